Source: an optimization exercise on an open RTL-to-GDS flow (aim: small area and a short achievable clock period). Production flows keep margins and buffers that such runs may drop.
Where RTL was checked, it was by simulation tests only, not by an equivalence proof against the original.
Order is by start time. A run may have started before the one above it ended, and the first run may already hold edits.
The series may have gaps, and a smaller design here may also do less where the tests do not look.
For runs 3 to 5, 8, 10, 14, 15, 17, 18 and 22 to 24, only the layout was checked, not whether the RTL still works.

## flow/design.v

```verilog
`default_nettype none
module psram_spi_responder #(
    parameter int         ADDR_W = 8,
    parameter logic [7:0] MF_ID  = 8'h0D,
    parameter logic [7:0] KGD_ID = 8'h5D
) (
    input  logic sys_clk,
    input  logic sys_reset_n,
    input  logic ce_n,
    input  logic sclk,
    input  logic si,
    output logic so,
    output logic so_oe,
    output logic busy,
    output logic rst_evt,
    output logic cmd_err
);
    localparam int               DEPTH   = 1 << ADDR_W;
    localparam logic [ADDR_W-1:0] PTR_ONE = {{(ADDR_W-1){1'b0}}, 1'b1};
    typedef enum logic [2:0] {
        S_IDLE, S_CMD, S_ADDR, S_DUMMY, S_RD, S_WR, S_ID, S_IGNORE
    } state_t;
    typedef enum logic [1:0] {K_RD, K_WR, K_ID, K_FRD} kind_t;
    logic [1:0]        ce_sync_q;
    logic [2:0]        sclk_sync_q;
    logic [1:0]        si_sync_q;
    state_t            state_q;
    kind_t             kind_q;
    logic [4:0]        bitcnt_q;
    logic [6:0]        sh_q;
    logic [ADDR_W-2:0] addr_sh_q;
    logic [ADDR_W-1:0] ptr_q;
    logic [6:0]        out_sh_q;
    logic [2:0]        outcnt_q;
    logic [1:0]        id_idx_q;
    logic              reset_armed_q;
    logic              so_q, so_oe_q, busy_q, rst_evt_q, cmd_err_q;
    logic              we_q;
    logic [ADDR_W-1:0] waddr_q;
    logic [7:0]        wdata_q;
    logic [7:0]        mem [DEPTH];
    logic              ce_s, sclk_rise, sclk_fall, si_s;
    logic [7:0]        byte_in;
    logic [ADDR_W-1:0] addr_in;
    logic [7:0]        out_byte;
    assign ce_s      = ce_sync_q[1];
    assign si_s      = si_sync_q[1];
    assign sclk_rise =  sclk_sync_q[1] & ~sclk_sync_q[2];
    assign sclk_fall = ~sclk_sync_q[1] &  sclk_sync_q[2];
    assign byte_in   = {sh_q, si_s};
    assign addr_in   = {addr_sh_q, si_s};
    always_comb begin
        out_byte = mem[ptr_q];
        if (state_q == S_ID) begin
            case (id_idx_q)
                2'd0:    out_byte = MF_ID;
                2'd1:    out_byte = KGD_ID;
                default: out_byte = 8'h00;
            endcase
        end
    end
    always_ff @(posedge sys_clk or negedge sys_reset_n) begin
        if (!sys_reset_n) begin
            ce_sync_q   <= 2'b11;
            sclk_sync_q <= '0;
            si_sync_q   <= '0;
        end else begin
            ce_sync_q   <= {ce_sync_q[0], ce_n};
            sclk_sync_q <= {sclk_sync_q[1:0], sclk};
            si_sync_q   <= {si_sync_q[0], si};
        end
    end
    always_ff @(posedge sys_clk or negedge sys_reset_n) begin
        if (!sys_reset_n) begin
            state_q       <= S_IDLE;
            kind_q        <= K_RD;
            bitcnt_q      <= '0;
            sh_q          <= '0;
            addr_sh_q     <= '0;
            ptr_q         <= '0;
            out_sh_q      <= '0;
            outcnt_q      <= '0;
            id_idx_q      <= '0;
            reset_armed_q <= 1'b0;
            so_q          <= 1'b0;
            so_oe_q       <= 1'b0;
            busy_q        <= 1'b0;
            rst_evt_q     <= 1'b0;
            cmd_err_q     <= 1'b0;
            we_q          <= 1'b0;
            waddr_q       <= '0;
            wdata_q       <= '0;
        end else begin
            rst_evt_q <= 1'b0;
            cmd_err_q <= 1'b0;
            we_q      <= 1'b0;
            if (ce_s) begin
                state_q  <= S_IDLE;
                so_q     <= 1'b0;
                so_oe_q  <= 1'b0;
                busy_q   <= 1'b0;
                bitcnt_q <= '0;
                outcnt_q <= '0;
            end else begin
                busy_q <= 1'b1;
                case (state_q)
                    S_IDLE: begin
                        state_q  <= S_CMD;
                        bitcnt_q <= '0;
                    end
                    S_CMD: if (sclk_rise) begin
                        sh_q     <= byte_in[6:0];
                        bitcnt_q <= bitcnt_q + 5'd1;
                        if (bitcnt_q == 5'd7) begin
                            bitcnt_q      <= '0;
                            reset_armed_q <= 1'b0;
                            state_q       <= S_IGNORE;
                            case (byte_in)
                                8'h03: begin kind_q <= K_RD;  state_q <= S_ADDR; end
                                8'h02: begin kind_q <= K_WR;  state_q <= S_ADDR; end
                                8'h9F: begin kind_q <= K_ID;  state_q <= S_ADDR; end
                                8'h66: reset_armed_q <= 1'b1;
                                8'h99: if (reset_armed_q) begin
                                    rst_evt_q <= 1'b1;
                                    ptr_q     <= '0;
                                    outcnt_q  <= '0;
                                end
                                default: cmd_err_q <= 1'b1;
                            endcase
                        end
                    end
                    S_ADDR: if (sclk_rise) begin
                        addr_sh_q <= addr_in[ADDR_W-2:0];
                        bitcnt_q  <= bitcnt_q + 5'd1;
                        if (bitcnt_q == 5'd23) begin
                            bitcnt_q <= '0;
                            ptr_q    <= addr_in;
                            outcnt_q <= '0;
                            id_idx_q <= '0;
                            case (kind_q)
                                K_WR:    state_q <= S_WR;
                                K_ID:    state_q <= S_ID;
                                K_FRD:   state_q <= S_DUMMY;
                                default: state_q <= S_RD;
                            endcase
                        end
                    end
                    S_DUMMY: if (sclk_rise) begin
                        bitcnt_q <= bitcnt_q + 5'd1;
                        if (bitcnt_q == 5'd7) begin
                            bitcnt_q <= '0;
                            state_q  <= S_RD;
                        end
                    end
                    S_RD, S_ID: if (sclk_fall) begin
                        so_oe_q  <= 1'b1;
                        outcnt_q <= outcnt_q + 3'd1;
                        if (outcnt_q == 3'd0) begin
                            so_q     <= out_byte[7];
                            out_sh_q <= out_byte[6:0];
                        end else begin
                            so_q     <= out_sh_q[6];
                            out_sh_q <= {out_sh_q[5:0], 1'b0};
                        end
                        if (outcnt_q == 3'd7) begin
                            if (state_q == S_RD)
                                ptr_q <= ptr_q + PTR_ONE;
                            else if (id_idx_q != 2'd2)
                                id_idx_q <= id_idx_q + 2'd1;
                        end
                    end
                    S_WR: if (sclk_rise) begin
                        sh_q     <= byte_in[6:0];
                        bitcnt_q <= bitcnt_q + 5'd1;
                        if (bitcnt_q == 5'd7) begin
                            bitcnt_q <= '0;
                            we_q     <= 1'b1;
                            waddr_q  <= ptr_q;
                            wdata_q  <= byte_in;
                            ptr_q    <= ptr_q + PTR_ONE;
                        end
                    end
                    S_IGNORE: ;
                    default: state_q <= S_IDLE;
                endcase
            end
        end
    end
    always_ff @(posedge sys_clk) begin
        if (we_q)
            mem[waddr_q] <= wdata_q;
    end
    assign so      = so_q;
    assign so_oe   = so_oe_q;
    assign busy    = busy_q;
    assign rst_evt = rst_evt_q;
    assign cmd_err = cmd_err_q;
endmodule
`default_nettype wire
```

## flow/run.sh

```bash
#!/bin/bash
# synth_recipe.tcl (not shown) runs the flow's synth.tcl, then flattens the netlist and writes it again
# the make line also repeats each setting of config.mk as NAME=value (left out here)
make -C /OpenROAD-flow-scripts/flow DESIGN_CONFIG=/design/flow/config.mk WORK_HOME=/design/flow/orfs CLKGATE_MAP_FILE= SYNTH_SCRIPT=/design/flow/synth_recipe.tcl finish
```

## flow/config.mk

```make
export PLATFORM = sky130hd
export DESIGN_NAME = psram_spi_responder
export DESIGN_NICKNAME = psram_spi_responder
export VERILOG_FILES = /design/flow/design.v
export SDC_FILE = /design/flow/constraint.sdc
export NUM_CORES = 4
export LEC_CHECK = 0
export CAP_MARGIN = 20
export CORE_MARGIN = 2
export CORE_UTILIZATION = 40
export SLEW_MARGIN = 20
```

## flow/constraint.sdc

```tcl
create_clock -name core_clock -period 5.0 [get_ports {sys_clk}]
set_input_delay 1.0000 -clock core_clock [delete_from_list [all_inputs] [get_ports {sys_clk}]]
set_output_delay 1.0000 -clock core_clock [all_outputs]
set_load 0.01 [all_outputs]
```

==> results_dict.tcl, run 1 <==
set metrics [dict create \
    ys_ff_latch 2122 \
    die_x_um 460.9 \
    async_reset_ff_frac 0.03487 \
    htree_num_levels 4 \
    grt_pass1_vias 42020 \
    drt-pass1-iter-count 8 \
    cts_tree "done" \
    fin_crit_ns 4.078 \
    drc 0 \
    synth_edf_count 2048 \
    die_area_um2 212400 \
    crit_slowest_cell "dfrtp_4" \
    drv_slew 0 \
    track_usage 0.2050 \
    rows 167 \
    worst_clock_skew_ns 0.03769 \
    endpoint_kind "flip-flop" \
    fin_crit_sh 0.8157 \
    antenna_found_initial 6 \
    ys_seq_area_frac 0.7588 \
    ctsHoldBuffers 0 \
    netlist_instances 4248 \
    nets 4396 \
    hold_viol 0 \
    grt_max_degree 207 \
    synth_cell_types 73 \
    start_kind "flip-flop" \
    final_cell_mix "2048 x edfxtp_1, 415 x mux4_2, 336 x nor2_1, 300 x mux2i_1, 215 x clkbuf_16" \
    routedWlPerCell_um 29.71 \
    syn_area_per_cell_um2 19.66 \
    syn_nets 4261 \
    core_area_um2 207300 \
    globalplace.congestion 0.8661 \
    clkTransAtPathRegs_ns 0.06 \
    area_growth_pct 12.58 \
    wl_um 218300 \
    critPathMaxStageDelay_ns 0.87 \
    hold_path_class "in -> async" \
    yosysWarnings 1 \
    worst_slew_pin_slew_ns 1.136 \
    ant_nets 0 \
    final_common_cell "edfxtp_1" \
    drive_above_1_share 0.2021 \
    arrival_ns 4.84 \
    cts_buffers 210 \
    slew_headroom 0.2421 \
    synth_top_cell_by_area "edfxtp_1" \
    max_freq_mhz 245.2 \
    worst_path_most_repeated_cell "o22ai_1" \
    insertion_delay_ns 0.84 \
    hpwl_um 132400 \
    critPathKind "reg -> reg" \
    first_iter_violations 4955 \
    rr_worst_depth 8 \
    cp_max_fo 40 \
    viasPerCell 5.836 \
    rsz0062_at_grt "false" \
    ios 10 \
    postCtsSetupBuffers 0 \
    initial_core_util 0.4028 \
    syn_area_um2 83500 \
    worstPathCellList "nand2_4 -> o22ai_1 -> a2111oi_0 -> a211oi_1 -> o22ai_1 -> nor3_1 -> o31ai_1 -> a31oi_1" \
    clkSinkCount 2122 \
    synthFlopType "edfxtp_1" \
    required_ns 5.76 \
    ctsLongestPathBuffers 3 \
    root_buffer "clkbuf_16" \
    die_h_um 460.9 \
    netlist.area_leader.share 0.7365 \
    setup_viol 0 \
    port-buffer-count 9 \
    overflow 0 \
    fin_tns_setup_ns 0 \
    drv_cap 0 \
    status "complete, no violations" \
    cts_resized 0 \
    vias 42880 \
    yosys-top-cells-area "edfxtp_1 74%, mux4_2 11%, mux2i_1 3.6%" \
    grt_pass1_wl_um 312700 \
]
[routing by layer]
layer	vias up	GRT usage	wire length (µm)
met4	0	0.05649	5884
li1	17800	-	-
met1	22760	0.2963	90970
met5	-	0	0
met3	305	0.04207	19610
met2	2010	0.3163	101800
[synthesized netlist by cell type, types with 9 or more instances]
cell and instances:
dfrtp_1 72, nor4_1 9, edfxtp_1 2048, clkbuf_1 123, buf_4 33, nor2b_1 15
a31oi_1 9, nor2_1 337, mux2_2 10, buf_6 44, buf_2 36, mux2i_1 300
nor3_1 46, o21ai_0 57, nand3_1 41, buf_1 17, o22ai_1 81, nand2_1 157
a21oi_1 94, a211oi_1 9, o221ai_1 122, nand4_1 16, inv_1 15, mux4_2 415
a2111oi_0 12
[worst paths after layout]
path                              start      endpoint  slack [ns]
setup / recovery               ptr_q[1]          so_q        0.92
max in group asynchronous   sys_reset_n      ptr_q[0]        3.88
hold reg to reg            ce_sync_q[0]  ce_sync_q[1]        0.36
hold / removal              sys_reset_n       sh_q[4]        0.14
min in group core_clock    ce_sync_q[0]  ce_sync_q[1]        0.36
setup reg to reg               ptr_q[1]          so_q        0.92
[worst max-delay path, delay by kind of cell, from the launching register on]
family          cells  cell delay [ns]
compound gates      6             1.63
flops               1             0.87
simple gates        2             1.45
[logic make-up (layout without fill, tap and decap cells)]
group,count (synthesis),count (layout),share of synthesized area
adders and majority gates,8,8,0.001199
muxes,725,725,0.1493
AOI/OAI and AO/OA,452,452,0.03758
buffers and inverters,278,588,0.01921
and+or+nand+nor,660,660,0.03369
other,0,1,0
xor gates and xnor gates,3,3,0.0003147
DFF,2122,2122,0.7588
[flip-flops by register name, indices dropped and copies added (netlist names)]
register	count
sh_q	7
kind_q	2
waddr_q	8
si_sync_q	2
state_q	3
cmd_err_q	1
sclk_sync_q	3
so_q	1
so_oe_q	1
ce_sync_q	2
wdata_q	8
bitcnt_q	5
we_q	1
reset_armed_q	1
outcnt_q	3
mem	2048
addr_sh_q	7
busy_q	1
out_sh_q	7
id_idx_q	2
ptr_q	8
rst_evt_q	1
[final cells by class]
type | instances | area [µm²]
well taps | 2788 | 3488
repair buffers | 181 | 1784
multi-input cells | 1848 | 18580
clock inverters | 123 | 1071
inverters | 20 | 85.08
diodes | 1 | 2.502
fillers | 17410 | 113300
flip-flops and latches | 2122 | 63400
clock buffers | 264 | 5594
[stage by stage]
stage	util	hold WS (ns)	cell area [µm²]	cells	setup WS [ns]
floorplan	-	0.3312	83500	4248	1.013
global placement	0.4212	0.3412	87300	6957	0.8860
detailed placement	0.4212	0.3418	87310	6958	1.044
CTS	0.4534	0.1084	93970	7345	1.031
global route	0.4535	0.1602	94000	7346	0.7437
finish	0.4535	0.1449	94000	7347	0.9216
Power of run 1 is not shown: the default activity estimate is doubtful for this run.
==> run 2, diff against run 1 <==
==> flow/design.v (replaced) <==
`default_nettype none
module psram_spi_responder #(
    parameter int         ADDR_W = 8,
    parameter logic [7:0] MF_ID  = 8'h0D,
    parameter logic [7:0] KGD_ID = 8'h5D
) (
    input  logic sys_clk,
    input  logic sys_reset_n,
    input  logic ce_n,
    input  logic sclk,
    input  logic si,
    output logic so,
    output logic so_oe,
    output logic busy,
    output logic rst_evt,
    output logic cmd_err
);
    localparam int DEPTH = 256;
    typedef enum logic [2:0] {
        S_IDLE, S_CMD, S_ADDR, S_RD, S_WR, S_ID, S_IGNORE
    } state_t;
    typedef enum logic [1:0] {K_RD, K_WR, K_ID} kind_t;
    logic [1:0]        ce_sync_q;
    logic [2:0]        sclk_sync_q;
    logic [1:0]        si_sync_q;
    state_t            state_q;
    kind_t             kind_q;
    logic [4:0]        bitcnt_q;
    logic [6:0]        sh_q;
    logic [6:0]        out_sh_q;
    logic [2:0]        outcnt_q;
    logic [1:0]        id_idx_q;
    logic              reset_armed_q;
    logic              so_q, so_oe_q, busy_q, rst_evt_q, cmd_err_q;
    logic              we_q;
    logic [7:0]        rot_q;       
    logic [7:0]        pos_q;       
    logic              sel_q;       
    logic [7:0]        c0_q, c1_q;  
    logic              pend_q;      
    logic [7:0]        wdata_q;
    logic [8*DEPTH-1:0] ring_q;
    logic              ce_s, sclk_rise, sclk_fall, si_s;
    logic [7:0]        byte_in;
    logic [7:0]        tap;
    logic [7:0]        cur_byte;
    logic [7:0]        out_byte;
    logic              advance, load_pos, ins;
    assign ce_s      = ce_sync_q[1];
    assign si_s      = si_sync_q[1];
    assign sclk_rise =  sclk_sync_q[1] & ~sclk_sync_q[2];
    assign sclk_fall = ~sclk_sync_q[1] &  sclk_sync_q[2];
    assign byte_in   = {sh_q, si_s};
    assign tap      = ring_q[{pos_q[7:3], 3'b000, 3'b000} +: 8];
    assign cur_byte = sel_q ? c1_q : c0_q;
    always_comb begin
        out_byte = cur_byte;
        if (state_q == S_ID) begin
            case (id_idx_q)
                2'd0:    out_byte = MF_ID;
                2'd1:    out_byte = KGD_ID;
                default: out_byte = 8'h00;
            endcase
        end
    end
    always_ff @(posedge sys_clk or negedge sys_reset_n) begin
        if (!sys_reset_n) begin
            ce_sync_q   <= 2'b11;
            sclk_sync_q <= '0;
            si_sync_q   <= '0;
        end else begin
            ce_sync_q   <= {ce_sync_q[0], ce_n};
            sclk_sync_q <= {sclk_sync_q[1:0], sclk};
            si_sync_q   <= {si_sync_q[0], si};
        end
    end
    assign load_pos = !ce_s && state_q == S_ADDR && sclk_rise && bitcnt_q == 5'd22;
    assign advance  = !ce_s && ((state_q == S_RD && sclk_fall && outcnt_q == 3'd0) ||
                                (state_q == S_WR && sclk_rise && bitcnt_q == 5'd7));
    always_ff @(posedge sys_clk or negedge sys_reset_n) begin
        if (!sys_reset_n) begin
            state_q       <= S_IDLE;
            kind_q        <= K_RD;
            bitcnt_q      <= '0;
            sh_q          <= '0;
            out_sh_q      <= '0;
            outcnt_q      <= '0;
            id_idx_q      <= '0;
            reset_armed_q <= 1'b0;
            so_q          <= 1'b0;
            so_oe_q       <= 1'b0;
            busy_q        <= 1'b0;
            rst_evt_q     <= 1'b0;
            cmd_err_q     <= 1'b0;
            we_q          <= 1'b0;
        end else begin
            rst_evt_q <= 1'b0;
            cmd_err_q <= 1'b0;
            we_q      <= 1'b0;
            if (ce_s) begin
                state_q  <= S_IDLE;
                so_q     <= 1'b0;
                so_oe_q  <= 1'b0;
                busy_q   <= 1'b0;
                bitcnt_q <= '0;
                outcnt_q <= '0;
            end else begin
                busy_q <= 1'b1;
                if (sclk_rise)
                    sh_q <= byte_in[6:0];
                case (state_q)
                    S_IDLE: begin
                        state_q  <= S_CMD;
                        bitcnt_q <= '0;
                    end
                    S_CMD: if (sclk_rise) begin
                        bitcnt_q <= bitcnt_q + 5'd1;
                        if (bitcnt_q == 5'd7) begin
                            bitcnt_q      <= '0;
                            reset_armed_q <= 1'b0;
                            state_q       <= S_IGNORE;
                            case (byte_in)
                                8'h03: begin kind_q <= K_RD;  state_q <= S_ADDR; end
                                8'h02: begin kind_q <= K_WR;  state_q <= S_ADDR; end
                                8'h9F: begin kind_q <= K_ID;  state_q <= S_ADDR; end
                                8'h66: reset_armed_q <= 1'b1;
                                8'h99: if (reset_armed_q) rst_evt_q <= 1'b1;
                                default: cmd_err_q <= 1'b1;
                            endcase
                        end
                    end
                    S_ADDR: if (sclk_rise) begin
                        bitcnt_q <= bitcnt_q + 5'd1;
                        if (bitcnt_q == 5'd23) begin
                            bitcnt_q <= '0;
                            outcnt_q <= '0;
                            id_idx_q <= '0;
                            case (kind_q)
                                K_WR:    state_q <= S_WR;
                                K_ID:    state_q <= S_ID;
                                default: state_q <= S_RD;
                            endcase
                        end
                    end
                    S_RD, S_ID: if (sclk_fall) begin
                        so_oe_q  <= 1'b1;
                        outcnt_q <= outcnt_q + 3'd1;
                        if (outcnt_q == 3'd0) begin
                            so_q     <= out_byte[7];
                            out_sh_q <= out_byte[6:0];
                        end else begin
                            so_q     <= out_sh_q[6];
                            out_sh_q <= {out_sh_q[5:0], 1'b0};
                        end
                        if (outcnt_q == 3'd7 && state_q == S_ID && id_idx_q != 2'd2)
                            id_idx_q <= id_idx_q + 2'd1;
                    end
                    S_WR: if (sclk_rise) begin
                        bitcnt_q <= bitcnt_q + 5'd1;
                        if (bitcnt_q == 5'd7) begin
                            bitcnt_q <= '0;
                            we_q     <= 1'b1;
                        end
                    end
                    S_IGNORE: ;
                    default: state_q <= S_IDLE;
                endcase
            end
        end
    end
    assign ins = (we_q | pend_q) && pos_q[4:0] == 5'd0;
    always_ff @(posedge sys_clk) begin
        rot_q  <= rot_q + 8'd1;
        pend_q <= (we_q | pend_q) & ~(pos_q[4:0] == 5'd0);
        if (load_pos)
            pos_q <= {sh_q[5:0], si_s, 1'b1} + rot_q;
        else if (advance)
            pos_q <= pos_q + {6'd0, sel_q, ~sel_q};
        else
            pos_q <= pos_q + 8'd1;
        if (advance)
            sel_q <= 1'b1;
        else if (!ce_s && state_q == S_ADDR && sclk_rise && bitcnt_q == 5'd23)
            sel_q <= si_s;
        if (pos_q[2:0] == 3'd1) c0_q <= tap;
        if (pos_q[2:0] == 3'd0) c1_q <= tap;
        if (!ce_s && state_q == S_WR && sclk_rise && bitcnt_q == 5'd7)
            wdata_q <= byte_in;
    end
    genvar p;
    generate
        for (p = 0; p < DEPTH; p++) begin : g_ring
            if (p % 32 == 0) begin : g_ins
                always_ff @(posedge sys_clk)
                    ring_q[8*p +: 8] <= (ins && pos_q[7:5] == 3'(p / 32)) ? wdata_q
                                        : ring_q[8*((p + DEPTH - 1) % DEPTH) +: 8];
            end else begin : g_sh
                always_ff @(posedge sys_clk)
                    ring_q[8*p +: 8] <= ring_q[8*(p - 1) +: 8];
            end
        end
    endgenerate
    assign so      = so_q;
    assign so_oe   = so_oe_q;
    assign busy    = busy_q;
    assign rst_evt = rst_evt_q;
    assign cmd_err = cmd_err_q;
endmodule
`default_nettype wire
==> results_dict.tcl, run 2 <==
set metrics [dict create \
    globalplace.congestion 0.7769 \
    final_cell_mix "2062 x dfxtp_1, 183 x clkbuf_16, 77 x mux2_2, 56 x mux2i_1, 50 x clkbuf_8" \
    synth_top_cell_by_area "dfxtp_1" \
    drive_above_1_share 0.1532 \
    nets 2884 \
    start_kind "flip-flop" \
    fin_tns_setup_ns 0 \
    final_common_cell "dfxtp_1" \
    track_usage 0.1198 \
    crit_slowest_cell "nor4_4" \
    grt_pass1_wl_um 109600 \
    fin_crit_ns 3.175 \
    ys_seq_area_frac 0.8987 \
    worst_clock_skew_ns 0.02790 \
    area_growth_pct 17.31 \
    ant_nets 0 \
    antenna_found_initial 5 \
    cts_resized 0 \
    syn_area_per_cell_um2 17.81 \
    netlist_instances 2697 \
    slew_headroom 0.3113 \
    setup_viol 0 \
    arrival_ns 3.81 \
    endpoint_kind "flip-flop" \
    root_buffer "clkbuf_16" \
    worstPathCellList "clkinv_1 -> nor4_4 -> mux2_2" \
    viasPerCell 4.034 \
    clkSinkCount 2133 \
    required_ns 5.63 \
    wl_um 72450 \
    cts_buffers 181 \
    rows 127 \
    critical_path_buf_inv_count 1 \
    netlist.area_leader.share 0.8612 \
    drv_slew 0 \
    insertion_delay_ns 0.76 \
    synth_edf_count 24 \
    critPathKind "reg -> reg" \
    r2r_slack_ns 1.83 \
    ys_ff_latch 2133 \
    cp_top_family "simple AND/OR/NAND/NOR gates" \
    cp_max_fo 23 \
    clkTransAtPathRegs_ns 0.06 \
    netlist_top_cells_count "2066 x dfxtp_1, 77 x mux2_2, 56 x mux2i_1" \
    ctsHoldBuffers 0 \
    drt-pass1-iter-count 5 \
    drc 0 \
    core_area_um2 119500 \
    yosys-top-cells-area "dfxtp_1 86%, dfrtp_1 2.1%, mux4_2 2.0%" \
    htree_num_levels 4 \
    fin_crit_sh 0.6350 \
    dp.cells 4287 \
    hpwl_um 44060 \
    synthMostInstantiatedCell "dfxtp_1" \
    yosysWarnings 1 \
    max_freq_mhz 315.0 \
    die_x_um 350.5 \
    largest_reg_flops 2048 \
    rr_worst_depth 3 \
    vias 18650 \
    status "complete, no violations" \
    syn_area_um2 48030 \
    synth_cell_types 72 \
    overflow 0 \
    grt_pass1_vias 18480 \
    final_area_um2 56340 \
    r2r_start "pos_q[6]" \
    ctsLongestPathBuffers 3 \
    postCtsSetupBuffers 0 \
    synthFlopType "dfxtp_1" \
    drv_cap 0 \
    critPathMaxStageDelay_ns 1.04 \
    layoutNonFillerInstCount 4624 \
    regMostFlops "ring_q" \
    cts_tree "done" \
    async_reset_ff_frac 0.02016 \
    ios 10 \
    die_h_um 350.5 \
    place_area_um2 50010 \
    grt_max_degree 50 \
    routedWlPerCell_um 15.67 \
    rsz0062_at_grt "false" \
    port-buffer-count 9 \
    initial_core_util 0.4019 \
    hold_viol 0 \
    first_iter_violations 1049 \
    syn_nets 2722 \
    worst_slew_pin_slew_ns 1.025 \
    reg2reg_to "ring_q[517]" \
    die_area_um2 122900 \
    hold_path_class "in -> async" \
]
==> run 2: worst max path at each step <==
stage          cells after the start          end         start  slack (ns)
2_1_floorplan                     12     pos_q[6]   bitcnt_q[0]        2.27
3_3_place_gp                      11     pos_q[5]  ce_sync_q[1]        1.87
3_5_place_dp                       9     pos_q[6]  ce_sync_q[1]        1.86
4_1_cts                            3  ring_q[517]      pos_q[6]        1.80
5_1_grt                            9     pos_q[6]  ce_sync_q[1]        1.50
6_report                           3  ring_q[517]      pos_q[6]        1.83
==> run 2: kinds of logic after synthesis <==
| kind of cell | share of synthesized area |
|---|---|
| AOI/OAI and AO/OA | 0.01628 |
| xor gates and xnor gates | 0.003283 |
| adders and majority gates | 0.005732 |
| buffers and inverters | 0.005549 |
| DFF | 0.8987 |
| muxes | 0.05036 |
| and+or+nand+nor | 0.02014 |
==> run 2: metal layers <==
metal / share of wire / global-route usage / vias up
li1: - / - / 9208
met1: 0.52 / 0.1735 / 8996
met2: 0.41 / 0.1701 / 307
met3: 0.045 / 0.03123 / 139
met4: 0.028 / 0.04791 / 2
met5: 0.00015 / 0 / -
==> run 2: area by class of cell <==
cell class | instances | area (µm²)
clock inverters | 73 | 924.6
repair buffers | 19 | 180.2
flip-flops and latches | 2133 | 43170
clock buffers | 261 | 5373
diodes | 2 | 5.005
multi-input cells | 507 | 4606
well taps | 1612 | 2017
inverters | 17 | 63.81
fillers | 10120 | 63160
==> run 2: metrics by stage <==
stage / hold slack, ns / setup slack [ns] / util
after floorplan: 0.3096 / 2.271 / -
final: 0.2001 / 1.825 / 0.4715
after global placement: 0.3095 / 1.871 / 0.4185
after detailed placement: 0.3121 / 1.860 / 0.4185
after global routing: 0.1880 / 1.503 / 0.4714
after CTS: 0.2995 / 1.802 / 0.4712
Power of run 2 is not shown: the default activity estimate is doubtful for this run.
==> run 3, diff against run 2 <==
--- a/flow/design.v
+++ b/flow/design.v
@@ -40,6 +40,7 @@
     logic              pend_q;      
     logic [7:0]        wdata_q;
     logic [8*DEPTH-1:0] ring_q;
+    logic [7:0]        ins_q;       
     logic              ce_s, sclk_rise, sclk_fall, si_s;
     logic [7:0]        byte_in;
     logic [7:0]        tap;
@@ -171,6 +172,8 @@
     assign ins = (we_q | pend_q) && pos_q[4:0] == 5'd0;
     always_ff @(posedge sys_clk) begin
         rot_q  <= rot_q + 8'd1;
+        for (int k = 0; k < 8; k++)
+            ins_q[k] <= ins && pos_q[7:5] == 3'(k);
         pend_q <= (we_q | pend_q) & ~(pos_q[4:0] == 5'd0);
         if (load_pos)
             pos_q <= {sh_q[5:0], si_s, 1'b1} + rot_q;
@@ -190,9 +193,9 @@
     genvar p;
     generate
         for (p = 0; p < DEPTH; p++) begin : g_ring
-            if (p % 32 == 0) begin : g_ins
+            if (p % 32 == 1) begin : g_ins
                 always_ff @(posedge sys_clk)
-                    ring_q[8*p +: 8] <= (ins && pos_q[7:5] == 3'(p / 32)) ? wdata_q
+                    ring_q[8*p +: 8] <= ins_q[p / 32] ? wdata_q
                                         : ring_q[8*((p + DEPTH - 1) % DEPTH) +: 8];
             end else begin : g_sh
                 always_ff @(posedge sys_clk)
--- a/flow/config.mk
+++ b/flow/config.mk
@@ -7,5 +7,8 @@
 export LEC_CHECK = 0
 export CAP_MARGIN = 20
 export CORE_MARGIN = 2
-export CORE_UTILIZATION = 40
+export CORE_UTILIZATION = 65
+export CTS_BUF_LIST = sky130_fd_sc_hd__clkbuf_4 sky130_fd_sc_hd__clkbuf_8
+export CTS_CLUSTER_SIZE = 30
+export SETUP_SLACK_MARGIN = 2.7
 export SLEW_MARGIN = 20
==> results_dict.tcl, run 3 <==
set metrics [dict create \
    rr_worst_depth 12 \
    synthMostInstantiatedCell "dfxtp_1" \
    worstHoldPathCells 0 \
    use_met2 0.2928 \
    final_cell_mix "2004 x dfxtp_1, 362 x clkbuf_8, 102 x clkbuf_4, 73 x mux2_2, 46 x mux4_2" \
    ctsHoldBuffers 0 \
    clkSinkCount 2076 \
    grt_pass1_vias 19960 \
    synthFlopType "dfxtp_1" \
    grt_max_degree 44 \
    status "complete, no violations" \
    syn_area_um2 46760 \
    drv_slew 0 \
    antenna_found_initial 5 \
    synth_edf_count 24 \
    slew_headroom 0.2480 \
    netlist.area_leader.share 0.8601 \
    die_h_um 272.2 \
    max_freq_mhz 418.7 \
    ys_ff_latch 2076 \
    ios 10 \
    drv_cap 0 \
    rsz0062_at_grt "true" \
    final_common_cell "dfxtp_1" \
    root_buffer "clkbuf_8" \
    ant_nets 0 \
    cts_tree "done" \
    hpwl_um 43040 \
    syn_area_per_cell_um2 17.71 \
    insertion_delay_ns 0.89 \
    netlist_top_cells_count "2009 x dfxtp_1, 73 x mux2_2, 46 x mux4_2" \
    syn_nets 2666 \
    busiest_layer "met1" \
    vias 19350 \
    drc 0 \
    viasPerCell 4.725 \
    endpoint_kind "flip-flop" \
    yosys-top-cells-area "dfxtp_1 86%, mux4_2 2.2%, dfrtp_1 2.2%" \
    setup_viol 0 \
    grt_util_met1 0.3032 \
    cp_max_fo 3 \
    first_iter_violations 1106 \
    ys_seq_area_frac 0.8986 \
    worst_slew_pin_slew_ns 1.126 \
    cts_buffers 300 \
    overflow 0 \
    area_growth_pct 16.20 \
    rows 98 \
    yosysWarnings 2 \
    globalplace.congestion 0.8263 \
    largest_reg_flops 1984 \
    async_reset_ff_frac 0.02071 \
    routedWlPerCell_um 18.13 \
    nets 2968 \
    grt_use_met3 0.04981 \
    fin_crit_ns 2.388 \
    arrival_ns 3.10 \
    synth_top_cell_by_area "dfxtp_1" \
    initial_core_util 0.6553 \
    drt-pass1-iter-count 5 \
    worst_clock_skew_ns 0.06532 \
    required_ns 5.71 \
    wl_um 74250 \
    synth_cell_types 71 \
    hold_viol 0 \
    critPathKind "reg -> reg" \
    drive_above_1_share 0.2263 \
    fin_tns_setup_ns 0 \
    hold_path_class "reg -> reg" \
    track_usage 0.2066 \
    netlist_instances 2641 \
    ctsLongestPathBuffers 4 \
    fin_crit_sh 0.4776 \
    clkTransAtPathRegs_ns 0.06 \
    start_kind "flip-flop" \
    fillerInstances 4196 \
    core_area_um2 71360 \
    grt_pass1_wl_um 113800 \
    die_x_um 272.2 \
    htree_num_levels 5 \
    port-buffer-count 9 \
    regMostFlops "ring_q" \
    die_area_um2 74100 \
]
## run 3: cell types whose count changed after synthesis, moves of 7 or more
| cell | before | now |
|---|---|---|
| a221oi_1 | 1 | 10 |
| clkbuf_1 | 15 | 22 |
| dfxtp_1 | 2066 | 2009 |
| mux2i_1 | 56 | 24 |
| nor2b_1 | 8 | 22 |
| o22ai_1 | 21 | 13 |
## run 3: timing repair
item	CTS	global route
cloned	0	0
setup buffers	24	5
setup endpoints to repair	32	30
gates resized for setup	40	17
pin swaps	6	5
## run 3: final timing paths
check	start	end	slack (ns)
min	ring_q[382]	ring_q[390]	0.28
max	outcnt_q[1]	pos_q[7]	2.61
min reg2reg	ring_q[382]	ring_q[390]	0.28
max reg2reg	outcnt_q[1]	pos_q[7]	2.61
min in group asynchronous	sys_reset_n	out_sh_q[3]	0.30
max in group asynchronous	sys_reset_n	state_q[2]	4.01
## run 3: cells by family after synthesis
logic type,after synthesis,share of synthesized area
and+or+nand+nor,189,0.02133
buffers and inverters,68,0.006689
adders and majority gates,21,0.005887
muxes,144,0.04519
xor gates and xnor gates,19,0.003719
DFF,2076,0.8986
AOI/OAI and AO/OA,124,0.01862
## run 3: critical path: stages (launching register included)
cell     delay (ns)
dfrtp_1        0.39
inv_2          0.08
ha_4           0.14
nand2_4        0.04
or3b_4         0.38
a21oi_4        0.20
and2_1         0.16
ha_1           0.23
a21o_1         0.21
nand3_1        0.13
nor2_1         0.07
xnor2_1        0.14
mux2i_1        0.08
## run 3: area by class of cell
class	count	area (µm²)	share of cell area
sequential	2076	42040	0.7737
clock buffer	464	5748	0.1058
multi-input combinational	497	4538	0.08352
tap	950	1189	0.02188
timing repair buffer	47	454.2	0.008359
clock inverter	37	279.0	0.005135
inverter	21	78.83	0.001451
antenna	3	7.507	0.0001382
## run 3: routing by layer
layer | share of wire | vias to the layer above
li1 | - | 9321
met5 | 0 | -
met1 | 0.49 | 9395
met3 | 0.051 | 163
met2 | 0.43 | 470
met4 | 0.030 | 0
## run 3: stage by stage
step | setup slack (ns) | util | cell area [µm²] | cells | hold WS (ns)
2_1_floorplan | 2.707 | - | 46780 | 2641 | 0.3096
3_3_place_gp | 2.028 | 0.6713 | 47910 | 3562 | 0.3096
3_5_place_dp | 1.981 | 0.6713 | 47910 | 3562 | 0.3121
4_1_cts | 2.568 | 0.7598 | 54220 | 4087 | 0.2561
5_1_grt | 2.458 | 0.7613 | 54330 | 4093 | 0.2779
6_report | 2.612 | 0.7614 | 54340 | 4095 | 0.2838
Power of run 3 is not shown: the default activity estimate is doubtful for this run.
==> run 4, diff against run 3 <==
--- a/flow/config.mk
+++ b/flow/config.mk
@@ -8,7 +8,5 @@
 export CAP_MARGIN = 20
 export CORE_MARGIN = 2
 export CORE_UTILIZATION = 65
-export CTS_BUF_LIST = sky130_fd_sc_hd__clkbuf_4 sky130_fd_sc_hd__clkbuf_8
-export CTS_CLUSTER_SIZE = 30
 export SETUP_SLACK_MARGIN = 2.7
 export SLEW_MARGIN = 20
==> results_dict.tcl, run 4 <==
set metrics [dict create \
    status "complete, no violations" \
    synthMostInstantiatedCell "dfxtp_1" \
    final_cell_mix "2004 x dfxtp_1, 180 x clkbuf_16, 73 x mux2_2, 46 x mux4_2, 44 x clkbuf_8" \
    fin_ws_ns 2.600 \
    cts_tree "done" \
    hold_viol 0 \
    synthXorXnorAreaFrac 0.003719 \
    htree_num_levels 4 \
    synth_mux_area_frac 0.04519 \
    fillerInstances 4074 \
    arrival_ns 2.99 \
    ctsHoldBuffers 0 \
    worst_slew_pin_slew_ns 1.112 \
    netlist_top_cells_count "2009 x dfxtp_1, 73 x mux2_2, 46 x mux4_2" \
    synth_fa_ha_area_frac 0.005887 \
    synth_edf_count 24 \
    first_iter_violations 1256 \
    area_growth_pct 16.41 \
    synth_comb_area_leader "multiplexers" \
    hold_end "ring_q[348]" \
    vias 18740 \
    clkTransAtPathRegs_ns 0.06 \
    r2r_slack_ns 2.60 \
    critPathMaxStageDelay_ns 0.39 \
    synth_compound_area_frac 0.01862 \
    synth_cell_types 71 \
    ctsLongestPathBuffers 3 \
    die_x_um 272.2 \
    drt-pass1-iter-count 7 \
    antenna_found_initial 2 \
    rows 98 \
    grt_pass1_wl_um 116600 \
    yosysWarnings 2 \
    worstHoldPathCells 0 \
    ios 10 \
    setup_viol 0 \
    hold_path_class "reg -> reg" \
    clkSinkCount 2076 \
    track_usage 0.2131 \
    yosys-top-cells-area "dfxtp_1 86%, mux4_2 2.2%, dfrtp_1 2.2%" \
    synth_top_cell_by_area "dfxtp_1" \
    endpoint_kind "flip-flop" \
    cp_max_fo 3 \
    worstPathCellList "inv_2 -> ha_4 -> nand2_4 -> or3b_4 -> a21oi_4 -> nand2_2 -> fa_2 -> nor2b_2 -> nand3_1 -> xnor2_1 -> nor2_1 -> a21oi_1" \
    critPathKind "reg -> reg" \
    drv_slew 0 \
    cts_buffers 176 \
    r2r_start "outcnt_q[1]" \
    root_buffer "clkbuf_16" \
    fin_crit_ns 2.400 \
    initial_core_util 0.6553 \
    required_ns 5.59 \
    worstHoldStart "ring_q[340]" \
    drv_cap 0 \
    netlist_instances 2641 \
    async_reset_ff_frac 0.02071 \
    globalplace.congestion 0.8263 \
    fin_crit_sh 0.4799 \
    hpwl_um 43040 \
    nets 2844 \
    wl_um 76770 \
    final_common_cell "dfxtp_1" \
    port-buffer-count 9 \
    grt_max_degree 44 \
    reg2reg_to "pos_q[6]" \
    place_area_um2 47910 \
    antenna_cells 0 \
    ys_ff_latch 2076 \
    syn_area_per_cell_um2 17.71 \
    cp_top_family "simple AND/OR/NAND/NOR gates" \
    drive_above_1_share 0.1666 \
    overflow 0 \
    grt_pass1_vias 19340 \
    synthFlopType "dfxtp_1" \
    max_freq_mhz 416.7 \
    insertion_delay_ns 0.74 \
    regMostFlops "ring_q" \
    die_area_um2 74100 \
    place_ws_ns 1.981 \
    crit_slowest_cell "dfrtp_1" \
    start_kind "flip-flop" \
    ys_seq_area_frac 0.8986 \
    largest_reg_flops 1984 \
    netlist.area_leader.share 0.8601 \
    drc 0 \
    rsz0062_at_grt "true" \
    fin_tns_setup_ns 0 \
    final_area_um2 54440 \
    worst_clock_skew_ns 0.01855 \
    critical_path_buf_inv_count 1 \
    syn_nets 2666 \
    viasPerCell 4.802 \
    die_h_um 272.2 \
    ant_nets 0 \
    rr_worst_depth 12 \
    slew_headroom 0.2574 \
    syn_area_um2 46760 \
    core_area_um2 71360 \
    synthSimpleGateAreaFrac 0.02133 \
    routedWlPerCell_um 19.67 \
]
run 4: worst max-delay path by stage:
stage	start	to	slack (ns)	cells past startpoint
floorplan	outcnt_q[0]	pos_q[6]	2.71	12
global placement	pos_q[3]	c0_q[7]	2.03	6
detailed placement	pos_q[3]	c1_q[2]	1.98	6
CTS	outcnt_q[1]	pos_q[6]	2.56	12
global route	outcnt_q[1]	pos_q[6]	2.46	12
finish	outcnt_q[1]	pos_q[6]	2.60	12
run 4: area by class of cell:
cell class | count | area (µm²) | share of cell area
clock inverter | 56 | 894.6 | 0.01643
inverter | 21 | 78.83 | 0.001448
timing repair buffer | 47 | 435.4 | 0.007999
sequential | 2076 | 42040 | 0.7723
clock buffer | 256 | 5230 | 0.09608
tap | 950 | 1189 | 0.02184
multi-input combinational | 497 | 4567 | 0.08389
run 4: worst reg2reg max path: cells and delay by family (launching register included):
kind | cells | cell delay [ns]
compound gates | 2 | 0.26
xor+xnor | 1 | 0.14
fa+ha+maj | 2 | 0.52
buf+inv | 1 | 0.08
flops | 1 | 0.39
simple gates | 6 | 0.87
run 4: kinds of logic (layout without fill, tap and decap cells):
| family | count (synthesis) | after routing |
|---|---|---|
| buffers and inverters | 68 | 380 |
| DFF | 2076 | 2076 |
| AOI/OAI and AO/OA | 124 | 124 |
| adders and majority gates | 21 | 21 |
| and+or+nand+nor | 189 | 189 |
| xor gates and xnor gates | 19 | 19 |
| muxes | 144 | 144 |
run 4: what timing repair did:
action	4_1_cts	5_1_grt
endpoints found under the hold margin	0	0
gates cloned	0	0
endpoints found under the setup margin	31	18
setup buffers	25	4
resized for setup	45	12
pin swaps	9	6
run 4: per-stage QoR:
step | hold WS, ns | std cells | utilization
final | 0.3105 | 3903 | 0.7628
after global placement | 0.3096 | 3562 | 0.6713
after detailed placement | 0.3121 | 3562 | 0.6713
after CTS | 0.3114 | 3899 | 0.7616
after global routing | 0.3197 | 3903 | 0.7628
after floorplan | 0.3096 | 2641 | -
run 4: per-layer routing:
layer / up-vias / wire [µm] / global-route usage
met5: - / 0 / 0
met2: 416 / 34070 / 0.3169
met1: 9175 / 37210 / 0.3104
met3: 133 / 3536 / 0.04646
li1: 9017 / - / -
met4: 0 / 1953 / 0.07967
Power of run 4 is not shown: the default activity estimate is doubtful for this run.
==> run 5, diff against run 4 <==
--- a/flow/config.mk
+++ b/flow/config.mk
@@ -7,6 +7,9 @@
 export LEC_CHECK = 0
 export CAP_MARGIN = 20
 export CORE_MARGIN = 2
-export CORE_UTILIZATION = 65
+export CORE_UTILIZATION = 70
+export CTS_BUF_LIST = sky130_fd_sc_hd__clkbuf_8 sky130_fd_sc_hd__clkbuf_16
+export CTS_CLUSTER_DIAMETER = 40
+export CTS_CLUSTER_SIZE = 25
 export SETUP_SLACK_MARGIN = 2.7
 export SLEW_MARGIN = 20
==> results_dict.tcl, run 5 <==
set metrics [dict create \
    status "complete, no violations" \
    drive_above_1_share 0.1583 \
    final_cell_mix "2005 x dfxtp_1, 151 x clkbuf_16, 73 x mux2_2, 46 x mux4_2, 39 x nor2_1" \
    htree_num_levels 4 \
    rows 94 \
    layoutNonFillerInstCount 3759 \
    antenna_found_initial 5 \
    rsz0062_at_grt "true" \
    die_h_um 262.5 \
    syn_nets 2666 \
    drv_cap 0 \
    slew_headroom 0.2827 \
    clkSinkCount 2076 \
    dp.cells 3478 \
    routedWlPerCell_um 20.22 \
    drt-pass1-iter-count 5 \
    cp_max_fo 3 \
    fin_tns_setup_ns 0 \
    worst_slew_pin_slew_ns 1.074 \
    die_area_um2 68890 \
    regMostFlops "ring_q" \
    reg2reg_to "pos_q[6]" \
    clkTransAtPathRegs_ns 0.09 \
    die_x_um 262.5 \
    netlist_top_cells_count "2009 x dfxtp_1, 73 x mux2_2, 46 x mux4_2" \
    core_area_um2 65980 \
    first_iter_violations 1102 \
    ys_ff_latch 2076 \
    ys_seq_area_frac 0.8986 \
    ios 10 \
    yosys-top-cells-area "dfxtp_1 86%, mux4_2 2.2%, dfrtp_1 2.2%" \
    fin_util 0.8052 \
    fillerInstances 3248 \
    drc 0 \
    setup_viol 0 \
    cts_buffers 144 \
    syn_area_um2 46760 \
    r2r_slack_ns 2.59 \
    ant_nets 0 \
    hold_path_class "reg -> reg" \
    max_freq_mhz 414.4 \
    viasPerCell 4.948 \
    synthFlopType "dfxtp_1" \
    arrival_ns 2.97 \
    netlist.area_leader.share 0.8601 \
    fin_crit_ns 2.413 \
    async_reset_ff_frac 0.02071 \
    globalplace.congestion 0.8157 \
    worst_clock_skew_ns 0.03035 \
    worstPathCellList "inv_2 -> ha_4 -> nand2_4 -> or3b_4 -> a21oi_4 -> nand2_2 -> fa_2 -> nor2b_4 -> nand3_1 -> xnor2_1 -> nor2_1 -> a21oi_1" \
    synth_cell_types 71 \
    synth_edf_count 24 \
    area_growth_pct 13.62 \
    rr_worst_depth 12 \
    synth_top_cell_by_area "dfxtp_1" \
    nets 2803 \
    grt_pass1_wl_um 115800 \
    crit_slowest_cell "fa_2" \
    hpwl_um 42680 \
    port-buffer-count 9 \
    netlist_instances 2641 \
    hold_viol 0 \
    cts_tree "done" \
    critPathKind "reg -> reg" \
    ctsHoldBuffers 0 \
    fin_crit_sh 0.4827 \
    endpoint_kind "flip-flop" \
    yosysWarnings 2 \
    insertion_delay_ns 0.72 \
    ctsLongestPathBuffers 3 \
    grt_pass1_vias 19610 \
    vias 18600 \
    cp-endpoint "pos_q[6]" \
    final_common_cell "dfxtp_1" \
    crit_start "outcnt_q[1]" \
    synthMostInstantiatedCell "dfxtp_1" \
    root_buffer "clkbuf_16" \
    r2r_start "outcnt_q[1]" \
    overflow 0 \
    drv_slew 0 \
    syn_area_per_cell_um2 17.71 \
    critPathMaxStageDelay_ns 0.41 \
    fin_hold_ws_ns 0.3102 \
    largest_reg_flops 1984 \
    start_kind "flip-flop" \
    wl_um 76020 \
    required_ns 5.56 \
    track_usage 0.2253 \
    grt_max_degree 46 \
    initial_core_util 0.7087 \
]
-- run 5: cell counts after synthesis --
No cell type changed its count.
-- run 5: worst min path at each step --
stage / cells past startpoint / slack, ns / to / startpoint
3_5_place_dp: 0 / 0.31 / ring_q[1327] / ring_q[1319]
4_1_cts: 0 / 0.31 / ring_q[623] / ring_q[615]
6_report: 0 / 0.31 / ring_q[1777] / ring_q[1769]
2_1_floorplan: 0 / 0.31 / ring_q[1000] / ring_q[992]
3_3_place_gp: 0 / 0.31 / ring_q[925] / ring_q[917]
5_1_grt: 0 / 0.32 / ring_q[1767] / ring_q[1759]
-- run 5: what timing repair did --
item	4_1_cts	5_1_grt
resized for setup	50	5
endpoints found under the setup margin	33	20
setup buffers	17	1
hold endpoints to repair	0	0
pin swaps	7	0
-- run 5: routing by layer --
metal  vias up  wire length, µm  part of all wire  track usage
met4         2             1892             0.025      0.07906
met5         -               14           0.00018            0
met2       378            34340              0.45       0.3475
li1       8953                -                 -            -
met1      9118            36910              0.49       0.3266
met3       150             2864             0.038      0.04067
-- run 5: layout make-up --
cell class | count | area [µm²] | share of cell area
Clock inverter | 109 | 1279 | 0.02407
Clock buffer | 153 | 3806 | 0.07164
Sequential cell | 2076 | 42040 | 0.7912
Multi-Input combinational cell | 497 | 4538 | 0.08541
Tap cell | 864 | 1081 | 0.02035
Inverter | 21 | 78.83 | 0.001484
Antenna cell | 1 | 2.502 | 0.00004710
Timing Repair Buffer | 38 | 310.3 | 0.005840
-- run 5: kinds of logic after synthesis --
kind of cell	after synthesis	synth area share
AND/OR/NAND/NOR	189	0.02133
XOR/XNOR	19	0.003719
AO/OA/AOI/OAI	124	0.01862
buffers and inverters	68	0.006689
multiplexers	144	0.04519
adder cells (fa/ha/maj)	21	0.005887
flip-flops	2076	0.8986
-- run 5: metrics by stage --
step                setup slack, ns  cell area (µm²)
CTS                           2.619            53100
floorplan                     2.707            46780
global route                  2.466            53130
detailed placement            1.909            47810
global placement              2.008            47810
finish                        2.587            53130
-- run 5: critical path: cells and delay by family (launching register included) --
kind,cells,cell delay [ns]
buffers and inverters,1,0.08
xor gates and xnor gates,1,0.15
and+or+nand+nor,6,0.88
adders and majority gates,2,0.55
AOI/OAI and AO/OA,2,0.21
DFF,1,0.39
Power of run 5 is not shown: the default activity estimate is doubtful for this run.
==> run 6, diff against run 5 <==
--- a/flow/design.v
+++ b/flow/design.v
@@ -27,7 +27,6 @@
     kind_t             kind_q;
     logic [4:0]        bitcnt_q;
     logic [6:0]        sh_q;
-    logic [6:0]        out_sh_q;
     logic [2:0]        outcnt_q;
     logic [1:0]        id_idx_q;
     logic              reset_armed_q;
@@ -36,33 +35,38 @@
     logic [7:0]        rot_q;       
     logic [7:0]        pos_q;       
     logic              sel_q;       
-    logic [7:0]        c0_q, c1_q;  
+    logic              got_q;       
+    logic              b7a_q;       
+    logic              b7b_q;       
+    logic [6:0]        lo_q;        
     logic              pend_q;      
-    logic [7:0]        wdata_q;
+    logic [7:0]        ins_q;       
     logic [8*DEPTH-1:0] ring_q;
-    logic [7:0]        ins_q;       
     logic              ce_s, sclk_rise, sclk_fall, si_s;
+    logic              in_addr, in_rd, in_wr, in_id;
     logic [7:0]        byte_in;
     logic [7:0]        tap;
-    logic [7:0]        cur_byte;
-    logic [7:0]        out_byte;
-    logic              advance, load_pos, ins;
+    logic [7:0]        id_byte;
+    logic              consume, commit, load_pos, last_addr, ins, at0, at1;
+    logic [7:0]        pos_p1, pos_p2, pos_ld;
     assign ce_s      = ce_sync_q[1];
     assign si_s      = si_sync_q[1];
     assign sclk_rise =  sclk_sync_q[1] & ~sclk_sync_q[2];
     assign sclk_fall = ~sclk_sync_q[1] &  sclk_sync_q[2];
     assign byte_in   = {sh_q, si_s};
-    assign tap      = ring_q[{pos_q[7:3], 3'b000, 3'b000} +: 8];
-    assign cur_byte = sel_q ? c1_q : c0_q;
+    assign in_addr = state_q == S_ADDR;
+    assign in_rd   = state_q == S_RD;
+    assign in_wr   = state_q == S_WR;
+    assign in_id   = state_q == S_ID;
+    assign tap = ring_q[{pos_q[7:3], 3'b000, 3'b000} +: 8];
+    assign at0 = pos_q[2:0] == 3'd0;    
+    assign at1 = pos_q[2:0] == 3'd1;    
     always_comb begin
-        out_byte = cur_byte;
-        if (state_q == S_ID) begin
-            case (id_idx_q)
-                2'd0:    out_byte = MF_ID;
-                2'd1:    out_byte = KGD_ID;
-                default: out_byte = 8'h00;
-            endcase
-        end
+        case (id_idx_q)
+            2'd0:    id_byte = MF_ID;
+            2'd1:    id_byte = KGD_ID;
+            default: id_byte = 8'h00;
+        endcase
     end
     always_ff @(posedge sys_clk or negedge sys_reset_n) begin
         if (!sys_reset_n) begin
@@ -75,16 +79,16 @@
             si_sync_q   <= {si_sync_q[0], si};
         end
     end
-    assign load_pos = !ce_s && state_q == S_ADDR && sclk_rise && bitcnt_q == 5'd22;
-    assign advance  = !ce_s && ((state_q == S_RD && sclk_fall && outcnt_q == 3'd0) ||
-                                (state_q == S_WR && sclk_rise && bitcnt_q == 5'd7));
+    assign load_pos  = !ce_s && in_addr && sclk_rise && bitcnt_q == 5'd22;
+    assign last_addr = !ce_s && in_addr && sclk_rise && bitcnt_q == 5'd23;
+    assign consume   = !ce_s && in_rd && sclk_fall && outcnt_q == 3'd0;
+    assign commit    = !ce_s && in_wr && sclk_rise && bitcnt_q == 5'd7;
     always_ff @(posedge sys_clk or negedge sys_reset_n) begin
         if (!sys_reset_n) begin
             state_q       <= S_IDLE;
             kind_q        <= K_RD;
             bitcnt_q      <= '0;
             sh_q          <= '0;
-            out_sh_q      <= '0;
             outcnt_q      <= '0;
             id_idx_q      <= '0;
             reset_armed_q <= 1'b0;
@@ -147,11 +151,12 @@
                         so_oe_q  <= 1'b1;
                         outcnt_q <= outcnt_q + 3'd1;
                         if (outcnt_q == 3'd0) begin
-                            so_q     <= out_byte[7];
-                            out_sh_q <= out_byte[6:0];
+                            if (state_q == S_ID)
+                                so_q <= id_byte[7];
+                            else
+                                so_q <= (sel_q | got_q) ? b7b_q : b7a_q;
                         end else begin
-                            so_q     <= out_sh_q[6];
-                            out_sh_q <= {out_sh_q[5:0], 1'b0};
+                            so_q <= lo_q[6];
                         end
                         if (outcnt_q == 3'd7 && state_q == S_ID && id_idx_q != 2'd2)
                             id_idx_q <= id_idx_q + 2'd1;
@@ -169,37 +174,56 @@
             end
         end
     end
-    assign ins = (we_q | pend_q) && pos_q[4:0] == 5'd0;
+    assign ins    = (we_q | pend_q) && pos_q[4:0] == 5'd0;
+    assign pos_p1 = pos_q + 8'd1;
+    assign pos_p2 = pos_q + 8'd2;
+    assign pos_ld = {sh_q[5:0], si_s, 1'b1} + rot_q;
     always_ff @(posedge sys_clk) begin
         rot_q  <= rot_q + 8'd1;
+        pend_q <= (we_q | pend_q) & ~(pos_q[4:0] == 5'd0);
         for (int k = 0; k < 8; k++)
             ins_q[k] <= ins && pos_q[7:5] == 3'(k);
-        pend_q <= (we_q | pend_q) & ~(pos_q[4:0] == 5'd0);
         if (load_pos)
-            pos_q <= {sh_q[5:0], si_s, 1'b1} + rot_q;
-        else if (advance)
-            pos_q <= pos_q + {6'd0, sel_q, ~sel_q};
+            pos_q <= pos_ld;
+        else if (consume || commit)
+            pos_q <= pos_p2;
+        else if (last_addr && !si_s)
+            pos_q <= pos_q;
         else
-            pos_q <= pos_q + 8'd1;
-        if (advance)
+            pos_q <= pos_p1;
+        if (last_addr) begin
+            sel_q <= si_s;
+            got_q <= 1'b0;
+        end else if (consume) begin
             sel_q <= 1'b1;
-        else if (!ce_s && state_q == S_ADDR && sclk_rise && bitcnt_q == 5'd23)
-            sel_q <= si_s;
-        if (pos_q[2:0] == 3'd1) c0_q <= tap;
-        if (pos_q[2:0] == 3'd0) c1_q <= tap;
-        if (!ce_s && state_q == S_WR && sclk_rise && bitcnt_q == 5'd7)
-            wdata_q <= byte_in;
+        end else if (in_rd && at0) begin
+            got_q <= 1'b1;
+        end
+        if (in_addr && at1)
+            b7a_q <= tap[7];
+        if (commit)
+            b7b_q <= byte_in[7];
+        else if ((in_addr || in_rd) && at0)
+            b7b_q <= tap[7];
+        if (commit)
+            lo_q <= byte_in[6:0];
+        else if (!ce_s && in_id && sclk_fall && outcnt_q == 3'd0)
+            lo_q <= id_byte[6:0];
+        else if (!ce_s && (in_rd || in_id) && sclk_fall && outcnt_q != 3'd0)
+            lo_q <= {lo_q[5:0], 1'b0};
+        else if (in_rd && ((outcnt_q == 3'd0 && at0) || (outcnt_q == 3'd1 && at1)))
+            lo_q <= tap[6:0];
     end
     genvar p;
     generate
         for (p = 0; p < DEPTH; p++) begin : g_ring
             if (p % 32 == 1) begin : g_ins
                 always_ff @(posedge sys_clk)
-                    ring_q[8*p +: 8] <= ins_q[p / 32] ? wdata_q
-                                        : ring_q[8*((p + DEPTH - 1) % DEPTH) +: 8];
+                    ring_q[8*p +: 8] <= ins_q[p / 32] ? {b7b_q, lo_q}
+                                        : ring_q[8*(p - 1) +: 8];
             end else begin : g_sh
                 always_ff @(posedge sys_clk)
-                    ring_q[8*p +: 8] <= ring_q[8*(p - 1) +: 8];
+                    ring_q[8*p +: 8] <= ring_q[8*((p + DEPTH - 1) % DEPTH) +: 8];
             end
         end
     endgenerate
==> flow/config.mk (replaced) <==
export PLATFORM = sky130hd
export DESIGN_NAME = psram_spi_responder
export DESIGN_NICKNAME = psram_spi_responder
export VERILOG_FILES = /design/flow/design.v
export SDC_FILE = /design/flow/constraint.sdc
export NUM_CORES = 4
export LEC_CHECK = 0
export CAP_MARGIN = 20
export CORE_MARGIN = 2
export CORE_UTILIZATION = 80
export CTS_CLUSTER_DIAMETER = 60
export CTS_CLUSTER_SIZE = 34
export SETUP_SLACK_MARGIN = 2.7
export SLEW_MARGIN = 20
==> results_dict.tcl, run 6 <==
set metrics [dict create \
    ctsHoldBuffers 0 \
    ctsLongestPathBuffers 3 \
    die_x_um 248.0 \
    netlist_top_cells_count "2066 x dfxtp_1, 81 x mux2_2, 53 x nand2_1" \
    netlist_instances 2695 \
    hpwl_um 51110 \
    status "aborted with a tool error" \
    cts_buffers 73 \
    htree_num_levels 3 \
    synth_top_cell_by_area "dfxtp_1" \
    cts_resized 82 \
    ios 10 \
    ys_ff_latch 2120 \
    syn_area_um2 47630 \
    synth_edf_count 18 \
    yosys-top-cells-area "dfxtp_1 87%, mux4_2 2.2%, mux2_2 1.9%" \
    synthMostInstantiatedCell "dfxtp_1" \
    port-buffer-count 9 \
    async_reset_ff_frac 0.01698 \
    synthFlopType "dfxtp_1" \
    stop_stage "4_1_cts" \
    stop_error "[ERROR DPL-0033] detailed placement checks failed during check placement." \
    syn_nets 2722 \
    die_h_um 248.0 \
    postCtsSetupBuffers 32 \
    root_buffer "clkbuf_16" \
    netlist.area_leader.share 0.8684 \
    initial_core_util 0.8085 \
    yosysWarnings 1 \
    clkSinkCount 2120 \
    synth_cell_types 70 \
    ys_seq_area_frac 0.8987 \
    globalplace.congestion 0.9241 \
    rows 89 \
    dp.cells 3442 \
    syn_area_per_cell_um2 17.67 \
]
## run 6: changes by cell type after synthesis, sizes merged, moves of 7 or more
cell   change
mux2       +7
nand2     +13
dfxtp     +57
nand3     +11
dfrtp      -7
nor2b     -11
mux2i     +11
o22ai      -8
## run 6: cells by family after synthesis
group	after synthesis	share of synthesized area
flops	2120	0.8987
simple gates	192	0.02052
mux	163	0.04873
compound gates	112	0.01629
buf+inv	65	0.005885
fa+ha+maj	23	0.006148
xor+xnor	20	0.003678
## run 6: worst min path at each step
stage	startpoint	slack [ns]	cells after the start	to
detailed placement	ring_q[1062]	0.31	0	ring_q[1070]
global placement	ring_q[1599]	0.31	0	ring_q[1607]
floorplan	ring_q[2040]	0.31	0	ring_q[0]
## run 6: through the flow
step | cell area, µm² | hold slack, ns | setup slack (ns)
floorplan | 47630 | 0.3096 | 2.808
global placement | 48570 | 0.3096 | 2.500
detailed placement | 48570 | 0.3121 | 2.307
==> run 7, diff against run 6 <==
--- a/flow/config.mk
+++ b/flow/config.mk
@@ -7,8 +7,8 @@
 export LEC_CHECK = 0
 export CAP_MARGIN = 20
 export CORE_MARGIN = 2
-export CORE_UTILIZATION = 80
+export CORE_UTILIZATION = 70
 export CTS_CLUSTER_DIAMETER = 60
-export CTS_CLUSTER_SIZE = 34
+export CTS_CLUSTER_SIZE = 32
 export SETUP_SLACK_MARGIN = 2.7
 export SLEW_MARGIN = 20
==> results_dict.tcl, run 7 <==
set metrics [dict create \
    worstHoldPathCells 0 \
    largest_reg_flops 2048 \
    grt_pass1_vias 18980 \
    synth_mux_area_frac 0.04873 \
    vias 18320 \
    drive_above_1_share 0.1180 \
    drc 0 \
    die_area_um2 70140 \
    drv_cap 0 \
    wl_um 74370 \
    final_cell_mix "2066 x dfxtp_1, 87 x clkbuf_16, 81 x mux2_2, 52 x nand2_1, 47 x mux4_2" \
    antenna_found_initial 4 \
    max_freq_mhz 417.4 \
    root_buffer "clkbuf_16" \
    globalplace.congestion 0.8334 \
    setup_viol 0 \
    critical_path_buf_inv_count 1 \
    worst_path_most_repeated_cell "a31oi_1" \
    r2r_start "pos_q[3]" \
    final_common_cell "dfxtp_1" \
    hold_end "ring_q[353]" \
    drt-pass1-iter-count 6 \
    ys_seq_area_frac 0.8987 \
    synth_top_cell_by_area "dfxtp_1" \
    start_kind "flip-flop" \
    cts_buffers 83 \
    syn_area_per_cell_um2 17.67 \
    clkTransAtPathRegs_ns 0.11 \
    worst_slew_pin_slew_ns 1.178 \
    routedWlPerCell_um 20.12 \
    r2r_slack_ns 2.60 \
    hpwl_um 42870 \
    worstPathCellList "buf_4 -> mux4_2 -> nand2_1 -> a21oi_1 -> a31oi_1 -> a31oi_1 -> a221o_1" \
    nets 2810 \
    critPathMaxStageDelay_ns 0.53 \
    hold_path_class "reg -> reg" \
    rows 95 \
    netlist.area_leader.share 0.8684 \
    yosys-top-cells-area "dfxtp_1 87%, mux4_2 2.2%, mux2_2 1.9%" \
    netlist_top_cells_count "2066 x dfxtp_1, 81 x mux2_2, 53 x nand2_1" \
    ios 10 \
    area_growth_pct 8.709 \
    ys_ff_latch 2120 \
    yosysWarnings 1 \
    synthFlopType "dfxtp_1" \
    hold_viol 0 \
    fin_crit_sh 0.4791 \
    cp_max_fo 10 \
    required_ns 5.44 \
    synth_fa_ha_area_frac 0.006148 \
    place_area_um2 48670 \
    crit_slowest_cell "mux4_2" \
    syn_nets 2722 \
    regMostFlops "ring_q" \
    ctsHoldBuffers 0 \
    port-buffer-count 9 \
    endpoint_kind "flip-flop" \
    arrival_ns 2.83 \
    htree_num_levels 3 \
    viasPerCell 4.956 \
    drv_slew 0 \
    fillerInstances 3689 \
    worstHoldStart "ring_q[345]" \
    synthXorXnorAreaFrac 0.003678 \
    reg2reg_to "lo_q[0]" \
    rsz0062_at_grt "true" \
    synth_cell_types 70 \
    regArea_um2 42810 \
    fin_crit_ns 2.396 \
    rr_worst_depth 7 \
    track_usage 0.2158 \
    initial_core_util 0.7079 \
    netlist_instances 2695 \
    die_h_um 264.8 \
    synthMostInstantiatedCell "dfxtp_1" \
    multi_input_comb_area_um2 4688 \
    async_reset_ff_frac 0.01698 \
    overflow 0 \
    first_iter_violations 1104 \
    worst_clock_skew_ns 0.03702 \
    synth_comb_area_leader "multiplexers" \
    die_x_um 264.8 \
    clkSinkCount 2120 \
    insertion_delay_ns 0.67 \
    grt_max_degree 37 \
    ctsLongestPathBuffers 3 \
    grt_pass1_wl_um 112600 \
    cts_tree "done" \
    synthSimpleGateAreaFrac 0.02052 \
    core_area_um2 67280 \
    critPathKind "reg -> reg" \
    slew_headroom 0.2136 \
    synth_edf_count 18 \
    final_area_um2 51770 \
    syn_area_um2 47630 \
    ant_nets 0 \
    status "complete, no violations" \
    synth_compound_area_frac 0.01629 \
    cp_top_family "compound AO/OA/AOI/OAI gates" \
    fin_tns_setup_ns 0 \
]
[run 7: cell counts after synthesis]
Identical to the previous run, type by type.
[run 7: metrics by stage]
step                utilization  hold slack (ns)  setup slack, ns  std cells
CTS                      0.7661           0.3042            2.661       3681
global placement         0.7234           0.3096            2.048       3540
finish                   0.7696           0.3105            2.604       3696
global route             0.7695           0.3041            2.581       3695
detailed placement       0.7234           0.3121            2.003       3540
floorplan                     -           0.3096            2.808       2695
[run 7: worst max path at each step]
stage	from	endpoint	slack, ns	cells past startpoint
6_report	pos_q[3]	lo_q[0]	2.60	7
3_5_place_dp	pos_q[3]	lo_q[0]	2.00	7
2_1_floorplan	bitcnt_q[0]	pos_q[6]	2.81	9
3_3_place_gp	pos_q[3]	lo_q[0]	2.05	7
4_1_cts	pos_q[3]	lo_q[0]	2.66	7
5_1_grt	pos_q[3]	lo_q[0]	2.58	7
[run 7: layout make-up]
cell class,count,area share
repair buffers,47,0.009643
multi-input cells,510,0.09055
clock inverters,26,0.006743
flip-flops and latches,2120,0.8270
well taps,873,0.02110
clock buffers,98,0.04323
inverters,21,0.001716
diodes,1,0.00004833
[run 7: per-layer routing]
layer | vias to the layer above | wire length [µm] | share of wire | track usage
li1 | 8888 | - | - | -
met1 | 8976 | 35800 | 0.48 | 0.3148
met2 | 315 | 33540 | 0.45 | 0.3372
met3 | 135 | 3050 | 0.041 | 0.03734
met4 | 4 | 1950 | 0.026 | 0.06367
met5 | - | 28 | 0.00038 | 0
[run 7: timing repair]
action | CTS | global route
gates cloned | 4 | 0
resized for setup | 44 | 25
endpoints found under the setup margin | 35 | 28
setup buffers | 13 | 14
pin swaps | 3 | 4
[run 7: cell families after synthesis]
group,Yosys count
compound gates,112
xor+xnor,20
fa+ha+maj,23
buf+inv,65
flops,2120
mux,163
simple gates,192
Power of run 7 is not shown: the default activity estimate is doubtful for this run.
==> run 8, diff against run 7 <==
--- a/flow/design.v
+++ b/flow/design.v
@@ -48,7 +48,9 @@
     logic [7:0]        tap;
     logic [7:0]        id_byte;
     logic              consume, commit, load_pos, last_addr, ins, at0, at1;
-    logic [7:0]        pos_p1, pos_p2, pos_ld;
+    logic [7:0]        pos_ld;
+    logic [1:0]        pos_inc;
+    logic              lo_cap;
     assign ce_s      = ce_sync_q[1];
     assign si_s      = si_sync_q[1];
     assign sclk_rise =  sclk_sync_q[1] & ~sclk_sync_q[2];
@@ -175,8 +177,9 @@
         end
     end
     assign ins    = (we_q | pend_q) && pos_q[4:0] == 5'd0;
-    assign pos_p1 = pos_q + 8'd1;
-    assign pos_p2 = pos_q + 8'd2;
+    assign pos_inc = (consume || commit) ? 2'd2 : (last_addr && !si_s) ? 2'd0 : 2'd1;
+    assign lo_cap  = in_rd && ((outcnt_q == 3'd0 && at0) ||
+                               (outcnt_q == 3'd1 && at1 && !sclk_fall));
     assign pos_ld = {sh_q[5:0], si_s, 1'b1} + rot_q;
     always_ff @(posedge sys_clk) begin
         rot_q  <= rot_q + 8'd1;
@@ -185,12 +188,8 @@
             ins_q[k] <= ins && pos_q[7:5] == 3'(k);
         if (load_pos)
             pos_q <= pos_ld;
-        else if (consume || commit)
-            pos_q <= pos_p2;
-        else if (last_addr && !si_s)
-            pos_q <= pos_q;
         else
-            pos_q <= pos_p1;
+            pos_q <= pos_q + pos_inc;
         if (last_addr) begin
             sel_q <= si_s;
             got_q <= 1'b0;
@@ -205,14 +204,14 @@
             b7b_q <= byte_in[7];
         else if ((in_addr || in_rd) && at0)
             b7b_q <= tap[7];
-        if (commit)
+        if (lo_cap)
+            lo_q <= tap[6:0];
+        else if (commit)
             lo_q <= byte_in[6:0];
         else if (!ce_s && in_id && sclk_fall && outcnt_q == 3'd0)
             lo_q <= id_byte[6:0];
         else if (!ce_s && (in_rd || in_id) && sclk_fall && outcnt_q != 3'd0)
             lo_q <= {lo_q[5:0], 1'b0};
-        else if (in_rd && ((outcnt_q == 3'd0 && at0) || (outcnt_q == 3'd1 && at1)))
-            lo_q <= tap[6:0];
     end
     genvar p;
     generate
==> results_dict.tcl, run 8 <==
set metrics [dict create \
    status "complete, no violations" \
    drv_slew 0 \
    ys_ff_latch 2120 \
    viasPerCell 4.952 \
    hpwl_um 43140 \
    netlist_instances 2644 \
    place_ws_ns 1.944 \
    drive_above_1_share 0.1209 \
    insertion_delay_ns 0.67 \
    synthMostInstantiatedCell "dfxtp_1" \
    syn_nets 2670 \
    final_cell_mix "2070 x dfxtp_1, 88 x clkbuf_16, 78 x mux2_2, 46 x buf_4, 34 x nor2_1" \
    regMostFlops "ring_q" \
    grt_max_degree 40 \
    r2r_start "bitcnt_q[3]" \
    die_x_um 264.7 \
    worstHoldStart "ring_q[484]" \
    ios 10 \
    die_h_um 264.7 \
    grt_pass1_vias 18590 \
    arrival_ns 2.93 \
    synth_edf_count 10 \
    worstHoldPathCells 0 \
    use_met2 0.3280 \
    fin_tns_setup_ns 0 \
    setup_viol 0 \
    grt_use_met3 0.03353 \
    cts_buffers 84 \
    grt_util_met1 0.3246 \
    clkTransAtPathRegs_ns 0.11 \
    place_area_um2 48680 \
    vias 18130 \
    synthXorXnorAreaFrac 0.003497 \
    nets 2779 \
    ys_seq_area_frac 0.8978 \
    initial_core_util 0.7073 \
    synth_top_cell_by_area "dfxtp_1" \
    fin_hold_ws_ns 0.3195 \
    ant_nets 0 \
    syn_area_per_cell_um2 18.00 \
    die_area_um2 70080 \
    slew_headroom 0.2487 \
    busiest_layer "met2" \
    max_freq_mhz 424.5 \
    rsz0062_at_grt "true" \
    antenna_found_initial 2 \
    drc 0 \
    largest_reg_flops 2048 \
    cp_max_fo 7 \
    clkSinkCount 2120 \
    overflow 0 \
    fin_crit_sh 0.4712 \
    synth_cell_types 66 \
    start_kind "flip-flop" \
    reg2reg_to "pos_q[6]" \
    root_buffer "clkbuf_16" \
    first_iter_violations 1000 \
    worst_slew_pin_slew_ns 1.125 \
    drt-pass1-iter-count 5 \
    rr_worst_depth 12 \
    port-buffer-count 9 \
    ctsHoldBuffers 0 \
    wl_um 74610 \
    synthFlopType "dfxtp_1" \
    syn_area_um2 47590 \
    yosysWarnings 1 \
    synth_comb_area_leader "multiplexers" \
    track_usage 0.2149 \
    fin_ws_ns 2.644 \
    final_area_um2 51800 \
    rows 95 \
    critPathKind "reg -> reg" \
    drv_cap 0 \
    netlist.area_leader.share 0.8725 \
    cts_tree "done" \
    grt_pass1_wl_um 111900 \
    fin_crit_ns 2.356 \
    worst_clock_skew_ns 0.02682 \
    yosys-top-cells-area "dfxtp_1 87%, mux2_2 1.8%, dfrtp_1 1.8%" \
    async_reset_ff_frac 0.01698 \
    synth_compound_area_frac 0.01604 \
    final_common_cell "dfxtp_1" \
    area_growth_pct 8.850 \
    endpoint_kind "flip-flop" \
    htree_num_levels 3 \
    ctsLongestPathBuffers 3 \
    globalplace.congestion 0.8685 \
    required_ns 5.57 \
    hold_viol 0 \
    synth_mux_area_frac 0.05214 \
    synth_fa_ha_area_frac 0.006048 \
    netlist_top_cells_count "2074 x dfxtp_1, 78 x mux2_2, 35 x nand2_1, 35 x nor2_1, 34 x dfrtp_1" \
    core_area_um2 67280 \
    r2r_slack_ns 2.64 \
    synthSimpleGateAreaFrac 0.01727 \
    hold_path_class "reg -> reg" \
    routedWlPerCell_um 20.38 \
    hold_end "ring_q[492]" \
]
run 8: how the worst max path moves through the flow:
stage	start	endpoint	slack, ns
finish	bitcnt_q[3]	pos_q[6]	2.64
global route	sclk_sync_q[2]	pos_q[6]	2.55
CTS	pos_q[3]	lo_q[1]	2.60
detailed placement	pos_q[3]	lo_q[1]	1.94
global placement	pos_q[3]	lo_q[1]	1.97
floorplan	ce_sync_q[1]	pos_q[6]	2.58
run 8: cells by family (layout without fill, tap and decap cells):
logic type | Yosys count | count (layout)
buffers and inverters | 61 | 204
xor gates and xnor gates | 19 | 19
and+or+nand+nor | 155 | 155
DFF | 2120 | 2120
AOI/OAI and AO/OA | 109 | 109
other | 0 | 1
adders and majority gates | 22 | 22
muxes | 158 | 158
run 8: area by class of cell:
class / count / area, µm²
Antenna cell: 1 / 2.502
Inverter: 18 / 67.56
Clock inverter: 28 / 386.6
Multi-Input combinational cell: 463 / 4702
Sequential cell: 2120 / 42740
Tap cell: 873 / 1092
Clock buffer: 92 / 2185
Timing Repair Buffer: 66 / 619.3
Fill cell: 3703 / 15480
run 8: per-stage QoR:
step / instances / utilization
4_1_cts: 3645 / 0.7663
6_report: 3661 / 0.7699
3_3_place_gp: 3498 / 0.7236
5_1_grt: 3660 / 0.7699
3_5_place_dp: 3498 / 0.7236
2_1_floorplan: 2644 / -
run 8: worst max-delay path: stages, from the launching register on:
cell      delay, ns
dfrtp_2        0.48
nor4bb_4       0.36
nand4_1        0.15
buf_6          0.15
o21ai_4        0.05
nor2b_1        0.06
ha_2           0.18
fa_2           0.34
and3_4         0.16
nand3_2        0.08
xnor2_2        0.10
nand2_1        0.07
o31ai_1        0.07
run 8: layer usage:
metal  vias to the layer above  share of wire
met5                         -              0
met4                         0          0.022
met1                      8944           0.51
met3                       102          0.036
li1                       8805              -
met2                       278           0.44
run 8: timing repair:
| item | in CTS | in global routing |
|---|---|---|
| endpoints found under the setup margin | 32 | 21 |
| gates cloned | 0 | 2 |
| resized for setup | 50 | 24 |
| setup buffers | 27 | 13 |
| pin swaps | 9 | 6 |
Power of run 8 is not shown: the default activity estimate is doubtful for this run.
==> run 9, diff against run 8 <==
--- a/flow/design.v
+++ b/flow/design.v
@@ -49,7 +49,8 @@
     logic [7:0]        id_byte;
     logic              consume, commit, load_pos, last_addr, ins, at0, at1;
     logic [7:0]        pos_ld;
-    logic [1:0]        pos_inc;
+    logic [7:0]        pos_p1, pos_p2;
+    logic              bc7_q, bc22_q, bc23_q, oc0_q;
     logic              lo_cap;
     assign ce_s      = ce_sync_q[1];
     assign si_s      = si_sync_q[1];
@@ -81,10 +82,23 @@
             si_sync_q   <= {si_sync_q[0], si};
         end
     end
-    assign load_pos  = !ce_s && in_addr && sclk_rise && bitcnt_q == 5'd22;
-    assign last_addr = !ce_s && in_addr && sclk_rise && bitcnt_q == 5'd23;
-    assign consume   = !ce_s && in_rd && sclk_fall && outcnt_q == 3'd0;
-    assign commit    = !ce_s && in_wr && sclk_rise && bitcnt_q == 5'd7;
+    always_ff @(posedge sys_clk or negedge sys_reset_n) begin
+        if (!sys_reset_n) begin
+            bc7_q  <= 1'b0;
+            bc22_q <= 1'b0;
+            bc23_q <= 1'b0;
+            oc0_q  <= 1'b1;
+        end else begin
+            bc7_q  <= bitcnt_q == 5'd7;
+            bc22_q <= bitcnt_q == 5'd22;
+            bc23_q <= bitcnt_q == 5'd23;
+            oc0_q  <= outcnt_q == 3'd0;
+        end
+    end
+    assign load_pos  = !ce_s && in_addr && sclk_rise && bc22_q;
+    assign last_addr = !ce_s && in_addr && sclk_rise && bc23_q;
+    assign consume   = !ce_s && in_rd && sclk_fall && oc0_q;
+    assign commit    = !ce_s && in_wr && sclk_rise && bc7_q;
     always_ff @(posedge sys_clk or negedge sys_reset_n) begin
         if (!sys_reset_n) begin
             state_q       <= S_IDLE;
@@ -177,7 +191,8 @@
         end
     end
     assign ins    = (we_q | pend_q) && pos_q[4:0] == 5'd0;
-    assign pos_inc = (consume || commit) ? 2'd2 : (last_addr && !si_s) ? 2'd0 : 2'd1;
+    assign pos_p1 = pos_q + 8'd1;
+    assign pos_p2 = pos_q + 8'd2;
     assign lo_cap  = in_rd && ((outcnt_q == 3'd0 && at0) ||
                                (outcnt_q == 3'd1 && at1 && !sclk_fall));
     assign pos_ld = {sh_q[5:0], si_s, 1'b1} + rot_q;
@@ -188,8 +203,12 @@
             ins_q[k] <= ins && pos_q[7:5] == 3'(k);
         if (load_pos)
             pos_q <= pos_ld;
+        else if (consume || commit)
+            pos_q <= pos_p2;
+        else if (last_addr && !si_s)
+            pos_q <= pos_q;
         else
-            pos_q <= pos_q + pos_inc;
+            pos_q <= pos_p1;
         if (last_addr) begin
             sel_q <= si_s;
             got_q <= 1'b0;
==> results_dict.tcl, run 9 <==
set metrics [dict create \
    status "complete, no violations" \
    initial_core_util 0.7085 \
    antenna_found_initial 0 \
    crit_start "pos_q[3]" \
    fin_crit_ns 2.319 \
    synthFlopType "dfxtp_1" \
    grt_pass1_wl_um 105500 \
    core_area_um2 67400 \
    rsz0062_at_grt "true" \
    globalplace.congestion 0.8748 \
    routedWlPerCell_um 18.98 \
    async_reset_ff_frac 0.01883 \
    netlist.area_leader.share 0.8662 \
    die_area_um2 70320 \
    insertion_delay_ns 0.66 \
    htree_num_levels 3 \
    hpwl_um 39840 \
    r2r_start "pos_q[3]" \
    nets 2758 \
    hold_viol 0 \
    worst_clock_skew_ns 0.02035 \
    final_common_cell "dfxtp_1" \
    fillerInstances 3824 \
    final_cell_mix "2065 x dfxtp_1, 89 x clkbuf_16, 74 x mux2_2, 69 x mux4_2, 35 x nand2_1" \
    synth_cell_types 71 \
    track_usage 0.1990 \
    critPathMaxStageDelay_ns 0.57 \
    ys_ff_latch 2124 \
    netlist_top_cells_count "2066 x dfxtp_1, 74 x mux2_2, 69 x mux4_2" \
    synth_edf_count 18 \
    place_ws_ns 2.390 \
    area_growth_pct 8.393 \
    largest_reg_flops 2048 \
    synthMostInstantiatedCell "dfxtp_1" \
    regArea_um2 42910 \
    root_buffer "clkbuf_16" \
    hold_path_class "reg -> reg" \
    endpoint_kind "flip-flop" \
    cts_buffers 83 \
    die_x_um 265.2 \
    fin_ws_ns 2.681 \
    worstHoldStart "ring_q[1378]" \
    ctsLongestPathBuffers 3 \
    ant_nets 0 \
    ios 10 \
    yosysWarnings 1 \
    syn_area_um2 47750 \
    drive_above_1_share 0.1223 \
    vias 17840 \
    grt_max_degree 41 \
    drt-pass1-iter-count 5 \
    worstPathCellList "buf_4 -> buf_8 -> mux4_2 -> a22oi_1 -> a21oi_1 -> a21oi_2 -> o21ai_1" \
    yosys-top-cells-area "dfxtp_1 87%, mux4_2 3.3%, dfrtp_1 1.9%" \
    syn_area_per_cell_um2 18.05 \
    fin_tns_setup_ns 0 \
    viasPerCell 4.907 \
    drv_slew 0 \
    synth_top_cell_by_area "dfxtp_1" \
    critPathKind "reg -> reg" \
    slew_headroom 0.2298 \
    ctsHoldBuffers 0 \
    critical_path_buf_inv_count 2 \
    first_iter_violations 1073 \
    drv_cap 0 \
    regMostFlops "ring_q" \
    rows 95 \
    die_h_um 265.2 \
    crit_slowest_cell "mux4_2" \
    drc 0 \
    arrival_ns 2.72 \
    ys_seq_area_frac 0.8985 \
    clkTransAtPathRegs_ns 0.11 \
    clkSinkCount 2124 \
    wl_um 69020 \
    worst_slew_pin_slew_ns 1.154 \
    antenna_cells 0 \
    cp_top_family "compound AO/OA/AOI/OAI gates" \
    grt_pass1_vias 18200 \
    cp_max_fo 13 \
    max_freq_mhz 431.3 \
    port-buffer-count 9 \
    syn_nets 2673 \
    fin_crit_sh 0.4638 \
    required_ns 5.40 \
    setup_viol 0 \
    start_kind "flip-flop" \
    overflow 0 \
    cts_tree "done" \
    netlist_instances 2646 \
    multi_input_comb_area_um2 4633 \
]
## run 9: cell types whose count changed after synthesis, sizes merged, moves of 5 or more
cell | before | now
mux2i | 24 | 16
o221ai | 7 | 1
nor2 | 35 | 30
clkbuf | 19 | 26
xnor2 | 12 | 7
nand3b | 8 | 2
dfxtp | 2074 | 2066
edfxtp | 10 | 18
mux4 | 56 | 69
## run 9: cells by family after synthesis
family	after synthesis	synth area share
flip-flops	2124	0.8985
multiplexers	159	0.05335
AND/OR/NAND/NOR	159	0.01779
AO/OA/AOI/OAI	100	0.01462
buffers and inverters	66	0.006813
adder cells (fa/ha/maj)	23	0.006132
XOR/XNOR	15	0.002751
## run 9: path summary, 6_finish.rpt
kind / slack, ns / cells after the start / to
min in group asynchronous: 0.46 / 1 / bitcnt_q[0]
hold / removal: 0.32 / 0 / ring_q[1386]
setup reg to reg: 2.68 / 7 / lo_q[0]
hold reg to reg: 0.32 / 0 / ring_q[1386]
max in group asynchronous: 3.87 / 1 / state_q[2]
setup / recovery: 2.68 / 7 / lo_q[0]
## run 9: timing repair
action	4_1_cts	5_1_grt
pin swaps	1	5
setup buffers	7	16
cloned	2	2
gates resized for setup	37	25
setup endpoints to repair	29	29
## run 9: layout make-up
class,count,share of cell area
repair buffers,47,0.01020
clock inverters,26,0.005995
well taps,873,0.02110
flip-flops and latches,2124,0.8291
inverters,19,0.001378
multi-input cells,456,0.08952
clock buffers,91,0.04274
## run 9: metrics by stage
step / utilization / std cells / hold slack [ns] / cell area (µm²)
6_report: 0.7680 / 3636 / 0.3187 / 51760
5_1_grt: 0.7680 / 3636 / 0.3206 / 51760
4_1_cts: 0.7636 / 3618 / 0.3190 / 51460
3_5_place_dp: 0.7236 / 3492 / 0.3121 / 48770
3_3_place_gp: 0.7236 / 3492 / 0.3097 / 48770
2_1_floorplan: - / 2646 / 0.3096 / 47750
## run 9: metal layers
layer / GRT usage / up-vias / share of wire
li1: - / 8739 / -
met1: 0.2898 / 8661 / 0.49
met2: 0.3065 / 312 / 0.44
met3: 0.03518 / 131 / 0.037
met4: 0.06948 / 0 / 0.032
met5: 0 / - / 0
Power of run 9 is not shown: the default activity estimate is doubtful for this run.
==> run 10, diff against run 9 <==
--- a/flow/design.v
+++ b/flow/design.v
@@ -38,7 +38,7 @@
     logic              got_q;       
     logic              b7a_q;       
     logic              b7b_q;       
-    logic [6:0]        lo_q;        
+    logic [6:0]        cur_q;       
     logic              pend_q;      
     logic [7:0]        ins_q;       
     logic [8*DEPTH-1:0] ring_q;
@@ -51,7 +51,8 @@
     logic [7:0]        pos_ld;
     logic [7:0]        pos_p1, pos_p2;
     logic              bc7_q, bc22_q, bc23_q, oc0_q;
-    logic              lo_cap;
+    logic [6:0]        cap;
+    logic [7:0]        tap8, tap16, tap32;
     assign ce_s      = ce_sync_q[1];
     assign si_s      = si_sync_q[1];
     assign sclk_rise =  sclk_sync_q[1] & ~sclk_sync_q[2];
@@ -61,7 +62,10 @@
     assign in_rd   = state_q == S_RD;
     assign in_wr   = state_q == S_WR;
     assign in_id   = state_q == S_ID;
-    assign tap = ring_q[{pos_q[7:3], 3'b000, 3'b000} +: 8];
+    assign tap8  = ring_q[{pos_q[7:3], 3'b000, 3'b000} +: 8];
+    assign tap16 = ring_q[{pos_q[7:4], 4'b0000, 3'b000} +: 8];
+    assign tap32 = ring_q[{pos_q[7:5], 5'b00000, 3'b000} +: 8];
+    assign tap   = {tap8[7:5], tap16[4:3], tap32[2:0]};
     assign at0 = pos_q[2:0] == 3'd0;    
     assign at1 = pos_q[2:0] == 3'd1;    
     always_comb begin
@@ -166,14 +170,12 @@
                     S_RD, S_ID: if (sclk_fall) begin
                         so_oe_q  <= 1'b1;
                         outcnt_q <= outcnt_q + 3'd1;
-                        if (outcnt_q == 3'd0) begin
-                            if (state_q == S_ID)
-                                so_q <= id_byte[7];
-                            else
-                                so_q <= (sel_q | got_q) ? b7b_q : b7a_q;
-                        end else begin
-                            so_q <= lo_q[6];
-                        end
+                        if (state_q == S_ID)
+                            so_q <= id_byte[3'd7 - outcnt_q];
+                        else if (outcnt_q == 3'd0)
+                            so_q <= (sel_q | got_q) ? b7b_q : b7a_q;
+                        else
+                            so_q <= cur_q[3'd7 - outcnt_q];
                         if (outcnt_q == 3'd7 && state_q == S_ID && id_idx_q != 2'd2)
                             id_idx_q <= id_idx_q + 2'd1;
                     end
@@ -193,8 +195,15 @@
     assign ins    = (we_q | pend_q) && pos_q[4:0] == 5'd0;
     assign pos_p1 = pos_q + 8'd1;
     assign pos_p2 = pos_q + 8'd2;
-    assign lo_cap  = in_rd && ((outcnt_q == 3'd0 && at0) ||
-                               (outcnt_q == 3'd1 && at1 && !sclk_fall));
+    always_comb begin
+        for (int k = 0; k < 7; k++) begin
+            logic       prev;
+            logic [4:0] ph;
+            prev = outcnt_q != 3'd0 && outcnt_q <= 3'(7 - k);
+            ph   = k >= 5 ? {2'b00, pos_q[2:0]} : k >= 3 ? {1'b0, pos_q[3:0]} : pos_q[4:0];
+            cap[k] = in_rd && ph == (prev ? 5'd1 : 5'd0);
+        end
+    end
     assign pos_ld = {sh_q[5:0], si_s, 1'b1} + rot_q;
     always_ff @(posedge sys_clk) begin
         rot_q  <= rot_q + 8'd1;
@@ -223,21 +232,19 @@
             b7b_q <= byte_in[7];
         else if ((in_addr || in_rd) && at0)
             b7b_q <= tap[7];
-        if (lo_cap)
-            lo_q <= tap[6:0];
-        else if (commit)
-            lo_q <= byte_in[6:0];
-        else if (!ce_s && in_id && sclk_fall && outcnt_q == 3'd0)
-            lo_q <= id_byte[6:0];
-        else if (!ce_s && (in_rd || in_id) && sclk_fall && outcnt_q != 3'd0)
-            lo_q <= {lo_q[5:0], 1'b0};
+        for (int k = 0; k < 7; k++) begin
+            if (commit)
+                cur_q[k] <= byte_in[k];
+            else if (cap[k])
+                cur_q[k] <= tap[k];
+        end
     end
     genvar p;
     generate
         for (p = 0; p < DEPTH; p++) begin : g_ring
             if (p % 32 == 1) begin : g_ins
                 always_ff @(posedge sys_clk)
-                    ring_q[8*p +: 8] <= ins_q[p / 32] ? {b7b_q, lo_q}
+                    ring_q[8*p +: 8] <= ins_q[p / 32] ? {b7b_q, cur_q}
                                         : ring_q[8*(p - 1) +: 8];
             end else begin : g_sh
                 always_ff @(posedge sys_clk)
==> results_dict.tcl, run 10 <==
set metrics [dict create \
    regArea_um2 42910 \
    worstPathCellList "buf_2" \
    cp_max_fo 2 \
    critPathKind "reg -> out" \
    core_area_um2 66920 \
    drv_slew 0 \
    cp_top_family "flip-flops" \
    hold_viol 0 \
    largest_reg_flops 2048 \
    grt_pass1_wl_um 98560 \
    fillerInstances 3765 \
    hpwl_um 38110 \
    syn_area_per_cell_um2 18.03 \
    netlist.area_leader.share 0.8787 \
    setup_viol 0 \
    max_freq_mhz 439.8 \
    vias 17260 \
    port-buffer-count 9 \
    ios 10 \
    antenna_cells 0 \
    syn_area_um2 47070 \
    initial_core_util 0.7034 \
    final_cell_mix "2064 x dfxtp_1, 88 x clkbuf_16, 75 x mux2_2, 38 x nand2_1, 33 x nor2_1" \
    async_reset_ff_frac 0.01883 \
    rows 95 \
    grt_pass1_vias 17470 \
    worst_clock_skew_ns 0.03147 \
    die_x_um 263.3 \
    routedWlPerCell_um 17.85 \
    antenna_found_initial 10 \
    ctsLongestPathBuffers 3 \
    clkTransAtPathRegs_ns 0.11 \
    clkSinkCount 2124 \
    endpoint_kind "output pin" \
    overflow 0 \
    htree_num_levels 3 \
    status "complete, no violations" \
    nets 2728 \
    root_buffer "clkbuf_16" \
    drc 0 \
    yosysWarnings 1 \
    area_growth_pct 8.294 \
    critical_path_buf_inv_count 1 \
    track_usage 0.1877 \
    ys_seq_area_frac 0.9115 \
    insertion_delay_ns 0.67 \
    r2r_slack_ns 2.74 \
    die_area_um2 69330 \
    synthFlopType "dfxtp_1" \
    multi_input_comb_area_um2 3938 \
    synthMostInstantiatedCell "dfxtp_1" \
    synth_top_cell_by_area "dfxtp_1" \
    fin_crit_sh 0.4547 \
    place_area_um2 48090 \
    start_kind "flip-flop" \
    critPathMaxStageDelay_ns 0.45 \
    die_h_um 263.3 \
    synth_cell_types 72 \
    drt-pass1-iter-count 6 \
    r2r_start "pos_q[3]" \
    final_common_cell "dfxtp_1" \
    drive_above_1_share 0.1038 \
    yosys-top-cells-area "dfxtp_1 88%, dfrtp_1 2.0%, mux2_2 1.8%" \
    syn_nets 2639 \
    hold_path_class "reg -> reg" \
    final_area_um2 50970 \
    fin_tns_setup_ns 0 \
    rsz0062_at_grt "true" \
    grt_max_degree 41 \
    drv_cap 0 \
    netlist_top_cells_count "2066 x dfxtp_1, 75 x mux2_2, 38 x nand2_1" \
    crit_slowest_cell "dfrtp_1" \
    fin_crit_ns 2.274 \
    viasPerCell 4.783 \
    worst_slew_pin_slew_ns 0.9931 \
    regMostFlops "ring_q" \
    fin_hold_ws_ns 0.3036 \
    ys_ff_latch 2124 \
    slew_headroom 0.3379 \
    worstHoldStart "ring_q[918]" \
    synth_edf_count 18 \
    required_ns 4.00 \
    crit_start "so_oe_q" \
    ant_nets 0 \
    first_iter_violations 1107 \
    netlist_instances 2610 \
    wl_um 64430 \
    arrival_ns 1.27 \
    cts_tree "done" \
    globalplace.congestion 0.8474 \
    ctsHoldBuffers 0 \
    fin_util 0.7617 \
    cts_buffers 83 \
]
## run 10: changes by cell type in the layout (fill, tap and decap cells not counted), sizes merged, moves of 4 or more
cell / change
clkbuf: +4
mux4: -28
clkinvlp: -4
or3: -4
o31ai: +5
o21ai: +11
and2: -4
nor2: +4
a22oi: -9
xnor2: +9
clkinv: +4
nor3: -6
nand3: +5
a221oi: -4
## run 10: layout make-up
type	instances	area share
repair buffers	41	0.006603
clock buffers	97	0.04384
inverters	24	0.001767
clock inverters	25	0.007217
well taps	873	0.02143
multi-input cells	425	0.07725
flip-flops and latches	2124	0.8419
## run 10: cells by family (layout without fill, tap and decap cells)
family	count (synthesis)	count (layout)	synth area share
xor+xnor	24	24	0.004466
flops	2124	2124	0.9115
fa+ha+maj	25	25	0.006752
simple gates	143	144	0.01550
mux	132	132	0.04187
compound gates	100	100	0.01374
buf+inv	62	187	0.006140
## run 10: worst reg2reg max path, stage by stage, from the launching register on
cell	delay, ns
edfxtp_1	0.43
buf_12	0.17
buf_4	0.14
mux4_1	0.54
mux4_2	0.48
mux2i_1	0.15
a21oi_1	0.10
## run 10: final timing paths
kind                                    end  cells past startpoint
max in group asynchronous        state_q[0]                      1
worst max register to register     cur_q[5]                      6
worst max-delay path                  so_oe                      1
min in group asynchronous         rst_evt_q                      1
worst min register to register  ring_q[926]                      0
worst min-delay path            ring_q[926]                      0
## run 10: metrics by stage
stage | worst slack, ns | std cells
floorplan | 2.891 | 2610
global placement | 2.104 | 3460
detailed placement | 2.012 | 3460
CTS | 2.607 | 3591
global route | 2.635 | 3609
finish | 2.726 | 3609
## run 10: metal layers
metal	track usage	vias up	wire [µm]
met3	0.03152	115	2599
met1	0.2854	8296	32870
met5	0	-	0
met2	0.2795	306	27290
met4	0.05977	0	1671
li1	-	8546	-
## run 10: timing repair
action	CTS	global route
setup buffers	8	17
pin swaps	2	2
endpoints found under the hold margin	0	0
cloned	1	1
gates resized for setup	31	13
endpoints found under the setup margin	29	21
Power of run 10 is not shown: the default activity estimate is doubtful for this run.
==> run 11, diff against run 10 <==
--- a/flow/design.v
+++ b/flow/design.v
@@ -195,15 +195,14 @@
     assign ins    = (we_q | pend_q) && pos_q[4:0] == 5'd0;
     assign pos_p1 = pos_q + 8'd1;
     assign pos_p2 = pos_q + 8'd2;
-    always_comb begin
-        for (int k = 0; k < 7; k++) begin
-            logic       prev;
-            logic [4:0] ph;
-            prev = outcnt_q != 3'd0 && outcnt_q <= 3'(7 - k);
-            ph   = k >= 5 ? {2'b00, pos_q[2:0]} : k >= 3 ? {1'b0, pos_q[3:0]} : pos_q[4:0];
-            cap[k] = in_rd && ph == (prev ? 5'd1 : 5'd0);
-        end
-    end
+    genvar k;
+    generate
+        for (k = 0; k < 7; k++) begin : g_cap
+            localparam int PW = k >= 5 ? 3 : k >= 3 ? 4 : 5;    
+            wire prev = outcnt_q != 3'd0 && outcnt_q <= 3'(7 - k);
+            assign cap[k] = in_rd && pos_q[PW-1:0] == (prev ? PW'(1) : PW'(0));
+        end
+    endgenerate
     assign pos_ld = {sh_q[5:0], si_s, 1'b1} + rot_q;
     always_ff @(posedge sys_clk) begin
         rot_q  <= rot_q + 8'd1;
==> results_dict.tcl, run 11 <==
set metrics [dict create \
    yosysWarnings 1 \
    ys_seq_area_frac 0.9120 \
    viasPerCell 4.761 \
    final_common_cell "dfxtp_1" \
    synth_edf_count 18 \
    cts_buffers 83 \
    hpwl_um 37610 \
    syn_nets 2660 \
    ant_nets 0 \
    ctsLongestPathBuffers 3 \
    netlist_instances 2632 \
    hold_end "ring_q[1782]" \
    hold_viol 0 \
    area_growth_pct 7.798 \
    worstHoldStart "ring_q[1774]" \
    grt_pass1_wl_um 99230 \
    status "complete, no violations" \
    setup_viol 0 \
    max_freq_mhz 447.1 \
    worst_slew_pin_slew_ns 0.9950 \
    arrival_ns 1.24 \
    synth_top_cell_by_area "dfxtp_1" \
    endpoint_kind "output pin" \
    fin_crit_ns 2.237 \
    drt-pass1-iter-count 4 \
    reg2reg_to "cur_q[5]" \
    netlist.area_leader.share 0.8791 \
    overflow 0 \
    fillerInstances 3783 \
    ios 10 \
    drv_cap 0 \
    port-buffer-count 9 \
    largest_reg_flops 2048 \
    fin_tns_setup_ns 0 \
    rr_worst_depth 7 \
    core_area_um2 66800 \
    cts_tree "done" \
    root_buffer "clkbuf_16" \
    synth_cell_types 70 \
    crit_slowest_cell "dfrtp_1" \
    wl_um 63760 \
    worstPathCellList "clkdlybuf4s15_1" \
    ys_ff_latch 2124 \
    nets 2732 \
    die_area_um2 69300 \
    grt_pass1_vias 17560 \
    worstHoldPathCells 0 \
    syn_area_per_cell_um2 17.87 \
    regMostFlops "ring_q" \
    clkTransAtPathRegs_ns 0.11 \
    netlist_top_cells_count "2066 x dfxtp_1, 70 x mux2_2, 47 x nand2_1" \
    critPathKind "reg -> out" \
    routedWlPerCell_um 17.67 \
    r2r_slack_ns 2.81 \
    critPathMaxStageDelay_ns 0.37 \
    drv_slew 0 \
    vias 17180 \
    slew_headroom 0.3358 \
    initial_core_util 0.7043 \
    r2r_start "pos_q[3]" \
    synthFlopType "dfxtp_1" \
    syn_area_um2 47050 \
    rows 95 \
    die_h_um 263.2 \
    insertion_delay_ns 0.64 \
    track_usage 0.1880 \
    final_cell_mix "2066 x dfxtp_1, 87 x clkbuf_16, 70 x mux2_2, 47 x nand2_1, 33 x mux4_2" \
    synthMostInstantiatedCell "dfxtp_1" \
    first_iter_violations 993 \
    antenna_found_initial 7 \
    worst_clock_skew_ns 0.01652 \
    htree_num_levels 3 \
    cp_max_fo 1 \
    async_reset_ff_frac 0.01883 \
    rsz0062_at_grt "true" \
    cp_top_family "flip-flops" \
    globalplace.congestion 0.8394 \
    clkSinkCount 2124 \
    required_ns 4.00 \
    drc 0 \
    die_x_um 263.2 \
    grt_max_degree 41 \
    start_kind "flip-flop" \
    yosys-top-cells-area "dfxtp_1 88%, dfrtp_1 2.0%, mux2_2 1.7%" \
    hold_path_class "reg -> reg" \
    drive_above_1_share 0.09327 \
    critical_path_buf_inv_count 1 \
    fin_crit_sh 0.4474 \
]
-- run 11: cell count changes after synthesis, moves of 7 or more --
cell	change
clkbuf_1	-7
mux2i_1	+11
mux4_1	-11
o31ai_1	-7
nand2_1	+9
o21ai_1	+10
-- run 11: through the flow --
step / hold slack (ns) / setup slack [ns] / instances / util / instance area (µm²)
after CTS: 0.3225 / 2.706 / 3607 / 0.7591 / 50710
final: 0.3225 / 2.763 / 3608 / 0.7592 / 50710
after global placement: 0.3095 / 2.359 / 3484 / 0.7200 / 48100
after floorplan: 0.3096 / 2.944 / 2632 / - / 47050
after global routing: 0.3269 / 2.672 / 3607 / 0.7592 / 50710
after detailed placement: 0.3121 / 2.314 / 3484 / 0.7200 / 48100
-- run 11: per-layer routing --
layer | part of all wire | up-vias | track usage
li1 | - | 8535 | -
met4 | 0.026 | 0 | 0.06255
met1 | 0.50 | 8313 | 0.2769
met5 | 0 | - | 0
met3 | 0.032 | 107 | 0.02825
met2 | 0.44 | 222 | 0.2911
-- run 11: worst max path at each step --
stage,cells past startpoint,end,start,slack [ns]
global placement,5,cur_q[4],pos_q[5],2.36
finish,1,busy,busy_q,2.76
CTS,1,so_oe,so_oe_q,2.71
detailed placement,5,cur_q[4],pos_q[5],2.31
global route,7,cur_q[5],pos_q[3],2.67
floorplan,5,cur_q[3],pos_q[5],2.94
-- run 11: timing repair --
item	CTS	global route
resized for setup	18	6
setup buffers	8	0
hold buffers	0	0
gates cloned	0	0
pin swaps	0	0
endpoints found under the setup margin	22	17
-- run 11: logic make-up (layout without fill, tap and decap cells) --
group           count (synthesis)  count (layout)  synth area share
other cells                     0               1                 0
compound gates                 95              95           0.01314
buf+inv                        59             161          0.005532
xor+xnor                       27              27          0.005027
fa+ha+maj                      24              24          0.006516
flops                        2124            2124            0.9120
simple gates                  169             169           0.01854
mux                           134             134           0.03928
-- run 11: final cells by class --
type                            instances  area [µm²]  share of cell area
Sequential cell                      2124       42910              0.8461
Multi-Input combinational cell        449        3896             0.07683
Clock buffer                           92        2206             0.04350
Tap cell                              873        1092             0.02154
Clock inverter                         23       307.8            0.006069
Timing Repair Buffer                   24       216.5            0.004268
Inverter                               22       82.58            0.001628
Antenna cell                            1       2.502          0.00004934
Power of run 11 is not shown: the default activity estimate is doubtful for this run.
==> run 12, diff against run 11 <==
--- a/flow/config.mk
+++ b/flow/config.mk
@@ -8,7 +8,8 @@
 export CAP_MARGIN = 20
 export CORE_MARGIN = 2
 export CORE_UTILIZATION = 70
-export CTS_CLUSTER_DIAMETER = 60
-export CTS_CLUSTER_SIZE = 32
+export CTS_BUF_LIST = sky130_fd_sc_hd__clkbuf_8
+export CTS_CLUSTER_DIAMETER = 50
+export CTS_CLUSTER_SIZE = 20
 export SETUP_SLACK_MARGIN = 2.7
 export SLEW_MARGIN = 20
==> results_dict.tcl, run 12 <==
set metrics [dict create \
    yosysWarnings 1 \
    viasPerCell 4.721 \
    hold_viol 0 \
    routedWlPerCell_um 16.65 \
    rows 95 \
    ctsHoldBuffers 0 \
    syn_nets 2660 \
    grt_util_met1 0.2663 \
    start_kind "flip-flop" \
    rr_worst_depth 4 \
    hold_path_class "reg -> reg" \
    netlist_top_cells_count "2066 x dfxtp_1, 70 x mux2_2, 47 x nand2_1" \
    slew_headroom 0.3225 \
    r2r_slack_ns 2.80 \
    syn_area_per_cell_um2 17.87 \
    layoutNonFillerInstCount 3683 \
    critical_path_buf_inv_count 1 \
    nets 2783 \
    synthMostInstantiatedCell "dfxtp_1" \
    initial_core_util 0.7043 \
    drv_slew 0 \
    critPathMaxStageDelay_ns 0.39 \
    root_buffer "clkbuf_8" \
    worstPathCellList "buf_2" \
    grt_pass1_vias 17550 \
    critPathKind "reg -> out" \
    worstHoldPathCells 0 \
    globalplace.congestion 0.8394 \
    setup_viol 0 \
    critical_path_depth 1 \
    grt_max_degree 41 \
    synthFlopType "dfxtp_1" \
    yosys-top-cells-area "dfxtp_1 88%, dfrtp_1 2.0%, mux2_2 1.7%" \
    drc 0 \
    htree_num_levels 4 \
    die_x_um 263.2 \
    use_met2 0.2703 \
    netlist_instances 2632 \
    largest_reg_flops 2048 \
    cp_top_family "flip-flops" \
    ys_ff_latch 2124 \
    busiest_layer "met2" \
    overflow 0 \
    fin_crit_sh 0.4624 \
    crit_slowest_cell "dfrtp_1" \
    area_growth_pct 7.670 \
    insertion_delay_ns 0.79 \
    grt_use_met3 0.03564 \
    grt_pass1_wl_um 95840 \
    vias 17390 \
    required_ns 4.00 \
    async_reset_ff_frac 0.01883 \
    regMostFlops "ring_q" \
    drive_above_1_share 0.1168 \
    worst_clock_skew_ns 0.03833 \
    max_freq_mhz 432.5 \
    final_cell_mix "2066 x dfxtp_1, 153 x clkbuf_8, 70 x mux2_2, 47 x nand2_1" \
    netlist.area_leader.share 0.8791 \
    status "complete, no violations" \
    fin_crit_ns 2.312 \
    syn_area_um2 47050 \
    arrival_ns 1.31 \
    hpwl_um 37610 \
    clkTransAtPathRegs_ns 0.12 \
    place_ws_ns 2.314 \
    die_area_um2 69300 \
    ctsLongestPathBuffers 3 \
    fin_tns_setup_ns 0 \
    ant_nets 0 \
    first_iter_violations 878 \
    synth_top_cell_by_area "dfxtp_1" \
    antenna_found_initial 5 \
    wl_um 61320 \
    endpoint_kind "output pin" \
    track_usage 0.1824 \
    cts_tree "done" \
    fin_ws_ns 2.688 \
    clkSinkCount 2124 \
    cts_buffers 132 \
    synth_edf_count 18 \
    port-buffer-count 9 \
    ys_seq_area_frac 0.9120 \
    fin_util 0.7583 \
    core_area_um2 66800 \
    ios 10 \
    rsz0062_at_grt "true" \
    cp_max_fo 2 \
    drt-pass1-iter-count 4 \
    final_common_cell "dfxtp_1" \
    drv_cap 0 \
    dp.cells 3484 \
    synth_cell_types 70 \
    worst_slew_pin_slew_ns 1.015 \
    die_h_um 263.2 \
    fillerInstances 3859 \
]
[run 12: cell count changes in the layout (fill, tap and decap cells not counted), sizes merged]
cell / change
buf: +4
inv: +6
clkinvlp: +4
bufinv: +3
clkdlybuf4s15: -3
clkinv: -1
clkbuf: +62
[run 12: metal layers]
| metal | vias to the layer above | wire length [µm] |
|---|---|---|
| met5 | - | 0 |
| met4 | 0 | 1919 |
| met3 | 125 | 2426 |
| met2 | 273 | 26550 |
| met1 | 8346 | 30420 |
| li1 | 8643 | - |
[run 12: logic make-up (layout without fill, tap and decap cells)]
| family | count (synthesis) | in the layout | synth area share |
|---|---|---|---|
| AOI/OAI and AO/OA | 95 | 95 | 0.01314 |
| xor gates and xnor gates | 27 | 27 | 0.005027 |
| adders and majority gates | 24 | 24 | 0.006516 |
| buffers and inverters | 59 | 236 | 0.005532 |
| DFF | 2124 | 2124 | 0.9120 |
| muxes | 134 | 134 | 0.03928 |
| other | 0 | 1 | 0 |
| and+or+nand+nor | 169 | 169 | 0.01854 |
[run 12: final timing paths]
path	endpoint	startpoint
max reg2reg	pos_q[2]	sclk_sync_q[2]
min in group asynchronous	busy_q	sys_reset_n
min reg2reg	ring_q[1509]	ring_q[1501]
min	ring_q[1509]	ring_q[1501]
max	so_oe	so_oe_q
max in group asynchronous	outcnt_q[0]	sys_reset_n
[run 12: cell type report]
class	instances	area [µm²]	share of cell area
clock buffer	153	2106	0.04157
inverter	22	82.58	0.001630
tap	873	1092	0.02156
sequential	2124	42910	0.8471
antenna	1	2.502	0.00004940
timing repair buffer	26	207.7	0.004100
multi-input combinational	449	3896	0.07692
clock inverter	35	357.8	0.007064
[run 12: metrics by stage]
stage / area, µm² / hold WS, ns
2_1_floorplan: 47050 / 0.3096
3_5_place_dp: 48100 / 0.3121
3_3_place_gp: 48100 / 0.3095
5_1_grt: 50650 / 0.3208
4_1_cts: 50640 / 0.2824
6_report: 50650 / 0.3183
[run 12: what timing repair did]
item / CTS / global route
setup buffers: 10 / 0
gates resized for setup: 22 / 8
endpoints found under the hold margin: 0 / 0
setup endpoints to repair: 22 / 20
Power of run 12 is not shown: the default activity estimate is doubtful for this run.
==> run 13, diff against run 12 <==
--- a/flow/design.v
+++ b/flow/design.v
@@ -40,7 +40,6 @@
     logic              b7b_q;       
     logic [6:0]        cur_q;       
     logic              pend_q;      
-    logic [7:0]        ins_q;       
     logic [8*DEPTH-1:0] ring_q;
     logic              ce_s, sclk_rise, sclk_fall, si_s;
     logic              in_addr, in_rd, in_wr, in_id;
@@ -86,18 +85,11 @@
             si_sync_q   <= {si_sync_q[0], si};
         end
     end
-    always_ff @(posedge sys_clk or negedge sys_reset_n) begin
-        if (!sys_reset_n) begin
-            bc7_q  <= 1'b0;
-            bc22_q <= 1'b0;
-            bc23_q <= 1'b0;
-            oc0_q  <= 1'b1;
-        end else begin
-            bc7_q  <= bitcnt_q == 5'd7;
-            bc22_q <= bitcnt_q == 5'd22;
-            bc23_q <= bitcnt_q == 5'd23;
-            oc0_q  <= outcnt_q == 3'd0;
-        end
+    always_ff @(posedge sys_clk) begin
+        bc7_q  <= bitcnt_q == 5'd7;
+        bc22_q <= bitcnt_q == 5'd22;
+        bc23_q <= bitcnt_q == 5'd23;
+        oc0_q  <= outcnt_q == 3'd0;
     end
     assign load_pos  = !ce_s && in_addr && sclk_rise && bc22_q;
     assign last_addr = !ce_s && in_addr && sclk_rise && bc23_q;
@@ -108,7 +100,6 @@
             state_q       <= S_IDLE;
             kind_q        <= K_RD;
             bitcnt_q      <= '0;
-            sh_q          <= '0;
             outcnt_q      <= '0;
             id_idx_q      <= '0;
             reset_armed_q <= 1'b0;
@@ -131,8 +122,6 @@
                 outcnt_q <= '0;
             end else begin
                 busy_q <= 1'b1;
-                if (sclk_rise)
-                    sh_q <= byte_in[6:0];
                 case (state_q)
                     S_IDLE: begin
                         state_q  <= S_CMD;
@@ -204,11 +193,12 @@
         end
     endgenerate
     assign pos_ld = {sh_q[5:0], si_s, 1'b1} + rot_q;
+    always_ff @(posedge sys_clk)
+        if (!ce_s && sclk_rise)
+            sh_q <= byte_in[6:0];
     always_ff @(posedge sys_clk) begin
         rot_q  <= rot_q + 8'd1;
         pend_q <= (we_q | pend_q) & ~(pos_q[4:0] == 5'd0);
-        for (int k = 0; k < 8; k++)
-            ins_q[k] <= ins && pos_q[7:5] == 3'(k);
         if (load_pos)
             pos_q <= pos_ld;
         else if (consume || commit)
@@ -241,10 +231,10 @@
     genvar p;
     generate
         for (p = 0; p < DEPTH; p++) begin : g_ring
-            if (p % 32 == 1) begin : g_ins
+            if (p % 32 == 0) begin : g_ins
                 always_ff @(posedge sys_clk)
-                    ring_q[8*p +: 8] <= ins_q[p / 32] ? {b7b_q, cur_q}
-                                        : ring_q[8*(p - 1) +: 8];
+                    ring_q[8*p +: 8] <= (ins && pos_q[7:5] == 3'(p / 32)) ? {b7b_q, cur_q}
+                                        : ring_q[8*((p + DEPTH - 1) % DEPTH) +: 8];
             end else begin : g_sh
                 always_ff @(posedge sys_clk)
                     ring_q[8*p +: 8] <= ring_q[8*((p + DEPTH - 1) % DEPTH) +: 8];
--- a/flow/config.mk
+++ b/flow/config.mk
@@ -8,8 +8,7 @@
 export CAP_MARGIN = 20
 export CORE_MARGIN = 2
 export CORE_UTILIZATION = 70
-export CTS_BUF_LIST = sky130_fd_sc_hd__clkbuf_8
-export CTS_CLUSTER_DIAMETER = 50
-export CTS_CLUSTER_SIZE = 20
+export CTS_CLUSTER_DIAMETER = 60
+export CTS_CLUSTER_SIZE = 32
 export SETUP_SLACK_MARGIN = 2.7
 export SLEW_MARGIN = 20
==> results_dict.tcl, run 13 <==
set metrics [dict create \
    ctsLongestPathBuffers 3 \
    drc 0 \
    cts_tree "done" \
    cp_max_fo 2 \
    track_usage 0.2005 \
    drv_slew 0 \
    ctsHoldBuffers 0 \
    fin_tns_setup_ns 0 \
    synthFlopType "dfxtp_1" \
    drive_above_1_share 0.1096 \
    regMostFlops "ring_q" \
    routedWlPerCell_um 19.02 \
    hold_path_class "reg -> reg" \
    async_reset_ff_frac 0.01371 \
    wl_um 68500 \
    worstHoldStart "ring_q[500]" \
    rsz0062_at_grt "true" \
    clkTransAtPathRegs_ns 0.11 \
    htree_num_levels 3 \
    grt_pass1_wl_um 104400 \
    grt_pass1_vias 17700 \
    synthMostInstantiatedCell "dfxtp_1" \
    max_freq_mhz 441.9 \
    drt-pass1-iter-count 5 \
    die_x_um 262.9 \
    worst_slew_pin_slew_ns 0.5695 \
    required_ns 4.00 \
    ios 10 \
    core_area_um2 66100 \
    r2r_start "pos_q[0]" \
    area_growth_pct 8.763 \
    vias 17270 \
    status "complete, no violations" \
    syn_area_um2 46900 \
    crit_start "so_oe_q" \
    ys_ff_latch 2116 \
    hpwl_um 39050 \
    first_iter_violations 867 \
    grt_max_degree 45 \
    drv_cap 0 \
    netlist.area_leader.share 0.8801 \
    insertion_delay_ns 0.66 \
    syn_area_per_cell_um2 18.07 \
    worst_clock_skew_ns 0.02559 \
    arrival_ns 1.26 \
    largest_reg_flops 2048 \
    setup_viol 0 \
    yosysWarnings 1 \
    reg_top3 "ring_q (2048), pos_q (8), rot_q (8)" \
    viasPerCell 4.795 \
    netlist_instances 2596 \
    critPathMaxStageDelay_ns 0.47 \
    ys_seq_area_frac 0.9116 \
    fin_crit_ns 2.263 \
    die_area_um2 69090 \
    hold_viol 0 \
    start_kind "flip-flop" \
    rows 94 \
    final_cell_mix "2062 x dfxtp_1, 86 x clkbuf_16, 69 x mux2_2, 42 x buf_4, 38 x mux2i_1" \
    overflow 0 \
    globalplace.congestion 0.8711 \
    critPathKind "reg -> out" \
    worstPathCellList "buf_6" \
    initial_core_util 0.7096 \
    nets 2733 \
    slew_headroom 0.6204 \
    clkSinkCount 2116 \
    cp_top_family "flip-flops" \
    crit_slowest_cell "dfrtp_2" \
    final_common_cell "dfxtp_1" \
    synth_edf_count 25 \
    synth_cell_types 76 \
    root_buffer "clkbuf_16" \
    critical_path_buf_inv_count 1 \
    port-buffer-count 9 \
    syn_nets 2624 \
    yosys-top-cells-area "dfxtp_1 88%, mux2_2 1.7%, edfxtp_1 1.6%" \
    antenna_found_initial 9 \
    cts_buffers 83 \
    die_h_um 262.9 \
    ant_nets 0 \
    endpoint_kind "output pin" \
    fin_crit_sh 0.4526 \
    synth_top_cell_by_area "dfxtp_1" \
    netlist_top_cells_count "2062 x dfxtp_1, 69 x mux2_2, 38 x mux2i_1" \
]
run 13: logic make-up (layout without fill, tap and decap cells):
logic type	Yosys count	in the layout	synth area share
flip-flops	2116	2116	0.9116
multiplexers	138	138	0.04028
AND/OR/NAND/NOR	137	138	0.01694
AO/OA/AOI/OAI	98	98	0.01398
buffers and inverters	57	196	0.005815
XOR/XNOR	26	26	0.004855
adder cells (fa/ha/maj)	24	24	0.006535
other	0	1	0
run 13: per-stage QoR:
stage | instances | hold WS, ns | utilization | instance area [µm²] | worst slack (ns)
6_report | 3601 | 0.3138 | 0.7718 | 51020 | 2.737
5_1_grt | 3601 | 0.3221 | 0.7718 | 51020 | 2.628
4_1_cts | 3581 | 0.3187 | 0.7679 | 50760 | 2.699
3_5_place_dp | 3441 | 0.3121 | 0.7251 | 47930 | 2.073
3_3_place_gp | 3441 | 0.3095 | 0.7251 | 47930 | 2.106
2_1_floorplan | 2596 | 0.3096 | - | 46910 | 2.773
run 13: final cells by class:
| cell class | count | area, µm² |
|---|---|---|
| tap | 864 | 1081 |
| fill | 3491 | 15080 |
| inverter | 24 | 93.84 |
| clock inverter | 26 | 387.9 |
| sequential | 2116 | 42770 |
| clock buffer | 90 | 2156 |
| multi-input combinational | 424 | 4018 |
| timing repair buffer | 56 | 504.2 |
| antenna | 1 | 2.502 |
run 13: path summary, 6_finish.rpt:
kind | slack (ns) | to | depth (start not counted)
max reg2reg | 2.74 | ring_q[0] | 9
max | 2.74 | so_oe | 1
max in group asynchronous | 3.94 | outcnt_q[1] | 2
min in group asynchronous | 0.73 | kind_q[1] | 2
min | 0.31 | ring_q[508] | 0
min reg2reg | 0.31 | ring_q[508] | 0
run 13: layer usage:
layer	GRT usage	wire length, µm	vias up
met3	0.02577	1937	92
met5	0	0	-
li1	-	-	8554
met1	0.2807	32330	8385
met2	0.3331	32780	235
met4	0.05884	1448	0
run 13: timing repair:
| item | CTS | global route |
|---|---|---|
| setup endpoints to repair | 104 | 81 |
| pin swaps | 5 | 3 |
| gates resized for setup | 38 | 28 |
| gates cloned | 1 | 0 |
| setup buffers | 23 | 19 |
Power of run 13 is not shown: the default activity estimate is doubtful for this run.
==> run 14, diff against run 13 <==
--- a/flow/design.v
+++ b/flow/design.v
@@ -41,6 +41,7 @@
     logic [6:0]        cur_q;       
     logic              pend_q;      
     logic [8*DEPTH-1:0] ring_q;
+    logic [7:0]        ins_q;       
     logic              ce_s, sclk_rise, sclk_fall, si_s;
     logic              in_addr, in_rd, in_wr, in_id;
     logic [7:0]        byte_in;
@@ -198,6 +199,8 @@
             sh_q <= byte_in[6:0];
     always_ff @(posedge sys_clk) begin
         rot_q  <= rot_q + 8'd1;
+        for (int k = 0; k < 8; k++)
+            ins_q[k] <= ins && pos_q[7:5] == 3'(k);
         pend_q <= (we_q | pend_q) & ~(pos_q[4:0] == 5'd0);
         if (load_pos)
             pos_q <= pos_ld;
@@ -231,10 +234,10 @@
     genvar p;
     generate
         for (p = 0; p < DEPTH; p++) begin : g_ring
-            if (p % 32 == 0) begin : g_ins
+            if (p % 32 == 1) begin : g_ins
                 always_ff @(posedge sys_clk)
-                    ring_q[8*p +: 8] <= (ins && pos_q[7:5] == 3'(p / 32)) ? {b7b_q, cur_q}
-                                        : ring_q[8*((p + DEPTH - 1) % DEPTH) +: 8];
+                    ring_q[8*p +: 8] <= ins_q[p / 32] ? {b7b_q, cur_q}
+                                        : ring_q[8*(p - 1) +: 8];
             end else begin : g_sh
                 always_ff @(posedge sys_clk)
                     ring_q[8*p +: 8] <= ring_q[8*((p + DEPTH - 1) % DEPTH) +: 8];
==> results_dict.tcl, run 14 <==
set metrics [dict create \
    r2r_start "pos_q[3]" \
    ctsHoldBuffers 0 \
    clkTransAtPathRegs_ns 0.11 \
    cp_max_fo 2 \
    root_buffer "clkbuf_16" \
    drt-pass1-iter-count 4 \
    cp_top_family "flip-flops" \
    die_x_um 262.8 \
    final_cell_mix "2070 x dfxtp_1, 82 x clkbuf_16, 70 x mux2_2, 38 x mux4_2, 36 x nor2_1" \
    insertion_delay_ns 0.66 \
    antenna_cells 0 \
    required_ns 4.00 \
    htree_num_levels 3 \
    cts_tree "done" \
    worst_clock_skew_ns 0.02631 \
    netlist_instances 2591 \
    crit_start "so_q" \
    initial_core_util 0.7104 \
    synth_top_cell_by_area "dfxtp_1" \
    track_usage 0.1951 \
    drive_above_1_share 0.09688 \
    ys_ff_latch 2124 \
    synthMostInstantiatedCell "dfxtp_1" \
    async_reset_ff_frac 0.01365 \
    syn_nets 2619 \
    worstPathCellList "buf_6" \
    ios 10 \
    grt_pass1_vias 17550 \
    yosysWarnings 1 \
    rows 94 \
    die_area_um2 69050 \
    netlist_top_cells_count "2070 x dfxtp_1, 70 x mux2_2, 38 x mux4_2" \
    critPathKind "reg -> out" \
    status "complete, no violations" \
    critical_path_buf_inv_count 1 \
    grt_pass1_wl_um 101800 \
    clkSinkCount 2124 \
    wl_um 66260 \
    synth_cell_types 71 \
    first_iter_violations 882 \
    core_area_um2 65980 \
    fin_ws_ns 2.730 \
    antenna_found_initial 6 \
    cts_buffers 80 \
    critPathMaxStageDelay_ns 0.48 \
    synth_edf_count 25 \
    endpoint_kind "output pin" \
    r2r_slack_ns 2.76 \
    setup_viol 0 \
    largest_reg_flops 2048 \
    die_h_um 262.8 \
    syn_area_um2 46870 \
    routedWlPerCell_um 18.62 \
    overflow 0 \
    viasPerCell 4.828 \
    yosys-top-cells-area "dfxtp_1 88%, mux4_2 1.8%, mux2_2 1.7%" \
    hold_viol 0 \
    start_kind "flip-flop" \
    globalplace.congestion 0.8475 \
    syn_area_per_cell_um2 18.09 \
    vias 17180 \
    port-buffer-count 9 \
    ctsLongestPathBuffers 3 \
    rsz0062_at_grt "true" \
    drv_cap 0 \
    fin_crit_ns 2.270 \
    ant_nets 0 \
    fin_tns_setup_ns 0 \
    final_common_cell "dfxtp_1" \
    drv_slew 0 \
    netlist.area_leader.share 0.8841 \
    fin_crit_sh 0.4539 \
    crit_slowest_cell "dfrtp_2" \
    worst_slew_pin_slew_ns 0.9372 \
    slew_headroom 0.3743 \
    place_ws_ns 2.003 \
    hold_path_class "reg -> reg" \
    drc 0 \
    area_growth_pct 7.597 \
    nets 2700 \
    regMostFlops "ring_q" \
    synthFlopType "dfxtp_1" \
    worstHoldStart "ring_q[811]" \
    ys_seq_area_frac 0.9156 \
    hpwl_um 37570 \
    grt_max_degree 34 \
    max_freq_mhz 440.6 \
    arrival_ns 1.27 \
]
## run 14: cell count changes in the layout (fill, tap and decap cells not counted), moves of 5 or more
cell / change
o21ai_0: +7
mux4_2: +22
xnor2_1: -5
nor2_1: +13
mux4_1: -11
mux2i_1: -31
nand2_1: +10
buf_4: -20
dfxtp_1: +8
nand3_1: -10
## run 14: layout make-up
cell class / instances / area [µm²]
fill: 3580 / 15550
timing repair buffer: 33 / 264.0
clock inverter: 17 / 232.7
sequential: 2124 / 42930
multi-input combinational: 412 / 3769
tap: 864 / 1081
clock buffer: 87 / 2081
inverter: 21 / 78.83
## run 14: metrics by stage
step	utilization	hold slack, ns	cell area, µm²	instances
after floorplan	-	0.3096	46870	2591
after detailed placement	0.7262	0.3121	47920	3435
after CTS	0.7629	0.3168	50340	3551
after global placement	0.7262	0.3095	47920	3435
after global routing	0.7644	0.3184	50430	3558
final	0.7644	0.3210	50430	3558
## run 14: layer usage
metal / wire length [µm] / vias to the layer above / share of wire / GRT usage
met3: 2318 / 110 / 0.035 / 0.03139
met4: 1659 / 0 / 0.025 / 0.05887
li1: - / 8419 / - / -
met1: 33560 / 8378 / 0.51 / 0.2983
met5: 0 / - / 0 / 0
met2: 28720 / 272 / 0.43 / 0.2909
## run 14: path summary, 6_finish.rpt
kind                                end  cells past startpoint
setup / recovery                     so                      1
max in group asynchronous  ce_sync_q[1]                      2
hold / removal              ring_q[819]                      0
min in group asynchronous  si_sync_q[0]                      2
setup reg to reg                  b7b_q                      6
hold reg to reg             ring_q[819]                      0
## run 14: cells by family (layout without fill, tap and decap cells)
kind of cell	Yosys count	in the layout	synth area share
fa+ha+maj	24	24	0.006513
mux	120	120	0.03849
flops	2124	2124	0.9156
buf+inv	56	158	0.005365
compound gates	97	97	0.01281
xor+xnor	25	25	0.004671
simple gates	145	146	0.01652
## run 14: timing repair
item | in CTS | in global routing
gates cloned | 1 | 0
setup buffers | 11 | 7
endpoints found under the setup margin | 31 | 20
pin swaps | 2 | 3
gates resized for setup | 27 | 14
Power of run 14 is not shown: the default activity estimate is doubtful for this run.
==> run 15, diff against run 14 <==
--- a/flow/config.mk
+++ b/flow/config.mk
@@ -10,5 +10,5 @@
 export CORE_UTILIZATION = 70
 export CTS_CLUSTER_DIAMETER = 60
 export CTS_CLUSTER_SIZE = 32
-export SETUP_SLACK_MARGIN = 2.7
+export SETUP_SLACK_MARGIN = 3.0
 export SLEW_MARGIN = 20
==> results_dict.tcl, run 15 <==
set metrics [dict create \
    netlist_instances 2591 \
    fin_crit_ns 2.301 \
    insertion_delay_ns 0.66 \
    globalplace.congestion 0.7913 \
    synth_comb_area_leader "multiplexers" \
    antenna_cells 0 \
    synthMostInstantiatedCell "dfxtp_1" \
    track_usage 0.1973 \
    ctsLongestPathBuffers 3 \
    synthXorXnorAreaFrac 0.004671 \
    clkTransAtPathRegs_ns 0.11 \
    antenna_found_initial 1 \
    grt_pass1_wl_um 103200 \
    nets 2725 \
    drc 0 \
    synth_fa_ha_area_frac 0.006513 \
    die_x_um 262.8 \
    final_common_cell "dfxtp_1" \
    synth_compound_area_frac 0.01281 \
    hold_viol 0 \
    cp_top_family "flip-flops" \
    required_ns 4.00 \
    routedWlPerCell_um 18.77 \
    ios 10 \
    critPathMaxStageDelay_ns 0.50 \
    status "complete, no violations" \
    ys_seq_area_frac 0.9156 \
    reg2reg_to "b7b_q" \
    syn_area_per_cell_um2 18.09 \
    synth_cell_types 71 \
    hold_end "ring_q[55]" \
    first_iter_violations 1038 \
    final_cell_mix "2068 x dfxtp_1, 83 x clkbuf_16, 69 x mux2_2, 39 x mux4_2, 35 x buf_4" \
    hpwl_um 37760 \
    root_buffer "clkbuf_16" \
    yosys-top-cells-area "dfxtp_1 88%, mux4_2 1.8%, mux2_2 1.7%" \
    worstPathCellList "buf_6" \
    overflow 0 \
    clkSinkCount 2124 \
    async_reset_ff_frac 0.01365 \
    fin_tns_setup_ns 0 \
    fin_ws_ns 2.699 \
    synth_mux_area_frac 0.03849 \
    largest_reg_flops 2048 \
    ys_ff_latch 2124 \
    wl_um 67260 \
    fillerInstances 3517 \
    rr_worst_depth 6 \
    r2r_start "pos_q[3]" \
    die_h_um 262.8 \
    critical_path_buf_inv_count 1 \
    fin_crit_sh 0.4602 \
    place_ws_ns 2.047 \
    grt_pass1_vias 17790 \
    cp_max_fo 2 \
    area_growth_pct 8.862 \
    synthSimpleGateAreaFrac 0.01652 \
    max_freq_mhz 434.6 \
    synth_edf_count 25 \
    start_kind "flip-flop" \
    hold_path_class "reg -> reg" \
    crit_slowest_cell "dfrtp_2" \
    worstHoldStart "ring_q[47]" \
    synthFlopType "dfxtp_1" \
    vias 17390 \
    worst_clock_skew_ns 0.02650 \
    port-buffer-count 9 \
    r2r_slack_ns 2.76 \
    critPathKind "reg -> out" \
    drt-pass1-iter-count 5 \
    endpoint_kind "output pin" \
    grt_max_degree 34 \
    arrival_ns 1.30 \
    fin_util 0.7734 \
    syn_area_um2 46870 \
    yosysWarnings 1 \
    cts_buffers 81 \
    rsz0062_at_grt "true" \
    initial_core_util 0.7104 \
    viasPerCell 4.851 \
    drv_slew 0 \
    die_area_um2 69050 \
    regMostFlops "ring_q" \
    cts_tree "done" \
    synth_top_cell_by_area "dfxtp_1" \
    ant_nets 0 \
    netlist_top_cells_count "2070 x dfxtp_1, 70 x mux2_2, 38 x mux4_2" \
    core_area_um2 65980 \
    rows 94 \
    netlist.area_leader.share 0.8841 \
    syn_nets 2619 \
    worstHoldPathCells 0 \
    worst_slew_pin_slew_ns 1.069 \
    drv_cap 0 \
    drive_above_1_share 0.1217 \
    setup_viol 0 \
    slew_headroom 0.2865 \
    htree_num_levels 3 \
]
run 15: cell types whose count changed in the layout (fill, tap and decap cells not counted), moves of 4 or more:
cell and delta:
a21oi_1 -5, a21oi_2 +5, a22oi_1 -7, a22oi_2 +7, buf_12 +5, buf_4 +13, ha_1 -4, o21ai_0 -4
run 15: cell type report:
class                           instances  area [µm²]  share of cell area
Sequential cell                      2124       42930              0.8414
Timing Repair Buffer                   57       588.1             0.01152
Clock inverter                         18       245.2            0.004806
Clock buffer                           88        2106             0.04127
Inverter                               21       78.83            0.001545
Tap cell                              864        1081             0.02119
Multi-Input combinational cell        412        3994             0.07827
run 15: worst max-delay path by stage:
| stage | from | to | slack, ns | cells after the start |
|---|---|---|---|---|
| global placement | ce_sync_q[1] | pos_q[6] | 2.16 | 6 |
| floorplan | pos_q[3] | b7b_q | 2.97 | 6 |
| global route | so_q | so | 2.68 | 1 |
| detailed placement | ce_sync_q[1] | pos_q[6] | 2.05 | 6 |
| finish | so_q | so | 2.70 | 1 |
| CTS | so_q | so | 2.67 | 1 |
run 15: logic make-up after synthesis:
family / Yosys count
AOI/OAI and AO/OA: 97
and+or+nand+nor: 145
muxes: 120
adders and majority gates: 24
xor gates and xnor gates: 25
buffers and inverters: 56
DFF: 2124
run 15: stage by stage:
stage | hold WS [ns] | instances | area, µm²
global route | 0.3171 | 3584 | 51030
detailed placement | 0.3121 | 3435 | 47910
finish | 0.3085 | 3584 | 51030
floorplan | 0.3096 | 2591 | 46870
global placement | 0.3096 | 3435 | 47910
CTS | 0.3184 | 3575 | 50750
run 15: per-layer routing:
layer	wire, µm	global-route usage
met5	0	0
met4	1870	0.06446
met3	2297	0.02999
met2	29930	0.3060
met1	33160	0.2900
run 15: what timing repair did:
action | CTS | global route
endpoints found under the setup margin | 41 | 42
cloned | 4 | 0
setup buffers | 30 | 9
hold buffers | 0 | 0
pin swaps | 14 | 15
gates resized for setup | 64 | 45
Power of run 15 is not shown: the default activity estimate is doubtful for this run.
==> run 16, diff against run 15 <==
--- a/flow/design.v
+++ b/flow/design.v
@@ -41,7 +41,6 @@
     logic [6:0]        cur_q;       
     logic              pend_q;      
     logic [8*DEPTH-1:0] ring_q;
-    logic [7:0]        ins_q;       
     logic              ce_s, sclk_rise, sclk_fall, si_s;
     logic              in_addr, in_rd, in_wr, in_id;
     logic [7:0]        byte_in;
@@ -199,8 +198,6 @@
             sh_q <= byte_in[6:0];
     always_ff @(posedge sys_clk) begin
         rot_q  <= rot_q + 8'd1;
-        for (int k = 0; k < 8; k++)
-            ins_q[k] <= ins && pos_q[7:5] == 3'(k);
         pend_q <= (we_q | pend_q) & ~(pos_q[4:0] == 5'd0);
         if (load_pos)
             pos_q <= pos_ld;
@@ -234,10 +231,10 @@
     genvar p;
     generate
         for (p = 0; p < DEPTH; p++) begin : g_ring
-            if (p % 32 == 1) begin : g_ins
+            if (p % 32 == 0) begin : g_ins
                 always_ff @(posedge sys_clk)
-                    ring_q[8*p +: 8] <= ins_q[p / 32] ? {b7b_q, cur_q}
-                                        : ring_q[8*(p - 1) +: 8];
+                    ring_q[8*p +: 8] <= (ins && pos_q[7:5] == 3'(p / 32)) ? {b7b_q, cur_q}
+                                        : ring_q[8*((p + DEPTH - 1) % DEPTH) +: 8];
             end else begin : g_sh
                 always_ff @(posedge sys_clk)
                     ring_q[8*p +: 8] <= ring_q[8*((p + DEPTH - 1) % DEPTH) +: 8];
==> results_dict.tcl, run 16 <==
set metrics [dict create \
    crit_slowest_cell "dfrtp_1" \
    largest_reg_flops 2048 \
    worst_slew_pin_slew_ns 0.4749 \
    fin_crit_sh 0.4380 \
    hold_path_class "reg -> reg" \
    drive_above_1_share 0.1402 \
    final_cell_mix "2059 x dfxtp_1, 87 x clkbuf_16, 74 x buf_4, 57 x mux2_2, 35 x mux2i_1" \
    drv_slew 0 \
    wl_um 69330 \
    arrival_ns 1.19 \
    vias 17570 \
    area_growth_pct 10.28 \
    setup_viol 0 \
    regArea_um2 42780 \
    async_reset_ff_frac 0.01371 \
    ctsLongestPathBuffers 3 \
    final_common_cell "dfxtp_1" \
    grt_pass1_wl_um 104500 \
    ios 10 \
    die_h_um 262.9 \
    worstHoldStart "ring_q[1832]" \
    worst_clock_skew_ns 0.02429 \
    nets 2777 \
    max_freq_mhz 456.6 \
    globalplace.congestion 0.8125 \
    multi_input_comb_area_um2 4329 \
    drv_cap 0 \
    synthFlopType "dfxtp_1" \
    overflow 0 \
    rr_worst_depth 7 \
    first_iter_violations 989 \
    rsz0062_at_grt "true" \
    r2r_start "pos_q[4]" \
    required_ns 4.00 \
    synth_cell_types 76 \
    fillerInstances 3499 \
    routedWlPerCell_um 19.01 \
    reg_top3 "ring_q (2048), pos_q (8), rot_q (8)" \
    synthMostInstantiatedCell "dfxtp_1" \
    initial_core_util 0.7096 \
    r2r_slack_ns 2.90 \
    drc 0 \
    yosys-top-cells-area "dfxtp_1 88%, mux2_2 1.7%, edfxtp_1 1.6%" \
    worstHoldPathCells 0 \
    synth_top_cell_by_area "dfxtp_1" \
    critPathKind "reg -> out" \
    rows 94 \
    drt-pass1-iter-count 5 \
    crit_start "so_q" \
    root_buffer "clkbuf_16" \
    hpwl_um 39960 \
    track_usage 0.2004 \
    syn_nets 2624 \
    antenna_found_initial 8 \
    grt_max_degree 34 \
    ys_ff_latch 2116 \
    fin_tns_setup_ns 0 \
    status "complete, no violations" \
    reg2reg_to "cur_q[5]" \
    clkTransAtPathRegs_ns 0.11 \
    clkSinkCount 2116 \
    netlist_instances 2596 \
    start_kind "flip-flop" \
    netlist_top_cells_count "2062 x dfxtp_1, 69 x mux2_2, 38 x mux2i_1" \
    insertion_delay_ns 0.67 \
    fin_crit_ns 2.190 \
    endpoint_kind "output pin" \
    hold_viol 0 \
    die_x_um 262.9 \
    regMostFlops "ring_q" \
    synth_edf_count 25 \
    cp_max_fo 2 \
    die_area_um2 69090 \
    slew_headroom 0.6790 \
    viasPerCell 4.818 \
    port-buffer-count 9 \
    grt_pass1_vias 18060 \
    critPathMaxStageDelay_ns 0.40 \
    syn_area_per_cell_um2 18.07 \
    cts_buffers 83 \
    ant_nets 0 \
    syn_area_um2 46900 \
    hold_end "ring_q[1840]" \
    netlist.area_leader.share 0.8801 \
    cts_tree "done" \
    htree_num_levels 3 \
    core_area_um2 66100 \
    cp_top_family "flip-flops" \
    yosysWarnings 1 \
    worstPathCellList "buf_2" \
    ys_seq_area_frac 0.9116 \
    critical_path_buf_inv_count 1 \
]
[run 16: metal layers]
layer	global-route usage	wire length, µm	vias up
met5	0	13	-
met2	0.3244	32390	311
met1	0.2829	32710	8497
met3	0.03036	2503	124
li1	-	-	8631
met4	0.06440	1712	2
[run 16: timing repair]
item / CTS / global route
gates cloned: 1 / 2
setup buffers: 43 / 39
hold buffers: 0 / 0
gates resized for setup: 90 / 52
pin swaps: 14 / 24
endpoints found under the setup margin: 115 / 89
[run 16: worst max-delay path by stage]
stage | to | cells after the start
after floorplan | cur_q[4] | 5
after global placement | pos_q[5] | 6
after detailed placement | pos_q[5] | 6
after CTS | so | 1
after global routing | so | 1
final | so | 1
[run 16: cell families after synthesis]
kind of cell               count (synthesis)  synth area share
DFF                                     2116            0.9116
muxes                                    138           0.04028
and+or+nand+nor                          137           0.01694
AOI/OAI and AO/OA                         98           0.01398
buffers and inverters                     57          0.005815
xor gates and xnor gates                  26          0.004855
adders and majority gates                 24          0.006535
[run 16: layout make-up]
class                   instances  area share
diodes                          1  0.00004838
clock buffers                  89     0.04180
inverters                      24    0.001983
clock inverters                28    0.007522
multi-input cells             424     0.08369
repair buffers                100     0.01708
well taps                     864     0.02090
flip-flops and latches       2116      0.8270
[run 16: per-stage QoR]
stage | cell area [µm²] | utilization | hold WS (ns) | setup slack (ns) | std cells
4_1_cts | 51140 | 0.7736 | 0.3240 | 2.759 | 3604
5_1_grt | 51730 | 0.7826 | 0.3215 | 2.774 | 3645
3_3_place_gp | 48000 | 0.7261 | 0.3095 | 1.979 | 3443
2_1_floorplan | 46980 | - | 0.3096 | 2.965 | 2596
6_report | 51730 | 0.7826 | 0.3215 | 2.810 | 3646
3_5_place_dp | 48000 | 0.7261 | 0.3121 | 1.942 | 3443
Power of run 16 is not shown: the default activity estimate is doubtful for this run.
==> run 17, diff against run 16 <==
--- a/flow/design.v
+++ b/flow/design.v
@@ -41,6 +41,7 @@
     logic [6:0]        cur_q;       
     logic              pend_q;      
     logic [8*DEPTH-1:0] ring_q;
+    logic [7:0]        ins_q;       
     logic              ce_s, sclk_rise, sclk_fall, si_s;
     logic              in_addr, in_rd, in_wr, in_id;
     logic [7:0]        byte_in;
@@ -198,6 +199,8 @@
             sh_q <= byte_in[6:0];
     always_ff @(posedge sys_clk) begin
         rot_q  <= rot_q + 8'd1;
+        for (int k = 0; k < 8; k++)
+            ins_q[k] <= ins && pos_q[7:5] == 3'(k);
         pend_q <= (we_q | pend_q) & ~(pos_q[4:0] == 5'd0);
         if (load_pos)
             pos_q <= pos_ld;
@@ -231,10 +234,10 @@
     genvar p;
     generate
         for (p = 0; p < DEPTH; p++) begin : g_ring
-            if (p % 32 == 0) begin : g_ins
+            if (p % 32 == 1) begin : g_ins
                 always_ff @(posedge sys_clk)
-                    ring_q[8*p +: 8] <= (ins && pos_q[7:5] == 3'(p / 32)) ? {b7b_q, cur_q}
-                                        : ring_q[8*((p + DEPTH - 1) % DEPTH) +: 8];
+                    ring_q[8*p +: 8] <= ins_q[p / 32] ? {b7b_q, cur_q}
+                                        : ring_q[8*(p - 1) +: 8];
             end else begin : g_sh
                 always_ff @(posedge sys_clk)
                     ring_q[8*p +: 8] <= ring_q[8*((p + DEPTH - 1) % DEPTH) +: 8];
--- a/flow/config.mk
+++ b/flow/config.mk
@@ -5,6 +5,7 @@
 export SDC_FILE = /design/flow/constraint.sdc
 export NUM_CORES = 4
 export LEC_CHECK = 0
+export ABC_AREA = 1
 export CAP_MARGIN = 20
 export CORE_MARGIN = 2
 export CORE_UTILIZATION = 70
==> results_dict.tcl, run 17 <==
set metrics [dict create \
    syn_area_um2 47340 \
    fin_tns_setup_ns 0 \
    largest_reg_flops 2048 \
    grt_pass1_wl_um 105500 \
    final_common_cell "dfxtp_1" \
    ant_nets 0 \
    root_buffer "clkbuf_16" \
    drv_cap 0 \
    die_area_um2 69720 \
    final_cell_mix "2070 x dfxtp_1, 279 x nand2_1, 117 x inv_1, 117 x o21ai_0, 84 x clkbuf_16" \
    area_growth_pct 8.419 \
    grt_pass1_vias 19120 \
    ys_ff_latch 2124 \
    fin_crit_ns 2.270 \
    rr_worst_depth 7 \
    synth_cell_types 47 \
    insertion_delay_ns 0.65 \
    worstHoldPathCells 0 \
    port-buffer-count 9 \
    crit_slowest_cell "dfrtp_1" \
    worstHoldStart "ring_q[728]" \
    synth_compound_area_frac 0.02516 \
    critPathKind "reg -> out" \
    hpwl_um 40420 \
    viasPerCell 4.776 \
    drt-pass1-iter-count 5 \
    regMostFlops "ring_q" \
    multi_input_comb_area_um2 3842 \
    worst_clock_skew_ns 0.02400 \
    clkTransAtPathRegs_ns 0.11 \
    netlist_top_cells_count "2070 x dfxtp_1, 281 x nand2_1, 122 x inv_1" \
    globalplace.congestion 0.8082 \
    routedWlPerCell_um 17.07 \
    synth_comb_area_leader "simple AND/OR/NAND/NOR gates" \
    cp_max_fo 2 \
    max_freq_mhz 440.5 \
    synthMostInstantiatedCell "dfxtp_1" \
    hold_viol 0 \
    clkSinkCount 2124 \
    die_h_um 264.0 \
    drive_above_1_share 0.07190 \
    hold_path_class "reg -> reg" \
    fin_crit_sh 0.4540 \
    initial_core_util 0.7061 \
    ys_seq_area_frac 0.9067 \
    antenna_found_initial 4 \
    netlist.area_leader.share 0.8754 \
    grt_max_degree 57 \
    synth_fa_ha_area_frac 0.006238 \
    cts_tree "done" \
    synth_edf_count 25 \
    critical_path_buf_inv_count 1 \
    nets 3157 \
    worst_slew_pin_slew_ns 0.9664 \
    ios 10 \
    drv_slew 0 \
    ctsLongestPathBuffers 3 \
    fillerInstances 3936 \
    yosysWarnings 1 \
    start_kind "flip-flop" \
    first_iter_violations 1322 \
    cp_top_family "flip-flops" \
    netlist_instances 3035 \
    hold_end "ring_q[736]" \
    vias 19250 \
    rsz0062_at_grt "true" \
    overflow 0 \
    synthSimpleGateAreaFrac 0.04068 \
    slew_headroom 0.3548 \
    async_reset_ff_frac 0.01365 \
    wl_um 68800 \
    r2r_slack_ns 3.05 \
    required_ns 4.00 \
    synthXorXnorAreaFrac 0.004441 \
    yosys-top-cells-area "dfxtp_1 88%, nand2_1 2.2%, edfxtp_1 1.6%" \
    track_usage 0.1974 \
    htree_num_levels 3 \
    die_x_um 264.0 \
    status "complete, no violations" \
    regArea_um2 42920 \
    endpoint_kind "output pin" \
    synth_top_cell_by_area "dfxtp_1" \
    drc 0 \
    cts_buffers 82 \
    core_area_um2 67040 \
    reg2reg_to "cur_q[4]" \
    rows 95 \
    worstPathCellList "buf_2" \
    critPathMaxStageDelay_ns 0.46 \
    syn_nets 3063 \
    arrival_ns 1.27 \
    synth_mux_area_frac 0.001903 \
    setup_viol 0 \
    syn_area_per_cell_um2 15.60 \
    r2r_start "outcnt_q[0]" \
    synthFlopType "dfxtp_1" \
]
run 17: changes by cell type after synthesis, sizes merged, moves of 17 or more:
cell	previous run	this run
mux2	71	8
o21ai	21	128
nand3	21	57
mux2i	38	0
a21oi	27	52
mux4	29	0
nand2	21	284
inv	23	130
nor2	27	82
clkbuf	11	28
run 17: what timing repair did:
action	CTS	global route
hold endpoints to repair	0	0
endpoints found under the setup margin	47	38
gates resized for setup	51	28
gates cloned	2	2
pin swaps	3	2
hold buffers	0	0
setup buffers	11	26
run 17: kinds of logic after synthesis:
logic type               count (synthesis)
AO/OA/AOI/OAI                          218
buffers and inverters                  180
XOR/XNOR                                24
flip-flops                            2124
multiplexers                             8
AND/OR/NAND/NOR                        458
adder cells (fa/ha/maj)                 23
run 17: worst max-delay path by stage:
stage / start / end / slack (ns) / cells past startpoint
after floorplan: sclk_sync_q[2] / pos_q[1] / 3.07 / 9
after global placement: sclk_sync_q[2] / pos_q[3] / 1.87 / 9
after detailed placement: sclk_sync_q[2] / pos_q[3] / 1.78 / 9
after CTS: so_oe_q / so_oe / 2.72 / 1
after global routing: so_oe_q / so_oe / 2.71 / 1
final: so_q / so / 2.73 / 1
run 17: layout make-up:
type	count	share of cell area
clock inverter	24	0.006144
inverter	133	0.01017
sequential	2124	0.8364
multi-input combinational	733	0.07487
tap	873	0.02128
clock buffer	88	0.04123
timing repair buffer	54	0.009703
timing repair inverter	1	0.0001463
antenna	1	0.00004876
run 17: stage by stage:
stage / cells / utilization / instance area, µm² / worst slack [ns] / hold slack [ns]
final: 4031 / 0.7655 / 51320 / 2.730 / 0.3155
after global placement: 3877 / 0.7214 / 48370 / 1.874 / 0.3095
after detailed placement: 3877 / 0.7214 / 48370 / 1.782 / 0.3121
after global routing: 4030 / 0.7655 / 51320 / 2.708 / 0.3206
after CTS: 4002 / 0.7605 / 50990 / 2.720 / 0.3167
after floorplan: 3035 / - / 47340 / 3.071 / 0.3096
run 17: routing by layer:
metal  track usage  up-vias  wire, µm
met5             0        -        13
met4       0.06265        2      1918
li1              -     9623         -
met2        0.2941      342     29140
met3       0.03682      127      2929
met1        0.2968     9157     34810
Power of run 17 is not shown: the default activity estimate is doubtful for this run.
==> run 18, diff against run 17 <==
--- a/flow/config.mk
+++ b/flow/config.mk
@@ -5,10 +5,9 @@
 export SDC_FILE = /design/flow/constraint.sdc
 export NUM_CORES = 4
 export LEC_CHECK = 0
-export ABC_AREA = 1
 export CAP_MARGIN = 20
 export CORE_MARGIN = 2
-export CORE_UTILIZATION = 70
+export CORE_UTILIZATION = 60
 export CTS_CLUSTER_DIAMETER = 60
 export CTS_CLUSTER_SIZE = 32
 export SETUP_SLACK_MARGIN = 3.0
==> results_dict.tcl, run 18 <==
set metrics [dict create \
    die_x_um 283.5 \
    vias 17320 \
    cts_tree "done" \
    hpwl_um 37690 \
    grt_max_degree 34 \
    place_ws_ns 1.913 \
    die_area_um2 80380 \
    ys_ff_latch 2124 \
    fin_crit_sh 0.4542 \
    drv_cap 0 \
    clkTransAtPathRegs_ns 0.11 \
    cts_buffers 92 \
    rsz0062_at_grt "true" \
    initial_core_util 0.6061 \
    first_iter_violations 1022 \
    start_kind "flip-flop" \
    core_area_um2 77340 \
    ys_seq_area_frac 0.9156 \
    drv_slew 0 \
    final_area_um2 52150 \
    rows 102 \
    antenna_cells 0 \
    crit_start "so_q" \
    globalplace.congestion 0.7832 \
    async_reset_ff_frac 0.01365 \
    synth_cell_types 71 \
    endpoint_kind "output pin" \
    clkSinkCount 2124 \
    syn_area_um2 46870 \
    crit_slowest_cell "dfrtp_2" \
    hold_viol 0 \
    track_usage 0.1612 \
    viasPerCell 4.537 \
    port-buffer-count 9 \
    status "complete, no violations" \
    overflow 0 \
    ctsHoldBuffers 0 \
    netlist_top_cells_count "2070 x dfxtp_1, 70 x mux2_2, 38 x mux4_2" \
    largest_reg_flops 2048 \
    ios 10 \
    htree_num_levels 3 \
    fin_ws_ns 2.729 \
    critPathKind "reg -> out" \
    drt-pass1-iter-count 6 \
    synthFlopType "dfxtp_1" \
    grt_pass1_wl_um 100100 \
    synth_top_cell_by_area "dfxtp_1" \
    drc 0 \
    final_common_cell "dfxtp_1" \
    routedWlPerCell_um 16.54 \
    worstHoldStart "ring_q[765]" \
    netlist_instances 2591 \
    die_h_um 283.5 \
    synth_edf_count 25 \
    cp_max_fo 2 \
    slew_headroom 0.3772 \
    wl_um 63140 \
    place_area_um2 48130 \
    ctsLongestPathBuffers 3 \
    nets 2750 \
    cp_top_family "flip-flops" \
    insertion_delay_ns 0.67 \
    antenna_found_initial 2 \
    root_buffer "clkbuf_16" \
    syn_area_per_cell_um2 18.09 \
    syn_nets 2619 \
    regMostFlops "ring_q" \
    critical_path_buf_inv_count 1 \
    yosysWarnings 1 \
    worst_clock_skew_ns 0.03233 \
    grt_pass1_vias 17570 \
    worst_slew_pin_slew_ns 0.9330 \
    synthMostInstantiatedCell "dfxtp_1" \
    worstPathCellList "buf_6" \
    final_cell_mix "2068 x dfxtp_1, 96 x clkbuf_16, 68 x mux2_2, 50 x buf_4, 40 x mux4_2" \
    drive_above_1_share 0.1393 \
    hold_path_class "reg -> reg" \
    fin_crit_ns 2.271 \
    fin_tns_setup_ns 0 \
    fillerInstances 5322 \
    required_ns 4.00 \
    critPathMaxStageDelay_ns 0.47 \
    netlist.area_leader.share 0.8841 \
    ant_nets 0 \
    max_freq_mhz 440.3 \
    r2r_start "pos_q[5]" \
    yosys-top-cells-area "dfxtp_1 88%, mux4_2 1.8%, mux2_2 1.7%" \
    arrival_ns 1.27 \
    area_growth_pct 11.26 \
    setup_viol 0 \
]
run 18: routing by layer:
metal,up-vias,wire length [µm],GRT usage
li1,8572,-,-
met4,0,1873,0.04987
met3,123,2115,0.02926
met2,261,26960,0.2412
met1,8368,32190,0.2409
met5,-,0,0
run 18: final timing paths:
| check | cells after the start | endpoint | slack (ns) |
|---|---|---|---|
| setup / recovery | 1 | so | 2.73 |
| hold / removal | 0 | ring_q[773] | 0.32 |
| setup reg to reg | 4 | cur_q[3] | 2.76 |
| hold reg to reg | 0 | ring_q[773] | 0.32 |
| max in group asynchronous | 1 | sclk_sync_q[2] | 3.93 |
| min in group asynchronous | 1 | busy_q | 0.43 |
run 18: logic make-up (layout without fill, tap and decap cells):
logic type / after synthesis / count (layout) / synth area share
AOI/OAI and AO/OA: 97 / 97 / 0.01281
xor gates and xnor gates: 25 / 25 / 0.004671
adders and majority gates: 24 / 24 / 0.006513
buffers and inverters: 56 / 241 / 0.005365
DFF: 2124 / 2124 / 0.9156
muxes: 120 / 120 / 0.03849
and+or+nand+nor: 145 / 147 / 0.01652
run 18: cell type report:
| class | count | area (µm²) | area share |
|---|---|---|---|
| Inverter | 21 | 80.08 | 0.001536 |
| Timing Repair Buffer | 70 | 640.6 | 0.01228 |
| Clock buffer | 103 | 2459 | 0.04714 |
| Sequential cell | 2124 | 42940 | 0.8235 |
| Clock inverter | 47 | 723.2 | 0.01387 |
| Tap cell | 1040 | 1301 | 0.02495 |
| Multi-Input combinational cell | 413 | 4003 | 0.07675 |
run 18: what timing repair did:
action / in CTS / in global routing
gates resized for setup: 77 / 41
gates cloned: 3 / 1
setup buffers: 33 / 20
pin swaps: 19 / 19
endpoints found under the setup margin: 43 / 49
run 18: through the flow:
step                      hold WS, ns  utilization  cells
after CTS                      0.3184       0.6702   3797
after global routing           0.3134       0.6743   3818
final                          0.3179       0.6743   3818
after detailed placement       0.3121       0.6223   3611
after global placement         0.3095       0.6223   3611
after floorplan                0.3096            -   2591
Power of run 18 is not shown: the default activity estimate is doubtful for this run.
==> run 19, diff against run 18 <==
--- a/flow/design.v
+++ b/flow/design.v
@@ -41,7 +41,6 @@
     logic [6:0]        cur_q;       
     logic              pend_q;      
     logic [8*DEPTH-1:0] ring_q;
-    logic [7:0]        ins_q;       
     logic              ce_s, sclk_rise, sclk_fall, si_s;
     logic              in_addr, in_rd, in_wr, in_id;
     logic [7:0]        byte_in;
@@ -199,8 +198,6 @@
             sh_q <= byte_in[6:0];
     always_ff @(posedge sys_clk) begin
         rot_q  <= rot_q + 8'd1;
-        for (int k = 0; k < 8; k++)
-            ins_q[k] <= ins && pos_q[7:5] == 3'(k);
         pend_q <= (we_q | pend_q) & ~(pos_q[4:0] == 5'd0);
         if (load_pos)
             pos_q <= pos_ld;
@@ -234,10 +231,10 @@
     genvar p;
     generate
         for (p = 0; p < DEPTH; p++) begin : g_ring
-            if (p % 32 == 1) begin : g_ins
+            if (p % 32 == 0) begin : g_ins
                 always_ff @(posedge sys_clk)
-                    ring_q[8*p +: 8] <= ins_q[p / 32] ? {b7b_q, cur_q}
-                                        : ring_q[8*(p - 1) +: 8];
+                    ring_q[8*p +: 8] <= (ins && pos_q[7:5] == 3'(p / 32)) ? {b7b_q, cur_q}
+                                        : ring_q[8*((p + DEPTH - 1) % DEPTH) +: 8];
             end else begin : g_sh
                 always_ff @(posedge sys_clk)
                     ring_q[8*p +: 8] <= ring_q[8*((p + DEPTH - 1) % DEPTH) +: 8];
--- a/flow/config.mk
+++ b/flow/config.mk
@@ -7,8 +7,9 @@
 export LEC_CHECK = 0
 export CAP_MARGIN = 20
 export CORE_MARGIN = 2
-export CORE_UTILIZATION = 60
-export CTS_CLUSTER_DIAMETER = 60
-export CTS_CLUSTER_SIZE = 32
+export CORE_UTILIZATION = 70
+export CTS_BUF_LIST = sky130_fd_sc_hd__clkbuf_8
+export CTS_CLUSTER_DIAMETER = 50
+export CTS_CLUSTER_SIZE = 20
 export SETUP_SLACK_MARGIN = 3.0
 export SLEW_MARGIN = 20
==> results_dict.tcl, run 19 <==
set metrics [dict create \
    status "complete, no violations" \
    ios 10 \
    arrival_ns 1.32 \
    fin_hold_ws_ns 0.3132 \
    place_area_um2 48000 \
    routedWlPerCell_um 17.48 \
    overflow 0 \
    rsz0062_at_grt "true" \
    netlist_instances 2596 \
    drt-pass1-iter-count 5 \
    initial_core_util 0.7096 \
    syn_area_um2 46900 \
    worst_slew_pin_slew_ns 0.4989 \
    critPathKind "reg -> out" \
    ctsLongestPathBuffers 3 \
    syn_area_per_cell_um2 18.07 \
    port-buffer-count 9 \
    yosysWarnings 1 \
    crit_slowest_cell "dfrtp_1" \
    rows 94 \
    multi_input_comb_area_um2 4278 \
    layoutNonFillerInstCount 3718 \
    insertion_delay_ns 0.80 \
    start_kind "flip-flop" \
    async_reset_ff_frac 0.01371 \
    regMostFlops "ring_q" \
    slew_headroom 0.6639 \
    synth_edf_count 25 \
    final_area_um2 51420 \
    track_usage 0.1905 \
    vias 17740 \
    root_buffer "clkbuf_8" \
    fillerInstances 3635 \
    largest_reg_flops 2048 \
    grt_max_degree 30 \
    ant_nets 0 \
    synthFlopType "dfxtp_1" \
    setup_viol 0 \
    drt-met1-wl_um 31400 \
    wl_met3_um 2670 \
    die_area_um2 69090 \
    critPathMaxStageDelay_ns 0.40 \
    netlist.area_leader.share 0.8801 \
    final_cell_mix "2059 x dfxtp_1, 140 x clkbuf_8, 72 x buf_4, 62 x mux2_2, 37 x inv_1" \
    worst_clock_skew_ns 0.02660 \
    globalplace.congestion 0.8125 \
    fin_tns_setup_ns 0 \
    worstPathCellList "buf_2" \
    max_freq_mhz 430.6 \
    yosys-top-cells-area "dfxtp_1 88%, mux2_2 1.7%, edfxtp_1 1.6%" \
    critical_path_buf_inv_count 1 \
    cts_tree "done" \
    endpoint_kind "output pin" \
    reg_top3 "ring_q (2048), pos_q (8), rot_q (8)" \
    grt_pass1_vias 17820 \
    dp.cells 3443 \
    drv_cap 0 \
    wl_met2_um 29140 \
    antenna_found_initial 13 \
    wl_um 65000 \
    fin_crit_ns 2.323 \
    final_common_cell "dfxtp_1" \
    syn_nets 2624 \
    drv_slew 0 \
    regArea_um2 42780 \
    synthMostInstantiatedCell "dfxtp_1" \
    viasPerCell 4.772 \
    hpwl_um 39960 \
    clkSinkCount 2116 \
    drive_above_1_share 0.1524 \
    cp_max_fo 2 \
    ys_seq_area_frac 0.9116 \
    netlist_top_cells_count "2062 x dfxtp_1, 69 x mux2_2, 38 x mux2i_1" \
    cts_buffers 130 \
    grt_pass1_wl_um 98790 \
    drc 0 \
    area_growth_pct 9.616 \
    hold_path_class "reg -> reg" \
    synth_cell_types 76 \
    nets 2819 \
    htree_num_levels 4 \
    fin_crit_sh 0.4645 \
    cp_top_family "flip-flops" \
    top_layer "met5" \
    first_iter_violations 909 \
    ys_ff_latch 2116 \
    die_h_um 262.9 \
    required_ns 4.00 \
    hold_viol 0 \
    die_x_um 262.9 \
    synth_top_cell_by_area "dfxtp_1" \
    clkTransAtPathRegs_ns 0.11 \
    core_area_um2 66100 \
]
run 19: cell types whose count changed in the layout (fill, tap and decap cells not counted), sizes merged, moves of 5 or more:
cell | previous run | this run
clkbuf | 103 | 141
mux2i | 7 | 38
buf | 67 | 90
nand3 | 8 | 21
nand2 | 33 | 21
mux4 | 40 | 29
nor2 | 37 | 27
dfxtp | 2070 | 2062
o21ai | 29 | 21
diode | 0 | 7
xnor2 | 15 | 20
run 19: through the flow:
stage                       util  setup slack [ns]
after floorplan                -             2.965
after global placement    0.7261             1.979
after detailed placement  0.7261             1.942
after CTS                 0.7714             2.588
after global routing      0.7778             2.596
final                     0.7779             2.677
run 19: repair_timing:
item | CTS | global route
endpoints found under the setup margin | 115 | 83
cloned | 1 | 1
hold buffers | 0 | 0
gates resized for setup | 90 | 33
setup buffers | 51 | 27
pin swaps | 14 | 17
run 19: worst paths after layout:
kind	start	endpoint	slack [ns]	cells after the start
setup reg to reg	pos_q[5]	cur_q[3]	2.88	4
hold reg to reg	ring_q[351]	ring_q[359]	0.31	0
max in group asynchronous	sys_reset_n	ce_sync_q[1]	4.09	2
min in group asynchronous	sys_reset_n	sclk_sync_q[1]	0.59	2
setup / recovery	so_q	so	2.68	1
hold / removal	ring_q[351]	ring_q[359]	0.31	0
run 19: cell type report:
class,count,share of cell area
inverters,24,0.001995
diodes,7,0.0003407
repair buffers,95,0.01647
well taps,864,0.02103
clock inverters,48,0.007471
flip-flops and latches,2116,0.8320
multi-input cells,424,0.08320
clock buffers,140,0.03748
run 19: cell families (layout without fill, tap and decap cells):
family,count (synthesis),in the layout,share of synthesized area
xor gates and xnor gates,26,26,0.004855
adders and majority gates,24,24,0.006535
buffers and inverters,57,307,0.005815
muxes,138,138,0.04028
AOI/OAI and AO/OA,98,98,0.01398
DFF,2116,2116,0.9116
and+or+nand+nor,137,138,0.01694
other,0,7,0
run 19: metal layers:
layer / global-route usage / up-vias
li1: - / 8724
met1: 0.2670 / 8562
met2: 0.2952 / 305
met3: 0.04020 / 148
met4: 0.07490 / 2
met5: 0 / -
Power of run 19 is not shown: the default activity estimate is doubtful for this run.
==> run 20, diff against run 19 <==
--- a/flow/config.mk
+++ b/flow/config.mk
@@ -8,8 +8,7 @@
 export CAP_MARGIN = 20
 export CORE_MARGIN = 2
 export CORE_UTILIZATION = 70
-export CTS_BUF_LIST = sky130_fd_sc_hd__clkbuf_8
-export CTS_CLUSTER_DIAMETER = 50
-export CTS_CLUSTER_SIZE = 20
-export SETUP_SLACK_MARGIN = 3.0
+export CTS_CLUSTER_DIAMETER = 60
+export CTS_CLUSTER_SIZE = 32
+export SETUP_SLACK_MARGIN = 2.85
 export SLEW_MARGIN = 20
==> results_dict.tcl, run 20 <==
set metrics [dict create \
    root_buffer "clkbuf_16" \
    syn_area_per_cell_um2 18.07 \
    hpwl_um 39950 \
    globalplace.congestion 0.8075 \
    drt-pass1-iter-count 5 \
    final_cell_mix "2061 x dfxtp_1, 85 x clkbuf_16, 59 x mux2_2, 54 x buf_4, 35 x mux2i_1" \
    grt_pass1_wl_um 109700 \
    max_freq_mhz 444.3 \
    fin_ws_ns 2.749 \
    rows 94 \
    syn_nets 2624 \
    worst_clock_skew_ns 0.02894 \
    initial_core_util 0.7096 \
    r2r_start "pos_q[3]" \
    antenna_found_initial 10 \
    ant_nets 0 \
    overflow 0 \
    grt_pass1_vias 18540 \
    final_common_cell "dfxtp_1" \
    ys_seq_area_frac 0.9116 \
    rsz0062_at_grt "true" \
    largest_reg_flops 2048 \
    port-buffer-count 9 \
    synthMostInstantiatedCell "dfxtp_1" \
    wl_um 72720 \
    hold_path_class "reg -> reg" \
    cts_buffers 82 \
    r2r_slack_ns 2.75 \
    rr_worst_depth 7 \
    status "complete, no violations" \
    insertion_delay_ns 0.67 \
    ctsLongestPathBuffers 3 \
    place_ws_ns 2.038 \
    regArea_um2 42770 \
    yosysWarnings 1 \
    grt_max_degree 45 \
    netlist.area_leader.share 0.8801 \
    die_h_um 262.9 \
    fin_tns_setup_ns 0 \
    synth_cell_types 76 \
    worstHoldPathCells 0 \
    routedWlPerCell_um 20.05 \
    core_area_um2 66100 \
    synth_top_cell_by_area "dfxtp_1" \
    fillerInstances 3405 \
    worstHoldStart "ring_q[359]" \
    reg2reg_to "cur_q[6]" \
    drc 0 \
    hold_end "ring_q[367]" \
    multi_input_comb_area_um2 4133 \
    endpoint_kind "flip-flop" \
    area_growth_pct 9.648 \
    ys_ff_latch 2116 \
    reg_top3 "ring_q (2048), pos_q (8), rot_q (8)" \
    clkSinkCount 2116 \
    syn_area_um2 46900 \
    ios 10 \
    cp_max_fo 10 \
    required_ns 5.39 \
    synth_edf_count 25 \
    drv_slew 0 \
    drv_cap 0 \
    track_usage 0.2113 \
    clkTransAtPathRegs_ns 0.11 \
    worst_slew_pin_slew_ns 0.6488 \
    fin_crit_ns 2.251 \
    first_iter_violations 937 \
    fin_crit_sh 0.4502 \
    die_area_um2 69090 \
    setup_viol 0 \
    hold_viol 0 \
    cts_tree "done" \
    critPathKind "reg -> reg" \
    die_x_um 262.9 \
    htree_num_levels 3 \
    netlist_instances 2596 \
    arrival_ns 2.64 \
    async_reset_ff_frac 0.01371 \
    vias 17600 \
    viasPerCell 4.851 \
    slew_headroom 0.5675 \
    yosys-top-cells-area "dfxtp_1 88%, mux2_2 1.7%, edfxtp_1 1.6%" \
    netlist_top_cells_count "2062 x dfxtp_1, 69 x mux2_2, 38 x mux2i_1" \
    nets 2760 \
    start_kind "flip-flop" \
    drive_above_1_share 0.1274 \
    synthFlopType "dfxtp_1" \
    regMostFlops "ring_q" \
]
## run 20: cell count changes in the layout (fill, tap and decap cells not counted), sizes merged
cell / change
clkinvlp: -6
bufbuf: +1
bufinv: -3
clkinv: -7
clkbuf: -47
diode: -6
inv: -11
buf: -12
## run 20: worst max-delay path by stage
stage	depth (start not counted)	slack (ns)	start	end
2_1_floorplan	9	2.85	pos_q[0]	ring_q[0]
3_3_place_gp	6	2.09	ce_sync_q[1]	pos_q[5]
3_5_place_dp	6	2.04	ce_sync_q[1]	pos_q[7]
4_1_cts	6	2.65	pos_q[3]	cur_q[6]
5_1_grt	7	2.72	pos_q[3]	cur_q[6]
6_report	7	2.75	pos_q[3]	cur_q[6]
## run 20: worst max-delay path, cell delays in order, from the launching register on
cell	delay, ns
edfxtp_1	0.42
buf_6	0.14
buf_12	0.15
mux4_2	0.52
mux2i_2	0.20
nor3_1	0.11
a31oi_1	0.28
a31oi_1	0.17
## run 20: cell type report
class | instances | share of cell area
flip-flops and latches | 2116 | 0.8317
multi-input cells | 424 | 0.08036
clock buffers | 93 | 0.04250
well taps | 864 | 0.02102
repair buffers | 84 | 0.01652
clock inverters | 21 | 0.006033
inverters | 24 | 0.001849
diodes | 1 | 0.00004866
## run 20: cell families after synthesis
family          count (synthesis)  synth area share
fa+ha+maj                      24          0.006535
xor+xnor                       26          0.004855
mux                           138           0.04028
flops                        2116            0.9116
buf+inv                        57          0.005815
compound gates                 98           0.01398
simple gates                  137           0.01694
## run 20: per-stage QoR
stage	hold slack (ns)	area, µm²	cells	utilization
after floorplan	0.3096	46910	2596	-
after global placement	0.3095	47940	3442	0.7253
after detailed placement	0.3121	47940	3442	0.7253
after CTS	0.3043	50980	3590	0.7712
after global routing	0.3126	51430	3626	0.7781
final	0.3053	51430	3627	0.7781
## run 20: layer usage
metal	up-vias	track usage	wire length (µm)
met5	-	0	27
met4	4	0.07290	2322
met3	123	0.03317	2388
met2	236	0.3438	34250
met1	8644	0.2938	33730
li1	8588	-	-
## run 20: timing repair
item,in CTS,in global routing
hold buffers,0,0
resized for setup,92,38
gates cloned,2,2
setup buffers,32,34
endpoints found under the setup margin,111,73
endpoints found under the hold margin,0,0
pin swaps,9,10
Power of run 20 is not shown: the default activity estimate is doubtful for this run.
==> run 21, diff against run 20 <==
--- a/flow/config.mk
+++ b/flow/config.mk
@@ -10,5 +10,5 @@
 export CORE_UTILIZATION = 70
 export CTS_CLUSTER_DIAMETER = 60
 export CTS_CLUSTER_SIZE = 32
-export SETUP_SLACK_MARGIN = 2.85
+export SETUP_SLACK_MARGIN = 2.9
 export SLEW_MARGIN = 20
==> results_dict.tcl, run 21 <==
set metrics [dict create \
    status "complete, no violations" \
    endpoint_kind "output pin" \
    arrival_ns 1.16 \
    syn_area_per_cell_um2 18.07 \
    crit_slowest_cell "dfrtp_1" \
    fin_crit_sh 0.4319 \
    core_area_um2 66100 \
    drv_slew 0 \
    worstPathCellList "buf_2" \
    drt-pass1-iter-count 5 \
    vias 17370 \
    die_area_um2 69090 \
    insertion_delay_ns 0.65 \
    ios 10 \
    ys_ff_latch 2116 \
    viasPerCell 4.803 \
    critPathKind "reg -> out" \
    cts_tree "done" \
    reg2reg_to "cur_q[6]" \
    regMostFlops "ring_q" \
    syn_area_um2 46900 \
    syn_nets 2624 \
    ctsHoldBuffers 0 \
    synth_top_cell_by_area "dfxtp_1" \
    antenna_found_initial 13 \
    yosys-top-cells-area "dfxtp_1 88%, mux2_2 1.7%, edfxtp_1 1.6%" \
    netlist.area_leader.share 0.8801 \
    grt_pass1_vias 18010 \
    ctsLongestPathBuffers 3 \
    clkTransAtPathRegs_ns 0.11 \
    reg_top3 "ring_q (2048), pos_q (8), rot_q (8)" \
    overflow 0 \
    worst_slew_pin_slew_ns 0.6545 \
    async_reset_ff_frac 0.01371 \
    first_iter_violations 997 \
    cts_buffers 81 \
    clkSinkCount 2116 \
    root_buffer "clkbuf_16" \
    synthFlopType "dfxtp_1" \
    wl_um 67720 \
    required_ns 4.00 \
    synth_cell_types 76 \
    r2r_slack_ns 2.87 \
    die_h_um 262.9 \
    synthMostInstantiatedCell "dfxtp_1" \
    rr_worst_depth 7 \
    fin_crit_ns 2.160 \
    worstHoldStart "ring_q[2038]" \
    rsz0062_at_grt "true" \
    track_usage 0.1983 \
    drive_above_1_share 0.1238 \
    cp_max_fo 2 \
    setup_viol 0 \
    start_kind "flip-flop" \
    slew_headroom 0.5637 \
    synth_edf_count 25 \
    largest_reg_flops 2048 \
    ys_seq_area_frac 0.9116 \
    final_common_cell "dfxtp_1" \
    fin_tns_setup_ns 0 \
    hold_path_class "reg -> reg" \
    critical_path_buf_inv_count 1 \
    hold_end "ring_q[2046]" \
    worstHoldPathCells 0 \
    drc 0 \
    grt_pass1_wl_um 103600 \
    cp_top_family "flip-flops" \
    hold_viol 0 \
    nets 2750 \
    area_growth_pct 9.296 \
    grt_max_degree 34 \
    critPathMaxStageDelay_ns 0.39 \
    r2r_start "pos_q[3]" \
    htree_num_levels 3 \
    port-buffer-count 9 \
    hpwl_um 39590 \
    die_x_um 262.9 \
    max_freq_mhz 463.1 \
    fillerInstances 3537 \
    rows 94 \
    netlist_top_cells_count "2062 x dfxtp_1, 69 x mux2_2, 38 x mux2i_1" \
    final_cell_mix "2060 x dfxtp_1, 88 x clkbuf_16, 61 x mux2_2, 56 x buf_4, 35 x mux2i_1" \
    netlist_instances 2596 \
    ant_nets 0 \
    worst_clock_skew_ns 0.02536 \
    initial_core_util 0.7096 \
    routedWlPerCell_um 18.73 \
    globalplace.congestion 0.8214 \
    yosysWarnings 1 \
    drv_cap 0 \
]
-- run 21: cell counts after synthesis --
No cell type changed its count.
-- run 21: worst max path at each step --
stage           endpoint  cells after the start  slack (ns)         start
2_1_floorplan  ring_q[0]                      9        2.90      pos_q[0]
3_5_place_dp    pos_q[5]                      6        1.98  ce_sync_q[1]
4_1_cts               so                      1        2.79          so_q
6_report              so                      1        2.84          so_q
5_1_grt               so                      1        2.79          so_q
3_3_place_gp    pos_q[5]                      6        2.07  ce_sync_q[1]
-- run 21: layer usage --
layer | track usage | up-vias | part of all wire
li1 | - | 8581 | -
met1 | 0.2834 | 8403 | 0.48
met2 | 0.3146 | 269 | 0.46
met3 | 0.03233 | 115 | 0.037
met4 | 0.06533 | 0 | 0.025
met5 | 0 | - | 0
-- run 21: final cells by class --
type / instances / area [µm²] / share of cell area
clock buffer: 89 / 2185 / 0.04261
sequential: 2116 / 42770 / 0.8343
tap: 864 / 1081 / 0.02109
antenna: 6 / 15.01 / 0.0002929
clock inverter: 18 / 245.2 / 0.004784
inverter: 24 / 92.59 / 0.001806
multi-input combinational: 424 / 4210 / 0.08213
timing repair buffer: 75 / 664.4 / 0.01296
-- run 21: cells by family after synthesis --
group / share of synthesized area
simple gates: 0.01694
buf+inv: 0.005815
flops: 0.9116
xor+xnor: 0.004855
compound gates: 0.01398
mux: 0.04028
fa+ha+maj: 0.006535
-- run 21: worst register-to-register path: stages (launching register included) --
cell      delay [ns]
edfxtp_1        0.41
buf_4           0.16
buf_12          0.14
mux4_2          0.54
mux2i_4         0.20
nor3_4          0.08
a31oi_2         0.21
a31oi_1         0.12
-- run 21: timing repair --
item,in CTS,in global routing
gates cloned,1,1
setup endpoints to repair,111,92
gates resized for setup,54,63
setup buffers,38,21
pin swaps,8,14
-- run 21: stage by stage --
stage | cell area (µm²) | hold slack, ns | std cells | setup WS, ns | util
2_1_floorplan | 46920 | 0.3096 | 2596 | 2.905 | -
3_3_place_gp | 47950 | 0.3095 | 3442 | 2.073 | 0.7254
3_5_place_dp | 47950 | 0.3121 | 3442 | 1.981 | 0.7254
4_1_cts | 50820 | 0.3077 | 3588 | 2.794 | 0.7688
5_1_grt | 51260 | 0.3087 | 3613 | 2.789 | 0.7755
6_report | 51270 | 0.3096 | 3616 | 2.840 | 0.7756
Power of run 21 is not shown: the default activity estimate is doubtful for this run.
==> run 22, diff against run 21 <==
--- a/flow/design.v
+++ b/flow/design.v
@@ -203,8 +203,8 @@
             pos_q <= pos_ld;
         else if (consume || commit)
             pos_q <= pos_p2;
-        else if (last_addr && !si_s)
-            pos_q <= pos_q;
+        else if (last_addr)
+            pos_q <= pos_q + {7'd0, si_s};
         else
             pos_q <= pos_p1;
         if (last_addr) begin
==> results_dict.tcl, run 22 <==
set metrics [dict create \
    status "complete, no violations" \
    drv_cap 0 \
    globalplace.congestion 0.8595 \
    synth_edf_count 18 \
    drc 0 \
    start_kind "flip-flop" \
    drive_above_1_share 0.1176 \
    ys_ff_latch 2116 \
    grt_pass1_wl_um 103700 \
    crit_start "so_q" \
    drv_slew 0 \
    endpoint_kind "output pin" \
    slew_headroom 0.5327 \
    worst_slew_pin_slew_ns 0.7010 \
    netlist.area_leader.share 0.8873 \
    drt-pass1-iter-count 5 \
    yosys-top-cells-area "dfxtp_1 89%, mux4_2 1.8%, mux2_2 1.7%" \
    antenna_found_initial 11 \
    critPathMaxStageDelay_ns 0.45 \
    critical_path_depth 1 \
    reg2reg_to "ring_q[257]" \
    largest_reg_flops 2048 \
    clkSinkCount 2116 \
    final_area_um2 50850 \
    clkTransAtPathRegs_ns 0.11 \
    die_h_um 262.2 \
    final_cell_mix "2065 x dfxtp_1, 84 x clkbuf_16, 69 x mux2_2, 44 x buf_4, 41 x nand2_1" \
    hold_path_class "reg -> reg" \
    critPathKind "reg -> out" \
    core_area_um2 65860 \
    overflow 0 \
    hpwl_um 39540 \
    die_area_um2 68770 \
    ios 10 \
    syn_area_per_cell_um2 18.00 \
    async_reset_ff_frac 0.01371 \
    reg_top3 "ring_q (2048), pos_q (8), rot_q (8)" \
    nets 2738 \
    rr_worst_depth 5 \
    grt_pass1_vias 17670 \
    ctsLongestPathBuffers 3 \
    cp-endpoint "so" \
    yosysWarnings 1 \
    ctsHoldBuffers 0 \
    viasPerCell 4.781 \
    fillerInstances 3521 \
    initial_core_util 0.7087 \
    max_freq_mhz 446.6 \
    r2r_slack_ns 2.95 \
    synth_cell_types 69 \
    ant_nets 0 \
    worstPathCellList "buf_6" \
    netlist_instances 2593 \
    die_x_um 262.2 \
    place_area_um2 47740 \
    required_ns 4.00 \
    fin_crit_sh 0.4478 \
    htree_num_levels 3 \
    port-buffer-count 9 \
    arrival_ns 1.24 \
    root_buffer "clkbuf_16" \
    rsz0062_at_grt "true" \
    fin_crit_ns 2.239 \
    routedWlPerCell_um 18.56 \
    dp.cells 3443 \
    wl_um 66930 \
    ys_seq_area_frac 0.9145 \
    cts_tree "done" \
    area_growth_pct 8.928 \
    grt_max_degree 34 \
    synthFlopType "dfxtp_1" \
    cp_top_family "flip-flops" \
    synthMostInstantiatedCell "dfxtp_1" \
    r2r_start "pos_q[2]" \
    first_iter_violations 930 \
    netlist_top_cells_count "2069 x dfxtp_1, 69 x mux2_2, 41 x nand2_1" \
    worst_clock_skew_ns 0.02133 \
    fin_tns_setup_ns 0 \
    setup_viol 0 \
    critical_path_buf_inv_count 1 \
    regMostFlops "ring_q" \
    cts_buffers 80 \
    track_usage 0.1978 \
    insertion_delay_ns 0.65 \
    rows 94 \
    synth_top_cell_by_area "dfxtp_1" \
    crit_slowest_cell "dfrtp_1" \
    hold_viol 0 \
    syn_area_um2 46680 \
    layoutNonFillerInstCount 3606 \
    final_common_cell "dfxtp_1" \
    syn_nets 2621 \
    vias 17240 \
    cp_max_fo 2 \
]
==> run 22: cell count changes in the layout (fill, tap and decap cells not counted), moves of 7 or more <==
cell      before  now
o21ai_0       12   30
edfxtp_1      25   18
buf_4         56   44
mux2i_1       35   16
mux2_2        61   69
nor2_1        21   31
mux4_1        13    0
nand2_1       20   41
mux4_2        16   38
mux2_4        10    0
==> run 22: layer usage <==
layer / global-route usage / wire length (µm)
met2: 0.3042 / 30070
met5: 0 / 0
met3: 0.02891 / 2216
met1: 0.3013 / 33260
met4: 0.04760 / 1380
==> run 22: worst min-delay path by stage <==
stage	startpoint	end	slack, ns	cells past startpoint
global placement	ring_q[1652]	ring_q[1660]	0.31	0
detailed placement	ring_q[1226]	ring_q[1234]	0.31	0
CTS	ring_q[1066]	ring_q[1074]	0.32	0
floorplan	ring_q[992]	ring_q[1000]	0.31	0
global route	ring_q[79]	ring_q[87]	0.32	0
finish	ring_q[1066]	ring_q[1074]	0.32	0
==> run 22: logic make-up (layout without fill, tap and decap cells) <==
logic type                 after synthesis  after routing  share of synthesized area
AOI/OAI and AO/OA                       86             86                    0.01112
xor gates and xnor gates                27             27                   0.005066
adders and majority gates               24             24                   0.006540
buffers and inverters                   49            194                   0.004905
DFF                                   2116           2116                     0.9145
muxes                                  123            123                    0.03841
other                                    0              4                          0
and+or+nand+nor                        168            168                    0.01946
==> run 22: timing repair <==
item	in CTS	in global routing
pin swaps	8	8
cloned	0	1
setup endpoints to repair	109	74
gates resized for setup	63	28
setup buffers	26	22
==> run 22: through the flow <==
stage | utilization | hold WS (ns) | setup slack [ns]
floorplan | - | 0.3096 | 2.935
global placement | 0.7248 | 0.3095 | 2.351
detailed placement | 0.7248 | 0.3121 | 2.350
CTS | 0.7673 | 0.3201 | 2.702
global route | 0.7719 | 0.3230 | 2.696
finish | 0.7720 | 0.3247 | 2.761
==> run 22: cell type report <==
type	instances	area [µm²]	area share
sequential	2116	42710	0.8401
antenna	4	10.01	0.0001969
multi-input combinational	428	3953	0.07773
clock inverter	19	269.0	0.005290
clock buffer	91	2147	0.04223
timing repair buffer	63	594.3	0.01169
inverter	21	78.83	0.001550
tap	864	1081	0.02126
Power of run 22 is not shown: the default activity estimate is doubtful for this run.
==> run 23, diff against run 22 <==
--- a/flow/config.mk
+++ b/flow/config.mk
@@ -10,5 +10,5 @@
 export CORE_UTILIZATION = 70
 export CTS_CLUSTER_DIAMETER = 60
 export CTS_CLUSTER_SIZE = 32
-export SETUP_SLACK_MARGIN = 2.9
+export SETUP_SLACK_MARGIN = 3.0
 export SLEW_MARGIN = 20
==> results_dict.tcl, run 23 <==
set metrics [dict create \
    status "complete, no violations" \
    largest_reg_flops 2048 \
    root_buffer "clkbuf_16" \
    synthXorXnorAreaFrac 0.005066 \
    slew_headroom 0.5267 \
    critical_path_buf_inv_count 1 \
    drt-met1-wl_um 32090 \
    r2r_slack_ns 2.89 \
    cts_buffers 81 \
    yosys-top-cells-area "dfxtp_1 89%, mux4_2 1.8%, mux2_2 1.7%" \
    hold_viol 0 \
    antenna_found_initial 9 \
    netlist.area_leader.share 0.8873 \
    clkSinkCount 2116 \
    async_reset_ff_frac 0.01371 \
    grt_pass1_vias 17860 \
    fin_tns_setup_ns 0 \
    viasPerCell 4.795 \
    drive_above_1_share 0.1321 \
    fin_ws_ns 2.752 \
    track_usage 0.1922 \
    nets 2756 \
    synth_compound_area_frac 0.01112 \
    synth_top_cell_by_area "dfxtp_1" \
    netlist_instances 2593 \
    ys_ff_latch 2116 \
    hpwl_um 39490 \
    cts_tree "done" \
    vias 17360 \
    final_cell_mix "2063 x dfxtp_1, 84 x clkbuf_16, 53 x mux2_2, 50 x buf_4, 39 x nand2_1" \
    ctsLongestPathBuffers 3 \
    die_h_um 262.2 \
    initial_core_util 0.7087 \
    core_area_um2 65860 \
    required_ns 4.00 \
    start_kind "flip-flop" \
    setup_viol 0 \
    routedWlPerCell_um 18.26 \
    synthFlopType "dfxtp_1" \
    reg_top3 "ring_q (2048), pos_q (8), rot_q (8)" \
    rsz0062_at_grt "true" \
    max_freq_mhz 444.8 \
    grt_pass1_wl_um 101300 \
    final_common_cell "dfxtp_1" \
    fin_crit_ns 2.248 \
    synthMostInstantiatedCell "dfxtp_1" \
    port-buffer-count 9 \
    fin_crit_sh 0.4496 \
    die_x_um 262.2 \
    ant_nets 0 \
    ios 10 \
    globalplace.congestion 0.8206 \
    drt-pass1-iter-count 5 \
    synth_mux_area_frac 0.03841 \
    insertion_delay_ns 0.66 \
    die_area_um2 68770 \
    drc 0 \
    fin_hold_ws_ns 0.3259 \
    syn_nets 2621 \
    htree_num_levels 3 \
    critPathMaxStageDelay_ns 0.44 \
    drv_cap 0 \
    synth_comb_area_leader "multiplexers" \
    crit_slowest_cell "dfrtp_1" \
    first_iter_violations 979 \
    worstPathCellList "buf_2" \
    syn_area_um2 46680 \
    hold_path_class "reg -> reg" \
    wl_met3_um 1830 \
    ctsHoldBuffers 0 \
    cp_top_family "flip-flops" \
    netlist_top_cells_count "2069 x dfxtp_1, 69 x mux2_2, 41 x nand2_1" \
    synthSimpleGateAreaFrac 0.01946 \
    area_growth_pct 9.880 \
    overflow 0 \
    syn_area_per_cell_um2 18.00 \
    clkTransAtPathRegs_ns 0.11 \
    synth_fa_ha_area_frac 0.006540 \
    regMostFlops "ring_q" \
    worst_clock_skew_ns 0.02709 \
    top_layer "met4" \
    cp_max_fo 1 \
    wl_um 66120 \
    drv_slew 0 \
    yosysWarnings 1 \
    ys_seq_area_frac 0.9145 \
    rows 94 \
    place_ws_ns 2.431 \
    arrival_ns 1.25 \
    worst_slew_pin_slew_ns 0.7100 \
    synth_edf_count 18 \
    endpoint_kind "output pin" \
    critPathKind "reg -> out" \
    grt_max_degree 34 \
    synth_cell_types 69 \
    wl_met2_um 30110 \
]
run 23: layout make-up:
class	count	area [µm²]
sequential	2116	42720
fill	3562	14570
multi-input combinational	428	4155
clock buffer	90	2145
tap	864	1081
timing repair buffer	80	833.3
clock inverter	20	274.0
inverter	21	82.58
antenna	2	5.005
run 23: worst reg2reg max path: stages, from the launching register on:
cell and delay, ns:
edfxtp_1 0.43, or3_4 0.37, nor3_4 0.27, o21ai_2 0.13, nor2_4 0.24, nand3_4 0.24, mux2_2 0.34
run 23: final timing paths:
path                             startpoint          end  depth (start not counted)
worst max-delay path              cmd_err_q      cmd_err                          1
worst min-delay path            ring_q[555]  ring_q[563]                          0
worst max register to register     pos_q[0]  ring_q[769]                          6
worst min register to register  ring_q[555]  ring_q[563]                          0
max in group asynchronous       sys_reset_n   state_q[0]                          1
min in group asynchronous       sys_reset_n    cmd_err_q                          1
run 23: logic make-up after synthesis:
logic type | count (synthesis)
xor+xnor | 27
fa+ha+maj | 24
compound gates | 86
mux | 123
flops | 2116
buf+inv | 49
simple gates | 168
run 23: metrics by stage:
stage / std cells / area (µm²) / utilization
2_1_floorplan: 2593 / 46700 / -
3_3_place_gp: 3442 / 47740 / 0.7248
5_1_grt: 3619 / 51290 / 0.7787
6_report: 3621 / 51290 / 0.7788
3_5_place_dp: 3442 / 47740 / 0.7248
4_1_cts: 3589 / 50760 / 0.7707
run 23: what timing repair did:
action / in CTS / in global routing
gates cloned: 3 / 0
setup buffers: 34 / 30
endpoints found under the setup margin: 109 / 76
pin swaps: 11 / 27
resized for setup: 80 / 65
run 23: routing by layer:
layer  track usage  vias up
met4       0.06895        0
met2        0.3053      285
met1        0.2759     8397
li1              -     8551
met3       0.02534      128
met5             0        -
Power of run 23 is not shown: the default activity estimate is doubtful for this run.
==> run 24, diff against run 23 <==
--- a/flow/design.v
+++ b/flow/design.v
@@ -41,6 +41,7 @@
     logic [6:0]        cur_q;       
     logic              pend_q;      
     logic [8*DEPTH-1:0] ring_q;
+    logic [7:0]        ins_q;       
     logic              ce_s, sclk_rise, sclk_fall, si_s;
     logic              in_addr, in_rd, in_wr, in_id;
     logic [7:0]        byte_in;
@@ -198,13 +199,15 @@
             sh_q <= byte_in[6:0];
     always_ff @(posedge sys_clk) begin
         rot_q  <= rot_q + 8'd1;
+        for (int k = 0; k < 8; k++)
+            ins_q[k] <= ins && pos_q[7:5] == 3'(k);
         pend_q <= (we_q | pend_q) & ~(pos_q[4:0] == 5'd0);
         if (load_pos)
             pos_q <= pos_ld;
         else if (consume || commit)
             pos_q <= pos_p2;
-        else if (last_addr)
-            pos_q <= pos_q + {7'd0, si_s};
+        else if (last_addr && !si_s)
+            pos_q <= pos_q;
         else
             pos_q <= pos_p1;
         if (last_addr) begin
@@ -231,10 +234,10 @@
     genvar p;
     generate
         for (p = 0; p < DEPTH; p++) begin : g_ring
-            if (p % 32 == 0) begin : g_ins
+            if (p % 32 == 1) begin : g_ins
                 always_ff @(posedge sys_clk)
-                    ring_q[8*p +: 8] <= (ins && pos_q[7:5] == 3'(p / 32)) ? {b7b_q, cur_q}
-                                        : ring_q[8*((p + DEPTH - 1) % DEPTH) +: 8];
+                    ring_q[8*p +: 8] <= ins_q[p / 32] ? {b7b_q, cur_q}
+                                        : ring_q[8*(p - 1) +: 8];
             end else begin : g_sh
                 always_ff @(posedge sys_clk)
                     ring_q[8*p +: 8] <= ring_q[8*((p + DEPTH - 1) % DEPTH) +: 8];
--- a/flow/config.mk
+++ b/flow/config.mk
@@ -10,5 +10,5 @@
 export CORE_UTILIZATION = 70
 export CTS_CLUSTER_DIAMETER = 60
 export CTS_CLUSTER_SIZE = 32
-export SETUP_SLACK_MARGIN = 3.0
+export SETUP_SLACK_MARGIN = 2.9
 export SLEW_MARGIN = 20
==> results_dict.tcl, run 24 <==
set metrics [dict create \
    viasPerCell 4.830 \
    core_area_um2 65980 \
    antenna_cells 0 \
    synth_cell_types 71 \
    netlist.area_leader.share 0.8841 \
    rsz0062_at_grt "true" \
    worstHoldStart "ring_q[811]" \
    synth_edf_count 25 \
    async_reset_ff_frac 0.01365 \
    max_freq_mhz 442.9 \
    rows 94 \
    fillerInstances 3528 \
    track_usage 0.1967 \
    ctsLongestPathBuffers 3 \
    yosysWarnings 1 \
    grt_pass1_vias 17680 \
    rr_worst_depth 6 \
    status "complete, no violations" \
    die_area_um2 69050 \
    crit_start "so_q" \
    clkTransAtPathRegs_ns 0.11 \
    final_common_cell "dfxtp_1" \
    insertion_delay_ns 0.66 \
    largest_reg_flops 2048 \
    antenna_found_initial 6 \
    setup_viol 0 \
    syn_area_per_cell_um2 18.09 \
    required_ns 4.00 \
    nets 2733 \
    routedWlPerCell_um 18.72 \
    ant_nets 0 \
    yosys-top-cells-area "dfxtp_1 88%, mux4_2 1.8%, mux2_2 1.7%" \
    endpoint_kind "output pin" \
    grt_max_degree 34 \
    clkSinkCount 2124 \
    critPathKind "reg -> out" \
    fin_crit_sh 0.4516 \
    synthFlopType "dfxtp_1" \
    fin_crit_ns 2.258 \
    syn_nets 2619 \
    critical_path_buf_inv_count 1 \
    area_growth_pct 8.518 \
    drv_slew 0 \
    crit_slowest_cell "dfrtp_2" \
    cts_tree "done" \
    worst_slew_pin_slew_ns 0.9483 \
    fin_tns_setup_ns 0 \
    start_kind "flip-flop" \
    r2r_start "pos_q[3]" \
    critPathMaxStageDelay_ns 0.48 \
    globalplace.congestion 0.8475 \
    cp_max_fo 2 \
    syn_area_um2 46870 \
    critical_path_depth 1 \
    overflow 0 \
    synth_top_cell_by_area "dfxtp_1" \
    arrival_ns 1.26 \
    ios 10 \
    root_buffer "clkbuf_16" \
    cts_buffers 80 \
    initial_core_util 0.7104 \
    htree_num_levels 3 \
    drt-pass1-iter-count 4 \
    drive_above_1_share 0.1162 \
    hold_end "ring_q[819]" \
    drv_cap 0 \
    synthMostInstantiatedCell "dfxtp_1" \
    wl_um 67220 \
    reg2reg_to "b7b_q" \
    place_ws_ns 2.003 \
    hpwl_um 37570 \
    ys_ff_latch 2124 \
    worst_clock_skew_ns 0.02856 \
    netlist_top_cells_count "2070 x dfxtp_1, 70 x mux2_2, 38 x mux4_2" \
    die_h_um 262.8 \
    hold_path_class "reg -> reg" \
    grt_pass1_wl_um 102700 \
    port-buffer-count 9 \
    die_x_um 262.8 \
    netlist_instances 2591 \
    worstPathCellList "buf_6" \
    first_iter_violations 873 \
    r2r_slack_ns 2.80 \
    vias 17350 \
    drc 0 \
    regMostFlops "ring_q" \
    cp_top_family "flip-flops" \
    final_cell_mix "2070 x dfxtp_1, 83 x clkbuf_16, 70 x mux2_2, 48 x buf_4, 39 x mux4_2" \
    fin_ws_ns 2.742 \
    ys_seq_area_frac 0.9156 \
    worstHoldPathCells 0 \
    hold_viol 0 \
    slew_headroom 0.3669 \
]
-- run 24: worst max path at each step --
stage	to	slack, ns
6_report	so	2.74
5_1_grt	so	2.70
4_1_cts	cmd_err	2.71
3_5_place_dp	pos_q[6]	2.00
3_3_place_gp	pos_q[6]	2.13
2_1_floorplan	b7b_q	2.93
-- run 24: timing repair --
action,4_1_cts,5_1_grt
setup buffers,25,24
hold buffers,0,0
cloned,2,1
pin swaps,7,5
setup endpoints to repair,39,44
gates resized for setup,48,31
-- run 24: cell type report --
cell class	count	area, µm²	area share
flip-flops and latches	2124	42930	0.8440
multi-input cells	412	3862	0.07593
clock buffers	87	2081	0.04091
well taps	864	1081	0.02125
repair buffers	66	600.6	0.01181
clock inverters	17	232.7	0.004575
inverters	21	80.08	0.001574
-- run 24: cells by family after synthesis --
family          share of synthesized area
flops                              0.9156
simple gates                      0.01652
mux                               0.03849
compound gates                    0.01281
buf+inv                          0.005365
xor+xnor                         0.004671
fa+ha+maj                        0.006513
-- run 24: stage by stage --
step | cell area [µm²] | cells | utilization | hold slack, ns
final | 50870 | 3591 | 0.7709 | 0.3205
after detailed placement | 47920 | 3435 | 0.7262 | 0.3121
after global placement | 47920 | 3435 | 0.7262 | 0.3095
after global routing | 50870 | 3591 | 0.7709 | 0.3184
after CTS | 50520 | 3566 | 0.7657 | 0.3168
after floorplan | 46870 | 2591 | - | 0.3096
-- run 24: per-layer routing --
layer  up-vias  track usage  share of wire
met5         -            0              0
met4         0      0.06073          0.026
met3       118      0.03167          0.036
met2       265       0.2933           0.43
met1      8463       0.3001           0.51
li1       8500            -              -
Power of run 24 is not shown: the default activity estimate is doubtful for this run.

-- afterwards: timing with drivers on the ports --
No port has a modelled driver above. Below, the same layouts with a new extraction and two added sets of constraints.
Step 1: set_driving_cell puts a clkbuf_16 on sys_clk and a buf_2 on each other input, an assumption about the parent block.
Step 2 also shifts input and output timing later by t, the mid clock arrival at the registers, as if the neighbouring blocks saw the same clock.
Three values: no drivers, after step 1, after step 2; two values: the first two.
run | t (ns) | setup WS [ns] | clock arrival spread, ns
run 1 | 0.919 | 0.922 / 0.922 / 0.922 | 0.040 / 0.040
run 2 | 0.819 | 1.825 / 1.825 / 1.825 | 0.030 / 0.029
run 3 | 0.916 | 2.612 / 2.597 / 2.612 | 0.066 / 0.066
run 4 | 0.792 | 2.600 / 2.600 / 2.600 | 0.025 / 0.026
run 5 | 0.772 | 2.587 / 2.587 / 2.587 | 0.042 / 0.042
run 7 | 0.722 | 2.604 / 2.604 / 2.604 | 0.039 / 0.039
run 8 | 0.716 | 2.644 / 2.644 / 2.644 | 0.033 / 0.034
run 9 | 0.712 | 2.681 / 2.681 / 2.681 | 0.025 / 0.025
run 10 | 0.714 | 2.726 / 2.662 / 2.744 | 0.034 / 0.034
run 11 | 0.700 | 2.763 / 2.701 / 2.806 | 0.024 / 0.024
run 12 | 0.841 | 2.688 / 2.621 / 2.804 | 0.041 / 0.041
run 13 | 0.712 | 2.737 / 2.671 / 2.738 | 0.031 / 0.031
run 14 | 0.708 | 2.730 / 2.666 / 2.757 | 0.033 / 0.033
run 15 | 0.709 | 2.699 / 2.636 / 2.757 | 0.033 / 0.034
run 16 | 0.721 | 2.810 / 2.744 / 2.901 | 0.027 / 0.028
run 17 | 0.708 | 2.730 / 2.662 / 3.054 | 0.029 / 0.029
run 18 | 0.724 | 2.729 / 2.663 / 2.765 | 0.039 / 0.039
run 19 | 0.845 | 2.677 / 2.618 / 2.878 | 0.029 / 0.029
run 20 | 0.717 | 2.749 / 2.687 / 2.749 | 0.034 / 0.034
run 21 | 0.702 | 2.840 / 2.776 / 2.870 | 0.027 / 0.028
run 22 | 0.710 | 2.761 / 2.694 / 2.953 | 0.025 / 0.025
run 23 | 0.710 | 2.752 / 2.687 / 2.892 | 0.028 / 0.029
run 24 | 0.710 | 2.742 / 2.676 / 2.800 | 0.035 / 0.035
After both steps every run listed still meets setup and hold.
